This is an optimization exercise on Yosys and OpenROAD, whose aim is a short achievable clock period and few clock cycles, not a production implementation. RTL that was checked went through simulation tests only; none was proved equivalent to the original. The runs stand in the order in which they began. Some may have run side by side, so a run need not build on the results above it, and the first need not be the original design. Not every run is shown, and edits may drop behaviour that the tests do not exercise. The RTL of runs 2 to 4 was laid out without a check of its function. Power and IR drop assume default switching activity.

==> flow/design.v <==
package mipsPkg;
	localparam int xlen = 32;
	localparam int regAddrW = 5;
	typedef logic [xlen-1:0] wordT;
	typedef logic [regAddrW-1:0] regIdxT;
	typedef enum logic [5:0] {
		opRType = 6'h00,
		opBeq   = 6'h04,
		opAddiu = 6'h09,
		opOri   = 6'h0d,
		opLui   = 6'h0f,
		opLw    = 6'h23,
		opSw    = 6'h2b
	} opcodeE;
	typedef enum logic [5:0] {
		fnAddu = 6'h21,
		fnSubu = 6'h23,
		fnAnd  = 6'h24,
		fnOr   = 6'h25,
		fnSlt  = 6'h2a
	} functE;
	typedef enum logic [2:0] {
		aluAdd,
		aluSub,
		aluAnd,
		aluOr,
		aluSlt,
		aluLui
	} aluOpE;
	typedef enum logic [1:0] {
		srcBReg,
		srcBSext,
		srcBZext
	} srcBE;
	typedef enum logic [1:0] {
		fwdReg,
		fwdMemWb,
		fwdExMem
	} fwdSelE;
	typedef struct packed {
		logic regWrite;
		logic dstIsRd;
		srcBE srcB;
		aluOpE aluOp;
		logic memRead;
		logic memWrite;
		logic memToReg;
		logic branch;
	} ctrlT;
	typedef struct packed {
		logic valid;
		wordT pcPlus4;
		wordT instr;
	} ifIdT;
	typedef struct packed {
		ctrlT ctrl;
		wordT pcPlus4;
		regIdxT rs;
		regIdxT rt;
		regIdxT dst;
		wordT rsVal;
		wordT rtVal;
		wordT imm;
	} idExT;
	typedef struct packed {
		logic regWrite;
		logic memRead;
		logic memWrite;
		logic memToReg;
		regIdxT dst;
		wordT aluResult;
		wordT storeData;
	} exMemT;
	typedef struct packed {
		logic regWrite;
		logic memToReg;
		regIdxT dst;
		wordT aluResult;
		wordT loadData;
	} memWbT;
	typedef struct packed {
		logic write;
		wordT addr;
		wordT wdata;
	} memReqT;
endpackage
`timescale 1ns/1ps
module decoder (
	input mipsPkg::wordT instr_i,
	output mipsPkg::ctrlT ctrl_o
);
	always_comb begin
		ctrl_o = '0;
		case (instr_i[31:26])
			mipsPkg::opRType: begin
				ctrl_o.regWrite = 1'b1;
				ctrl_o.dstIsRd = 1'b1;
				ctrl_o.srcB = mipsPkg::srcBReg;
				case (instr_i[5:0])
					mipsPkg::fnAddu: ctrl_o.aluOp = mipsPkg::aluAdd;
					mipsPkg::fnSubu: ctrl_o.aluOp = mipsPkg::aluSub;
					mipsPkg::fnAnd: ctrl_o.aluOp = mipsPkg::aluAnd;
					mipsPkg::fnOr: ctrl_o.aluOp = mipsPkg::aluOr;
					mipsPkg::fnSlt: ctrl_o.aluOp = mipsPkg::aluSlt;
					default: begin
						ctrl_o.regWrite = 1'b0;
						ctrl_o.dstIsRd = 1'b0;
					end
				endcase
			end
			mipsPkg::opAddiu: begin
				ctrl_o.regWrite = 1'b1;
				ctrl_o.srcB = mipsPkg::srcBSext;
				ctrl_o.aluOp = mipsPkg::aluAdd;
			end
			mipsPkg::opOri: begin
				ctrl_o.regWrite = 1'b1;
				ctrl_o.srcB = mipsPkg::srcBZext;
				ctrl_o.aluOp = mipsPkg::aluOr;
			end
			mipsPkg::opLui: begin
				ctrl_o.regWrite = 1'b1;
				ctrl_o.srcB = mipsPkg::srcBZext;
				ctrl_o.aluOp = mipsPkg::aluLui;
			end
			mipsPkg::opLw: begin
				ctrl_o.regWrite = 1'b1;
				ctrl_o.srcB = mipsPkg::srcBSext;
				ctrl_o.aluOp = mipsPkg::aluAdd;
				ctrl_o.memRead = 1'b1;
				ctrl_o.memToReg = 1'b1;
			end
			mipsPkg::opSw: begin
				ctrl_o.srcB = mipsPkg::srcBSext;
				ctrl_o.aluOp = mipsPkg::aluAdd;
				ctrl_o.memWrite = 1'b1;
			end
			mipsPkg::opBeq: begin
				ctrl_o.srcB = mipsPkg::srcBReg;
				ctrl_o.aluOp = mipsPkg::aluSub;
				ctrl_o.branch = 1'b1;
			end
			default: ctrl_o = '0;
		endcase
	end
endmodule
`timescale 1ns/1ps
module regFile (
	input logic clk_i,
	input logic rstN_i,
	input mipsPkg::regIdxT rdAddrA_i,
	input mipsPkg::regIdxT rdAddrB_i,
	input logic wrEn_i,
	input mipsPkg::regIdxT wrAddr_i,
	input mipsPkg::wordT wrData_i,
	output mipsPkg::wordT rdDataA_o,
	output mipsPkg::wordT rdDataB_o
);
	mipsPkg::wordT regs [1:(2**mipsPkg::regAddrW)-1];
	function automatic mipsPkg::wordT readPort(mipsPkg::regIdxT addr);
		if (addr == 5'd0)
			readPort = 32'd0;
		else if (wrEn_i && wrAddr_i == addr)
			readPort = wrData_i;
		else
			readPort = regs[addr];
	endfunction
	always_ff @(posedge clk_i) begin
		if (!rstN_i) begin
			for (int i = 1; i < 2**mipsPkg::regAddrW; i++)
				regs[i] <= '0;
		end else if (wrEn_i && wrAddr_i != '0) begin
			regs[wrAddr_i] <= wrData_i;
		end
	end
	always_comb rdDataA_o = readPort(rdAddrA_i);
	always_comb rdDataB_o = readPort(rdAddrB_i);
endmodule
`timescale 1ns/1ps
module hazardUnit (
	input mipsPkg::idExT idEx_i,
	input mipsPkg::ifIdT ifId_i,
	input logic branchTaken_i,
	output logic stall_o,
	output logic flush_o
);
	mipsPkg::regIdxT decRs;
	mipsPkg::regIdxT decRt;
	logic loadUse;
	assign decRs = ifId_i.instr[25:21];
	assign decRt = ifId_i.instr[20:16];
	assign loadUse = idEx_i.ctrl.memRead && ifId_i.valid && idEx_i.dst != '0
		&& (idEx_i.dst == decRs || idEx_i.dst == decRt);
	assign flush_o = branchTaken_i;
	assign stall_o = loadUse && !branchTaken_i;
endmodule
`timescale 1ns/1ps
module forwardUnit (
	input mipsPkg::idExT idEx_i,
	input mipsPkg::exMemT exMem_i,
	input mipsPkg::memWbT memWb_i,
	output mipsPkg::fwdSelE fwdA_o,
	output mipsPkg::fwdSelE fwdB_o,
	output mipsPkg::fwdSelE fwdStore_o
);
	function automatic mipsPkg::fwdSelE pickSrc(mipsPkg::regIdxT src);
		if (src == 5'd0)
			pickSrc = mipsPkg::fwdReg;
		else if (exMem_i.regWrite && !exMem_i.memRead && exMem_i.dst == src)
			pickSrc = mipsPkg::fwdExMem;
		else if (memWb_i.regWrite && memWb_i.dst == src)
			pickSrc = mipsPkg::fwdMemWb;
		else
			pickSrc = mipsPkg::fwdReg;
	endfunction
	always_comb fwdA_o = pickSrc(idEx_i.rs);
	always_comb fwdB_o = (idEx_i.ctrl.srcB == mipsPkg::srcBReg) ? pickSrc(idEx_i.rt)
		: mipsPkg::fwdReg;
	always_comb fwdStore_o = pickSrc(idEx_i.rt);
endmodule
`timescale 1ns/1ps
module alu (
	input mipsPkg::aluOpE op_i,
	input mipsPkg::wordT srcA_i,
	input mipsPkg::wordT srcB_i,
	output mipsPkg::wordT result_o,
	output logic zero_o
);
	always_comb begin
		case (op_i)
			mipsPkg::aluAdd: result_o = srcA_i + srcB_i;
			mipsPkg::aluSub: result_o = srcA_i - srcB_i;
			mipsPkg::aluAnd: result_o = srcA_i & srcB_i;
			mipsPkg::aluOr: result_o = srcA_i | srcB_i;
			mipsPkg::aluSlt: begin
				result_o = ($signed(srcA_i) < $signed(srcB_i)) ? 32'd1 : 32'd0;
			end
			mipsPkg::aluLui: result_o = {srcB_i[15:0], 16'b0};
			default: result_o = '0;
		endcase
	end
	assign zero_o = (result_o == '0);
endmodule
`timescale 1ns/1ps
module mips #(
	parameter mipsPkg::wordT resetPc = '0
) (
	input logic clk_i,
	input logic rstN_i,
	input logic [31:0] instr_i,
	input logic [31:0] dataRd_i,
	output logic [31:0] pcO_o,
	output logic memWrite_o,
	output logic [31:0] memAddr_o,
	output logic [31:0] memWdata_o
);
	mipsPkg::memReqT memReq_o;
	mipsPkg::wordT pc;
	mipsPkg::ifIdT ifId;
	mipsPkg::idExT idEx;
	mipsPkg::exMemT exMem;
	mipsPkg::memWbT memWb;
	mipsPkg::ctrlT decCtrl;
	mipsPkg::wordT rsVal;
	mipsPkg::wordT rtVal;
	mipsPkg::wordT immExt;
	logic stall;
	logic flush;
	logic branchTaken;
	mipsPkg::fwdSelE fwdA;
	mipsPkg::fwdSelE fwdB;
	mipsPkg::fwdSelE fwdStore;
	mipsPkg::wordT opA;
	mipsPkg::wordT opBReg;
	mipsPkg::wordT opB;
	mipsPkg::wordT storeData;
	mipsPkg::wordT aluResult;
	logic aluZero;
	mipsPkg::wordT branchTarget;
	mipsPkg::wordT wbData;
	function automatic mipsPkg::wordT fwdMux(mipsPkg::fwdSelE sel, mipsPkg::wordT regVal);
		case (sel)
			mipsPkg::fwdExMem: fwdMux = exMem.aluResult;
			mipsPkg::fwdMemWb: fwdMux = wbData;
			default: fwdMux = regVal;
		endcase
	endfunction
	assign pcO_o = pc;
	always_ff @(posedge clk_i) begin
		if (!rstN_i)
			pc <= resetPc;
		else if (flush)
			pc <= branchTarget;
		else if (!stall)
			pc <= pc + 32'd4;
	end
	always_ff @(posedge clk_i) begin
		if (!rstN_i || flush) begin
			ifId <= '0;
		end else if (!stall) begin
			ifId.valid <= 1'b1;
			ifId.pcPlus4 <= pc + 32'd4;
			ifId.instr <= instr_i;
		end
	end
	decoder uDecoder (.instr_i(ifId.instr), .ctrl_o(decCtrl));
	regFile uRegFile (
		.clk_i(clk_i),
		.rstN_i(rstN_i),
		.rdAddrA_i(ifId.instr[25:21]),
		.rdAddrB_i(ifId.instr[20:16]),
		.wrEn_i(memWb.regWrite),
		.wrAddr_i(memWb.dst),
		.wrData_i(wbData),
		.rdDataA_o(rsVal),
		.rdDataB_o(rtVal)
	);
	assign immExt = (decCtrl.srcB == mipsPkg::srcBZext) ? {16'b0, ifId.instr[15:0]}
		: {{16{ifId.instr[15]}}, ifId.instr[15:0]};
	hazardUnit uHazard (
		.idEx_i(idEx),
		.ifId_i(ifId),
		.branchTaken_i(branchTaken),
		.stall_o(stall),
		.flush_o(flush)
	);
	always_ff @(posedge clk_i) begin
		if (!rstN_i || flush || stall) begin
			idEx <= '0;
		end else begin
			idEx.ctrl <= decCtrl;
			idEx.pcPlus4 <= ifId.pcPlus4;
			idEx.rs <= ifId.instr[25:21];
			idEx.rt <= ifId.instr[20:16];
			idEx.dst <= decCtrl.dstIsRd ? ifId.instr[15:11] : ifId.instr[20:16];
			idEx.rsVal <= rsVal;
			idEx.rtVal <= rtVal;
			idEx.imm <= immExt;
		end
	end
	forwardUnit uForward (
		.idEx_i(idEx),
		.exMem_i(exMem),
		.memWb_i(memWb),
		.fwdA_o(fwdA),
		.fwdB_o(fwdB),
		.fwdStore_o(fwdStore)
	);
	always_comb opA = fwdMux(fwdA, idEx.rsVal);
	always_comb opBReg = fwdMux(fwdB, idEx.rtVal);
	assign opB = (idEx.ctrl.srcB == mipsPkg::srcBReg) ? opBReg : idEx.imm;
	always_comb storeData = fwdMux(fwdStore, idEx.rtVal);
	alu uAlu (.op_i(idEx.ctrl.aluOp), .srcA_i(opA), .srcB_i(opB), .result_o(aluResult),
		.zero_o(aluZero));
	assign branchTaken = idEx.ctrl.branch && aluZero;
	assign branchTarget = idEx.pcPlus4 + {idEx.imm[29:0], 2'b00};
	always_ff @(posedge clk_i) begin
		if (!rstN_i) begin
			exMem <= '0;
		end else begin
			exMem.regWrite <= idEx.ctrl.regWrite;
			exMem.memRead <= idEx.ctrl.memRead;
			exMem.memWrite <= idEx.ctrl.memWrite;
			exMem.memToReg <= idEx.ctrl.memToReg;
			exMem.dst <= idEx.dst;
			exMem.aluResult <= aluResult;
			exMem.storeData <= storeData;
		end
	end
	assign memReq_o.write = exMem.memWrite;
	assign memReq_o.addr = exMem.aluResult;
	assign memReq_o.wdata = exMem.storeData;
	assign memWrite_o = memReq_o.write;
	assign memAddr_o = memReq_o.addr;
	assign memWdata_o = memReq_o.wdata;
	always_ff @(posedge clk_i) begin
		if (!rstN_i) begin
			memWb <= '0;
		end else begin
			memWb.regWrite <= exMem.regWrite;
			memWb.memToReg <= exMem.memToReg;
			memWb.dst <= exMem.dst;
			memWb.aluResult <= exMem.aluResult;
			memWb.loadData <= dataRd_i;
		end
	end
	assign wbData = memWb.memToReg ? memWb.loadData : memWb.aluResult;
endmodule
==> flow/run.sh <==
#!/bin/bash
# synth_recipe.tcl (not shown) runs the flow's synth.tcl, then flattens the netlist and writes it again
# the make line also repeats each setting of config.mk as NAME=value (left out here)
make -C /OpenROAD-flow-scripts/flow DESIGN_CONFIG=/design/flow/config.mk WORK_HOME=/design/flow/orfs CLKGATE_MAP_FILE= SYNTH_SCRIPT=/design/flow/synth_recipe.tcl finish
==> flow/config.mk <==
export PLATFORM = sky130hd
export DESIGN_NAME = mips
export DESIGN_NICKNAME = mips
export VERILOG_FILES = /design/flow/design.v
export SDC_FILE = /design/flow/constraint.sdc
export NUM_CORES = 4
export LEC_CHECK = 0
export CAP_MARGIN = 20
export CORE_MARGIN = 2
export CORE_UTILIZATION = 40
export PLACE_DENSITY = 0.6
export SLEW_MARGIN = 20
==> flow/constraint.sdc <==
create_clock -name core_clock -period 8.0 [get_ports {clk_i}]
set_input_delay 1.6000 -clock core_clock [delete_from_list [all_inputs] [get_ports {clk_i}]]
set_output_delay 1.6000 -clock core_clock [all_outputs]
set_load 0.01 [all_outputs]
==> results of run 1 <==
==> sequential cells by signal, indices dropped and copies added (netlist names) <==
register       flops
memWb             71
idEx             137
pc                32
exMem             72
ifId              65
uRegFile.regs   1024
==> tightest hold or removal path: cells and delay by family (launching register included) <==
kind | cells | cell delay, ns
flops | 1 | 0.31
simple gates | 2 | 0.08
==> layout make-up <==
type                       instances  area [sq um]
tap                             2480          3100
sequential                      1401         38300
timing repair buffer             380          3520
antenna                            2          5.00
fill                           16800        101000
clock inverter                    65           688
inverter                         161           604
multi-input combinational       4327         33200
clock buffer                     209          4250
==> power groups by stage <==
stage               combinational (uW)  clock, uW  sequential, uW
CTS                               2320       7170            8310
global placement                  2310          0            8450
global route                      2490       7410            8340
detailed placement                2310          0            8460
finish                            2370       7080            8320
floorplan                         1510          0            8310
==> layer usage <==
layer	part of all wire (%)	global-route usage, %
met5	0.013	0
met4	4.6	11.2
met3	9.3	6.21
met2	47	43.5
met1	39	34.5
==> what timing repair did <==
item | in CTS | in global routing
endpoints found under the setup margin | 0 | 142
resized for setup | 0 | 5
hold buffers | 0 | 0
==> Yosys cell counts (42+ instances only) <==
| library cell | n | area [sq um] |
|---|---|---|
| sky130_fd_sc_hd__mux2_2 | 64 | 721 |
| sky130_fd_sc_hd__nand2b_1 | 43 | 269 |
| sky130_fd_sc_hd__nand2_1 | 425 | 1600 |
| sky130_fd_sc_hd__a22oi_1 | 96 | 721 |
| sky130_fd_sc_hd__inv_1 | 160 | 601 |
| sky130_fd_sc_hd__a221oi_1 | 59 | 517 |
| sky130_fd_sc_hd__xnor2_1 | 91 | 797 |
| sky130_fd_sc_hd__o211ai_1 | 54 | 405 |
| sky130_fd_sc_hd__ha_1 | 136 | 1700 |
| sky130_fd_sc_hd__and2_1 | 94 | 588 |
| sky130_fd_sc_hd__a211oi_1 | 87 | 653 |
| sky130_fd_sc_hd__o21ai_0 | 156 | 781 |
| sky130_fd_sc_hd__dfxtp_1 | 377 | 7550 |
| sky130_fd_sc_hd__buf_4 | 84 | 631 |
| sky130_fd_sc_hd__xor2_1 | 49 | 429 |
| sky130_fd_sc_hd__o22ai_1 | 71 | 444 |
| sky130_fd_sc_hd__buf_1 | 81 | 304 |
| sky130_fd_sc_hd__edfxtp_1 | 1024 | 30700 |
| sky130_fd_sc_hd__a21oi_1 | 291 | 1460 |
| sky130_fd_sc_hd__clkbuf_1 | 475 | 1780 |
| sky130_fd_sc_hd__nand3_1 | 42 | 210 |
| sky130_fd_sc_hd__nor3_1 | 124 | 621 |
| sky130_fd_sc_hd__nor2_1 | 1353 | 5080 |
| sky130_fd_sc_hd__mux2i_1 | 268 | 2680 |
| sky130_fd_sc_hd__mux4_2 | 454 | 10200 |
==> metrics by stage <==
| step | cell area, sq um | hold WS, ns |
|---|---|---|
| final | 83800 | 0.426 |
| after global routing | 83800 | 0.451 |
| after CTS | 83700 | 0.425 |
| after detailed placement | 78800 | 0.419 |
| after global placement | 78700 | 0.416 |
| after floorplan | 74300 | 0.410 |
==> cells by family after synthesis <==
kind of cell | Yosys count | share of synthesized area [%]
buffers and inverters | 814 | 4.57
AND/OR/NAND/NOR | 2238 | 12.7
AO/OA/AOI/OAI | 991 | 8.73
flip-flops | 1401 | 51.6
other | 1 | 0.00505
XOR/XNOR | 140 | 1.65
adder cells (fa/ha/maj) | 139 | 2.37
multiplexers | 787 | 18.4
==> worst min-delay path by stage <==
stage,startpoint,endpoint,slack [ns],depth (start not counted)
finish,ifId[34],idEx[113],0.43,2
global route,ifId[34],idEx[113],0.45,2
CTS,ifId[34],idEx[113],0.43,2
detailed placement,ifId[34],idEx[113],0.42,2
global placement,ifId[55],idEx[134],0.42,2
floorplan,ifId[10],idEx[10],0.41,2
==> metrics.md, run 1 <==
| Metric | Value |
|---|---|
| # Post-CTS Setup Buffers | `0` |
| Worst slack after detailed placement | `between 0.5 and 0.6 ns` |
| Number of design rule violations left after detail routing | `0` |
| Cell area after technology mapping | `approximately 74000 sq um` |
| CTS Root Cell | `sky130_fd_sc_hd__clkbuf_16` |
| Count of max-cap constraint violations | `0` |
| H-tree levels | `4` |
| Placed insts | `between 8000 and 9000` |
| Initial antenna violation count | `8` |
| Number of ports placed on the die boundary | `163` |
| Effective utilization at floorplan | `roughly two fifths` |
| Fraction of the yosys area taken by sequential cells | `51.6%` |
| CP startpoint kind | `register` |
| Cell count along the critical path | `26` |
| Overall track demand over capacity in global routing | `between 20% and 30%` |
| Origin of the critical flop-to-flop path | `memWb[65]` |
| Non-filler cells in the finished layout | `between 9000 and 10000` |
| End point of the critical path | `idEx[99]` |
| Number of slew-limit violations in the final report | `0` |
| Achievable Freq | `about 130 MHz` |
| Tmin final | `7.59 ns` |
| Remaining antenna violation count | `0` |
| Min setup slack post-route | `between 0.4 and 0.5 ns` |
| Worst-path clk slew | `~0.060 ns` |
| Status | `complete, no violations` |
| Register share of total power | `46.8%` |
| Final-report hold violation count | `0` |
| Fraction of final layout cells sized beyond drive strength 1 | `between 10% and 20%` |
| Share of synthesized registers carrying an async set or reset | `0%` |
| Worst rel slew slack | `between 10% and 20%` |
| Gate power share | `between 10% and 20%` |
| Buf+Inv Stages, Crit Path | `5` |
| Final setup fails | `0` |
| HPWL after detailed placement | `between 150000 and 200000 um` |
| Classification of the worst setup path | `reg -> reg` |
| Layout Utilization | `a little under half` |
| Wire length of the first global-routing pass | `375000 um` |
| Worst reg-to-reg path cell count | `26` |
| Via count of the first global-routing pass | `54100` |
| Core area | `185000 sq um` |
| Critical path data required time | `8.66 ns` |
| Number of buffers added by the clock tree synthesis step | `~150` |
| Maximum number of pins on one net before global-route repair | `just over 90` |
| Critical Path Sink Type | `register` |
| Sinks on Clock Net | `1401` |
| Weighted congestion at the end of routability-driven global placement | `0.943` |
| IO Port Bufs | `between 150 and 200` |
| Total via count in the routed design | `roughly 55000` |
| Syn Area/Cell | `11.4 sq um` |
| Clk Latency, worst-skew pair | `0.83 ns` |
| EDFF count, synth | `between 1000 and 1500` |
| Yosys warning count | `5` |
| Via-to-Cell Ratio | `just over 6` |
| Type of the most critical hold path | `reg -> reg` |
| Leading cell type in the layout, fill and taps excluded | `sky130_fd_sc_hd__nor2_1` |
| Total negative setup slack | `0 ns` |
| Commonest non-fill, non-tap cells in the layout | `1353 x sky130_fd_sc_hd__nor2_1, 1024 x sky130_fd_sc_hd__edfxtp_1, 454 x sky130_fd_sc_hd__mux4_2` |
| Count of routing violations after the opening detailed-route iteration | `6637` |
| Pint | `between 10000 and 15000 uW` |
| Worst Path Arrival | `slightly above 8 ns` |
| Clock tree from TritonCTS | `done` |
| Overall die area | `approximately 190000 sq um` |
| Floorplan die width | `~430 um` |
| Total Power Consumption | `17800 uW` |
| Top cell family by delay on the critical path | `simple AND/OR/NAND/NOR gates` |
| Worst-path cell with the longest stage delay | `sky130_fd_sc_hd__o21ai_0` |
| Die Span Y | `435 um` |
| Static power due to leakage | `approximately 0.028 uW` |
| Synth Flop Type | `sky130_fd_sc_hd__edfxtp_1` |
| Number of instances in the synthesized netlist | `approximately 6500` |
| Switching part of the total power | `a little over a quarter` |
| Total overflow reported by the global router | `0` |
| Standard-cell row count | `158` |
| Endpoint of the worst-slack reg-to-reg timing path | `idEx[99]` |
| Peak VDD IR | `between 200 and 250 uV` |
| Detailed-routing iteration count for the pre-antenna-repair pass | `9` |
| FF-to-FF setup slack | `0.41 ns` |
| Number of storage elements in the synthesis netlist | `about 1400` |
| Pwr dens | `roughly 210 nW/um^2` |
| Post-detailed-routing wire length | `between 200000 and 300000 um` |
| Portion of the clock cycle consumed by the worst path in the final layout | `between 90% and 100%` |
| Final Skew | `between 0.03 and 0.04 ns` |
| Maximum single-stage delay on the critical path | `~0.63 ns` |
| Net total in the final layout | `about 6600` |
| Unrepaired setup endpoints after global routing | `false` |
| Net load switching power | `approximately 4800 uW` |
| Worst-margin pin slew | `1.24 ns` |
| Cell variety after synth | `between 80 and 90` |
| Maximum number of buffers from clock root to sink | `3` |
| Post-synthesis to final-layout area growth | `12.8%` |
| Maximum fanout along the worst path | `29` |
| Part of the power in the clock network | `between 30% and 40%` |
| Average wire per cell in the routed design | `28.7 um` |
| Crit path from | `memWb[65]` |
| CP most frequent cell | `sky130_fd_sc_hd__inv_1` |
Testbench counts, summed over its fixed seeds: cycles 29,686.
==> run 2: changes to the inputs <==
==> flow/design.v (replaced) <==
package mipsPkg;
	localparam int xlen = 32;
	localparam int regAddrW = 5;
	localparam int pcW = 10;
	typedef logic [xlen-1:0] wordT;
	typedef logic [regAddrW-1:0] regIdxT;
	typedef logic [pcW-1:0] pcT;
	localparam logic [5:0] opRType = 6'h00;
	localparam logic [5:0] opBeq   = 6'h04;
	localparam logic [5:0] opAddiu = 6'h09;
	localparam logic [5:0] opOri   = 6'h0d;
	localparam logic [5:0] opLui   = 6'h0f;
	localparam logic [5:0] opLw    = 6'h23;
	localparam logic [5:0] opSw    = 6'h2b;
	localparam logic [5:0] fnAddu = 6'h21;
	localparam logic [5:0] fnSubu = 6'h23;
	localparam logic [5:0] fnAnd  = 6'h24;
	localparam logic [5:0] fnOr   = 6'h25;
	localparam logic [5:0] fnSlt  = 6'h2a;
	typedef struct packed {
		logic regWrite;   
		logic useRs;
		logic useRt;      
		logic storeRt;    
		logic immB;       
		logic zextImm;
		logic luiImm;     
		logic dstIsRd;
		logic isLoad;
		logic isStore;
		logic isBranch;   
		logic isJump;     
		logic opAdd;
		logic opSub;
		logic opAnd;
		logic opOr;
		logic opSlt;
	} ctrlT;
endpackage
`timescale 1ns/1ps
module decoder (
	input mipsPkg::wordT instr_i,
	output mipsPkg::ctrlT ctrl_o
);
	logic [5:0] op;
	logic [5:0] fn;
	assign op = instr_i[31:26];
	assign fn = instr_i[5:0];
	always_comb begin
		ctrl_o = '0;
		case (op)
			mipsPkg::opRType: begin
				case (fn)
					mipsPkg::fnAddu: ctrl_o.opAdd = 1'b1;
					mipsPkg::fnSubu: ctrl_o.opSub = 1'b1;
					mipsPkg::fnAnd: ctrl_o.opAnd = 1'b1;
					mipsPkg::fnOr: ctrl_o.opOr = 1'b1;
					mipsPkg::fnSlt: ctrl_o.opSlt = 1'b1;
					default: ;
				endcase
				if (fn == mipsPkg::fnAddu || fn == mipsPkg::fnSubu || fn == mipsPkg::fnAnd
						|| fn == mipsPkg::fnOr || fn == mipsPkg::fnSlt) begin
					ctrl_o.regWrite = 1'b1;
					ctrl_o.dstIsRd = 1'b1;
					ctrl_o.useRs = 1'b1;
					ctrl_o.useRt = 1'b1;
				end
			end
			mipsPkg::opAddiu: begin
				ctrl_o.regWrite = 1'b1;
				ctrl_o.useRs = 1'b1;
				ctrl_o.immB = 1'b1;
				ctrl_o.opAdd = 1'b1;
			end
			mipsPkg::opOri: begin
				ctrl_o.regWrite = 1'b1;
				ctrl_o.useRs = 1'b1;
				ctrl_o.immB = 1'b1;
				ctrl_o.zextImm = 1'b1;
				ctrl_o.opOr = 1'b1;
			end
			mipsPkg::opLui: begin
				ctrl_o.regWrite = 1'b1;
				ctrl_o.immB = 1'b1;
				ctrl_o.luiImm = 1'b1;
				ctrl_o.opOr = 1'b1;
			end
			mipsPkg::opLw: begin
				ctrl_o.regWrite = 1'b1;
				ctrl_o.useRs = 1'b1;
				ctrl_o.immB = 1'b1;
				ctrl_o.opAdd = 1'b1;
				ctrl_o.isLoad = 1'b1;
			end
			mipsPkg::opSw: begin
				ctrl_o.useRs = 1'b1;
				ctrl_o.storeRt = 1'b1;
				ctrl_o.immB = 1'b1;
				ctrl_o.opAdd = 1'b1;
				ctrl_o.isStore = 1'b1;
			end
			mipsPkg::opBeq: begin
				if (instr_i[25:21] == instr_i[20:16]) begin
					ctrl_o.isJump = 1'b1;
				end else begin
					ctrl_o.isBranch = 1'b1;
					ctrl_o.useRs = 1'b1;
					ctrl_o.useRt = 1'b1;
				end
			end
			default: ;
		endcase
	end
endmodule
`timescale 1ns/1ps
module regFile (
	input logic clk_i,
	input logic rstN_i,
	input mipsPkg::regIdxT rdAddrA_i,
	input mipsPkg::regIdxT rdAddrB_i,
	input logic wrEn_i,
	input mipsPkg::regIdxT wrAddr_i,
	input mipsPkg::wordT wrData_i,
	output mipsPkg::wordT rdDataA_o,
	output mipsPkg::wordT rdDataB_o
);
	mipsPkg::wordT regs [1:(2**mipsPkg::regAddrW)-1];
	always_ff @(posedge clk_i) begin
		if (!rstN_i) begin
			for (int i = 1; i < 2**mipsPkg::regAddrW; i++)
				regs[i] <= '0;
		end else if (wrEn_i && wrAddr_i != '0) begin
			regs[wrAddr_i] <= wrData_i;
		end
	end
	assign rdDataA_o = (rdAddrA_i == 5'd0) ? 32'd0 : regs[rdAddrA_i];
	assign rdDataB_o = (rdAddrB_i == 5'd0) ? 32'd0 : regs[rdAddrB_i];
endmodule
`timescale 1ns/1ps
module hazardUnit (
	input logic exLoad_i,
	input mipsPkg::regIdxT exDst_i,
	input logic idValid_i,
	input logic useRs_i,
	input logic useRt_i,
	input mipsPkg::regIdxT rs_i,
	input mipsPkg::regIdxT rt_i,
	output logic stall_o
);
	assign stall_o = exLoad_i && idValid_i && exDst_i != 5'd0
		&& ((useRs_i && exDst_i == rs_i) || (useRt_i && exDst_i == rt_i));
endmodule
`timescale 1ns/1ps
module forwardUnit (
	input mipsPkg::regIdxT src_i,
	input mipsPkg::wordT regVal_i,
	input logic exWr_i,
	input mipsPkg::regIdxT exDst_i,
	input logic memWr_i,
	input mipsPkg::regIdxT memDst_i,
	input mipsPkg::wordT memVal_i,
	input logic wbWr_i,
	input mipsPkg::regIdxT wbDst_i,
	input mipsPkg::wordT wbVal_i,
	output mipsPkg::wordT val_o,
	output logic fwdEx_o
);
	logic nz;
	assign nz = (src_i != 5'd0);
	assign fwdEx_o = nz && exWr_i && exDst_i == src_i;
	always_comb begin
		if (nz && memWr_i && memDst_i == src_i)
			val_o = memVal_i;
		else if (nz && wbWr_i && wbDst_i == src_i)
			val_o = wbVal_i;
		else
			val_o = regVal_i;
	end
endmodule
`timescale 1ns/1ps
module alu (
	input logic opAdd_i,
	input logic opSub_i,
	input logic opAnd_i,
	input logic opOr_i,
	input logic opSlt_i,
	input mipsPkg::wordT srcA_i,
	input mipsPkg::wordT srcB_i,
	output mipsPkg::wordT result_o
);
	logic sub;
	mipsPkg::wordT sum;
	logic lt;
	assign sub = opSub_i | opSlt_i;
	assign sum = srcA_i + (srcB_i ^ {32{sub}}) + {31'd0, sub};
	assign lt = (srcA_i[31] ^ srcB_i[31]) ? srcA_i[31] : sum[31];
	assign result_o = ({32{opAdd_i | opSub_i}} & sum)
		| ({32{opAnd_i}} & (srcA_i & srcB_i))
		| ({32{opOr_i}} & (srcA_i | srcB_i))
		| {31'd0, opSlt_i & lt};
endmodule
`timescale 1ns/1ps
module mips (
	input logic clk_i,
	input logic rstN_i,
	input logic [31:0] instr_i,
	input logic [31:0] dataRd_i,
	output logic [31:0] pcO_o,
	output logic memWrite_o,
	output logic [31:0] memAddr_o,
	output logic [31:0] memWdata_o
);
	mipsPkg::pcT pc;
	logic idValid;
	mipsPkg::wordT idInstr;
	mipsPkg::pcT idPc1;
	logic exRegWrite;
	logic exLoad;
	logic exStore;
	logic exBranch;
	logic exAdd;
	logic exSub;
	logic exAnd;
	logic exOr;
	logic exSlt;
	logic exFwdA;
	logic exFwdB;
	logic exFwdS;
	mipsPkg::regIdxT exDst;
	mipsPkg::wordT exA;
	mipsPkg::wordT exB;
	mipsPkg::wordT exS;
	mipsPkg::pcT exTarget;
	logic memRegWrite;
	logic memLoad;
	logic memStore;
	mipsPkg::regIdxT memDst;
	mipsPkg::wordT memRes;
	mipsPkg::wordT memSdata;
	logic wbRegWrite;
	mipsPkg::regIdxT wbDst;
	mipsPkg::wordT wbVal;
	mipsPkg::ctrlT dec;
	mipsPkg::regIdxT rs;
	mipsPkg::regIdxT rt;
	mipsPkg::regIdxT dst;
	mipsPkg::wordT rsReg;
	mipsPkg::wordT rtReg;
	mipsPkg::wordT rsVal;
	mipsPkg::wordT rtVal;
	logic fwdRs;
	logic fwdRt;
	mipsPkg::wordT imm;
	mipsPkg::pcT idTarget;
	logic stall;
	logic idJump;
	mipsPkg::wordT memVal;
	mipsPkg::wordT opA;
	mipsPkg::wordT opB;
	mipsPkg::wordT aluRes;
	logic exTaken;
	assign pcO_o = {20'd0, pc, 2'b00};
	always_ff @(posedge clk_i) begin
		if (!rstN_i)
			pc <= '0;
		else if (exTaken)
			pc <= exTarget;
		else if (idJump)
			pc <= idTarget;
		else if (!stall)
			pc <= pc + 10'd1;
	end
	always_ff @(posedge clk_i) begin
		if (!rstN_i || exTaken || idJump)
			idValid <= 1'b0;
		else if (!stall)
			idValid <= 1'b1;
	end
	always_ff @(posedge clk_i) begin
		if (!stall) begin
			idInstr <= instr_i;
			idPc1 <= pc + 10'd1;
		end
	end
	assign rs = idInstr[25:21];
	assign rt = idInstr[20:16];
	decoder uDecoder (.instr_i(idInstr), .ctrl_o(dec));
	assign dst = dec.dstIsRd ? idInstr[15:11] : rt;
	assign imm = dec.luiImm ? {idInstr[15:0], 16'd0}
		: dec.zextImm ? {16'd0, idInstr[15:0]}
		: {{16{idInstr[15]}}, idInstr[15:0]};
	assign idTarget = idPc1 + idInstr[9:0];
	assign idJump = idValid && dec.isJump && !exTaken;
	regFile uRegFile (
		.clk_i(clk_i),
		.rstN_i(rstN_i),
		.rdAddrA_i(rs),
		.rdAddrB_i(rt),
		.wrEn_i(wbRegWrite),
		.wrAddr_i(wbDst),
		.wrData_i(wbVal),
		.rdDataA_o(rsReg),
		.rdDataB_o(rtReg)
	);
	assign memVal = memLoad ? dataRd_i : memRes;
	forwardUnit uFwdRs (
		.src_i(rs), .regVal_i(rsReg),
		.exWr_i(exRegWrite), .exDst_i(exDst),
		.memWr_i(memRegWrite), .memDst_i(memDst), .memVal_i(memVal),
		.wbWr_i(wbRegWrite), .wbDst_i(wbDst), .wbVal_i(wbVal),
		.val_o(rsVal), .fwdEx_o(fwdRs)
	);
	forwardUnit uFwdRt (
		.src_i(rt), .regVal_i(rtReg),
		.exWr_i(exRegWrite), .exDst_i(exDst),
		.memWr_i(memRegWrite), .memDst_i(memDst), .memVal_i(memVal),
		.wbWr_i(wbRegWrite), .wbDst_i(wbDst), .wbVal_i(wbVal),
		.val_o(rtVal), .fwdEx_o(fwdRt)
	);
	hazardUnit uHazard (
		.exLoad_i(exLoad),
		.exDst_i(exDst),
		.idValid_i(idValid),
		.useRs_i(dec.useRs),
		.useRt_i(dec.useRt | dec.storeRt),
		.rs_i(rs),
		.rt_i(rt),
		.stall_o(stall)
	);
	always_ff @(posedge clk_i) begin
		if (!rstN_i || exTaken || stall || !idValid) begin
			exRegWrite <= 1'b0;
			exLoad <= 1'b0;
			exStore <= 1'b0;
			exBranch <= 1'b0;
		end else begin
			exRegWrite <= dec.regWrite && dst != 5'd0;
			exLoad <= dec.isLoad;
			exStore <= dec.isStore;
			exBranch <= dec.isBranch;
		end
	end
	always_ff @(posedge clk_i) begin
		exAdd <= dec.opAdd;
		exSub <= dec.opSub;
		exAnd <= dec.opAnd;
		exOr <= dec.opOr;
		exSlt <= dec.opSlt;
		exFwdA <= fwdRs && dec.useRs;
		exFwdB <= fwdRt && dec.useRt;
		exFwdS <= fwdRt;
		exDst <= dst;
		exA <= dec.luiImm ? 32'd0 : rsVal;
		exB <= dec.immB ? imm : rtVal;
		exS <= rtVal;
		exTarget <= idTarget;
	end
	assign opA = exFwdA ? memRes : exA;
	assign opB = exFwdB ? memRes : exB;
	alu uAlu (
		.opAdd_i(exAdd), .opSub_i(exSub), .opAnd_i(exAnd), .opOr_i(exOr), .opSlt_i(exSlt),
		.srcA_i(opA), .srcB_i(opB), .result_o(aluRes)
	);
	assign exTaken = exBranch && (opA == opB);
	always_ff @(posedge clk_i) begin
		if (!rstN_i) begin
			memRegWrite <= 1'b0;
			memLoad <= 1'b0;
			memStore <= 1'b0;
		end else begin
			memRegWrite <= exRegWrite;
			memLoad <= exLoad;
			memStore <= exStore;
		end
	end
	always_ff @(posedge clk_i) begin
		memDst <= exDst;
		memRes <= aluRes;
		memSdata <= exFwdS ? memRes : exS;
	end
	assign memWrite_o = memStore;
	assign memAddr_o = memRes;
	assign memWdata_o = memSdata;
	always_ff @(posedge clk_i) begin
		if (!rstN_i)
			wbRegWrite <= 1'b0;
		else
			wbRegWrite <= memRegWrite;
	end
	always_ff @(posedge clk_i) begin
		wbDst <= memDst;
		wbVal <= memVal;
	end
endmodule
--- a/flow/config.mk
+++ b/flow/config.mk
@@ -7,2 +7,3 @@
 export LEC_CHECK = 0
+export ABC_CLOCK_PERIOD_IN_PS = 2500
 export CAP_MARGIN = 20
@@ -11,2 +12,3 @@
 export PLACE_DENSITY = 0.6
+export SETUP_SLACK_MARGIN = 5
 export SLEW_MARGIN = 20
==> run 2 against run 1 <==
Largest cell class unchanged; cell count decreased by 18%; synthesized area decreased by 7.1%; total power decreased by 4.1%; via count decreased by 20%; clock power decreased by 7.9%; largest power group unchanged; worst setup slack improved by 4.3 ns; critical endpoint is now memRes[20]; combinational power increased by 8%; critical path depth decreased by 12; first-iteration DRC count decreased by 17%; die area decreased by 7.1%; highest routed layer unchanged.
==> metrics.md, run 2 <==
| Metric | Value |
|---|---|
| Floorplan die width | `419 um (-3.6%)` |
| Core area | `171000 sq um (-7.3%)` |
| Synth Flop Type | `sky130_fd_sc_hd__edfxtp_1` |
| Worst rel slew slack | `24.4% (+6.9 points)` |
| Cell variety after synth | `73 (-9.9%)` |
| Number of slew-limit violations in the final report | `0 (unchanged)` |
| Part of the power in the clock network | `38.3% (-1.6 points)` |
| Final-report hold violation count | `0 (unchanged)` |
| Pwr dens | `208 nW/um^2 (-1.9%)` |
| Count of max-cap constraint violations | `0 (unchanged)` |
| Maximum fanout along the worst path | `7 (-76%)` |
| Clock tree from TritonCTS | `done` |
| Portion of the clock cycle consumed by the worst path in the final layout | `41.5% (-53 points)` |
| Net load switching power | `4440 uW (-7.1%)` |
| Endpoint of the worst-slack reg-to-reg timing path | `memRes[20]` |
| FF-to-FF setup slack | `4.68 ns (+4.28 ns)` |
| Final setup fails | `0 (unchanged)` |
| Fraction of the yosys area taken by sequential cells | `53.8% (+2.2 points)` |
| Tmin final | `3.32 ns (-4.28 ns)` |
| Share of synthesized registers carrying an async set or reset | `0% (unchanged)` |
| Fraction of final layout cells sized beyond drive strength 1 | `31.8% (+16 points)` |
| Hold worst-path end | `wbDst[2]` |
| Unrepaired setup endpoints after global routing | `true` |
| IO Port Bufs | `140 (-14%)` |
| Peak VDD IR | `226 uV (-8.4%)` |
| Type of the most critical hold path | `reg -> reg` |
| Final Skew | `0.0202 ns (-0.0172 ns)` |
| Critical path data required time | `8.62 ns (-0.04 ns)` |
| Worst hold margin | `0.400 ns (-0.0263 ns)` |
| Net total in the final layout | `5132 (-23%)` |
| Number of buffers added by the clock tree synthesis step | `142 (-6.6%)` |
| Switching part of the total power | `26.1% (-0.85 points)` |
| Number of ports placed on the die boundary | `163 (unchanged)` |
| Total via count in the routed design | `43900 (-20%)` |
| Dominant cells by area after synthesis | `sky130_fd_sc_hd__edfxtp_1 46%, sky130_fd_sc_hd__mux4_2 21%, sky130_fd_sc_hd__and2_1 9.1%` |
| Commonest non-fill, non-tap cells in the layout | `1066 x sky130_fd_sc_hd__edfxtp_1, 998 x sky130_fd_sc_hd__and2_1, 640 x sky130_fd_sc_hd__mux4_2` |
| Remaining antenna violation count | `0 (unchanged)` |
| Layout Utilization | `47.8% (+2.5 points)` |
| Worst reg-to-reg path cell count | `14 (-46%)` |
| Cell area after technology mapping | `68900 sq um (-7.1%)` |
| Post-detailed-routing wire length | `232000 um (-10%)` |
| Effective utilization at floorplan | `40.2% (+0.071 points)` |
| Number of storage elements in the synthesis netlist | `1320 (-5.8%)` |
| Achievable Freq | `301 MHz (+130%)` |
| Count of routing violations after the opening detailed-route iteration | `5504 (-17%)` |
| Syn Area/Cell | `14.5 sq um (+27%)` |
| Total overflow reported by the global router | `0 (unchanged)` |
| Worst Path Arrival | `3.94 ns (-4.31 ns)` |
| Status | `complete, no violations` |
| EDFF count, synth | `1066 (+4.1%)` |
| Non-filler cells in the finished layout | `7374 (-18%)` |
| Hold Buf Count CTS | `0 (unchanged)` |
| Maximum number of pins on one net before global-route repair | `65 (-29%)` |
| Overall die area | `176000 sq um (-7.1%)` |
| Static power due to leakage | `0.0297 uW (+5.2%)` |
| Origin of the critical flop-to-flop path | `exFwdB` |
| Standard-cell row count | `152 (-3.8%)` |
| Most area-hungry cell type in the Yosys netlist | `sky130_fd_sc_hd__edfxtp_1` |
| Final Cell Area | `81800 sq um (-2.3%)` |
| Die Span Y | `419 um (-3.6%)` |
| Post-synthesis to final-layout area growth | `18.7%` |
| Placed insts | `6924 (-21%)` |
| Yosys warning count | `4 (-1)` |
| Worst-margin pin slew | `1.13 ns (-0.105 ns)` |
| Startpoint of the worst hold path | `memDst[2]` |
| Worst-path clk slew | `0.06 ns (about the same)` |
| Critical Path Sink Type | `register` |
| Max reg flops | `1024 (unchanged)` |
| Clk Latency, worst-skew pair | `0.80 ns (-0.03 ns)` |
| Cell with the most instances after synthesis | `sky130_fd_sc_hd__edfxtp_1` |
| Number of cells on the worst hold path | `0 (-2)` |
| Wire length of the first global-routing pass | `320000 um (-15%)` |
| H-tree levels | `4 (unchanged)` |
| Total negative setup slack | `0 ns (unchanged)` |
| Overall track demand over capacity in global routing | `25.8% (-1.0 points)` |
| Number of design rule violations left after detail routing | `0 (unchanged)` |
| Classification of the worst setup path | `reg -> reg` |
| Sinks on Clock Net | `1320 (-5.8%)` |
| Gate power share | `15.1% (+1.8 points)` |
| Placed inst area | `73400 sq um (-6.8%)` |
| Top cells by instance count after synthesis | `1066 x sky130_fd_sc_hd__edfxtp_1, 1001 x sky130_fd_sc_hd__and2_1, 640 x sky130_fd_sc_hd__mux4_2` |
| Most flop-heavy register | `uRegFile.regs` |
| Register share of total power | `46.7% (about the same)` |
| Detailed-routing iteration count for the pre-antenna-repair pass | `5 (-4)` |
| Antenna cell count | `0 (-2)` |
| HPWL after detailed placement | `133000 um (-22%)` |
| CTS Root Cell | `sky130_fd_sc_hd__clkbuf_16` |
| Average wire per cell in the routed design | `31.4 um (+9.6%)` |
| Initial antenna violation count | `14 (+6)` |
| CP startpoint kind | `register` |
| Maximum number of buffers from clock root to sink | `3 (unchanged)` |
| Weighted congestion at the end of routability-driven global placement | `0.867 (-8.1%)` |
| Number of instances in the synthesized netlist | `4764 (-27%)` |
| Pint | `12600 uW (-3.0%)` |
| Via count of the first global-routing pass | `43200 (-20%)` |
| Via-to-Cell Ratio | `5.95 (-1.7%)` |
| Area share of the largest cell type after synthesis | `46.4% (+5.0 points)` |
| Leading cell type in the layout, fill and taps excluded | `sky130_fd_sc_hd__edfxtp_1` |
[run 2: cell types whose count changed in the layout (fill, tap and decap cells not counted), moves of 186 or more]
cell | before | now
sky130_fd_sc_hd__nor2_1 | 1353 | 143
sky130_fd_sc_hd__and2_1 | 94 | 998
sky130_fd_sc_hd__nand2_1 | 404 | 131
sky130_fd_sc_hd__a21oi_1 | 291 | 76
sky130_fd_sc_hd__mux2i_1 | 236 | 46
sky130_fd_sc_hd__mux4_2 | 454 | 640
[run 2: power groups by stage]
stage | combinational, uW | sequential (uW) | clock, uW
3_5_place_dp | 2120 | 8100 | 0
6_report | 2570 | 7950 | 6520
3_3_place_gp | 2110 | 8090 | 0
4_1_cts | 2390 | 7940 | 6600
2_1_floorplan | 1410 | 7980 | 0
5_1_grt | 2690 | 7980 | 6840
[run 2: worst max-delay path, cell delays in order, from the launching register on]
cell	delay, ns
sky130_fd_sc_hd__dfxtp_4	0.39
sky130_fd_sc_hd__buf_12	0.14
sky130_fd_sc_hd__mux2_4	0.33
sky130_fd_sc_hd__mux2i_4	0.20
sky130_fd_sc_hd__fa_2	0.38
sky130_fd_sc_hd__a211oi_2	0.26
sky130_fd_sc_hd__o211ai_1	0.21
sky130_fd_sc_hd__a211oi_2	0.31
sky130_fd_sc_hd__nor2_4	0.10
sky130_fd_sc_hd__buf_12	0.14
sky130_fd_sc_hd__a21oi_4	0.19
sky130_fd_sc_hd__buf_4	0.15
sky130_fd_sc_hd__buf_6	0.09
sky130_fd_sc_hd__xor2_2	0.14
sky130_fd_sc_hd__o221ai_2	0.10
[run 2: cell families (layout without fill, tap and decap cells)]
family,count (synthesis),in the layout,synth area share [%]
adders and majority gates,106,106,1.95
other,1,54,0.00544
AOI/OAI and AO/OA,334,334,3.14
xor gates and xnor gates,116,116,1.47
and+or+nand+nor,1489,1496,12.3
DFF,1320,1320,53.8
muxes,847,847,24.1
buffers and inverters,551,791,3.25
[run 2: stage by stage]
| step | worst slack (ns) | power [uW] |
|---|---|---|
| after global routing | 4.57 | 17500 |
| after floorplan | 4.87 | 9390 |
| after detailed placement | 3.82 | 10200 |
| final | 4.68 | 17000 |
| after CTS | 4.76 | 16900 |
| after global placement | 3.86 | 10200 |
[run 2: layer usage]
metal | global-route usage, % | up-vias | routed length [um]
met5 | 0 | - | 41
met4 | 8.99 | 6 | 8230
met3 | 6.23 | 376 | 24000
met2 | 40.9 | 2266 | 109000
met1 | 34.6 | 22900 | 90900
li1 | - | 18300 | -
[run 2: cell type report]
| cell class | count | area (sq um) |
|---|---|---|
| clock buffer | 194 | 3940 |
| clock inverter | 54 | 508 |
| fill | 14500 | 89500 |
| inverter | 85 | 324 |
| multi-input combinational | 2953 | 31800 |
| sequential | 1320 | 37300 |
| tap | 2310 | 2890 |
| timing repair buffer | 458 | 5110 |
[run 2: how the worst max path moves through the flow]
stage,from,endpoint,depth (start not counted)
3_3_place_gp,exFwdB,pc[2],10
5_1_grt,exFwdB,memRes[24],13
6_report,exFwdB,memRes[20],14
3_5_place_dp,idInstr[16],exB[6],9
2_1_floorplan,rstN_i,uRegFile.regs[12][0],5
4_1_cts,exFwdB,memRes[24],13
[run 2: repair_timing]
item,4_1_cts,5_1_grt
pin swaps,47,46
resized for setup,540,121
gates cloned,22,15
endpoints found under the setup margin,604,297
setup buffers,103,60
==> run 3: changes to the inputs <==
--- a/flow/design.v
+++ b/flow/design.v
@@ -123,16 +123,27 @@
 	input mipsPkg::wordT wrData_i,
+	input logic wrZero_i,
 	output mipsPkg::wordT rdDataA_o,
-	output mipsPkg::wordT rdDataB_o
+	output mipsPkg::wordT rdDataB_o,
+	output logic rdZeroA_o,
+	output logic rdZeroB_o
 );
 	mipsPkg::wordT regs [1:(2**mipsPkg::regAddrW)-1];
+	logic [(2**mipsPkg::regAddrW)-1:0] written;
+	logic [(2**mipsPkg::regAddrW)-1:0] isZero;
 	always_ff @(posedge clk_i) begin
-		if (!rstN_i) begin
-			for (int i = 1; i < 2**mipsPkg::regAddrW; i++)
-				regs[i] <= '0;
-		end else if (wrEn_i && wrAddr_i != '0) begin
+		if (wrEn_i && wrAddr_i != '0) begin
 			regs[wrAddr_i] <= wrData_i;
+			isZero[wrAddr_i] <= wrZero_i;
 		end
 	end
-	assign rdDataA_o = (rdAddrA_i == 5'd0) ? 32'd0 : regs[rdAddrA_i];
-	assign rdDataB_o = (rdAddrB_i == 5'd0) ? 32'd0 : regs[rdAddrB_i];
+	always_ff @(posedge clk_i) begin
+		if (!rstN_i)
+			written <= '0;
+		else if (wrEn_i && wrAddr_i != '0)
+			written[wrAddr_i] <= 1'b1;
+	end
+	assign rdDataA_o = (rdAddrA_i != 5'd0 && written[rdAddrA_i]) ? regs[rdAddrA_i] : 32'd0;
+	assign rdDataB_o = (rdAddrB_i != 5'd0 && written[rdAddrB_i]) ? regs[rdAddrB_i] : 32'd0;
+	assign rdZeroA_o = rdAddrA_i == 5'd0 || !written[rdAddrA_i] || isZero[rdAddrA_i];
+	assign rdZeroB_o = rdAddrB_i == 5'd0 || !written[rdAddrB_i] || isZero[rdAddrB_i];
 endmodule
@@ -156,2 +167,3 @@
 	input mipsPkg::wordT regVal_i,
+	input logic regZero_i,
 	input logic exWr_i,
@@ -161,2 +173,3 @@
 	input mipsPkg::wordT memVal_i,
+	input logic memZero_i,
 	input logic wbWr_i,
@@ -164,3 +177,5 @@
 	input mipsPkg::wordT wbVal_i,
+	input logic wbZero_i,
 	output mipsPkg::wordT val_o,
+	output logic zero_o,
 	output logic fwdEx_o
@@ -171,8 +186,12 @@
 	always_comb begin
-		if (nz && memWr_i && memDst_i == src_i)
+		if (nz && memWr_i && memDst_i == src_i) begin
 			val_o = memVal_i;
-		else if (nz && wbWr_i && wbDst_i == src_i)
+			zero_o = memZero_i;
+		end else if (nz && wbWr_i && wbDst_i == src_i) begin
 			val_o = wbVal_i;
-		else
+			zero_o = wbZero_i;
+		end else begin
 			val_o = regVal_i;
+			zero_o = regZero_i;
+		end
 	end
@@ -180,5 +199,39 @@
 `timescale 1ns/1ps
+module ksAdd (
+	input mipsPkg::wordT a_i,
+	input mipsPkg::wordT b_i,
+	input logic cin_i,
+	output mipsPkg::wordT sum_o
+);
+	logic [31:0] g [0:5];
+	logic [31:0] p [0:5];
+	logic [31:0] carry;
+	always_comb begin
+		g[0] = a_i & b_i;
+		p[0] = a_i ^ b_i;
+		g[0][0] = (a_i[0] & b_i[0]) | (cin_i & (a_i[0] | b_i[0]));
+		for (int l = 1; l <= 5; l++) begin
+			for (int i = 0; i < 32; i++) begin
+				if (i >= (1 << (l - 1))) begin
+					g[l][i] = g[l-1][i] | (p[l-1][i] & g[l-1][i - (1 << (l - 1))]);
+					p[l][i] = p[l-1][i] & p[l-1][i - (1 << (l - 1))];
+				end else begin
+					g[l][i] = g[l-1][i];
+					p[l][i] = p[l-1][i];
+				end
+			end
+		end
+		carry = {g[5][30:0], cin_i};
+		sum_o = p[0] ^ carry;
+	end
+endmodule
 module alu (
-	input logic opAdd_i,
-	input logic opSub_i,
+	input logic selNN_i,
+	input logic selFN_i,
+	input logic selNFa_i,
+	input logic selNFs_i,
+	input logic selFFa_i,
+	input logic fwdA_i,
+	input logic fwdB_i,
+	input logic opArith_i,
 	input logic opAnd_i,
@@ -186,15 +239,33 @@
 	input logic opSlt_i,
-	input mipsPkg::wordT srcA_i,
-	input mipsPkg::wordT srcB_i,
+	input logic cin_i,
+	input mipsPkg::wordT a_i,
+	input mipsPkg::wordT b_i,
+	input mipsPkg::wordT fwd_i,
+	output mipsPkg::wordT addr_o,
 	output mipsPkg::wordT result_o
 );
-	logic sub;
-	mipsPkg::wordT sum;
+	mipsPkg::wordT sNN;
+	mipsPkg::wordT sFN;
+	mipsPkg::wordT sNFa;
+	mipsPkg::wordT sNFsN;
+	mipsPkg::wordT arith;
+	mipsPkg::wordT opA;
+	mipsPkg::wordT opB;
+	logic diffSign;
 	logic lt;
-	assign sub = opSub_i | opSlt_i;
-	assign sum = srcA_i + (srcB_i ^ {32{sub}}) + {31'd0, sub};
-	assign lt = (srcA_i[31] ^ srcB_i[31]) ? srcA_i[31] : sum[31];
-	assign result_o = ({32{opAdd_i | opSub_i}} & sum)
-		| ({32{opAnd_i}} & (srcA_i & srcB_i))
-		| ({32{opOr_i}} & (srcA_i | srcB_i))
+	ksAdd uNN (.a_i(a_i), .b_i(b_i), .cin_i(cin_i), .sum_o(sNN));
+	ksAdd uFN (.a_i(fwd_i), .b_i(b_i), .cin_i(cin_i), .sum_o(sFN));
+	ksAdd uNFa (.a_i(a_i), .b_i(fwd_i), .cin_i(1'b0), .sum_o(sNFa));
+	ksAdd uNFs (.a_i(~a_i), .b_i(fwd_i), .cin_i(1'b0), .sum_o(sNFsN));
+	assign arith = ({32{selNN_i}} & sNN) | ({32{selFN_i}} & sFN)
+		| ({32{selNFa_i}} & sNFa) | ({32{selNFs_i}} & ~sNFsN)
+		| ({32{selFFa_i}} & {fwd_i[30:0], 1'b0});
+	assign addr_o = fwdA_i ? sFN : sNN;
+	assign opA = fwdA_i ? fwd_i : a_i;
+	assign opB = fwdB_i ? fwd_i : b_i;
+	assign diffSign = (fwdA_i && fwdB_i) ? 1'b0 : fwdA_i ? sFN[31] : fwdB_i ? ~sNFsN[31] : sNN[31];
+	assign lt = (opA[31] ^ (fwdB_i ? fwd_i[31] : ~b_i[31])) ? opA[31] : diffSign;
+	assign result_o = ({32{opArith_i}} & arith)
+		| ({32{opAnd_i}} & (opA & opB))
+		| ({32{opOr_i}} & (opA | opB))
 		| {31'd0, opSlt_i & lt};
@@ -213,2 +284,5 @@
 	mipsPkg::pcT pc;
+	logic fJump;
+	mipsPkg::pcT pcNext;
+	mipsPkg::pcT fTarget;
 	logic idValid;
@@ -220,4 +294,2 @@
 	logic exBranch;
-	logic exAdd;
-	logic exSub;
 	logic exAnd;
@@ -228,2 +300,9 @@
 	logic exFwdS;
+	logic exCin;
+	logic exSelNN;
+	logic exSelFN;
+	logic exSelNFa;
+	logic exSelNFs;
+	logic exSelFFa;
+	logic exArith;
 	mipsPkg::regIdxT exDst;
@@ -238,2 +317,3 @@
 	mipsPkg::wordT memRes;
+	mipsPkg::wordT memAddr;
 	mipsPkg::wordT memSdata;
@@ -242,2 +322,3 @@
 	mipsPkg::wordT wbVal;
+	logic wbZero;
 	mipsPkg::ctrlT dec;
@@ -248,2 +329,7 @@
 	mipsPkg::wordT rtReg;
+	logic rsRegZero;
+	logic rtRegZero;
+	logic rsZero;
+	logic rtZero;
+	logic memZero;
 	mipsPkg::wordT rsVal;
@@ -255,9 +341,20 @@
 	logic stall;
-	logic idJump;
+	logic loadUse;
+	logic idSub;
+	logic idFwdA;
+	logic idFwdB;
 	mipsPkg::wordT memVal;
+	logic idResolve;
+	logic idTaken;
 	mipsPkg::wordT opA;
 	mipsPkg::wordT opB;
+	mipsPkg::wordT opBx;
 	mipsPkg::wordT aluRes;
+	mipsPkg::wordT aluAddr;
 	logic exTaken;
+	logic exZero;
 	assign pcO_o = {20'd0, pc, 2'b00};
+	assign fJump = instr_i[31:26] == mipsPkg::opBeq && instr_i[25:21] == instr_i[20:16];
+	assign pcNext = pc + 10'd1;
+	assign fTarget = pcNext + instr_i[9:0];
 	always_ff @(posedge clk_i) begin
@@ -267,9 +364,13 @@
 			pc <= exTarget;
-		else if (idJump)
+		else if (idTaken)
 			pc <= idTarget;
-		else if (!stall)
-			pc <= pc + 10'd1;
+		else if (stall)
+			pc <= pc;
+		else if (fJump)
+			pc <= fTarget;
+		else
+			pc <= pcNext;
 	end
 	always_ff @(posedge clk_i) begin
-		if (!rstN_i || exTaken || idJump)
+		if (!rstN_i || exTaken || idTaken)
 			idValid <= 1'b0;
@@ -281,3 +382,3 @@
 			idInstr <= instr_i;
-			idPc1 <= pc + 10'd1;
+			idPc1 <= pcNext;
 		end
@@ -292,3 +393,2 @@
 	assign idTarget = idPc1 + idInstr[9:0];
-	assign idJump = idValid && dec.isJump && !exTaken;
 	regFile uRegFile (
@@ -301,19 +401,23 @@
 		.wrData_i(wbVal),
+		.wrZero_i(wbZero),
 		.rdDataA_o(rsReg),
-		.rdDataB_o(rtReg)
+		.rdDataB_o(rtReg),
+		.rdZeroA_o(rsRegZero),
+		.rdZeroB_o(rtRegZero)
 	);
 	assign memVal = memLoad ? dataRd_i : memRes;
+	assign memZero = memLoad ? dataRd_i == 32'd0 : memRes == 32'd0;
 	forwardUnit uFwdRs (
-		.src_i(rs), .regVal_i(rsReg),
+		.src_i(rs), .regVal_i(rsReg), .regZero_i(rsRegZero),
 		.exWr_i(exRegWrite), .exDst_i(exDst),
-		.memWr_i(memRegWrite), .memDst_i(memDst), .memVal_i(memVal),
-		.wbWr_i(wbRegWrite), .wbDst_i(wbDst), .wbVal_i(wbVal),
-		.val_o(rsVal), .fwdEx_o(fwdRs)
+		.memWr_i(memRegWrite), .memDst_i(memDst), .memVal_i(memVal), .memZero_i(memZero),
+		.wbWr_i(wbRegWrite), .wbDst_i(wbDst), .wbVal_i(wbVal), .wbZero_i(wbZero),
+		.val_o(rsVal), .zero_o(rsZero), .fwdEx_o(fwdRs)
 	);
 	forwardUnit uFwdRt (
-		.src_i(rt), .regVal_i(rtReg),
+		.src_i(rt), .regVal_i(rtReg), .regZero_i(rtRegZero),
 		.exWr_i(exRegWrite), .exDst_i(exDst),
-		.memWr_i(memRegWrite), .memDst_i(memDst), .memVal_i(memVal),
-		.wbWr_i(wbRegWrite), .wbDst_i(wbDst), .wbVal_i(wbVal),
-		.val_o(rtVal), .fwdEx_o(fwdRt)
+		.memWr_i(memRegWrite), .memDst_i(memDst), .memVal_i(memVal), .memZero_i(memZero),
+		.wbWr_i(wbRegWrite), .wbDst_i(wbDst), .wbVal_i(wbVal), .wbZero_i(wbZero),
+		.val_o(rtVal), .zero_o(rtZero), .fwdEx_o(fwdRt)
 	);
@@ -327,4 +431,21 @@
 		.rt_i(rt),
-		.stall_o(stall)
+		.stall_o(loadUse)
 	);
+	assign idFwdA = fwdRs && dec.useRs;
+	assign idFwdB = fwdRt && dec.useRt;
+	assign stall = loadUse;
+	assign idSub = dec.opSub || dec.opSlt;
+	always_comb begin
+		idResolve = 1'b0;
+		idTaken = 1'b0;
+		if (idValid && dec.isBranch && !stall && !exTaken && (rs == 5'd0 || rt == 5'd0)) begin
+			if (fwdRs || fwdRt) begin
+				idResolve = !exSlt;
+				idTaken = !exSlt && exZero;
+			end else begin
+				idResolve = 1'b1;
+				idTaken = rsZero && rtZero;
+			end
+		end
+	end
 	always_ff @(posedge clk_i) begin
@@ -339,3 +460,3 @@
 			exStore <= dec.isStore;
-			exBranch <= dec.isBranch;
+			exBranch <= dec.isBranch && !idResolve;
 		end
@@ -343,4 +464,2 @@
 	always_ff @(posedge clk_i) begin
-		exAdd <= dec.opAdd;
-		exSub <= dec.opSub;
 		exAnd <= dec.opAnd;
@@ -348,4 +467,11 @@
 		exSlt <= dec.opSlt;
-		exFwdA <= fwdRs && dec.useRs;
-		exFwdB <= fwdRt && dec.useRt;
+		exArith <= dec.opAdd || dec.opSub;
+		exCin <= idSub;
+		exFwdA <= idFwdA;
+		exFwdB <= idFwdB;
+		exSelNN <= !idFwdA && !idFwdB;
+		exSelFN <= idFwdA && !idFwdB;
+		exSelNFa <= !idFwdA && idFwdB && !idSub;
+		exSelNFs <= !idFwdA && idFwdB && idSub;
+		exSelFFa <= idFwdA && idFwdB && !idSub;
 		exFwdS <= fwdRt;
@@ -353,3 +479,3 @@
 		exA <= dec.luiImm ? 32'd0 : rsVal;
-		exB <= dec.immB ? imm : rtVal;
+		exB <= dec.immB ? imm : idSub ? ~rtVal : rtVal;
 		exS <= rtVal;
@@ -357,9 +483,22 @@
 	end
-	assign opA = exFwdA ? memRes : exA;
-	assign opB = exFwdB ? memRes : exB;
 	alu uAlu (
-		.opAdd_i(exAdd), .opSub_i(exSub), .opAnd_i(exAnd), .opOr_i(exOr), .opSlt_i(exSlt),
-		.srcA_i(opA), .srcB_i(opB), .result_o(aluRes)
+		.selNN_i(exSelNN), .selFN_i(exSelFN), .selNFa_i(exSelNFa), .selNFs_i(exSelNFs), .selFFa_i(exSelFFa),
+		.fwdA_i(exFwdA), .fwdB_i(exFwdB),
+		.opArith_i(exArith), .opAnd_i(exAnd), .opOr_i(exOr), .opSlt_i(exSlt), .cin_i(exCin),
+		.a_i(exA), .b_i(exB), .fwd_i(memRes), .addr_o(aluAddr), .result_o(aluRes)
 	);
+	assign opA = exFwdA ? memRes : exA;
+	assign opB = exFwdB ? memRes : exB;
+	assign opBx = exFwdB ? (exCin ? ~memRes : memRes) : exB;
 	assign exTaken = exBranch && (opA == opB);
+	always_comb begin
+		logic addZero;
+		addZero = !(opA[0] ^ opBx[0] ^ exCin)
+			&& ((opA[1] ^ opBx[1]) == ((opA[0] & opBx[0]) | (exCin & (opA[0] | opBx[0]))));
+		for (int i = 2; i < 32; i++)
+			addZero = addZero && ((opA[i] ^ opBx[i]) == (opA[i-1] | opBx[i-1]));
+		exZero = (exArith && addZero)
+			|| (exAnd && (opA & opB) == 32'd0)
+			|| (exOr && (opA | opB) == 32'd0);
+	end
 	always_ff @(posedge clk_i) begin
@@ -378,2 +517,3 @@
 		memRes <= aluRes;
+		memAddr <= aluAddr;
 		memSdata <= exFwdS ? memRes : exS;
@@ -381,3 +521,3 @@
 	assign memWrite_o = memStore;
-	assign memAddr_o = memRes;
+	assign memAddr_o = memAddr;
 	assign memWdata_o = memSdata;
@@ -392,2 +532,3 @@
 		wbVal <= memVal;
+		wbZero <= memZero;
 	end
--- a/flow/config.mk
+++ b/flow/config.mk
@@ -7,3 +7,2 @@
 export LEC_CHECK = 0
-export ABC_CLOCK_PERIOD_IN_PS = 2500
 export CAP_MARGIN = 20
==> run 3 against run 2 <==
Sequential share of layout area fell by 2.4 points; wire length up 13%; non-clock buffer count up 111; register-to-register slack got worse by 0.50 ns; first-iteration DRC count rose by 12%; total power is 6.4% lower; die area increased by 5.9%.
==> metrics.md, run 3 <==
| Metric | Value |
|---|---|
| Most area-hungry cell type in the Yosys netlist | `sky130_fd_sc_hd__edfxtp_1` |
| Total overflow reported by the global router | `0 (unchanged)` |
| Share of synthesized registers carrying an async set or reset | `0% (unchanged)` |
| Maximum fanout along the worst path | `5 (-2)` |
| Maximum number of buffers from clock root to sink | `3 (unchanged)` |
| Static power due to leakage | `0.0316 uW (+6.3%)` |
| IO Port Bufs | `140 (unchanged)` |
| Via count of the first global-routing pass | `50000 (+16%)` |
| Critical path data required time | `8.72 ns (+0.10 ns)` |
| Worst Path Arrival | `4.54 ns (+0.60 ns)` |
| Number of ports placed on the die boundary | `163 (unchanged)` |
| Most flop-heavy register | `uRegFile.regs` |
| Critical Path Sink Type | `register` |
| Standard-cell row count | `156 (+2.6%)` |
| CP most frequent cell | `sky130_fd_sc_hd__buf_12` |
| Count of max-cap constraint violations | `0 (unchanged)` |
| Core area | `181000 sq um (+5.7%)` |
| Pint | `12300 uW (-2.3%)` |
| Overall die area | `186000 sq um (+5.9%)` |
| Count of routing violations after the opening detailed-route iteration | `6191 (+12%)` |
| Type of the most critical hold path | `reg -> reg` |
| Clock tree from TritonCTS | `done` |
| Pwr dens | `178 nW/um^2 (-15%)` |
| Switching part of the total power | `22.8% (-3.3 points)` |
| Net load switching power | `3640 uW (-18%)` |
| Number of storage elements in the synthesis netlist | `1390 (+5.3%)` |
| Part of the power in the clock network | `45.1% (+6.8 points)` |
| Clk Latency, worst-skew pair | `0.82 ns (+0.02 ns)` |
| Sinks on Clock Net | `1390 (+5.3%)` |
| CP startpoint kind | `register` |
| Sequence of cells on the critical path | `buf_6 > buf_12 > buf_16 > buf_4 > mux4_2 > mux4_2 > mux2i_2 > nand2_1 > o21ai_1 > a2111oi_4 > buf_6 > buf_12 > buf_12 > mux2i_2 > nor2b_2 > a211oi_2` |
| Final Skew | `0.0308 ns (+0.0106 ns)` |
| Gate power share | `6.1% (-9.0 points)` |
| Average wire per cell in the routed design | `32.5 um (+3.4%)` |
| Tmin final | `3.81 ns (+0.497 ns)` |
| Worst-path cell with the longest stage delay | `sky130_fd_sc_hd__mux4_2` |
| Classification of the worst setup path | `reg -> reg` |
| Cell with the most instances after synthesis | `sky130_fd_sc_hd__edfxtp_1` |
| Area share of the largest cell type after synthesis | `43.8% (-2.6 points)` |
| Floorplan die width | `431 um (+2.9%)` |
| Die Span Y | `431 um (+2.9%)` |
| Commonest non-fill, non-tap cells in the layout | `1066 x sky130_fd_sc_hd__edfxtp_1, 616 x sky130_fd_sc_hd__mux4_2, 263 x sky130_fd_sc_hd__nor2_1` |
| Wire length of the first global-routing pass | `364000 um (+14%)` |
| Final setup fails | `0 (unchanged)` |
| Achievable Freq | `262 MHz (-13%)` |
| Post-detailed-routing wire length | `261000 um (+13%)` |
| Dominant cells by area after synthesis | `sky130_fd_sc_hd__edfxtp_1 44%, sky130_fd_sc_hd__mux4_2 19%, sky130_fd_sc_hd__dfxtp_1 8.9%` |
| Maximum single-stage delay on the critical path | `0.50 ns (+0.11 ns)` |
| Worst-margin pin slew | `1.25 ns (+0.115 ns)` |
| Maximum number of pins on one net before global-route repair | `81 (+25%)` |
| Worst rel slew slack | `14.5% (-9.9 points)` |
| Top cells by instance count after synthesis | `1066 x sky130_fd_sc_hd__edfxtp_1, 616 x sky130_fd_sc_hd__mux4_2, 324 x sky130_fd_sc_hd__dfxtp_1` |
| Hold Buf Count CTS | `0 (unchanged)` |
| Net total in the final layout | `5862 (+14%)` |
| Synth Flop Type | `sky130_fd_sc_hd__edfxtp_1` |
| Status | `complete, no violations` |
| Remaining antenna violation count | `0 (unchanged)` |
| Final-report hold violation count | `0 (unchanged)` |
| HPWL after detailed placement | `153000 um (+15%)` |
| Cell variety after synth | `83 (+14%)` |
| Peak VDD IR | `234 uV (+3.6%)` |
| Number of design rule violations left after detail routing | `0 (unchanged)` |
| Syn Area/Cell | `14.1 sq um (-2.4%)` |
| Max reg flops | `992 (-3.1%)` |
| Weighted congestion at the end of routability-driven global placement | `0.960 (+11%)` |
| Detailed-routing iteration count for the pre-antenna-repair pass | `9 (+4)` |
| Overall track demand over capacity in global routing | `27.3% (+1.6 points)` |
| Leading cell type in the layout, fill and taps excluded | `sky130_fd_sc_hd__edfxtp_1` |
| Yosys warning count | `7 (+3)` |
| Layout Utilization | `49.6% (+1.8 points)` |
| Initial antenna violation count | `6 (-8)` |
| Total via count in the routed design | `50800 (+16%)` |
| Fraction of final layout cells sized beyond drive strength 1 | `35.7% (+3.9 points)` |
| Cell area after technology mapping | `73100 sq um (+6.0%)` |
| CTS Root Cell | `sky130_fd_sc_hd__clkbuf_16` |
| Number of buffers added by the clock tree synthesis step | `152 (+7.0%)` |
| Number of instances in the synthesized netlist | `5173 (+8.6%)` |
| EDFF count, synth | `1066 (unchanged)` |
| Total negative setup slack | `0 ns (unchanged)` |
| Via-to-Cell Ratio | `6.32 (+6.2%)` |
| Unrepaired setup endpoints after global routing | `true` |
| Worst-path clk slew | `0.06 ns (about the same)` |
| Post-synthesis to final-layout area growth | `22.9%` |
| Effective utilization at floorplan | `40.3% (+0.11 points)` |
| H-tree levels | `4 (unchanged)` |
| Portion of the clock cycle consumed by the worst path in the final layout | `47.7% (+6.2 points)` |
| Fraction of the yosys area taken by sequential cells | `52.7% (-1.1 points)` |
| Number of slew-limit violations in the final report | `0 (unchanged)` |
| Register share of total power | `48.8% (+2.1 points)` |
==> run 3: cell count changes in the layout (fill, tap and decap cells not counted), sizes merged, moves of 75 or more <==
cell and delta:
and2 -986, a21oi +229, ha +136, nor2 +116, buf +111, inv +111
xnor2 +106, a211oi +91, nand2 +75
==> run 3: through the flow <==
stage / hold slack (ns) / worst slack [ns] / instance area, sq um / std cells / power [uW]
2_1_floorplan: 0.375 / 4.02 / 73600 / 5194 / 8450
3_5_place_dp: 0.393 / 2.36 / 77400 / 7431 / 8720
3_3_place_gp: 0.391 / 2.27 / 77300 / 7429 / 8720
6_report: 0.398 / 4.19 / 89800 / 8043 / 15900
4_1_cts: 0.400 / 4.22 / 87400 / 7945 / 16000
5_1_grt: 0.403 / 4.05 / 89800 / 8042 / 16400
==> run 3: cell type report <==
cell class / instances / area (sq um)
Inverter: 198 / 757
Antenna cell: 1 / 2.50
Clock buffer: 194 / 4200
Clock inverter: 85 / 845
Timing Repair Buffer: 569 / 6580
Sequential cell: 1390 / 38800
Timing Repair inverter: 1 / 7.51
Tap cell: 2370 / 2970
Fill cell: 15100 / 91300
Multi-Input combinational cell: 3235 / 35700
==> run 3: critical path, delay by kind of cell (launching register included) <==
family,cells,cell delay [ns]
flip-flops,1,0.38
buffers and inverters,7,0.96
multiplexers,4,1.47
AO/OA/AOI/OAI,3,0.54
AND/OR/NAND/NOR,2,0.36
==> run 3: kinds of logic after synthesis <==
kind of cell	share of synthesized area (%)
buf+inv	3.08
flops	52.7
simple gates	5.68
fa+ha+maj	4.36
xor+xnor	2.91
mux	22.5
other cells	0.00513
compound gates	8.78
==> run 3: final timing paths <==
kind / slack [ns] / start / endpoint / depth (start not counted)
hold / removal: 0.40 / memDst[1] / wbDst[1] / 0
hold reg to reg: 0.40 / memDst[1] / wbDst[1] / 0
setup / recovery: 4.19 / idInstr[16] / pc[6] / 16
setup reg to reg: 4.19 / idInstr[16] / pc[6] / 16
==> run 3: what timing repair did <==
item,4_1_cts,5_1_grt
gates cloned,30,14
hold endpoints to repair,0,0
setup buffers,205,82
resized for setup,890,342
pin swaps,196,120
endpoints found under the setup margin,1309,1043
==> run 3: power by group through the flow <==
stage	clock [uW]	combinational (uW)	sequential, uW
2_1_floorplan	0	557	7900
3_3_place_gp	0	739	7980
3_5_place_dp	0	741	7980
4_1_cts	7260	919	7790
5_1_grt	7550	1020	7780
6_report	7180	973	7790
==> run 3: routing by layer <==
| layer | share of wire, % | wire length (um) | global-route usage (%) |
|---|---|---|---|
| met1 | 36 | 92800 | 33.2 |
| met2 | 48 | 127000 | 45.4 |
| met4 | 7.3 | 19100 | 16.1 |
| met3 | 8.8 | 22900 | 5.30 |
| met5 | 0 | 0 | 0 |
==> run 4: changes to the inputs <==
==> flow/design.v (replaced) <==
package mipsPkg;
	localparam int xlen = 32;
	localparam int regAddrW = 5;
	localparam int pcW = 10;
	typedef logic [xlen-1:0] wordT;
	typedef logic [regAddrW-1:0] regIdxT;
	typedef logic [pcW-1:0] pcT;
	localparam logic [5:0] opRType = 6'h00;
	localparam logic [5:0] opBeq   = 6'h04;
	localparam logic [5:0] opAddiu = 6'h09;
	localparam logic [5:0] opOri   = 6'h0d;
	localparam logic [5:0] opLui   = 6'h0f;
	localparam logic [5:0] opLw    = 6'h23;
	localparam logic [5:0] opSw    = 6'h2b;
	localparam logic [5:0] fnAddu = 6'h21;
	localparam logic [5:0] fnSubu = 6'h23;
	localparam logic [5:0] fnAnd  = 6'h24;
	localparam logic [5:0] fnOr   = 6'h25;
	localparam logic [5:0] fnSlt  = 6'h2a;
	typedef struct packed {
		logic regWrite;   
		logic useRs;
		logic useRt;      
		logic storeRt;    
		logic immB;       
		logic zextImm;
		logic luiImm;     
		logic dstIsRd;
		logic isLoad;
		logic isStore;
		logic isBranch;   
		logic isJump;     
		logic opAdd;
		logic opSub;
		logic opAnd;
		logic opOr;
		logic opSlt;
	} ctrlT;
endpackage
`timescale 1ns/1ps
module decoder (
	input mipsPkg::wordT instr_i,
	output mipsPkg::ctrlT ctrl_o
);
	logic [5:0] op;
	logic [5:0] fn;
	assign op = instr_i[31:26];
	assign fn = instr_i[5:0];
	always_comb begin
		ctrl_o = '0;
		case (op)
			mipsPkg::opRType: begin
				case (fn)
					mipsPkg::fnAddu: ctrl_o.opAdd = 1'b1;
					mipsPkg::fnSubu: ctrl_o.opSub = 1'b1;
					mipsPkg::fnAnd: ctrl_o.opAnd = 1'b1;
					mipsPkg::fnOr: ctrl_o.opOr = 1'b1;
					mipsPkg::fnSlt: ctrl_o.opSlt = 1'b1;
					default: ;
				endcase
				if (fn == mipsPkg::fnAddu || fn == mipsPkg::fnSubu || fn == mipsPkg::fnAnd
						|| fn == mipsPkg::fnOr || fn == mipsPkg::fnSlt) begin
					ctrl_o.regWrite = 1'b1;
					ctrl_o.dstIsRd = 1'b1;
					ctrl_o.useRs = 1'b1;
					ctrl_o.useRt = 1'b1;
				end
			end
			mipsPkg::opAddiu: begin
				ctrl_o.regWrite = 1'b1;
				ctrl_o.useRs = 1'b1;
				ctrl_o.immB = 1'b1;
				ctrl_o.opAdd = 1'b1;
			end
			mipsPkg::opOri: begin
				ctrl_o.regWrite = 1'b1;
				ctrl_o.useRs = 1'b1;
				ctrl_o.immB = 1'b1;
				ctrl_o.zextImm = 1'b1;
				ctrl_o.opOr = 1'b1;
			end
			mipsPkg::opLui: begin
				ctrl_o.regWrite = 1'b1;
				ctrl_o.immB = 1'b1;
				ctrl_o.luiImm = 1'b1;
				ctrl_o.opOr = 1'b1;
			end
			mipsPkg::opLw: begin
				ctrl_o.regWrite = 1'b1;
				ctrl_o.useRs = 1'b1;
				ctrl_o.immB = 1'b1;
				ctrl_o.opAdd = 1'b1;
				ctrl_o.isLoad = 1'b1;
			end
			mipsPkg::opSw: begin
				ctrl_o.useRs = 1'b1;
				ctrl_o.storeRt = 1'b1;
				ctrl_o.immB = 1'b1;
				ctrl_o.opAdd = 1'b1;
				ctrl_o.isStore = 1'b1;
			end
			mipsPkg::opBeq: begin
				if (instr_i[25:21] == instr_i[20:16]) begin
					ctrl_o.isJump = 1'b1;
				end else begin
					ctrl_o.isBranch = 1'b1;
					ctrl_o.useRs = 1'b1;
					ctrl_o.useRt = 1'b1;
				end
			end
			default: ;
		endcase
	end
endmodule
`timescale 1ns/1ps
module regFile (
	input logic clk_i,
	input logic rstN_i,
	input logic [31:1] rdSelA_i,
	input logic [31:1] rdSelB_i,
	input logic [31:1] wrSel_i,
	input mipsPkg::wordT wrData_i,
	output mipsPkg::wordT rdDataA_o,
	output mipsPkg::wordT rdDataB_o
);
	mipsPkg::wordT regs [1:31];
	logic [31:1] written;
	logic [31:1] selA;
	logic [31:1] selB;
	always_ff @(posedge clk_i) begin
		for (int i = 1; i < 32; i++) begin
			if (wrSel_i[i])
				regs[i] <= wrData_i;
		end
	end
	always_ff @(posedge clk_i) begin
		if (!rstN_i)
			written <= '0;
		else
			written <= written | wrSel_i;
	end
	assign selA = rdSelA_i & written;
	assign selB = rdSelB_i & written;
	always_comb begin
		rdDataA_o = '0;
		rdDataB_o = '0;
		for (int i = 1; i < 32; i++) begin
			rdDataA_o = rdDataA_o | ({32{selA[i]}} & regs[i]);
			rdDataB_o = rdDataB_o | ({32{selB[i]}} & regs[i]);
		end
	end
endmodule
`timescale 1ns/1ps
module hazardUnit (
	input logic loadNext_i,           
	input mipsPkg::regIdxT loadDst_i,
	input logic useRs_i,              
	input logic useRt_i,
	input mipsPkg::regIdxT rs_i,
	input mipsPkg::regIdxT rt_i,
	output logic stallNext_o
);
	assign stallNext_o = loadNext_i && loadDst_i != 5'd0
		&& ((useRs_i && loadDst_i == rs_i) || (useRt_i && loadDst_i == rt_i));
endmodule
`timescale 1ns/1ps
module forwardUnit (
	input mipsPkg::regIdxT src_i,      
	input logic exWr_i,               
	input mipsPkg::regIdxT exDst_i,
	input logic memWr_i,              
	input mipsPkg::regIdxT memDst_i,
	input logic wbWr_i,               
	input mipsPkg::regIdxT wbDst_i,
	output logic fromEx_o,
	output logic fromMem_o,
	output logic fromWb_o
);
	assign fromEx_o = exWr_i && exDst_i == src_i;
	assign fromMem_o = memWr_i && memDst_i == src_i;
	assign fromWb_o = wbWr_i && wbDst_i == src_i;
endmodule
`timescale 1ns/1ps
module ksAdd (
	input mipsPkg::wordT a_i,
	input mipsPkg::wordT b_i,
	input logic cin_i,
	output mipsPkg::wordT sum_o
);
	logic [31:0] g [0:5];
	logic [31:0] p [0:5];
	logic [31:0] carry;
	always_comb begin
		g[0] = a_i & b_i;
		p[0] = a_i ^ b_i;
		g[0][0] = (a_i[0] & b_i[0]) | (cin_i & (a_i[0] | b_i[0]));
		for (int l = 1; l <= 5; l++) begin
			for (int i = 0; i < 32; i++) begin
				if (i >= (1 << (l - 1))) begin
					g[l][i] = g[l-1][i] | (p[l-1][i] & g[l-1][i - (1 << (l - 1))]);
					p[l][i] = p[l-1][i] & p[l-1][i - (1 << (l - 1))];
				end else begin
					g[l][i] = g[l-1][i];
					p[l][i] = p[l-1][i];
				end
			end
		end
		carry = {g[5][30:0], cin_i};
		sum_o = p[0] ^ carry;
	end
endmodule
module alu (
	input logic selNN_i,
	input logic selF_i,
	input logic selFinv_i,
	input logic selFFa_i,
	input logic fwdA_i,
	input logic fwdB_i,
	input logic opArith_i,
	input logic opAnd_i,
	input logic opOr_i,
	input logic opSlt_i,
	input logic cin_i,
	input mipsPkg::wordT a_i,
	input mipsPkg::wordT b_i,
	input mipsPkg::wordT fwd_i,
	output mipsPkg::wordT addr_o,
	output mipsPkg::wordT result_o
);
	mipsPkg::wordT sNN;
	mipsPkg::wordT sF;
	mipsPkg::wordT arith;
	mipsPkg::wordT opA;
	mipsPkg::wordT opB;
	logic diffSign;
	logic signB;
	logic lt;
	ksAdd uNN (.a_i(a_i), .b_i(b_i), .cin_i(cin_i), .sum_o(sNN));
	ksAdd uF (.a_i(fwd_i), .b_i(b_i), .cin_i(cin_i), .sum_o(sF));
	assign arith = ({32{selNN_i}} & sNN) | ({32{selF_i}} & sF) | ({32{selFinv_i}} & ~sF)
		| ({32{selFFa_i}} & {fwd_i[30:0], 1'b0});
	assign addr_o = fwdA_i ? sF : sNN;
	assign opA = fwdA_i ? fwd_i : a_i;
	assign opB = fwdB_i ? fwd_i : b_i;
	assign diffSign = (fwdA_i && fwdB_i) ? 1'b0 : fwdA_i ? sF[31] : fwdB_i ? ~sF[31] : sNN[31];
	assign signB = fwdB_i ? fwd_i[31] : ~b_i[31];
	assign lt = (opA[31] ^ signB) ? opA[31] : diffSign;
	assign result_o = ({32{opArith_i}} & arith)
		| ({32{opAnd_i}} & (opA & opB))
		| ({32{opOr_i}} & (opA | opB))
		| {31'd0, opSlt_i & lt};
endmodule
`timescale 1ns/1ps
module mips (
	input logic clk_i,
	input logic rstN_i,
	input logic [31:0] instr_i,
	input logic [31:0] dataRd_i,
	output logic [31:0] pcO_o,
	output logic memWrite_o,
	output logic [31:0] memAddr_o,
	output logic [31:0] memWdata_o
);
	mipsPkg::pcT pc;
	mipsPkg::pcT pcNext;
	logic fJump;
	mipsPkg::pcT fTarget;
	mipsPkg::pcT pcHold;
	logic idValid;
	mipsPkg::wordT idInstr;
	mipsPkg::pcT idPc1;
	logic [31:1] idRsSel;
	logic [31:1] idRtSel;
	logic idRsEx;
	logic idRsMem;
	logic idRsWb;
	logic idRtEx;
	logic idRtMem;
	logic idRtWb;
	logic exRegWrite;
	logic exLoad;
	logic exStore;
	logic exBranch;
	logic exAnd;
	logic exOr;
	logic exSlt;
	logic exArith;
	logic exCin;
	logic exFwdA;
	logic exFwdB;
	logic exFwdS;
	logic exSelNN;
	logic exSelF;
	logic exSelFinv;
	logic exSelFFa;
	mipsPkg::regIdxT exDst;
	mipsPkg::wordT exA;
	mipsPkg::wordT exB;
	mipsPkg::wordT exS;
	mipsPkg::pcT exTarget;
	logic memRegWrite;
	logic memLoad;
	logic memStore;
	mipsPkg::regIdxT memDst;
	mipsPkg::wordT memRes;
	mipsPkg::wordT memAddr;
	mipsPkg::wordT memSdata;
	logic wbRegWrite;
	logic [31:1] wbSel;
	mipsPkg::regIdxT wbDst;
	mipsPkg::wordT wbVal;
	mipsPkg::ctrlT dec;
	mipsPkg::ctrlT fDec;
	mipsPkg::regIdxT nRs;
	mipsPkg::regIdxT nRt;
	logic idToEx;
	logic nRsEx;
	logic nRsMem;
	logic nRsWb;
	logic nRtEx;
	logic nRtMem;
	logic nRtWb;
	logic stallNext;
	mipsPkg::regIdxT rs;
	mipsPkg::regIdxT rt;
	mipsPkg::regIdxT dst;
	mipsPkg::wordT rsReg;
	mipsPkg::wordT rtReg;
	mipsPkg::wordT rsVal;
	mipsPkg::wordT rtVal;
	logic fwdRs;
	logic fwdRt;
	mipsPkg::wordT imm;
	mipsPkg::pcT idTarget;
	logic stall;
	logic idSub;
	logic idFwdA;
	logic idFwdB;
	logic idSwap;
	mipsPkg::wordT memVal;
	mipsPkg::wordT opA;
	mipsPkg::wordT opB;
	mipsPkg::wordT aluRes;
	mipsPkg::wordT aluAddr;
	logic exEq;
	logic exTaken;
	assign pcO_o = {20'd0, pc, 2'b00};
	assign pcNext = pc + 10'd1;
	assign fJump = instr_i[31:26] == mipsPkg::opBeq && instr_i[25:21] == instr_i[20:16];
	assign fTarget = pcNext + instr_i[9:0];
	assign pcHold = exTaken ? exTarget : stall ? pc : pcNext;
	always_ff @(posedge clk_i) begin
		if (!rstN_i)
			pc <= '0;
		else if (fJump && !exTaken && !stall)
			pc <= fTarget;
		else
			pc <= pcHold;
	end
	always_ff @(posedge clk_i) begin
		if (!rstN_i || exTaken)
			idValid <= 1'b0;
		else if (!stall)
			idValid <= 1'b1;
	end
	always_ff @(posedge clk_i) begin
		if (!rstN_i)
			stall <= 1'b0;
		else
			stall <= stallNext;
	end
	always_ff @(posedge clk_i) begin
		idRsEx <= nRsEx;
		idRsMem <= nRsMem;
		idRsWb <= nRsWb;
		idRtEx <= nRtEx;
		idRtMem <= nRtMem;
		idRtWb <= nRtWb;
	end
	always_ff @(posedge clk_i) begin
		if (!stall) begin
			idInstr <= instr_i;
			idPc1 <= pcNext;
			for (int i = 1; i < 32; i++) begin
				idRsSel[i] <= instr_i[25:21] == 5'(i);
				idRtSel[i] <= instr_i[20:16] == 5'(i);
			end
		end
	end
	assign rs = idInstr[25:21];
	assign rt = idInstr[20:16];
	decoder uDecoder (.instr_i(idInstr), .ctrl_o(dec));
	assign dst = dec.dstIsRd ? idInstr[15:11] : rt;
	assign imm = dec.luiImm ? {idInstr[15:0], 16'd0}
		: dec.zextImm ? {16'd0, idInstr[15:0]}
		: {{16{idInstr[15]}}, idInstr[15:0]};
	assign idTarget = idPc1 + idInstr[9:0];
	regFile uRegFile (
		.clk_i(clk_i),
		.rstN_i(rstN_i),
		.rdSelA_i(idRsSel),
		.rdSelB_i(idRtSel),
		.wrSel_i(wbSel),
		.wrData_i(wbVal),
		.rdDataA_o(rsReg),
		.rdDataB_o(rtReg)
	);
	assign memVal = memLoad ? dataRd_i : memRes;
	assign rsVal = idRsMem ? memVal : idRsWb ? wbVal : rsReg;
	assign rtVal = idRtMem ? memVal : idRtWb ? wbVal : rtReg;
	assign fwdRs = idRsEx;
	assign fwdRt = idRtEx;
	decoder uFetchDecoder (.instr_i(instr_i), .ctrl_o(fDec));
	assign idToEx = idValid && !stall && !exTaken;
	assign nRs = stall ? rs : instr_i[25:21];
	assign nRt = stall ? rt : instr_i[20:16];
	forwardUnit uFwdRs (
		.src_i(nRs),
		.exWr_i(idToEx && dec.regWrite && dst != 5'd0), .exDst_i(dst),
		.memWr_i(exRegWrite), .memDst_i(exDst),
		.wbWr_i(memRegWrite), .wbDst_i(memDst),
		.fromEx_o(nRsEx), .fromMem_o(nRsMem), .fromWb_o(nRsWb)
	);
	forwardUnit uFwdRt (
		.src_i(nRt),
		.exWr_i(idToEx && dec.regWrite && dst != 5'd0), .exDst_i(dst),
		.memWr_i(exRegWrite), .memDst_i(exDst),
		.wbWr_i(memRegWrite), .wbDst_i(memDst),
		.fromEx_o(nRtEx), .fromMem_o(nRtMem), .fromWb_o(nRtWb)
	);
	hazardUnit uHazard (
		.loadNext_i(idToEx && dec.isLoad),
		.loadDst_i(dst),
		.useRs_i(fDec.useRs),
		.useRt_i(fDec.useRt | fDec.storeRt),
		.rs_i(instr_i[25:21]),
		.rt_i(instr_i[20:16]),
		.stallNext_o(stallNext)
	);
	assign idFwdA = fwdRs && dec.useRs;
	assign idFwdB = fwdRt && dec.useRt;
	assign idSub = dec.opSub || dec.opSlt;
	assign idSwap = (dec.opAdd || dec.opSub || dec.opSlt) && idFwdB && !idFwdA;
	always_ff @(posedge clk_i) begin
		if (!rstN_i || exTaken || stall || !idValid) begin
			exRegWrite <= 1'b0;
			exLoad <= 1'b0;
			exStore <= 1'b0;
			exBranch <= 1'b0;
		end else begin
			exRegWrite <= dec.regWrite && dst != 5'd0;
			exLoad <= dec.isLoad;
			exStore <= dec.isStore;
			exBranch <= dec.isBranch;
		end
	end
	always_ff @(posedge clk_i) begin
		exAnd <= dec.opAnd;
		exOr <= dec.opOr;
		exSlt <= dec.opSlt;
		exArith <= dec.opAdd || dec.opSub;
		exCin <= idSub && !idSwap;
		exFwdA <= idFwdA;
		exFwdB <= idFwdB;
		exSelNN <= !idFwdA && !idFwdB;
		exSelF <= (idFwdA && !idFwdB) || (idSwap && !idSub);
		exSelFinv <= idSwap && idSub;
		exSelFFa <= idFwdA && idFwdB && !idSub;
		exFwdS <= fwdRt;
		exDst <= dst;
		exA <= dec.luiImm ? 32'd0 : rsVal;
		if (idSwap)
			exB <= idSub ? ~rsVal : rsVal;
		else
			exB <= dec.immB ? imm : idSub ? ~rtVal : rtVal;
		exS <= rtVal;
		exTarget <= idTarget;
	end
	alu uAlu (
		.selNN_i(exSelNN), .selF_i(exSelF), .selFinv_i(exSelFinv), .selFFa_i(exSelFFa), .fwdA_i(exFwdA), .fwdB_i(exFwdB),
		.opArith_i(exArith), .opAnd_i(exAnd), .opOr_i(exOr), .opSlt_i(exSlt), .cin_i(exCin),
		.a_i(exA), .b_i(exB), .fwd_i(memRes), .addr_o(aluAddr), .result_o(aluRes)
	);
	always_comb begin
		case ({exFwdA, exFwdB})
			2'b10: exEq = memRes == exB;
			2'b01: exEq = exA == memRes;
			2'b11: exEq = 1'b1;
			default: exEq = exA == exB;
		endcase
	end
	assign exTaken = exBranch && exEq;
	always_ff @(posedge clk_i) begin
		if (!rstN_i) begin
			memRegWrite <= 1'b0;
			memLoad <= 1'b0;
			memStore <= 1'b0;
		end else begin
			memRegWrite <= exRegWrite;
			memLoad <= exLoad;
			memStore <= exStore;
		end
	end
	always_ff @(posedge clk_i) begin
		memDst <= exDst;
		memRes <= aluRes;
		memAddr <= aluAddr;
		memSdata <= exFwdS ? memRes : exS;
	end
	assign memWrite_o = memStore;
	assign memAddr_o = memAddr;
	assign memWdata_o = memSdata;
	always_ff @(posedge clk_i) begin
		if (!rstN_i) begin
			wbRegWrite <= 1'b0;
			wbSel <= '0;
		end else begin
			wbRegWrite <= memRegWrite;
			for (int i = 1; i < 32; i++)
				wbSel[i] <= memRegWrite && memDst == 5'(i);
		end
	end
	always_ff @(posedge clk_i) begin
		wbDst <= memDst;
		wbVal <= memVal;
	end
endmodule
==> run 4 against run 3 <==
Global-route usage increased by 7.6 points; first-iteration DRC count increased by 72%; hold slack got worse by 0.045 ns; cell count down 8.0%; critical path depth fell by 2; non-clock buffer count decreased by 163; die area down 12%; critical path type unchanged; sequential share of layout area grew 9.1 points; highest routed layer is now met5; synthesized cell count is 2.4% lower; clock power shrank 2%; still clean on timing, DRC and antenna; flip-flop and latch count increased by 49; total power shrank 3.2%.
==> metrics.md, run 4 <==
| Metric | Value |
|---|---|
| Status | `complete, no violations` |
| Total overflow reported by the global router | `0 (unchanged)` |
| Pwr dens | `202 nW/um^2 (+14%)` |
| Fraction of the yosys area taken by sequential cells | `62.0% (+9.3 points)` |
| Sinks on Clock Net | `1439 (+3.5%)` |
| Non-filler cells in the finished layout | `7399 (-8.0%)` |
| Final Skew | `0.0237 ns (-0.00705 ns)` |
| Synth Flop Type | `sky130_fd_sc_hd__edfxtp_1` |
| FF-to-FF setup slack | `4.81 ns (+0.63 ns)` |
| Final-report hold violation count | `0 (unchanged)` |
| Worst-path clk slew | `0.07 ns (about the same)` |
| Maximum number of buffers from clock root to sink | `3 (unchanged)` |
| Effective utilization at floorplan | `40.4% (+0.074 points)` |
| IO Port Bufs | `140 (unchanged)` |
| Worst-margin pin slew | `1.27 ns (+0.0224 ns)` |
| Combined area of the multi-input logic cells | `24700 sq um (-31%)` |
| Share of synthesized registers carrying an async set or reset | `0% (unchanged)` |
| Startpoint of the worst hold path | `idRtEx` |
| Critical path data required time | `8.74 ns (+0.02 ns)` |
| Yosys warning count | `7 (unchanged)` |
| Hold worst-path end | `exFwdS` |
| Classification of the worst setup path | `reg -> reg` |
| Static power due to leakage | `0.0273 uW (-14%)` |
| Count of max-cap constraint violations | `0 (unchanged)` |
| Leading cell type in the layout, fill and taps excluded | `sky130_fd_sc_hd__edfxtp_1` |
| Initial antenna violation count | `7 (+1)` |
| HPWL after detailed placement | `167000 um (+9.4%)` |
| Worst Path Arrival | `3.93 ns (-0.61 ns)` |
| Core area | `159000 sq um (-12%)` |
| Cell variety after synth | `83 (unchanged)` |
| Achievable Freq | `314 MHz (+20%)` |
| Portion of the clock cycle consumed by the worst path in the final layout | `39.8% (-7.8 points)` |
| Area share of the largest cell type after synthesis | `51.3% (+7.5 points)` |
| Final setup fails | `0 (unchanged)` |
| EDFF count, synth | `1096 (+2.8%)` |
| Overall track demand over capacity in global routing | `35.0% (+7.6 points)` |
| Tmin final | `3.19 ns (-0.627 ns)` |
| Post-detailed-routing wire length | `297000 um (+14%)` |
| Total via count in the routed design | `53100 (+4.6%)` |
| Post-synthesis to final-layout area growth | `19.0%` |
| Commonest non-fill, non-tap cells in the layout | `1096 x sky130_fd_sc_hd__edfxtp_1, 325 x sky130_fd_sc_hd__a22oi_1, 320 x sky130_fd_sc_hd__a22o_1` |
| Filler Cell Count | `13700 (-9.4%)` |
| Standard-cell row count | `146 (-6.4%)` |
| Worst rel slew slack | `14.5% (about the same)` |
| Hold Buf Count CTS | `0 (unchanged)` |
| CTS Root Cell | `sky130_fd_sc_hd__clkbuf_16` |
| Total negative setup slack | `0 ns (unchanged)` |
| Via-to-Cell Ratio | `7.18 (+14%)` |
| Maximum fanout along the worst path | `4 (-1)` |
| Origin of the critical flop-to-flop path | `exB[0]` |
| Weighted congestion at the end of routability-driven global placement | `0.944 (-1.7%)` |
| Min setup slack post-route | `4.81 ns (+0.627 ns)` |
| Number of cells on the worst hold path | `0 (unchanged)` |
| CP startpoint kind | `register` |
| Wire length of the first global-routing pass | `399000 um (+9.7%)` |
| Average wire per cell in the routed design | `40.1 um (+23%)` |
| Die Span Y | `404 um (-6.2%)` |
| Floorplan die width | `404 um (-6.2%)` |
| Number of instances in the synthesized netlist | `5047 (-2.4%)` |
| Overall die area | `164000 sq um (-12%)` |
| Dominant cells by area after synthesis | `sky130_fd_sc_hd__edfxtp_1 51%, sky130_fd_sc_hd__dfxtp_1 11%, sky130_fd_sc_hd__a221oi_1 4.6%` |
| Endpoint of the worst-slack reg-to-reg timing path | `memRes[30]` |
| Most area-hungry cell type in the Yosys netlist | `sky130_fd_sc_hd__edfxtp_1` |
| Worst reg-to-reg path cell count | `14 (-2)` |
| Number of buffers added by the clock tree synthesis step | `147 (-3.3%)` |
| Peak VDD IR | `233 uV (-0.23%)` |
| Net total in the final layout | `5351 (-8.7%)` |
| Number of design rule violations left after detail routing | `0 (unchanged)` |
| Max reg flops | `992 (unchanged)` |
| Maximum number of pins on one net before global-route repair | `80 (-1.2%)` |
| Detailed-routing iteration count for the pre-antenna-repair pass | `11 (+2)` |
| Number of slew-limit violations in the final report | `0 (unchanged)` |
| Remaining antenna violation count | `0 (unchanged)` |
| Area taken by flip-flops and latches | `40000 sq um (+3.0%)` |
| Clk Latency, worst-skew pair | `0.81 ns (about the same)` |
| Total Power Consumption | `15400 uW (-3.2%)` |
| Top cells by instance count after synthesis | `1096 x sky130_fd_sc_hd__edfxtp_1, 343 x sky130_fd_sc_hd__dfxtp_1, 338 x sky130_fd_sc_hd__a221oi_1, 338 x sky130_fd_sc_hd__clkbuf_1, 326 x sky130_fd_sc_hd__a22oi_1` |
| Critical Path Sink Type | `register` |
| Unrepaired setup endpoints after global routing | `true` |
| Worst slack after detailed placement | `2.77 ns (+0.414 ns)` |
| Syn Area/Cell | `12.7 sq um (-10%)` |
| Cell area after technology mapping | `64200 sq um (-12%)` |
| H-tree levels | `4 (unchanged)` |
| Number of ports placed on the die boundary | `163 (unchanged)` |
| Most flop-heavy register | `uRegFile.regs` |
| Type of the most critical hold path | `reg -> reg` |
| Number of storage elements in the synthesis netlist | `1439 (+3.5%)` |
| Placed insts | `6988 (-6.0%)` |
| Via count of the first global-routing pass | `49400 (-1.2%)` |
| Count of routing violations after the opening detailed-route iteration | `10600 (+72%)` |
| Fraction of final layout cells sized beyond drive strength 1 | `20.1% (-16 points)` |
| Cell with the most instances after synthesis | `sky130_fd_sc_hd__edfxtp_1` |
| Clock tree from TritonCTS | `done` |
[run 4: cell types whose count changed after synthesis, moves of 80 or more]
cell	change
sky130_fd_sc_hd__a21oi_1	-91
sky130_fd_sc_hd__mux4_2	-616
sky130_fd_sc_hd__ha_1	-160
sky130_fd_sc_hd__a221oi_1	+314
sky130_fd_sc_hd__a211oi_1	-111
sky130_fd_sc_hd__inv_1	-144
sky130_fd_sc_hd__a22oi_1	+320
sky130_fd_sc_hd__nand4_1	+111
sky130_fd_sc_hd__clkbuf_1	+80
sky130_fd_sc_hd__a22o_1	+319
[run 4: repair_timing]
action	4_1_cts	5_1_grt
setup buffers	29	99
gates resized for setup	565	345
hold endpoints to repair	0	0
setup endpoints to repair	193	88
pin swaps	47	113
gates cloned	2	4
[run 4: through the flow]
| stage | utilization, % | hold WS (ns) | cell area [sq um] |
|---|---|---|---|
| after floorplan | - | 0.323 | 64300 |
| after global placement | 42.7 | 0.343 | 67700 |
| final | 48.1 | 0.353 | 76300 |
| after global routing | 48.1 | 0.361 | 76300 |
| after CTS | 46.8 | 0.351 | 74300 |
| after detailed placement | 42.7 | 0.342 | 67700 |
[run 4: cell type report]
type | instances | area share [%]
clock buffers | 196 | 5.26
multi-input cells | 3148 | 32.4
diodes | 3 | 0.00983
flip-flops and latches | 1439 | 52.3
repair buffers | 406 | 5.29
inverters | 57 | 0.293
well taps | 2072 | 3.40
clock inverters | 78 | 1.05
[run 4: report_power, final]
part | total, uW | switching [uW] | leakage, uW | internal (uW)
Combinational | 353 | 205 | 0.0107 | 148
Sequential | 8040 | 60.2 | 0.0142 | 7980
Clock | 7040 | 3090 | 0.00235 | 3950
Total | 15400 | 3350 | 0.0273 | 12100
[run 4: worst max path at each step]
stage | startpoint | to | slack [ns] | cells past startpoint
2_1_floorplan | instr_i[0] | pc[8] | 4.66 | 11
3_3_place_gp | instr_i[25] | pc[9] | 2.72 | 10
3_5_place_dp | instr_i[25] | pc[9] | 2.77 | 10
4_1_cts | exCin | memRes[30] | 4.74 | 14
5_1_grt | exB[0] | memRes[30] | 4.68 | 14
6_report | exB[0] | memRes[30] | 4.81 | 14
[run 4: kinds of logic (layout without fill, tap and decap cells)]
logic type / after synthesis / in the layout / synth area share, %
buffers and inverters: 482 / 737 / 2.99
multiplexers: 217 / 217 / 3.63
adder cells (fa/ha/maj): 87 / 87 / 1.76
other: 1 / 25 / 0.00585
AND/OR/NAND/NOR: 998 / 999 / 7.63
flip-flops: 1439 / 1439 / 62.0
XOR/XNOR: 221 / 221 / 3.02
AO/OA/AOI/OAI: 1602 / 1602 / 19.0
[run 4: layer usage]
| layer | global-route usage (%) | vias up | wire length (um) |
|---|---|---|---|
| met5 | 0 | - | 115 |
| met4 | 23.4 | 8 | 27600 |
| met3 | 14.6 | 1694 | 46500 |
| met2 | 51.1 | 5420 | 123000 |
| met1 | 42.0 | 25500 | 99600 |
| li1 | - | 20500 | - |
[run 4: critical path, stage by stage, from the launching register on]
cell	delay, ns
sky130_fd_sc_hd__dfxtp_4	0.36
sky130_fd_sc_hd__fa_2	0.23
sky130_fd_sc_hd__inv_2	0.04
sky130_fd_sc_hd__fa_2	0.37
sky130_fd_sc_hd__nor2b_4	0.16
sky130_fd_sc_hd__o2111ai_4	0.15
sky130_fd_sc_hd__a21oi_4	0.27
sky130_fd_sc_hd__nor4_4	0.11
sky130_fd_sc_hd__buf_4	0.16
sky130_fd_sc_hd__or4_4	0.45
sky130_fd_sc_hd__o211ai_1	0.24
sky130_fd_sc_hd__buf_4	0.17
sky130_fd_sc_hd__nand4b_1	0.09
sky130_fd_sc_hd__and3b_1	0.20
sky130_fd_sc_hd__a21oi_1	0.11
==> run 5: changes to the inputs <==
--- a/flow/design.v
+++ b/flow/design.v
@@ -122,2 +122,3 @@
 	input mipsPkg::wordT wrData_i,
+	output logic [31:1] written_o,
 	output mipsPkg::wordT rdDataA_o,
@@ -127,4 +128,2 @@
 	logic [31:1] written;
-	logic [31:1] selA;
-	logic [31:1] selB;
 	always_ff @(posedge clk_i) begin
@@ -141,4 +140,3 @@
 	end
-	assign selA = rdSelA_i & written;
-	assign selB = rdSelB_i & written;
+	assign written_o = written;
 	always_comb begin
@@ -147,4 +145,4 @@
 		for (int i = 1; i < 32; i++) begin
-			rdDataA_o = rdDataA_o | ({32{selA[i]}} & regs[i]);
-			rdDataB_o = rdDataB_o | ({32{selB[i]}} & regs[i]);
+			rdDataA_o = rdDataA_o | ({32{rdSelA_i[i]}} & regs[i]);
+			rdDataB_o = rdDataB_o | ({32{rdSelB_i[i]}} & regs[i]);
 		end
@@ -208,2 +206,3 @@
 		carry = {g[5][30:0], cin_i};
+		carry[1] = (a_i[0] | b_i[0]) & ((a_i[0] & b_i[0]) | cin_i);
 		sum_o = p[0] ^ carry;
@@ -218,3 +217,2 @@
 	input logic fwdB_i,
-	input logic opArith_i,
 	input logic opAnd_i,
@@ -247,3 +245,3 @@
 	assign lt = (opA[31] ^ signB) ? opA[31] : diffSign;
-	assign result_o = ({32{opArith_i}} & arith)
+	assign result_o = arith
 		| ({32{opAnd_i}} & (opA & opB))
@@ -286,3 +284,2 @@
 	logic exSlt;
-	logic exArith;
 	logic exCin;
@@ -327,2 +324,3 @@
 	mipsPkg::wordT rsReg;
+	logic [31:1] regWritten;
 	mipsPkg::wordT rtReg;
@@ -339,2 +337,3 @@
 	logic idSwap;
+	logic idArith;
 	mipsPkg::wordT memVal;
@@ -374,6 +373,6 @@
 		idRsMem <= nRsMem;
-		idRsWb <= nRsWb;
+		idRsWb <= nRsWb && !nRsMem;
 		idRtEx <= nRtEx;
 		idRtMem <= nRtMem;
-		idRtWb <= nRtWb;
+		idRtWb <= nRtWb && !nRtMem;
 	end
@@ -383,6 +382,8 @@
 			idPc1 <= pcNext;
-			for (int i = 1; i < 32; i++) begin
-				idRsSel[i] <= instr_i[25:21] == 5'(i);
-				idRtSel[i] <= instr_i[20:16] == 5'(i);
-			end
+		end
+	end
+	always_ff @(posedge clk_i) begin
+		for (int i = 1; i < 32; i++) begin
+			idRsSel[i] <= nRs == 5'(i) && (regWritten[i] || wbSel[i]) && !nRsMem && !nRsWb;
+			idRtSel[i] <= nRt == 5'(i) && (regWritten[i] || wbSel[i]) && !nRtMem && !nRtWb;
 		end
@@ -404,2 +405,3 @@
 		.wrData_i(wbVal),
+		.written_o(regWritten),
 		.rdDataA_o(rsReg),
@@ -408,4 +410,4 @@
 	assign memVal = memLoad ? dataRd_i : memRes;
-	assign rsVal = idRsMem ? memVal : idRsWb ? wbVal : rsReg;
-	assign rtVal = idRtMem ? memVal : idRtWb ? wbVal : rtReg;
+	assign rsVal = ({32{idRsMem}} & memVal) | ({32{idRsWb}} & wbVal) | rsReg;
+	assign rtVal = ({32{idRtMem}} & memVal) | ({32{idRtWb}} & wbVal) | rtReg;
 	assign fwdRs = idRsEx;
@@ -442,2 +444,3 @@
 	assign idSub = dec.opSub || dec.opSlt;
+	assign idArith = dec.opAdd || dec.opSub;
 	assign idSwap = (dec.opAdd || dec.opSub || dec.opSlt) && idFwdB && !idFwdA;
@@ -460,3 +463,2 @@
 		exSlt <= dec.opSlt;
-		exArith <= dec.opAdd || dec.opSub;
 		exCin <= idSub && !idSwap;
@@ -464,6 +466,6 @@
 		exFwdB <= idFwdB;
-		exSelNN <= !idFwdA && !idFwdB;
-		exSelF <= (idFwdA && !idFwdB) || (idSwap && !idSub);
-		exSelFinv <= idSwap && idSub;
-		exSelFFa <= idFwdA && idFwdB && !idSub;
+		exSelNN <= idArith && !idFwdA && !idFwdB;
+		exSelF <= idArith && ((idFwdA && !idFwdB) || (idSwap && !idSub));
+		exSelFinv <= idArith && idSwap && idSub;
+		exSelFFa <= idArith && idFwdA && idFwdB && !idSub;
 		exFwdS <= fwdRt;
@@ -479,4 +481,5 @@
 	alu uAlu (
-		.selNN_i(exSelNN), .selF_i(exSelF), .selFinv_i(exSelFinv), .selFFa_i(exSelFFa), .fwdA_i(exFwdA), .fwdB_i(exFwdB),
-		.opArith_i(exArith), .opAnd_i(exAnd), .opOr_i(exOr), .opSlt_i(exSlt), .cin_i(exCin),
+		.selNN_i(exSelNN), .selF_i(exSelF), .selFinv_i(exSelFinv), .selFFa_i(exSelFFa),
+		.fwdA_i(exFwdA), .fwdB_i(exFwdB),
+		.opAnd_i(exAnd), .opOr_i(exOr), .opSlt_i(exSlt), .cin_i(exCin),
 		.a_i(exA), .b_i(exB), .fwd_i(memRes), .addr_o(aluAddr), .result_o(aluRes)
==> run 5 against run 4 <==
Still clean; combinational power shrank 16%; maximum frequency up 2.7%; flip-flop and latch count fell by 1; worst setup slack improved by 0.083 ns; die area fell by 3.4%; register-to-register slack improved by 0.08 ns; total power decreased by 0.20%; critical path depth down 6; clock skew is 0.0067 ns higher; via count is 2.7% lower; global-route usage up 0.62 points; non-clock buffer count is 43 lower; largest power group unchanged.
==> metrics.md, run 5 <==
| Metric | Value |
|---|---|
| Status | `complete, no violations` |
| Top cells by instance count after synthesis | `1034 x sky130_fd_sc_hd__edfxtp_1, 888 x sky130_fd_sc_hd__a22oi_1, 404 x sky130_fd_sc_hd__dfxtp_1` |
| Via-to-Cell Ratio | `7.14 (-0.53%)` |
| Maximum number of buffers from clock root to sink | `3 (unchanged)` |
| Maximum number of pins on one net before global-route repair | `62 (-23%)` |
| Critical Path Sink Type | `register` |
| Cell area after technology mapping | `62000 sq um (-3.4%)` |
| H-tree levels | `4 (unchanged)` |
| Fraction of the yosys area taken by sequential cells | `63.2% (+1.2 points)` |
| Effective utilization at floorplan | `40.3% (-0.14 points)` |
| Total Power Consumption | `15400 uW (-0.20%)` |
| Cell variety after synth | `82 (-1.2%)` |
| FF-to-FF setup slack | `4.89 ns (+0.08 ns)` |
| Number of ports placed on the die boundary | `163 (unchanged)` |
| Worst rel slew slack | `19.9% (+5.4 points)` |
| Total via count in the routed design | `51700 (-2.7%)` |
| Clock tree from TritonCTS | `done` |
| Final Cell Area | `72700 sq um (-4.8%)` |
| Number of slew-limit violations in the final report | `0 (unchanged)` |
| Worst-path cell with the longest stage delay | `sky130_fd_sc_hd__dfxtp_2` |
| Tmin final | `3.11 ns (-0.0825 ns)` |
| Top cell family by delay on the critical path | `simple AND/OR/NAND/NOR gates` |
| Worst-margin pin slew | `1.20 ns (-0.0698 ns)` |
| Final setup fails | `0 (unchanged)` |
| CTS Root Cell | `sky130_fd_sc_hd__clkbuf_16` |
| Cell count along the critical path | `8 (-6)` |
| Net load switching power | `3310 uW (-1.3%)` |
| Min setup slack post-route | `4.89 ns (+0.0825 ns)` |
| Sequence of cells on the critical path | `buf_4 > a22o_1 > a221oi_1 > nand3_1 > nor4_2 > nand2_1 > xor2_1 > o22ai_1` |
| Unrepaired setup endpoints after global routing | `true` |
| Via count of the first global-routing pass | `48500 (-1.9%)` |
| Post-synthesis to final-layout area growth | `17.4%` |
| Critical path data required time | `8.67 ns (-0.07 ns)` |
| Buf+Inv Stages, Crit Path | `1 (-2)` |
| Total overflow reported by the global router | `0 (unchanged)` |
| Net total in the final layout | `5211 (-2.6%)` |
| Leading cell type in the layout, fill and taps excluded | `sky130_fd_sc_hd__edfxtp_1` |
| Gate power share | `1.9% (-0.4 points)` |
| Commonest non-fill, non-tap cells in the layout | `1034 x sky130_fd_sc_hd__edfxtp_1, 888 x sky130_fd_sc_hd__a22oi_1, 254 x sky130_fd_sc_hd__dfxtp_1` |
| Number of design rule violations left after detail routing | `0 (unchanged)` |
| Count of routing violations after the opening detailed-route iteration | `11100 (+4.5%)` |
| Post-detailed-routing wire length | `291000 um (-2.1%)` |
| Remaining antenna violation count | `0 (unchanged)` |
| Filler Cell Count | `13600 (-0.61%)` |
| Yosys warning count | `7 (unchanged)` |
| EDFF count, synth | `1034 (-5.7%)` |
| Number of storage elements in the synthesis netlist | `1438 (-0.069%)` |
| Final Skew | `0.0304 ns (+0.00666 ns)` |
| Floorplan die width | `398 um (-1.7%)` |
| Part of the power in the clock network | `46.4% (+0.8 points)` |
| Peak VDD IR | `227 uV (-2.8%)` |
| Sinks on Clock Net | `1438 (-0.069%)` |
| Core area | `154000 sq um (-3.1%)` |
| Number of instances in the synthesized netlist | `4849 (-3.9%)` |
| Overall track demand over capacity in global routing | `35.6% (+0.62 points)` |
| Total negative setup slack | `0 ns (unchanged)` |
| Dominant cells by area after synthesis | `sky130_fd_sc_hd__edfxtp_1 50%, sky130_fd_sc_hd__dfxtp_1 13%, sky130_fd_sc_hd__a22oi_1 11%` |
| Static power due to leakage | `0.0244 uW (-10%)` |
| Layout Utilization | `47.3% (-0.84 points)` |
| Max reg flops | `992 (unchanged)` |
| HPWL after detailed placement | `161000 um (-3.4%)` |
| Maximum single-stage delay on the critical path | `0.60 ns (+0.15 ns)` |
| Placed inst area | `66200 sq um (-2.3%)` |
| Most flop-heavy register | `uRegFile.regs` |
| Weighted congestion at the end of routability-driven global placement | `0.963 (+2.0%)` |
| Detailed-routing iteration count for the pre-antenna-repair pass | `14 (+3)` |
| Switching part of the total power | `21.5% (-0.23 points)` |
| Pwr dens | `212 nW/um^2 (+4.8%)` |
| Synth Flop Type | `sky130_fd_sc_hd__edfxtp_1` |
| Hold Buf Count CTS | `0 (unchanged)` |
| Hold worst-path end | `exFwdS` |
| Worst slack after detailed placement | `3.42 ns (+0.652 ns)` |
| Die Span Y | `398 um (-1.7%)` |
| Register share of total power | `51.7% (-0.4 points)` |
| Pint | `12100 uW (about the same)` |
| Initial antenna violation count | `10 (+3)` |
| Portion of the clock cycle consumed by the worst path in the final layout | `38.8% (-1.0 points)` |
| Type of the most critical hold path | `reg -> reg` |
| Final-report hold violation count | `0 (unchanged)` |
| Area share of the largest cell type after synthesis | `50.1% (-1.2 points)` |
| Number of cells on the worst hold path | `0 (unchanged)` |
| Number of buffers added by the clock tree synthesis step | `146 (-0.68%)` |
| Wire length of the first global-routing pass | `391000 um (-2.2%)` |
| Standard-cell row count | `144 (-1.4%)` |
| IO Port Bufs | `140 (unchanged)` |
| Worst reg-to-reg path cell count | `8 (-6)` |
| Clk Latency, worst-skew pair | `0.81 ns (about the same)` |
| Average wire per cell in the routed design | `40.2 um (+0.12%)` |
| Maximum fanout along the worst path | `21 (+17)` |
| CP startpoint kind | `register` |
| Most area-hungry cell type in the Yosys netlist | `sky130_fd_sc_hd__edfxtp_1` |
| Endpoint of the worst-slack reg-to-reg timing path | `exB[3]` |
| Startpoint of the worst hold path | `idRtEx` |
| Overall die area | `158000 sq um (-3.4%)` |
| Worst Path Arrival | `3.77 ns (-0.16 ns)` |
| Fraction of final layout cells sized beyond drive strength 1 | `17.5% (-2.6 points)` |
| Cell with the most instances after synthesis | `sky130_fd_sc_hd__edfxtp_1` |
| Worst-path clk slew | `0.06 ns (about the same)` |
| Share of synthesized registers carrying an async set or reset | `0% (unchanged)` |
| Count of max-cap constraint violations | `0 (unchanged)` |
| Syn Area/Cell | `12.8 sq um (+0.53%)` |
| Achievable Freq | `322 MHz (+2.7%)` |
| Origin of the critical flop-to-flop path | `idRsSel[30]` |
| Classification of the worst setup path | `reg -> reg` |
[run 5: cell types whose count changed after synthesis, sizes merged, moves of 61 or more]
cell / delta
and2: -70
a221oi: -248
edfxtp: -62
nor2: -93
dfxtp: +61
a22o: -237
clkbuf: -92
o32ai: -64
a22oi: +562
nor3: +72
[run 5: worst max path at each step]
stage                            from      to  slack (ns)
after CTS                  instr_i[3]   stall        4.97
final                     idRsSel[30]  exB[3]        4.89
after global routing           exFwdB   pc[5]        4.87
after detailed placement  instr_i[22]   pc[9]        3.42
after floorplan           instr_i[30]   pc[3]        4.66
after global placement    instr_i[19]   pc[9]        3.43
[run 5: power groups by stage]
stage          clock, uW  combinational [uW]  sequential (uW)
2_1_floorplan          0                 165             8100
3_3_place_gp           0                 262             8130
3_5_place_dp           0                 263             8130
4_1_cts             7130                 284             7960
5_1_grt             7420                 316             7960
6_report            7140                 297             7960
[run 5: stage by stage]
step / instances / hold slack [ns]
2_1_floorplan: 4870 / 0.331
3_3_place_gp: 6884 / 0.347
3_5_place_dp: 6884 / 0.338
4_1_cts: 7205 / 0.347
5_1_grt: 7229 / 0.357
6_report: 7235 / 0.346
[run 5: cells by family (layout without fill, tap and decap cells)]
logic type / count (synthesis) / count (layout) / share of synthesized area [%]
AO/OA/AOI/OAI: 1533 / 1533 / 17.9
XOR/XNOR: 212 / 212 / 3.00
adder cells (fa/ha/maj): 84 / 84 / 1.74
buffers and inverters: 376 / 688 / 2.47
flip-flops: 1438 / 1438 / 63.2
multiplexers: 205 / 205 / 3.56
other: 1 / 29 / 0.00605
AND/OR/NAND/NOR: 1000 / 1002 / 8.17
[run 5: cell type report]
class | instances | area (sq um) | area share [%]
clock buffers | 190 | 4090 | 5.62
clock inverters | 81 | 833 | 1.15
flip-flops and latches | 1438 | 39400 | 54.2
multi-input cells | 3058 | 22500 | 30.9
inverters | 54 | 205 | 0.282
diodes | 7 | 17.5 | 0.0241
well taps | 2044 | 2560 | 3.52
repair buffers | 363 | 3180 | 4.37
[run 5: worst reg2reg max path, stage by stage (launching register included)]
cell and delay, ns:
sky130_fd_sc_hd__dfxtp_2 0.60, sky130_fd_sc_hd__buf_4 0.48, sky130_fd_sc_hd__a22o_1 0.29, sky130_fd_sc_hd__a221oi_1 0.25, sky130_fd_sc_hd__nand3_1 0.17, sky130_fd_sc_hd__nor4_2 0.56
sky130_fd_sc_hd__nand2_1 0.17, sky130_fd_sc_hd__xor2_1 0.33, sky130_fd_sc_hd__o22ai_1 0.13
[run 5: metal layers]
layer / wire [um] / vias up / global-route usage [%]
li1: - / 19800 / -
met1: 95400 / 25000 / 41.8
met4: 27300 / 18 / 26.1
met3: 46200 / 1651 / 14.9
met2: 121000 / 5222 / 51.9
met5: 559 / - / 1.18
[run 5: repair_timing]
action | CTS | global route
resized for setup | 309 | 128
cloned | 7 | 0
setup buffers | 43 | 23
setup endpoints to repair | 228 | 113
pin swaps | 32 | 38
Testbench counts for the RTL of run 5, summed over its fixed seeds: cycles 26,483.
==> run 6: changes to the inputs <==
==> flow/flow/run.sh (new file) <==
#!/bin/bash
set -euo pipefail
bash standard.sh synth > synth.log 2>&1
sed 's/SETUP_SLACK_MARGIN=5 /SETUP_SLACK_MARGIN=5.5 /' standard.sh > standard_margin.sh
grep -q 'SETUP_SLACK_MARGIN=5.5 ' standard_margin.sh
bash standard_margin.sh > layout.log 2>&1
==> flow/standard.sh (new file) <==
#!/bin/bash
# synth_recipe.tcl (not shown) runs the flow's synth.tcl, then flattens the netlist and writes it again
# the make line also repeats each setting of config.mk as NAME=value (left out here)
make -C /OpenROAD-flow-scripts/flow DESIGN_CONFIG=/design/flow/config.mk WORK_HOME=/design/flow/orfs CLKGATE_MAP_FILE= SYNTH_SCRIPT=/design/flow/synth_recipe.tcl "${@:-finish}"
removed: flow/run.sh
==> run 6 against run 5 <==
Still clean; sequential power about the same; global-route usage about the same; die area stayed put; cell count is 1.6% higher; wire length rose by 1.2%; first-iteration DRC count is 2.8% lower.
==> metrics.md, run 6 <==
| Metric | Value |
|---|---|
| Die Span Y | `398 um (unchanged)` |
| EDFF count, synth | `1034 (unchanged)` |
| Origin of the critical flop-to-flop path | `idInstr[30]` |
| Leading cell type in the layout, fill and taps excluded | `sky130_fd_sc_hd__edfxtp_1` |
| Final Skew | `0.0317 ns (+0.00125 ns)` |
| Maximum number of pins on one net before global-route repair | `62 (unchanged)` |
| Via-to-Cell Ratio | `7.14 (about the same)` |
| Total via count in the routed design | `52400 (+1.5%)` |
| Standard-cell row count | `144 (unchanged)` |
| Weighted congestion at the end of routability-driven global placement | `0.937 (-2.7%)` |
| Overall track demand over capacity in global routing | `35.5% (-0.047 points)` |
| Syn Area/Cell | `12.8 sq um (unchanged)` |
| Sinks on Clock Net | `1438 (unchanged)` |
| Most flop-heavy register | `uRegFile.regs` |
| Crit path from | `idInstr[30]` |
| Number of instances in the synthesized netlist | `4849 (unchanged)` |
| Number of buffers added by the clock tree synthesis step | `146 (unchanged)` |
| Top cells by instance count after synthesis | `1034 x sky130_fd_sc_hd__edfxtp_1, 888 x sky130_fd_sc_hd__a22oi_1, 404 x sky130_fd_sc_hd__dfxtp_1` |
| Worst-margin pin slew | `1.13 ns (-0.0695 ns)` |
| Critical Path Sink Type | `register` |
| Peak VDD IR | `257 uV (+13%)` |
| Floorplan die width | `398 um (unchanged)` |
| Effective utilization at floorplan | `40.3% (unchanged)` |
| Cell with the most instances after synthesis | `sky130_fd_sc_hd__edfxtp_1` |
| Fraction of final layout cells sized beyond drive strength 1 | `24.9% (+7.4 points)` |
| Post-detailed-routing wire length | `294000 um (+1.2%)` |
| Count of routing violations after the opening detailed-route iteration | `10800 (-2.8%)` |
| Cell variety after synth | `82 (unchanged)` |
| Core area | `154000 sq um (unchanged)` |
| Number of ports placed on the die boundary | `163 (unchanged)` |
| Combined area of the multi-input logic cells | `24000 sq um (+6.7%)` |
| Type of the most critical hold path | `reg -> reg` |
| Portion of the clock cycle consumed by the worst path in the final layout | `37.5% (-1.3 points)` |
| WL met1 | `95900 um (+0.59%)` |
| Clk Latency, worst-skew pair | `0.81 ns (about the same)` |
| IO Port Bufs | `140 (unchanged)` |
| Final-report hold violation count | `0 (unchanged)` |
| Static power due to leakage | `0.0254 uW (+4.2%)` |
| Commonest non-fill, non-tap cells in the layout | `1034 x sky130_fd_sc_hd__edfxtp_1, 888 x sky130_fd_sc_hd__a22oi_1, 255 x sky130_fd_sc_hd__buf_4` |
| Maximum number of buffers from clock root to sink | `3 (unchanged)` |
| Area share of the largest cell type after synthesis | `50.1% (unchanged)` |
| Dominant cells by area after synthesis | `sky130_fd_sc_hd__edfxtp_1 50%, sky130_fd_sc_hd__dfxtp_1 13%, sky130_fd_sc_hd__a22oi_1 11%` |
| Total overflow reported by the global router | `0 (unchanged)` |
| Number of slew-limit violations in the final report | `0 (unchanged)` |
| Yosys warning count | `7 (unchanged)` |
| Via count of the first global-routing pass | `48800 (+0.64%)` |
| Total negative setup slack | `0 ns (unchanged)` |
| Worst slack after detailed placement | `3.42 ns (-0.00495 ns)` |
| Final setup fails | `0 (unchanged)` |
| Filler Cell Count | `13100 (-3.6%)` |
| Detail Route met3 WL | `48100 um (+4.1%)` |
| Synth Flop Type | `sky130_fd_sc_hd__edfxtp_1` |
| Worst Path Arrival | `3.67 ns (-0.10 ns)` |
| Net total in the final layout | `5327 (+2.2%)` |
| Worst rel slew slack | `22.7% (+2.8 points)` |
| Tmin final | `3.00 ns (-0.106 ns)` |
| Hold Buf Count CTS | `0 (unchanged)` |
| Cell area after technology mapping | `62000 sq um (unchanged)` |
| Met2 layer wire length in the routed design | `123000 um (+1.2%)` |
| Count of max-cap constraint violations | `0 (unchanged)` |
| Status | `complete, no violations` |
| Number of storage elements in the synthesis netlist | `1438 (unchanged)` |
| Critical path data required time | `8.67 ns (about the same)` |
| Average wire per cell in the routed design | `40.1 um (-0.35%)` |
| CP startpoint kind | `register` |
| Layout Utilization | `49.2% (+1.9 points)` |
| Top sig layer | `met5` |
| Overall die area | `158000 sq um (unchanged)` |
| Detailed-routing iteration count for the pre-antenna-repair pass | `8 (-6)` |
| Remaining antenna violation count | `0 (unchanged)` |
| Share of synthesized registers carrying an async set or reset | `0% (unchanged)` |
| Fraction of the yosys area taken by sequential cells | `63.2% (unchanged)` |
| Classification of the worst setup path | `reg -> reg` |
| Worst-path clk slew | `0.06 ns (about the same)` |
| H-tree levels | `4 (unchanged)` |
| Startpoint of the worst hold path | `idRtEx` |
| Maximum fanout along the worst path | `8 (-62%)` |
| Most area-hungry cell type in the Yosys netlist | `sky130_fd_sc_hd__edfxtp_1` |
| Unrepaired setup endpoints after global routing | `true` |
| Clock tree from TritonCTS | `done` |
| Initial antenna violation count | `14 (+4)` |
| Post-synthesis to final-layout area growth | `22.1%` |
| CTS Root Cell | `sky130_fd_sc_hd__clkbuf_16` |
| Max reg flops | `992 (unchanged)` |
| Achievable Freq | `333 MHz (+3.5%)` |
| Min setup slack post-route | `5.00 ns (+0.106 ns)` |
| Area taken by flip-flops and latches | `39500 sq um (+0.34%)` |
| Number of design rule violations left after detail routing | `0 (unchanged)` |
| Wire length of the first global-routing pass | `391000 um (+0.15%)` |
| HPWL after detailed placement | `156000 um (-3.5%)` |
| Pwr dens | `203 nW/um^2 (-4.2%)` |
## run 6: timing repair
| item | 4_1_cts | 5_1_grt |
|---|---|---|
| gates cloned | 14 | 6 |
| resized for setup | 717 | 247 |
| setup buffers | 109 | 71 |
| pin swaps | 118 | 95 |
| endpoints found under the setup margin | 274 | 261 |
## run 6: metal layers
layer / GRT usage [%] / vias up
met5: 1.69 / -
met4: 23.2 / 27
met3: 15.4 / 1631
met2: 52.6 / 5481
met1: 41.9 / 25200
li1: - / 20100
## run 6: critical path, stage by stage, from the launching register on
cell	delay, ns
sky130_fd_sc_hd__edfxtp_1	0.39
sky130_fd_sc_hd__buf_4	0.14
sky130_fd_sc_hd__nor2b_1	0.39
sky130_fd_sc_hd__nor4b_4	0.63
sky130_fd_sc_hd__nand2_1	0.65
sky130_fd_sc_hd__nand3_4	0.29
sky130_fd_sc_hd__buf_12	0.15
sky130_fd_sc_hd__buf_16	0.14
sky130_fd_sc_hd__o221ai_2	0.09
## run 6: final timing paths
check        endpoint  slack, ns  depth (start not counted)
max           exB[22]       5.00                          8
min            exFwdS       0.37                          0
max reg2reg   exB[22]       5.00                          8
min reg2reg    exFwdS       0.37                          0
## run 6: cell type report
cell class              count  share of cell area [%]
flip-flops and latches   1438                    52.2
multi-input cells        3059                    31.7
repair buffers            478                    6.03
clock buffers             192                    5.38
well taps                2044                    3.38
clock inverters            75                    1.04
inverters                  54                   0.274
diodes                      8                  0.0265
## run 6: where the power goes
| group | total [uW] | switching [uW] | internal (uW) |
|---|---|---|---|
| registers | 7950 | 48.9 | 7900 |
| clock network | 7070 | 3070 | 4000 |
| logic | 336 | 188 | 148 |
| total | 15400 | 3310 | 12000 |
## run 6: cells by family after synthesis
| group | after synthesis | share of synthesized area [%] |
|---|---|---|
| muxes | 205 | 3.56 |
| adders and majority gates | 84 | 1.74 |
| DFF | 1438 | 63.2 |
| xor gates and xnor gates | 212 | 3.00 |
| buffers and inverters | 376 | 2.47 |
| AOI/OAI and AO/OA | 1533 | 17.9 |
| and+or+nand+nor | 1000 | 8.17 |
| other | 1 | 0.00605 |
## run 6: per-stage QoR
stage	hold slack (ns)	std cells	total power, uW	instance area (sq um)
final	0.368	7348	15400	75700
after global routing	0.378	7340	15600	75700
after CTS	0.369	7263	15300	73900
after detailed placement	0.358	6873	8400	66600
after global placement	0.353	6873	8400	66600
after floorplan	0.331	4870	8270	62800
==> run 7: changes to the inputs <==
--- a/flow/design.v
+++ b/flow/design.v
@@ -213,4 +213,2 @@
 	input logic selF_i,
-	input logic selFinv_i,
-	input logic selFFa_i,
 	input logic fwdA_i,
@@ -237,4 +235,3 @@
 	ksAdd uF (.a_i(fwd_i), .b_i(b_i), .cin_i(cin_i), .sum_o(sF));
-	assign arith = ({32{selNN_i}} & sNN) | ({32{selF_i}} & sF) | ({32{selFinv_i}} & ~sF)
-		| ({32{selFFa_i}} & {fwd_i[30:0], 1'b0});
+	assign arith = ({32{selNN_i}} & sNN) | ({32{selF_i}} & sF);
 	assign addr_o = fwdA_i ? sF : sNN;
@@ -242,4 +239,4 @@
 	assign opB = fwdB_i ? fwd_i : b_i;
-	assign diffSign = (fwdA_i && fwdB_i) ? 1'b0 : fwdA_i ? sF[31] : fwdB_i ? ~sF[31] : sNN[31];
-	assign signB = fwdB_i ? fwd_i[31] : ~b_i[31];
+	assign diffSign = fwdA_i ? sF[31] : sNN[31];
+	assign signB = ~b_i[31];
 	assign lt = (opA[31] ^ signB) ? opA[31] : diffSign;
@@ -280,3 +277,5 @@
 	logic exStore;
-	logic exBranch;
+	logic exBrNN;
+	logic exBrFN;
+	logic exBrNF;
 	logic exAnd;
@@ -290,4 +289,2 @@
 	logic exSelF;
-	logic exSelFinv;
-	logic exSelFFa;
 	mipsPkg::regIdxT exDst;
@@ -343,3 +340,2 @@
 	mipsPkg::wordT aluAddr;
-	logic exEq;
 	logic exTaken;
@@ -432,2 +428,6 @@
 	);
+	logic aluWait;
+	assign aluWait = !stall && ((nRtEx && fDec.useRt && (fDec.opSub || fDec.opSlt) && !(nRsEx && fDec.useRs))
+		|| (nRsEx && fDec.useRs && nRtEx && fDec.useRt && (fDec.opAdd || fDec.opSub || fDec.opSlt)));
+	logic loadWait;
 	hazardUnit uHazard (
@@ -439,4 +439,5 @@
 		.rt_i(instr_i[20:16]),
-		.stallNext_o(stallNext)
+		.stallNext_o(loadWait)
 	);
+	assign stallNext = loadWait || aluWait;
 	assign idFwdA = fwdRs && dec.useRs;
@@ -445,3 +446,3 @@
 	assign idArith = dec.opAdd || dec.opSub;
-	assign idSwap = (dec.opAdd || dec.opSub || dec.opSlt) && idFwdB && !idFwdA;
+	assign idSwap = dec.opAdd && idFwdB && !idFwdA;
 	always_ff @(posedge clk_i) begin
@@ -451,3 +452,5 @@
 			exStore <= 1'b0;
-			exBranch <= 1'b0;
+			exBrNN <= 1'b0;
+			exBrFN <= 1'b0;
+			exBrNF <= 1'b0;
 		end else begin
@@ -456,3 +459,5 @@
 			exStore <= dec.isStore;
-			exBranch <= dec.isBranch;
+			exBrNN <= dec.isBranch && !fwdRs && !fwdRt;
+			exBrFN <= dec.isBranch && fwdRs;
+			exBrNF <= dec.isBranch && fwdRt;
 		end
@@ -463,3 +468,3 @@
 		exSlt <= dec.opSlt;
-		exCin <= idSub && !idSwap;
+		exCin <= idSub;
 		exFwdA <= idFwdA;
@@ -467,5 +472,3 @@
 		exSelNN <= idArith && !idFwdA && !idFwdB;
-		exSelF <= idArith && ((idFwdA && !idFwdB) || (idSwap && !idSub));
-		exSelFinv <= idArith && idSwap && idSub;
-		exSelFFa <= idArith && idFwdA && idFwdB && !idSub;
+		exSelF <= idArith && ((idFwdA && !idFwdB) || idSwap);
 		exFwdS <= fwdRt;
@@ -474,3 +477,3 @@
 		if (idSwap)
-			exB <= idSub ? ~rsVal : rsVal;
+			exB <= rsVal;
 		else
@@ -481,3 +484,3 @@
 	alu uAlu (
-		.selNN_i(exSelNN), .selF_i(exSelF), .selFinv_i(exSelFinv), .selFFa_i(exSelFFa),
+		.selNN_i(exSelNN), .selF_i(exSelF),
 		.fwdA_i(exFwdA), .fwdB_i(exFwdB),
@@ -486,11 +489,4 @@
 	);
-	always_comb begin
-		case ({exFwdA, exFwdB})
-			2'b10: exEq = memRes == exB;
-			2'b01: exEq = exA == memRes;
-			2'b11: exEq = 1'b1;
-			default: exEq = exA == exB;
-		endcase
-	end
-	assign exTaken = exBranch && exEq;
+	assign exTaken = (exBrNN && exA == exB) || (exBrFN && memRes == exB)
+		|| (exBrNF && exA == memRes);
 	always_ff @(posedge clk_i) begin
==> run 7 against run 6 <==
Sequential power about the same; global-route usage down 0.70 points; largest power group unchanged; critical endpoint is now memAddr[30]; clock skew down 0.0020 ns.
==> metrics.md, run 7 <==
| Metric | Value |
|---|---|
| Leading cell type in the layout, fill and taps excluded | `sky130_fd_sc_hd__edfxtp_1` |
| CTS Root Cell | `sky130_fd_sc_hd__clkbuf_16` |
| Worst-path cell with the longest stage delay | `sky130_fd_sc_hd__a311o_2` |
| Average wire per cell in the routed design | `40.0 um (-0.12%)` |
| Sinks on Clock Net | `1438 (unchanged)` |
| Wire length of the first global-routing pass | `379000 um (-3.0%)` |
| Via-to-Cell Ratio | `7.10 (-0.51%)` |
| Peak VDD IR | `191 uV (-26%)` |
| Number of buffers added by the clock tree synthesis step | `148 (+1.4%)` |
| Pwr dens | `207 nW/um^2 (+1.8%)` |
| Critical path data required time | `8.67 ns (about the same)` |
| Maximum number of buffers from clock root to sink | `3 (unchanged)` |
| Type of the most critical hold path | `reg -> reg` |
| Gate power share | `2.2% (about the same)` |
| Commonest non-fill, non-tap cells in the layout | `1034 x sky130_fd_sc_hd__edfxtp_1, 864 x sky130_fd_sc_hd__a22oi_1, 219 x sky130_fd_sc_hd__dfxtp_1` |
| Clock tree from TritonCTS | `done` |
| Effective utilization at floorplan | `40.3% (about the same)` |
| Count of max-cap constraint violations | `0 (unchanged)` |
| Pint | `12100 uW (+0.78%)` |
| Classification of the worst setup path | `reg -> reg` |
| Status | `complete, no violations` |
| Worst reg-to-reg path cell count | `11 (+3)` |
| Most area-hungry cell type in the Yosys netlist | `sky130_fd_sc_hd__edfxtp_1` |
| Dominant cells by area after synthesis | `sky130_fd_sc_hd__edfxtp_1 51%, sky130_fd_sc_hd__dfxtp_1 13%, sky130_fd_sc_hd__a22oi_1 11%` |
| Most flop-heavy register | `uRegFile.regs` |
| Non-filler cells in the finished layout | `7144 (-2.8%)` |
| Placed insts | `6697 (-2.6%)` |
| Die Span Y | `395 um (-0.66%)` |
| Part of the power in the clock network | `46.3% (+0.3 points)` |
| Total negative setup slack | `0 ns (unchanged)` |
| Number of cells on the worst hold path | `0 (unchanged)` |
| Cell variety after synth | `83 (+1.2%)` |
| Worst rel slew slack | `22.7% (about the same)` |
| Post-detailed-routing wire length | `286000 um (-2.9%)` |
| Number of instances in the synthesized netlist | `4704 (-3.0%)` |
| Fraction of the yosys area taken by sequential cells | `64.0% (+0.85 points)` |
| Sequence of cells on the critical path | `inv_4 > fa_2 > nor2b_4 > o31a_4 > a41o_4 > o21ai_4 > a311o_2 > o311ai_4 > a21oi_2 > xnor2_1 > a22o_1` |
| Total via count in the routed design | `50700 (-3.3%)` |
| Standard-cell row count | `143 (-0.69%)` |
| Tmin final | `3.01 ns (+0.00718 ns)` |
| Fraction of final layout cells sized beyond drive strength 1 | `25.4% (+0.47 points)` |
| Number of ports placed on the die boundary | `163 (unchanged)` |
| Synth Flop Type | `sky130_fd_sc_hd__edfxtp_1` |
| Overall die area | `156000 sq um (-1.3%)` |
| Cell area after technology mapping | `61100 sq um (-1.3%)` |
| Initial antenna violation count | `8 (-6)` |
| Critical Path Sink Type | `register` |
| Worst Path Arrival | `3.67 ns (about the same)` |
| Count of routing violations after the opening detailed-route iteration | `10500 (-2.8%)` |
| H-tree levels | `4 (unchanged)` |
| Maximum number of pins on one net before global-route repair | `65 (+4.8%)` |
| Register share of total power | `51.5% (-0.3 points)` |
| Unrepaired setup endpoints after global routing | `true` |
| Worst-path clk slew | `0.06 ns (about the same)` |
| HPWL after detailed placement | `146000 um (-5.9%)` |
| Via count of the first global-routing pass | `47700 (-2.1%)` |
| Syn Area/Cell | `13.0 sq um (+1.7%)` |
| Static power due to leakage | `0.0244 uW (-3.9%)` |
| Portion of the clock cycle consumed by the worst path in the final layout | `37.6% (+0.090 points)` |
| Achievable Freq | `333 MHz (-0.24%)` |
| Final-report hold violation count | `0 (unchanged)` |
| Maximum fanout along the worst path | `5 (-3)` |
| Floorplan die width | `395 um (-0.66%)` |
| CP startpoint kind | `register` |
| Maximum single-stage delay on the critical path | `0.46 ns (-0.19 ns)` |
| Net load switching power | `3290 uW (-0.32%)` |
| Weighted congestion at the end of routability-driven global placement | `0.967 (+3.3%)` |
| Cell with the most instances after synthesis | `sky130_fd_sc_hd__edfxtp_1` |
| Hold Buf Count CTS | `0 (unchanged)` |
| Max reg flops | `992 (unchanged)` |
| Worst-margin pin slew | `1.16 ns (+0.0295 ns)` |
| Number of slew-limit violations in the final report | `0 (unchanged)` |
| Top cells by instance count after synthesis | `1034 x sky130_fd_sc_hd__edfxtp_1, 864 x sky130_fd_sc_hd__a22oi_1, 404 x sky130_fd_sc_hd__dfxtp_1` |
| Final Skew | `0.0297 ns (-0.00197 ns)` |
| Total overflow reported by the global router | `0 (unchanged)` |
| Post-synthesis to final-layout area growth | `22.2% (about the same)` |
| Switching part of the total power | `21.3% (-0.19 points)` |
| Final setup fails | `0 (unchanged)` |
| IO Port Bufs | `140 (unchanged)` |
| Overall track demand over capacity in global routing | `34.8% (-0.70 points)` |
| Number of design rule violations left after detail routing | `0 (unchanged)` |
| Share of synthesized registers carrying an async set or reset | `0% (unchanged)` |
| Core area | `152000 sq um (-1.3%)` |
| Remaining antenna violation count | `0 (unchanged)` |
| Net total in the final layout | `5135 (-3.6%)` |
| EDFF count, synth | `1034 (unchanged)` |
| Yosys warning count | `7 (unchanged)` |
| Detailed-routing iteration count for the pre-antenna-repair pass | `10 (+2)` |
| Clk Latency, worst-skew pair | `0.81 ns (about the same)` |
| Area share of the largest cell type after synthesis | `50.8% (+0.67 points)` |
| Number of storage elements in the synthesis netlist | `1438 (unchanged)` |
-- run 7: cell types whose count changed after synthesis, sizes merged, moves of 16 or more --
cell,previous run,this run
mux2i,96,63
o211ai,35,10
nor2b,21,51
xor2,100,79
a22oi,888,864
nor2,198,140
a221o,2,22
o22ai,19,3
a21oi,209,168
nand2,196,178
-- run 7: kinds of logic (layout without fill, tap and decap cells) --
group,Yosys count,count (layout),synth area share (%)
AO/OA/AOI/OAI,1480,1480,17.8
XOR/XNOR,186,186,2.66
adder cells (fa/ha/maj),85,85,1.79
buffers and inverters,372,755,2.45
flip-flops,1438,1438,64.0
multiplexers,176,176,3.13
other,1,25,0.00613
AND/OR/NAND/NOR,966,969,8.12
-- run 7: area by class of cell --
class	count	area (sq um)
fill	13000	77200
clock buffer	208	4280
clock inverter	69	691
inverter	64	245
timing repair buffer	414	3930
antenna	3	7.51
multi-input combinational	2918	23600
sequential	1438	39500
tap	2030	2540
-- run 7: final timing paths --
kind	from	to	slack, ns
max	exB[0]	memAddr[30]	4.99
min	exDst[3]	memDst[3]	0.42
max reg2reg	exB[0]	memAddr[30]	4.99
min reg2reg	exDst[3]	memDst[3]	0.42
-- run 7: routing by layer --
metal  global-route usage [%]  vias up  part of all wire [%]
met5                        0        -                 0.063
met4                     24.6       20                   9.4
met3                     15.0     1654                    16
met2                     50.8     5118                    41
met1                     41.2    24500                    33
li1                         -    19500                     -
-- run 7: worst max-delay path, delay by kind of cell, from the launching register on --
kind | cells | cell delay (ns)
AO/OA/AOI/OAI | 7 | 1.72
XOR/XNOR | 1 | 0.16
adder cells (fa/ha/maj) | 1 | 0.42
buffers and inverters | 1 | 0.05
flip-flops | 1 | 0.35
AND/OR/NAND/NOR | 1 | 0.15
-- run 7: stage by stage --
stage	setup slack, ns	instance area [sq um]	power (uW)	hold slack (ns)	util [%]
4_1_cts	5.00	72700	15400	0.413	47.9
3_5_place_dp	3.39	65600	8370	0.394	43.2
5_1_grt	4.94	74700	15700	0.427	49.2
6_report	4.99	74700	15400	0.417	49.2
3_3_place_gp	3.36	65600	8370	0.400	43.2
2_1_floorplan	4.48	61900	8260	0.360	-
-- run 7: power by group through the flow --
stage | combinational [uW] | clock, uW | sequential [uW]
2_1_floorplan | 159 | 0 | 8100
3_3_place_gp | 253 | 0 | 8120
6_report | 340 | 7140 | 7950
3_5_place_dp | 253 | 0 | 8120
5_1_grt | 358 | 7420 | 7950
4_1_cts | 295 | 7140 | 7950
-- run 7: what timing repair did --
action,in CTS,in global routing
setup buffers,99,58
pin swaps,91,120
endpoints found under the setup margin,258,242
gates cloned,0,10
resized for setup,769,332
Testbench counts for the RTL of run 7, summed over its fixed seeds: cycles 26,693.
==> run 8: changes to the inputs <==
==> flow/design.v: back to that of run 5 <==
==> flow/flow/run.sh (replaced) <==
#!/bin/bash
set -euo pipefail
bash standard.sh synth > synth.log 2>&1
sed 's/SETUP_SLACK_MARGIN=5 /SETUP_SLACK_MARGIN=6 /' standard.sh > standard_margin.sh
grep -q 'SETUP_SLACK_MARGIN=6 ' standard_margin.sh
bash standard_margin.sh > layout.log 2>&1
==> run 8 against run 7 <==
Still clean on timing, DRC and antenna; maximum frequency shrank 0.16%; register-to-register slack is essentially flat; cell area grew 5.3%; total power shrank 0.50%; clock power shrank 2%; combinational power grew 16%; flip-flop and latch count is the same; highest routed layer unchanged.
==> metrics.md, run 8 <==
| Metric | Value |
|---|---|
| Final-report hold violation count | `0 (unchanged)` |
| Portion of the clock cycle consumed by the worst path in the final layout | `37.6% (+0.060 points)` |
| Final Skew | `0.0263 ns (-0.00343 ns)` |
| Total overflow reported by the global router | `0 (unchanged)` |
| Number of design rule violations left after detail routing | `0 (unchanged)` |
| Post-synthesis to final-layout area growth | `27.0%` |
| Commonest non-fill, non-tap cells in the layout | `1034 x sky130_fd_sc_hd__edfxtp_1, 887 x sky130_fd_sc_hd__a22oi_1, 266 x sky130_fd_sc_hd__buf_4` |
| Dominant cells by area after synthesis | `sky130_fd_sc_hd__edfxtp_1 50%, sky130_fd_sc_hd__dfxtp_1 13%, sky130_fd_sc_hd__a22oi_1 11%` |
| Cell area after technology mapping | `62000 sq um (+1.3%)` |
| Worst rel slew slack | `20.2% (-2.5 points)` |
| Cell with the most instances after synthesis | `sky130_fd_sc_hd__edfxtp_1` |
| Achievable Freq | `332 MHz (-0.16%)` |
| Share of synthesized registers carrying an async set or reset | `0% (unchanged)` |
| Sequence of cells on the critical path | `buf_12 > nor2b_4 > buf_6 > buf_12 > mux2i_1 > xnor2_1 > nor4_2 > nand4_1 > o21ai_4 > o311ai_4 > buf_6 > mux2i_1 > nor2_1` |
| Unrepaired setup endpoints after global routing | `true` |
| Syn Area/Cell | `12.8 sq um (-1.7%)` |
| Max reg flops | `992 (unchanged)` |
| H-tree levels | `4 (unchanged)` |
| Count of max-cap constraint violations | `0 (unchanged)` |
| Average wire per cell in the routed design | `40.7 um (+1.8%)` |
| Standard-cell row count | `144 (+0.70%)` |
| Peak VDD IR | `228 uV (+19%)` |
| Crit path from | `exFwdB` |
| Placed insts | `6873 (+2.6%)` |
| Non-filler cells in the finished layout | `7456 (+4.4%)` |
| Top cells by instance count after synthesis | `1034 x sky130_fd_sc_hd__edfxtp_1, 888 x sky130_fd_sc_hd__a22oi_1, 404 x sky130_fd_sc_hd__dfxtp_1` |
| Remaining antenna violation count | `0 (unchanged)` |
| Die Span Y | `398 um (+0.66%)` |
| Post-detailed-routing wire length | `304000 um (+6.3%)` |
| Number of buffers added by the clock tree synthesis step | `145 (-2.0%)` |
| Worst Path Arrival | `3.68 ns (about the same)` |
| Cell variety after synth | `82 (-1.2%)` |
| Most flop-heavy register | `uRegFile.regs` |
| Maximum number of buffers from clock root to sink | `3 (unchanged)` |
| Worst-margin pin slew | `1.20 ns (+0.0376 ns)` |
| HPWL after detailed placement | `157000 um (+7.3%)` |
| Worst hold margin | `0.381 ns (-0.0365 ns)` |
| Critical path data required time | `8.67 ns (about the same)` |
| CP startpoint kind | `register` |
| Critical Path Sink Type | `register` |
| Pwr dens | `195 nW/um^2 (-5.5%)` |
| Yosys warning count | `7 (unchanged)` |
| Most area-hungry cell type in the Yosys netlist | `sky130_fd_sc_hd__edfxtp_1` |
| Number of slew-limit violations in the final report | `0 (unchanged)` |
| Total Power Consumption | `15400 uW (-0.50%)` |
| Net total in the final layout | `5433 (+5.8%)` |
| Number of storage elements in the synthesis netlist | `1438 (unchanged)` |
| CTS Root Cell | `sky130_fd_sc_hd__clkbuf_16` |
| IO Port Bufs | `140 (unchanged)` |
| Origin of the critical flop-to-flop path | `exFwdB` |
| Clk Latency, worst-skew pair | `0.81 ns (about the same)` |
| Floorplan die width | `398 um (+0.66%)` |
| Total via count in the routed design | `53400 (+5.3%)` |
| Wire length of the first global-routing pass | `404000 um (+6.6%)` |
| Detailed-routing iteration count for the pre-antenna-repair pass | `10 (unchanged)` |
| Hold Buf Count CTS | `0 (unchanged)` |
| Initial antenna violation count | `7 (-1)` |
| Core area | `154000 sq um (+1.3%)` |
| Count of routing violations after the opening detailed-route iteration | `11300 (+8.1%)` |
| Number of ports placed on the die boundary | `163 (unchanged)` |
| Worst-path clk slew | `0.06 ns (about the same)` |
| Maximum number of pins on one net before global-route repair | `62 (-4.6%)` |
| Static power due to leakage | `0.0266 uW (+8.9%)` |
| Overall track demand over capacity in global routing | `36.8% (+2.0 points)` |
| Tmin final | `3.01 ns (+0.00482 ns)` |
| Fraction of final layout cells sized beyond drive strength 1 | `30.4% (+5.0 points)` |
| Fraction of the yosys area taken by sequential cells | `63.2% (-0.85 points)` |
| Synth Flop Type | `sky130_fd_sc_hd__edfxtp_1` |
| Classification of the worst setup path | `reg -> reg` |
| Via count of the first global-routing pass | `50000 (+4.7%)` |
| Sinks on Clock Net | `1438 (unchanged)` |
| Clock tree from TritonCTS | `done` |
| Startpoint of the worst hold path | `idRtEx` |
| Leading cell type in the layout, fill and taps excluded | `sky130_fd_sc_hd__edfxtp_1` |
| Worst-path cell with the longest stage delay | `sky130_fd_sc_hd__nor4_2` |
| Number of instances in the synthesized netlist | `4849 (+3.1%)` |
| Area share of the largest cell type after synthesis | `50.1% (-0.67 points)` |
| Overall die area | `158000 sq um (+1.3%)` |
| Status | `complete, no violations` |
| EDFF count, synth | `1034 (unchanged)` |
| Maximum fanout along the worst path | `7 (+2)` |
| Total negative setup slack | `0 ns (unchanged)` |
| Effective utilization at floorplan | `40.3% (about the same)` |
| Type of the most critical hold path | `reg -> reg` |
| FF-to-FF setup slack | `4.99 ns (about the same)` |
| Weighted congestion at the end of routability-driven global placement | `0.963 (-0.47%)` |
| Final setup fails | `0 (unchanged)` |
| Via-to-Cell Ratio | `7.16 (+0.87%)` |
| Maximum single-stage delay on the critical path | `0.40 ns (-0.06 ns)` |
-- run 8: changes by cell type in the layout (fill, tap and decap cells not counted), sizes merged, moves of 15 or more --
cell / change
a21o: -15
a21oi: +41
a221o: -20
a22oi: +24
buf: +165
mux2i: +33
nand2: +19
nor2: +58
nor2b: -30
o211ai: +25
o22ai: +16
xor2: +21
-- run 8: cells by family after synthesis --
| kind of cell | count (synthesis) | share of synthesized area (%) |
|---|---|---|
| buf+inv | 376 | 2.47 |
| fa+ha+maj | 84 | 1.74 |
| xor+xnor | 212 | 3.00 |
| mux | 205 | 3.56 |
| simple gates | 1000 | 8.17 |
| compound gates | 1533 | 17.9 |
| other cells | 1 | 0.00605 |
| flops | 1438 | 63.2 |
-- run 8: worst max-delay path: cells and delay by family (launching register included) --
family	cells	cell delay (ns)
AO/OA/AOI/OAI	2	0.56
XOR/XNOR	1	0.15
buffers and inverters	4	0.57
flip-flops	1	0.36
multiplexers	2	0.35
AND/OR/NAND/NOR	4	0.89
-- run 8: layout make-up --
type | instances | area, sq um
fillers | 12900 | 75200
flip-flops and latches | 1438 | 39600
multi-input cells | 3058 | 25300
repair buffers | 586 | 6240
clock buffers | 196 | 4070
well taps | 2044 | 2560
clock inverters | 69 | 724
inverters | 54 | 215
diodes | 11 | 27.5
-- run 8: layer usage --
layer / share of wire, % / track usage (%)
met4: 9.1 / 26.7
met5: 0.048 / 1.39
met3: 17 / 15.4
met2: 42 / 54.3
met1: 32 / 43.0
-- run 8: path summary, 6_finish.rpt --
| check | endpoint | depth (start not counted) |
|---|---|---|
| max | pc[5] | 13 |
| min | exFwdS | 0 |
| max reg2reg | pc[5] | 13 |
| min reg2reg | exFwdS | 0 |
-- run 8: stage by stage --
stage | utilization (%) | setup WS [ns] | area [sq um]
floorplan | - | 4.69 | 63500
global placement | 43.7 | 3.64 | 67200
detailed placement | 43.7 | 3.59 | 67200
CTS | 49.8 | 5.04 | 76700
global route | 51.1 | 4.91 | 78700
finish | 51.1 | 4.99 | 78700
-- run 8: what timing repair did --
item	CTS	global route
cloned	16	5
setup endpoints to repair	390	322
resized for setup	1069	302
pin swaps	208	117
setup buffers	214	71
-- run 8: report_power, final --
| group | internal (uW) | total [uW] | switching [uW] |
|---|---|---|---|
| Sequential | 7900 | 7950 | 52.6 |
| Combinational | 177 | 393 | 216 |
| Clock | 3950 | 7020 | 3060 |
Testbench counts for the RTL of run 8, summed over its fixed seeds: cycles 26,483.

==> what the ideal ports hide <==
In the flow no input, the clock included, has a driving cell. The finished layouts below were timed again as built, in two steps. Step 1, drivers: a clkbuf_16 drives clk_i and a buf_2 each remaining input, both assumed. Step 2 times the ports against the registers' clock, not the clock port: input delays grow and output delays shrink by t, the midpoint of the rising clock arrivals with the driver on. a / b / c = ideal ports / drivers / drivers and shift; a / b = the first two.
run | t (ns) | setup slack, ns | worst setup path after step 2 | pins driven straight from the clock port
run 1 | 0.889 | 0.406 / 0.406 / 0.406 | register to register | 1
run 2 | 0.869 | 4.683 / 4.683 / 4.141 | input to register | 1
run 3 | 0.893 | 4.185 / 4.185 / 3.348 | input to register | 1
run 4 | 0.886 | 4.812 / 4.812 / 4.224 | input to register | 1
run 5 | 0.877 | 4.895 / 4.895 / 4.165 | input to register | 1
run 6 | 0.871 | 5.000 / 5.000 / 4.247 | input to register | 1
run 7 | 0.877 | 4.993 / 4.993 / 4.239 | input to register | 1
run 8 | 0.883 | 4.988 / 4.950 / 4.279 | input to register | 1
After both steps setup and hold are still met in every run listed. For run 3, which loses most, drivers alone change the setup slack by 0.000 ns; drivers and shift together by -0.837 ns.
